From an optimization exercise on the open Yosys and OpenROAD flow, aimed at small area, a short achievable clock period and few clock cycles per item; shortcuts taken in it are not production practice.
In this exercise RTL edits were held to simulation tests only and were not proved equivalent to the original.
Runs are listed by start time; runs that overlapped did not see each other's results, and the first one shown may already differ from the original design.
The series may have gaps, and a smaller design here may also do less where the tests do not look.
Power and IR drop assume default switching activity.

==> design.v <==
package skf_pkg;
  localparam int VAL_W     = 32;    
  localparam int GAIN_W    = 17;    
  localparam int FRAC_BITS = 16;
  localparam int CNT_W     = 5;
  localparam logic [CNT_W-1:0]  ITER_LAST = 5'd16;    
  localparam logic [GAIN_W-1:0] ONE_Q16   = 17'h10000;
  localparam logic [VAL_W-1:0]  Q_RESET   = 32'd1310720;
  localparam logic [VAL_W-1:0]  R_RESET   = 32'd13107200;
  typedef enum logic [0:0] {
    REG_PROCESS_NOISE     = 1'b0,
    REG_MEASUREMENT_NOISE = 1'b1
  } cfg_reg_t;
  typedef enum logic [3:0] {
    ST_IDLE,
    ST_PRED,     
    ST_DEN,      
    ST_DIV,      
    ST_INNOV,    
    ST_MUL1,     
    ST_ROUND,    
    ST_EST,      
    ST_ONEMG,    
    ST_MUL2,     
    ST_DONE
  } state_t;
  typedef struct packed {
    state_t op;
    logic   first;
    logic   start;
    logic   commit;
  } skf_ctrl_t;
endpackage
import skf_pkg::*;
module skf_seq (
  input  logic      clk,
  input  logic      rst_n,
  input  logic      in_valid,
  input  logic      out_free,
  output logic      in_stall,
  output skf_pkg::skf_ctrl_t ctrl
);
  skf_pkg::state_t   state_r, state_nxt;
  logic [CNT_W-1:0]  cnt_r, cnt_nxt;
  logic              last_iter;
  assign last_iter = (cnt_r == ITER_LAST);
  always_ff @(posedge clk) begin
    if (!rst_n) begin
      state_r <= ST_IDLE;
      cnt_r   <= '0;
    end else begin
      state_r <= state_nxt;
      cnt_r   <= cnt_nxt;
    end
  end
  always_comb begin
    state_nxt = state_r;
    unique case (state_r)
      ST_IDLE:  if (in_valid) state_nxt = ST_PRED;
      ST_PRED:  state_nxt = ST_DEN;
      ST_DEN:   state_nxt = ST_DIV;
      ST_DIV:   if (last_iter) state_nxt = ST_INNOV;
      ST_INNOV: state_nxt = ST_MUL1;
      ST_MUL1:  if (last_iter) state_nxt = ST_ROUND;
      ST_ROUND: state_nxt = ST_EST;
      ST_EST:   state_nxt = ST_ONEMG;
      ST_ONEMG: state_nxt = ST_MUL2;
      ST_MUL2:  if (last_iter) state_nxt = ST_DONE;
      ST_DONE:  if (out_free) state_nxt = ST_IDLE;
      default:  state_nxt = ST_IDLE;
    endcase
  end
  always_comb begin
    cnt_nxt = '0;
    if ((state_r == ST_DIV || state_r == ST_MUL1 || state_r == ST_MUL2) && !last_iter) begin
      cnt_nxt = cnt_r + 1'b1;
    end
  end
  always_comb begin
    in_stall    = (state_r != ST_IDLE);
    ctrl.op     = state_r;
    ctrl.first  = (cnt_r == '0);
    ctrl.start  = (state_r == ST_IDLE) && in_valid;
    ctrl.commit = (state_r == ST_DONE) && out_free;
  end
endmodule
import skf_pkg::*;
module skf_dp #(
  parameter int SAMPLE_BITS = 16
) (
  input  logic                    clk,
  input  logic                    rst_n,
  input  skf_pkg::skf_ctrl_t      ctrl,
  input  logic                    cfg_clear,
  input  logic [VAL_W-1:0]        process_noise,
  input  logic [VAL_W-1:0]        measurement_noise,
  input  logic [SAMPLE_BITS-1:0]  sample,
  output logic [VAL_W-1:0]        estimate,
  output logic [GAIN_W-1:0]       gain
);
  localparam int ZW = SAMPLE_BITS + FRAC_BITS;
  localparam int IW = ((ZW > VAL_W) ? ZW : VAL_W) + 1;
  localparam int PW = IW + GAIN_W;
  localparam int AW = (PW > VAL_W + GAIN_W + 1) ? PW : (VAL_W + GAIN_W + 1);
  localparam int SW = AW + 1;
  localparam int DW = VAL_W + 1;    
  localparam int RW = VAL_W + 2;    
  logic [VAL_W-1:0]       est_r, est_nxt;
  logic [VAL_W-1:0]       p_r, p_nxt;
  logic [SAMPLE_BITS-1:0] z_r, z_nxt;
  logic [VAL_W-1:0]       ppred_r, ppred_nxt;
  logic [DW-1:0]          denom_r, denom_nxt;
  logic [RW-1:0]          rem_r, rem_nxt;
  logic [GAIN_W-1:0]      quo_r, quo_nxt;
  logic [AW-1:0]          mcand_r, mcand_nxt;
  logic [GAIN_W-1:0]      mult_r, mult_nxt;
  logic [AW-1:0]          acc_r, acc_nxt;
  logic [SW-1:0]          opa, opb, sum;
  logic                   sub;
  logic [RW-1:0]          cand;
  logic [ZW-1:0]          zval;
  logic                   neg;
  logic                   ovf;
  assign cand = ctrl.first ? rem_r : {rem_r[RW-2:0], 1'b0};
  assign zval = {z_r, {FRAC_BITS{1'b0}}};
  always_comb begin
    opa = '0;
    opb = '0;
    sub = 1'b0;
    unique case (ctrl.op)
      ST_PRED: begin
        opa = {{(SW-VAL_W){1'b0}}, p_r};
        opb = {{(SW-VAL_W){1'b0}}, process_noise};
      end
      ST_DEN: begin
        opa = {{(SW-VAL_W){1'b0}}, ppred_r};
        opb = {{(SW-VAL_W){1'b0}}, measurement_noise};
      end
      ST_DIV: begin
        opa = {{(SW-RW){1'b0}}, cand};
        opb = {{(SW-DW){1'b0}}, denom_r};
        sub = 1'b1;
      end
      ST_INNOV: begin
        opa = {{(SW-ZW){zval[ZW-1]}}, zval};
        opb = {{(SW-VAL_W){est_r[VAL_W-1]}}, est_r};
        sub = 1'b1;
      end
      ST_MUL1, ST_MUL2: begin
        opa = {acc_r[AW-1], acc_r};
        opb = mult_r[0] ? {mcand_r[AW-1], mcand_r} : '0;
      end
      ST_ROUND: begin
        opa = {acc_r[AW-1], acc_r};
        opb = acc_r[AW-1] ? SW'({FRAC_BITS{1'b1}}) : '0;
      end
      ST_EST: begin
        opa = {{(SW-VAL_W){est_r[VAL_W-1]}}, est_r};
        opb = {{(FRAC_BITS+1){acc_r[AW-1]}}, acc_r[AW-1:FRAC_BITS]};
      end
      ST_ONEMG: begin
        opa = {{(SW-GAIN_W){1'b0}}, ONE_Q16};
        opb = {{(SW-GAIN_W){1'b0}}, quo_r};
        sub = 1'b1;
      end
      default: begin
        opa = '0;
        opb = '0;
      end
    endcase
    sum = opa + (sub ? ~opb : opb) + {{(SW-1){1'b0}}, sub};
  end
  assign neg = sum[SW-1];
  assign ovf = (sum[SW-1:VAL_W-1] != '0) && (sum[SW-1:VAL_W-1] != '1);
  always_comb begin
    est_nxt   = est_r;
    p_nxt     = p_r;
    z_nxt     = z_r;
    ppred_nxt = ppred_r;
    denom_nxt = denom_r;
    rem_nxt   = rem_r;
    quo_nxt   = quo_r;
    mcand_nxt = mcand_r;
    mult_nxt  = mult_r;
    acc_nxt   = acc_r;
    if (ctrl.start) begin
      z_nxt = sample;
    end
    if (ctrl.commit) begin
      p_nxt = acc_r[VAL_W+FRAC_BITS-1:FRAC_BITS];
    end
    unique case (ctrl.op)
      ST_PRED: ppred_nxt = sum[VAL_W] ? '1 : sum[VAL_W-1:0];
      ST_DEN: begin
        denom_nxt = sum[DW-1:0];
        rem_nxt   = {2'b00, ppred_r};
        quo_nxt   = '0;
      end
      ST_DIV: begin
        rem_nxt = neg ? cand : sum[RW-1:0];
        quo_nxt = {quo_r[GAIN_W-2:0], !neg && (denom_r != '0)};
      end
      ST_INNOV: begin
        mcand_nxt = sum[AW-1:0];
        mult_nxt  = quo_r;
        acc_nxt   = '0;
      end
      ST_MUL1, ST_MUL2: begin
        acc_nxt   = sum[AW-1:0];
        mcand_nxt = {mcand_r[AW-2:0], 1'b0};
        mult_nxt  = {1'b0, mult_r[GAIN_W-1:1]};
      end
      ST_ROUND: acc_nxt = sum[AW-1:0];
      ST_EST: begin
        if (ovf) begin
          est_nxt = neg ? {1'b1, {(VAL_W-1){1'b0}}} : {1'b0, {(VAL_W-1){1'b1}}};
        end else begin
          est_nxt = sum[VAL_W-1:0];
        end
        mcand_nxt = {{(AW-VAL_W){1'b0}}, ppred_r};
        acc_nxt   = '0;
      end
      ST_ONEMG: mult_nxt = sum[GAIN_W-1:0];
      default: ;
    endcase
  end
  always_ff @(posedge clk) begin
    if (!rst_n || cfg_clear) begin
      est_r <= '0;
      p_r   <= '0;
    end else begin
      est_r <= est_nxt;
      p_r   <= p_nxt;
    end
  end
  always_ff @(posedge clk) begin
    z_r     <= z_nxt;
    ppred_r <= ppred_nxt;
    denom_r <= denom_nxt;
    rem_r   <= rem_nxt;
    quo_r   <= quo_nxt;
    mcand_r <= mcand_nxt;
    mult_r  <= mult_nxt;
    acc_r   <= acc_nxt;
  end
  assign estimate = est_r;
  assign gain     = quo_r;
endmodule
import skf_pkg::*;
module scalar_kalman_filter_unit #(
  parameter int SAMPLE_BITS = 16
) (
  input  logic                   clk,
  input  logic                   rst_n,
  input  logic                   in_valid,
  output logic                   in_stall,
  input  logic [SAMPLE_BITS-1:0] in_sample,
  output logic                   out_valid,
  input  logic                   out_stall,
  output logic [VAL_W-1:0]       out_estimate,
  output logic [GAIN_W-1:0]      out_gain,
  input  logic                   cfg_we,
  input  logic [0:0]             cfg_index,
  input  logic [VAL_W-1:0]       cfg_wdata
);
  logic [VAL_W-1:0]  q_r, q_nxt;
  logic [VAL_W-1:0]  r_r, r_nxt;
  logic              out_valid_r, out_valid_nxt;
  logic [VAL_W-1:0]  out_est_r;
  logic [GAIN_W-1:0] out_gain_r;
  logic              out_free;
  skf_pkg::skf_ctrl_t ctrl;
  logic [VAL_W-1:0]  dp_estimate;
  logic [GAIN_W-1:0] dp_gain;
  assign out_free = !out_valid_r || !out_stall;
  always_comb begin
    q_nxt = q_r;
    r_nxt = r_r;
    if (cfg_we) begin
      unique case (cfg_index)
        REG_PROCESS_NOISE:     q_nxt = cfg_wdata;
        REG_MEASUREMENT_NOISE: r_nxt = cfg_wdata;
        default: ;
      endcase
    end
  end
  always_comb begin
    out_valid_nxt = out_valid_r;
    if (ctrl.commit) begin
      out_valid_nxt = 1'b1;
    end else if (!out_stall) begin
      out_valid_nxt = 1'b0;
    end
  end
  always_ff @(posedge clk) begin
    if (!rst_n) begin
      q_r         <= Q_RESET;
      r_r         <= R_RESET;
      out_valid_r <= 1'b0;
    end else begin
      q_r         <= q_nxt;
      r_r         <= r_nxt;
      out_valid_r <= out_valid_nxt;
    end
  end
  always_ff @(posedge clk) begin
    if (ctrl.commit) begin
      out_est_r  <= dp_estimate;
      out_gain_r <= dp_gain;
    end
  end
  skf_seq u_seq (
    .clk      (clk),
    .rst_n    (rst_n),
    .in_valid (in_valid),
    .out_free (out_free),
    .in_stall (in_stall),
    .ctrl     (ctrl)
  );
  skf_dp #(
    .SAMPLE_BITS (SAMPLE_BITS)
  ) u_dp (
    .clk               (clk),
    .rst_n             (rst_n),
    .ctrl              (ctrl),
    .cfg_clear         (cfg_we),
    .process_noise     (q_r),
    .measurement_noise (r_r),
    .sample            (in_sample),
    .estimate          (dp_estimate),
    .gain              (dp_gain)
  );
  assign out_valid    = out_valid_r;
  assign out_estimate = out_est_r;
  assign out_gain     = out_gain_r;
endmodule
==> run.sh <==
#!/bin/bash
# synth_recipe.tcl (not shown) runs the flow's synth.tcl, then flattens the netlist and writes it again
# the make line also repeats each setting of config.mk as NAME=value (left out here)
make -C /OpenROAD-flow-scripts/flow DESIGN_CONFIG=/design/flow/config.mk WORK_HOME=/design/flow/orfs CLKGATE_MAP_FILE= SYNTH_SCRIPT=/design/flow/synth_recipe.tcl finish
==> config.mk <==
export PLATFORM = sky130hd
export DESIGN_NAME = scalar_kalman_filter_unit
export DESIGN_NICKNAME = scalar_kalman_filter_unit
export VERILOG_FILES = /design/flow/design.v
export SDC_FILE = /design/flow/constraint.sdc
export NUM_CORES = 4
export LEC_CHECK = 0
export CAP_MARGIN = 20
export CORE_MARGIN = 2
export CORE_UTILIZATION = 40
export SLEW_MARGIN = 20
==> constraint.sdc <==
create_clock -name core_clock -period 8.0 [get_ports {clk}]
set_input_delay 1.6000 -clock core_clock [delete_from_list [all_inputs] [get_ports {clk}]]
set_output_delay 1.6000 -clock core_clock [all_outputs]
set_load 0.01 [all_outputs]
==> results.txt, run 1 <==
Status: no timing/DRC/antenna violations
Clock root cell: clkbuf_16
Part of the cycle the worst path needs: 92.55%
Setup crit end: u_dp.est_r[6]
Fmax: 135.1 MHz
Met3 usage: 4.791%
Post-CTS resize count: 0
Ports: 105
Final Util: 46.40%
Chip height: 245.7 um
Setup crit start kind: flip-flop
Share of layout cells above drive strength 1: 8.910%
Die W: 245.7 um
H-tree Lvls: 2
Port Buffers: 104
Worst r2r dst: u_dp.est_r[6]
Most used cell, CP: buf_4
Ranking of synthesized cells by area: edfxtp_1, dfxtp_1, nand2_1
MaxCap Viol Count: 0
Sequential share of the synthesized area: 50.13%
Synthesized area: 23360 sq um
Peak VDD IR: 0.1877 mV
Antenna violation net count after detailed routing: 0
Final Setup Violations: 0
Final clock skew: 0.02413 ns
Async SR Flop Fraction: 0%
Grt ovf: 0
Met2 GRT Util: 47.84%
Num rows: 88
Initial cell density of the core: 40.49%
Clock Path Buffers: 3
CTS tree: built
Final nets: 2580
CP max FO: 49
Sink Count: 436
Worst reg2reg setup slack: 0.60 ns
Area Growth Syn to Fin: 14.58%
Final Wtd Congestion: 1.010
DIE AREA: 60350 sq um
Crit path launch: u_seq.state_r[2]
Seq cells post-synth: 436
Primary FF master, synth: edfxtp_1
Residual DRC count: 0
R2R depth: 20
Top cell type's share of synthesized area: 38.31%
Lkg Pwr: 10.00 nW
Crit end category: flip-flop
Avg Inst Size Synth: 9.598 sq um
Final setup TNS: 0 ns
Worst Path Arrival: 7.91 ns
Number of synthesized flops with an enable pin: 298
Path type of the worst min-delay path: reg2reg
CP max stage cell: dfxtp_1
Clock Latency Late Sink: 0.62 ns
DRT Pass-1 Iters: 7
CP Cell Sequence: nand2b_1 -> nor3_4 -> buf_4 -> buf_4 -> a222oi_1 -> nand3_1 -> ha_1 -> a21oi_1 -> o211ai_1 -> a21boi_0 -> o21ai_0 -> and4_1 -> nor3_1 -> o21ai_1 -> xor2_1 -> nand3_1 -> nor4_4 -> o311ai_4 -> buf_4 -> a311oi_2
Final HPWL DP: 63240 um
Gate Count Post-Synth: 2434
Critical path type: reg2reg
P per Cell Area: 247.0 nW/um^2
Critical Path RT: 8.51 ns
Critical Path Max Stage Delay: 0.79 ns
Vias: 20400
DRT iter0 DRCs: 2923
Vias in the first global route: 19820
Slew @ Worst Pin: 1.186 ns
Reg2Reg Launch Point: u_seq.state_r[2]
# fillers: 5547
Endpoints failing hold: 0
Largest area contributor in the synthesized netlist: edfxtp_1
Postcts setup bufs: 0
Met1 GRT Util: 37.55%
Cts-stage hold buffer count: 0
Max transition margin: 20.36%
Antenna fix cells: 0
GRT busiest layer: met2
Clk slew on worst S/H paths: 0.06 ns
Syn Nets: 2540
CTS Buf Count: 49
Largest net degree at the start of global routing: 86
Core area: 57700 sq um
Final Critical Period: 7.404 ns
Initial antenna violation count: 2
Total Routing Usage GR: 29.64%
Global-route wire length before repair: 132100 um
RSZ-0062 raised after global routing: no
WL/cell: 27.55 um
Vias/cell: 6.221
Fin. max-slew vios: 0
DRT Wirelength: 90350 um
YS warnings: 3
Distinct cells, synth: 109
critical path, delay by kind of cell (launching register included):
family | cells | cell delay, ns
AOI/OAI and AO/OA | 8 | 1.99
xor gates and xnor gates | 1 | 0.47
adders and majority gates | 1 | 0.35
buffers and inverters | 3 | 1.28
DFF | 1 | 0.79
and+or+nand+nor | 7 | 2.27
power by group:
group	switching [mW]	total, mW	internal (mW)
sequential	0.142	2.81	2.67
clock	0.990	2.39	1.40
combinational	1.00	1.42	0.414
cell type report:
| class | count | area (sq um) | share of cell area (%) |
|---|---|---|---|
| sequential | 436 | 11710 | 43.75 |
| multi-input combinational | 1765 | 10650 | 39.80 |
| timing repair buffer | 161 | 1521 | 5.684 |
| clock buffer | 68 | 1361 | 5.086 |
| tap | 765 | 957.2 | 3.576 |
| clock inverter | 23 | 334.1 | 1.248 |
| inverter | 61 | 230.2 | 0.8601 |
kinds of logic after synthesis:
logic type / after synthesis / share of synthesized area [%]
compound gates: 708 / 21.53
xor+xnor: 81 / 3.133
fa+ha+maj: 52 / 2.817
buf+inv: 233 / 4.761
flops: 436 / 50.13
mux: 6 / 0.2624
simple gates: 918 / 17.36
placed cells by master, fill, tap and decap left out, drive strengths merged, types with 5 or more instances in the layout:
cell and count:
and2 24, a311oi 33, edfxtp 298, buf 58
a222oi 46, a31oi 7, clkbuf 68, o21ai 147
nor2b 7, bufinv 6, nor2 171, dfxtp 138
xor2 42, o21a 6, a211o 16, o211ai 15
a22oi 129, nand2 537, a21boi 64, a21oi 174
nand2b 11, ha 51, inv 61, xnor2 39
clkdlybuf4s50 103, or3 6, nor3 23, nand3 49
a21o 18, a211oi 6, and3 6, clkinv 15
nor4 12, mux2i 5, a221oi 5, nand4 40
metal layers:
layer,part of all wire (%),vias to the layer above
li1,-,9004
met1,39,10010
met2,46,1113
met3,8.5,277
met4,6.5,0
met5,0,-
state kept, by name, summed over array words and instances, names as in the netlist:
name,cells
u_dp.p_r,32
out_gain_r,17
u_dp.ppred_r,32
u_dp.acc_r,50
q_r,32
u_dp.mcand_r,50
u_seq.cnt_r,5
u_dp.quo_r,17
u_dp.est_r,32
u_dp.denom_r,33
u_seq.state_r,4
u_dp.z_r,16
r_r,32
out_valid_r,1
u_dp.mult_r,17
u_dp.rem_r,34
out_est_r,32
cells in the mapped netlist, types with 7 or more instances:
cell type / number
nand2_1: 536
edfxtp_1: 298
a21oi_1: 172
nor2_1: 171
o21ai_0: 142
dfxtp_1: 138
a22oi_1: 129
clkbuf_1: 124
a21boi_0: 64
inv_1: 60
ha_1: 51
nand3_1: 49
a222oi_1: 46
xor2_1: 41
nand4_1: 38
xnor2_1: 37
a311oi_2: 29
and2_1: 24
nor3_1: 21
a211o_1: 16
a21o_1: 16
o211ai_1: 13
nand2b_1: 11
nor4_1: 11
buf_1: 9
buf_6: 9
buf_2: 8
a31oi_1: 7
nor2b_1: 7
per-stage QoR:
stage / cell area (sq um) / power [mW] / hold WS [ns] / std cells / setup WS, ns
after global routing: 26770 / 6.818 / 0.4704 / 3279 / 0.2155
after detailed placement: 25050 / 4.237 / 0.4460 / 3187 / 0.8313
after CTS: 26740 / 6.602 / 0.4543 / 3278 / 0.7879
final: 26770 / 6.612 / 0.4534 / 3279 / 0.5963
after global placement: 25040 / 4.216 / 0.4414 / 3187 / 0.8471
after floorplan: 23360 / 3.713 / 0.4297 / 2434 / 1.255
how the worst min path moves through the flow:
| stage | cells after the start | end | slack, ns | startpoint |
|---|---|---|---|---|
| floorplan | 1 | u_seq.cnt_r[0] | 0.43 | u_seq.cnt_r[0] |
| global placement | 2 | u_dp.p_r[21] | 0.44 | u_dp.p_r[21] |
| detailed placement | 2 | u_dp.p_r[21] | 0.45 | u_dp.p_r[21] |
| CTS | 2 | u_dp.p_r[21] | 0.45 | u_dp.p_r[21] |
| global route | 2 | u_dp.p_r[6] | 0.47 | u_dp.p_r[6] |
| finish | 2 | u_dp.p_r[6] | 0.45 | u_dp.p_r[6] |
Testbench counts, summed over its fixed seeds: cycles 120,840, items 2,048.
==> run 2: changes to the inputs <==
==> design.v (replaced) <==
package skf_pkg;
  localparam int VAL_W     = 32;    
  localparam int GAIN_W    = 17;    
  localparam int FRAC_BITS = 16;
  localparam logic [VAL_W-1:0] Q_RESET = 32'd1310720;
  localparam logic [VAL_W-1:0] R_RESET = 32'd13107200;
endpackage
import skf_pkg::*;
module scalar_kalman_filter_unit #(
  parameter int SAMPLE_BITS = 16
) (
  input  logic                   clk,
  input  logic                   rst_n,
  input  logic                   in_valid,
  output logic                   in_stall,
  input  logic [SAMPLE_BITS-1:0] in_sample,
  output logic                   out_valid,
  input  logic                   out_stall,
  output logic [VAL_W-1:0]       out_estimate,
  output logic [GAIN_W-1:0]      out_gain,
  input  logic                   cfg_we,
  input  logic [0:0]             cfg_index,
  input  logic [VAL_W-1:0]       cfg_wdata
);
  localparam logic [1:0] PH_IDLE = 2'd0, PH_DIV = 2'd1, PH_E = 2'd2, PH_PEND = 2'd3;
  logic [1:0]  ph_r;
  logic [2:0]  cnt_r;
  logic        out_valid_r;
  logic [31:0] q_r, r_r;
  logic [31:0] x_r;
  logic [16:0] quo_r;
  logic        q16_r;
  logic [48:0] v_r;      
  logic [48:0] t_r;
  logic [32:0] rem_r;
  logic [32:0] den_r;
  logic [32:0] i_r;
  logic        take, step, rz;
  logic [31:0] ppred;
  logic        cin;
  logic [32:0] xn;
  assign rz       = (r_r == '0);
  assign in_stall = !(ph_r == PH_IDLE || ph_r == PH_PEND);
  assign take     = in_valid && !in_stall;
  assign step     = (ph_r == PH_DIV) && !((cnt_r == 3'd0) && out_valid_r && out_stall);
  assign ppred = v_r[48] ? 32'hFFFF_FFFF : v_r[47:16];
  assign cin   = i_r[32] && (t_r[15:0] != '0);
  assign xn    = {x_r[31], x_r} + t_r[48:16] + {32'd0, cin};
  logic [32:0] ia, ib, ic, is_s, is_c, i_n;
  assign ia   = {in_sample[15], in_sample, 16'd0};
  assign ib   = ~{x_r[31], x_r};
  assign ic   = ~t_r[48:16];
  assign is_s = ia ^ ib ^ ic;
  assign is_c = (ia & ib) | (ia & ic) | (ib & ic);
  assign i_n  = is_s + {is_c[31:0], 1'b0} + {31'd0, !cin, cin};
  logic [35:0] r4, s1, s2, s3;
  logic [35:0] d1n, d2n, c3s, c3c;
  logic [1:0]  dig;
  logic [32:0] rem_n;
  assign r4  = {1'b0, rem_r, 2'b00};
  assign d1n = ~{3'b000, den_r};
  assign d2n = ~{2'b00, den_r, 1'b0};
  assign s1  = r4 + d1n + 36'd1;
  assign s2  = r4 + d2n + 36'd1;
  assign c3s = r4 ^ d1n ^ d2n;
  assign c3c = (r4 & d1n) | (r4 & d2n) | (d1n & d2n);
  assign s3  = c3s + {c3c[34:0], 1'b1} + 36'd1;
  always_comb begin
    if (rz)            dig = 2'd0;
    else if (!s3[35])  dig = 2'd3;
    else if (!s2[35])  dig = 2'd2;
    else if (!s1[35])  dig = 2'd1;
    else               dig = 2'd0;
    unique case (dig)
      2'd3:    rem_n = s3[32:0];
      2'd2:    rem_n = s2[32:0];
      2'd1:    rem_n = s1[32:0];
      default: rem_n = r4[32:0];
    endcase
  end
  logic [1:0]  dd;
  logic [48:0] isx, ta, tb, tc, ts, tcy, t_n;
  logic [48:0] wa, wb, wc, wd, w1s, w1c, w2s, w2c, w_n;
  assign dd  = quo_r[1:0];
  assign isx = {{16{i_r[32]}}, i_r};
  assign ta  = {t_r[46:0], 2'b00};
  assign tb  = dd[1] ? {isx[47:0], 1'b0} : '0;
  assign tc  = dd[0] ? isx : '0;
  assign ts  = ta ^ tb ^ tc;
  assign tcy = (ta & tb) | (ta & tc) | (tb & tc);
  assign t_n = ts + {tcy[47:0], 1'b0};
  assign wa  = {v_r[46:0], 2'b00};
  assign wb  = dd[1] ? {16'd0, r_r, 1'b0} : '0;
  assign wc  = dd[0] ? {17'd0, r_r} : '0;
  assign wd  = (ph_r == PH_E) ? {16'd0, rem_r} : '0;
  assign w1s = wa ^ wb ^ wc;
  assign w1c = {((wa & wb) | (wa & wc) | (wb & wc)), 1'b0};
  assign w2s = w1s ^ w1c ^ wd;
  assign w2c = (w1s & w1c) | (w1s & wd) | (w1c & wd);
  assign w_n = w2s + {w2c[47:0], 1'b0};
  always_ff @(posedge clk) begin
    if (!rst_n) begin
      ph_r        <= PH_IDLE;
      cnt_r       <= '0;
      out_valid_r <= 1'b0;
      q_r         <= Q_RESET;
      r_r         <= R_RESET;
      x_r         <= '0;
      t_r         <= '0;
      v_r         <= {1'b0, Q_RESET, 16'd0};
    end else begin
      if (out_valid_r && !out_stall) out_valid_r <= 1'b0;
      unique case (ph_r)
        PH_DIV: if (step) begin
          cnt_r <= cnt_r + 3'd1;
          if (cnt_r == 3'd7) ph_r <= PH_E;
          if (cnt_r == 3'd0) begin
            t_r <= q16_r ? isx : '0;
          end else begin
            t_r <= t_n;
            v_r <= w_n;
          end
        end
        PH_E: begin
          t_r  <= t_n;
          v_r  <= w_n;
          ph_r <= PH_PEND;
        end
        PH_PEND: begin
          x_r         <= xn[31:0];
          t_r         <= '0;
          out_valid_r <= 1'b1;
          ph_r        <= PH_IDLE;
        end
        default: ;
      endcase
      if (take) begin
        ph_r  <= PH_DIV;
        cnt_r <= '0;
        v_r   <= {17'd0, q_r};
      end
      if (cfg_we) begin
        if (cfg_index == 1'b0) begin
          q_r <= cfg_wdata;
          v_r <= {1'b0, cfg_wdata, 16'd0};
        end else begin
          r_r <= cfg_wdata;
          v_r <= {1'b0, q_r, 16'd0};
        end
        x_r <= '0;
        t_r <= '0;
      end
    end
  end
  always_ff @(posedge clk) begin
    if (take) begin
      den_r <= {1'b0, ppred} + {1'b0, r_r};
      rem_r <= rz ? '0 : {1'b0, ppred};
      q16_r <= rz && (ppred != '0);
      i_r   <= i_n;
    end else if (step) begin
      rem_r <= rem_n;
    end
    if (step) begin
      quo_r[15:0] <= {quo_r[13:0], dig};
      if (cnt_r == 3'd0) quo_r[16] <= q16_r;
    end
  end
  assign out_valid    = out_valid_r;
  assign out_estimate = x_r;
  assign out_gain     = quo_r;
endmodule
==> run 2 against run 1 <==
  * Power increased to 2.7 times the previous value
  * Core utilization decreased by 1.9 points
  * Non-clock buffer count decreased by 24
  * Hold slack got worse by 0.0066 ns
  * Clock power decreased by 21%
  * Global-route usage decreased by 5.5 points
  * Die area increased by 37%
  * Largest power group is now combinational logic
  * Synthesized area increased by 38%
  * Critical path type unchanged
  * Fmax increased by 40%
  * Worst setup slack improved by 2.1 ns
  * First-iteration DRC count decreased by 29%
==> results.txt, run 2 <==
Status: no timing/DRC/antenna violations
Worst Path Arrival: 5.78 ns
Final clock skew: 0.02636 ns
P per Cell Area: 502.2 nW/um^2
Path type of the worst min-delay path: reg2reg
Primary FF master, synth: dfxtp_1
Critical Path RT: 8.47 ns
Post-CTS resize count: 0
Finished Layout Cells: 4866
Ranking of synthesized cells by area: ha_1, dfxtp_1, edfxtp_1
Met1 GRT Util: 34.75%
Simple-gate share of the synthesized area: 17.03%
Max transition margin: 31.79%
Endpoints failing hold: 0
Critical Path Max Stage Delay: 0.53 ns
Distinct cells, synth: 92
Residual DRC count: 0
Final nets: 4345
GRT busiest layer: met2
Mux cell area share after synthesis: 2.148%
Final Wtd Congestion: 0.9421
Met3 usage: 3.582%
Gate Count Post-Synth: 3736
Inst Count DP: 4794
Port Buffers: 104
Cts-stage hold buffer count: 0
Global-route wire length before repair: 156500 um
Avg Inst Size Synth: 8.623 sq um
CTS Buf Count: 40
CP Cell Sequence: buf_4 -> nand2_1 -> fa_1 -> inv_1 -> fa_1 -> fa_1 -> a21oi_1 -> o21ai_0 -> a211oi_1 -> o21bai_1 -> a311oi_1 -> nor2_1 -> a21oi_1 -> a21oi_1 -> nand3_1 -> xnor2_1 -> o311a_1
Initial cell density of the core: 40.19%
Critical path type: reg2reg
Fmax: 188.6 MHz
DRT Pass-1 Iters: 5
Count leader, synth: nand2_1
Setup crit start kind: flip-flop
CP max stage cell: fa_1
Share of layout cells above drive strength 1: 4.706%
Most common cell after layout, fill and taps aside: nand2_1
# fillers: 8066
Clock Latency Late Sink: 0.59 ns
CTS tree: built
Vias in the first global route: 26770
Most frequent cells in the layout: nand2_1, ha_1, a21oi_1, nor2_1, inv_1
Clock Path Buffers: 3
DRT iter0 DRCs: 2065
Hold WS: 0.4468 ns
Multi-input logic area: 23360 sq um
Clock root cell: clkbuf_16
Compound-cell area share of the yosys netlist: 22.66%
Syn Nets: 4305
H-tree Lvls: 2
Main combinational cell family by area after synthesis: adder cells
CP max FO: 41
Top cell type's share of synthesized area: 13.71%
Crit end category: flip-flop
Peak VDD IR: 0.2186 mV
Sequential share of the synthesized area: 23.33%
Largest net degree at the start of global routing: 62
Fin. max-slew vios: 0
WL/cell: 20.68 um
Die W: 287.8 um
Initial antenna violation count: 8
Chip height: 287.8 um
DRT Wirelength: 100600 um
Num rows: 104
Final HPWL DP: 78580 um
Lkg Pwr: 15.55 nW
Slew @ Worst Pin: 1.019 ns
Core area: 80160 sq um
Total Routing Usage GR: 24.11%
Sink Count: 317
DIE AREA: 82830 sq um
Area Growth Syn to Fin: 10.66%
Final Setup Violations: 0
Place WS: 2.572 ns
Register area: 7517 sq um
Final Critical Period: 5.302 ns
Clk slew on worst S/H paths: 0.06 ns
Final setup TNS: 0 ns
Part of the cycle the worst path needs: 66.28%
Seq cells post-synth: 317
Grt ovf: 0
Adder-Cell Fraction of Synth Area: 23.78%
Biggest regs: t_r (49), v_r (49)
Postcts setup bufs: 0
YS warnings: 1
Async SR Flop Fraction: 0%
Vias: 27860
RSZ-0062 raised after global routing: no
MaxCap Viol Count: 0
Fin worst setup slack: 2.698 ns
Synthesized area: 32220 sq um
Largest area contributor in the synthesized netlist: ha_1
Synth cell count leaders: nand2_1, ha_1, a21oi_1
Number of synthesized flops with an enable pin: 117
Ports: 105
Vias/cell: 5.726
Antenna violation net count after detailed routing: 0
Met2 GRT Util: 37.67%
Post-synthesis xor/xnor area fraction: 6.742%
==> run 2: changes by cell type in the layout (fill, tap and decap cells not counted), moves of 115 or more <==
cell,previous run,this run
fa_1,1,162
xnor2_1,37,159
inv_1,59,221
and2_1,24,167
a21o_1,16,155
a21oi_1,172,287
edfxtp_1,298,117
a22oi_1,129,10
ha_1,51,352
nand2_1,534,363
==> run 2: path summary, 6_finish.rpt <==
path / from / to / slack, ns / cells past startpoint
setup reg to reg: quo_r[0] / v_r[47] / 2.70 / 17
hold / removal: quo_r[5] / quo_r[7] / 0.45 / 0
setup / recovery: quo_r[0] / v_r[47] / 2.70 / 17
hold reg to reg: quo_r[5] / quo_r[7] / 0.45 / 0
==> run 2: power by group <==
part / leakage, nW / switching, mW / internal (mW)
clock: 0.648 / 0.781 / 1.11
combinational: 12.1 / 7.78 / 5.26
sequential: 2.76 / 0.595 / 2.38
total: 15.6 / 9.15 / 8.75
==> run 2: routing by layer <==
metal | routed length, um | share of wire (%)
met1 | 47400 | 47
met2 | 44220 | 44
met3 | 6673 | 6.6
met4 | 2306 | 2.3
met5 | 34 | 0.034
==> run 2: cell type report <==
cell class              count  area share (%)
multi-input cells        3057           65.51
flip-flops and latches    317           21.09
well taps                1060           3.720
repair buffers            137           3.573
clock buffers              52           3.106
inverters                 223           2.355
clock inverters            18          0.6317
diodes                      2         0.01404
==> run 2: kinds of logic (layout without fill, tap and decap cells) <==
kind of cell,Yosys count,count (layout)
AO/OA/AOI/OAI,1100,1100
XOR/XNOR,248,248
adder cells (fa/ha/maj),515,515
buffers and inverters,362,430
flip-flops,317,317
multiplexers,67,67
other,0,2
AND/OR/NAND/NOR,1127,1127
==> run 2: through the flow <==
| stage | power, mW | instance area, sq um | util (%) |
|---|---|---|---|
| 2_1_floorplan | 12.42 | 32220 | - |
| 3_3_place_gp | 15.80 | 34310 | 42.81 |
| 3_5_place_dp | 15.77 | 34310 | 42.81 |
| 4_1_cts | 17.79 | 35650 | 44.47 |
| 5_1_grt | 19.46 | 35650 | 44.48 |
| 6_report | 17.90 | 35650 | 44.48 |
==> run 2: worst max-delay path: cells and delay by family (launching register included) <==
kind / cells / cell delay [ns]
simple gates: 3 / 0.49
buf+inv: 2 / 0.45
compound gates: 8 / 2.35
fa+ha+maj: 3 / 1.48
flops: 1 / 0.35
xor+xnor: 1 / 0.08
Testbench counts for the RTL of run 2, summed over its fixed seeds: cycles 20,496, items 2,048.
==> run 3: changes to the inputs <==
==> design.v (replaced) <==
package skf_pkg;
  localparam int VAL_W     = 32;    
  localparam int GAIN_W    = 17;    
  localparam int FRAC_BITS = 16;
  localparam logic [VAL_W-1:0] Q_RESET = 32'd1310720;
  localparam logic [VAL_W-1:0] R_RESET = 32'd13107200;
endpackage
module skf_add #(
  parameter int N = 32
) (
  input  logic [N-1:0] a,
  input  logic [N-1:0] b,
  input  logic         ci,
  output logic [N-1:0] s
);
  localparam int L = (N <= 2) ? 1 : (N <= 4) ? 2 : (N <= 8) ? 3 : (N <= 16) ? 4 :
                     (N <= 32) ? 5 : (N <= 64) ? 6 : 7;    
  logic [N-1:0] p0, g0;
  assign p0 = a ^ b;
  assign g0 = a & b;
  logic [N-1:0] g [0:2*L];
  logic [N-1:0] p [0:2*L];
  assign g[0] = {g0[N-1:1], g0[0] | (p0[0] & ci)};
  assign p[0] = p0;
  for (genvar l = 0; l < L; l++) begin : up
    for (genvar i = 0; i < N; i++) begin : bit_
      if (((i + 1) % (1 << (l + 1))) == 0 && i >= (1 << l)) begin : pcell
        assign g[l+1][i] = g[l][i] | (p[l][i] & g[l][i - (1 << l)]);
        assign p[l+1][i] = p[l][i] & p[l][i - (1 << l)];
      end else begin : pskip
        assign g[l+1][i] = g[l][i];
        assign p[l+1][i] = p[l][i];
      end
    end
  end
  for (genvar k = 0; k < L; k++) begin : dn
    localparam int LV = L - 1 - k;
    for (genvar i = 0; i < N; i++) begin : bit_
      if (((i + 1) % (1 << (LV + 1))) == (1 << LV) && i >= (1 << LV)) begin : pcell
        assign g[L+k+1][i] = g[L+k][i] | (p[L+k][i] & g[L+k][i - (1 << LV)]);
        assign p[L+k+1][i] = p[L+k][i] & p[L+k][i - (1 << LV)];
      end else begin : pskip
        assign g[L+k+1][i] = g[L+k][i];
        assign p[L+k+1][i] = p[L+k][i];
      end
    end
  end
  assign s = p0 ^ {g[2*L][N-2:0], ci};
endmodule
import skf_pkg::*;
module scalar_kalman_filter_unit #(
  parameter int SAMPLE_BITS = 16
) (
  input  logic                   clk,
  input  logic                   rst_n,
  input  logic                   in_valid,
  output logic                   in_stall,
  input  logic [SAMPLE_BITS-1:0] in_sample,
  output logic                   out_valid,
  input  logic                   out_stall,
  output logic [VAL_W-1:0]       out_estimate,
  output logic [GAIN_W-1:0]      out_gain,
  input  logic                   cfg_we,
  input  logic [0:0]             cfg_index,
  input  logic [VAL_W-1:0]       cfg_wdata
);
  localparam logic [1:0] PH_IDLE = 2'd0, PH_DIV = 2'd1, PH_E = 2'd2, PH_END = 2'd3;
  logic [1:0]  ph_r;
  logic [2:0]  cnt_r;
  logic        out_valid_r;
  logic [31:0] q_r, r_r;
  logic [31:0] x_r;
  logic [16:0] quo_r;
  logic [1:0]  dig_r;    
  logic        q16_r;
  logic [15:0] z_r;
  logic [48:0] v_r;      
  logic [48:0] t_r;
  logic [32:0] rem_r;
  logic [32:0] den_r;
  logic [32:0] i_r;
  logic        wait_ph, d1, cons, step, rz;
  logic [31:0] ppred;
  assign wait_ph  = (ph_r == PH_IDLE) || (ph_r == PH_END);
  assign d1       = (ph_r == PH_DIV) && (cnt_r == 3'd0);
  assign cons     = ((ph_r == PH_DIV) && (cnt_r != 3'd0)) || (ph_r == PH_E);
  assign rz       = (r_r == '0);
  assign in_stall = !wait_ph;
  assign step     = (ph_r == PH_DIV) && !(d1 && out_valid_r && out_stall);
  assign ppred    = v_r[48] ? 32'hFFFF_FFFF : v_r[47:16];
  logic [35:0] r4, s1, s2, s3;
  logic [35:0] d1n, d2n, c3s, c3c;
  logic [1:0]  dig;
  logic [32:0] rem_n;
  assign r4  = {1'b0, rem_r, 2'b00};
  assign d1n = ~{3'b000, den_r};
  assign d2n = ~{2'b00, den_r, 1'b0};
  assign c3s = r4 ^ d1n ^ d2n;
  assign c3c = (r4 & d1n) | (r4 & d2n) | (d1n & d2n);
  skf_add #(.N(36)) u_s1 (.a(r4), .b(d1n), .ci(1'b1), .s(s1));
  skf_add #(.N(36)) u_s2 (.a(r4), .b(d2n), .ci(1'b1), .s(s2));
  skf_add #(.N(36)) u_s3 (.a(c3s), .b({c3c[34:0], 1'b1}), .ci(1'b1), .s(s3));
  always_comb begin
    if (rz)            dig = 2'd0;    
    else if (!s3[35])  dig = 2'd3;
    else if (!s2[35])  dig = 2'd2;
    else if (!s1[35])  dig = 2'd1;
    else               dig = 2'd0;
    unique case (dig)
      2'd3:    rem_n = s3[32:0];
      2'd2:    rem_n = s2[32:0];
      2'd1:    rem_n = s1[32:0];
      default: rem_n = r4[32:0];
    endcase
  end
  logic        ineg;
  logic [48:0] isx, ta, tb, tc, ts, tcy, t_n, t_init;
  assign ineg = i_r[32];
  assign isx  = {{16{i_r[32]}}, i_r};
  assign ta   = {t_r[46:0], ineg, ineg};
  assign tb   = dig_r[1] ? {isx[47:0], 1'b0} : '0;
  assign tc   = dig_r[0] ? isx : '0;
  assign ts   = ta ^ tb ^ tc;
  assign tcy  = (ta & tb) | (ta & tc) | (tb & tc);
  assign t_n  = ts + {tcy[47:0], 1'b0};
  assign t_init = q16_r ? {{17{z_r[15]}}, z_r, 16'd0} : {{16{t_r[48]}}, t_r[48:16]};
  logic [48:0] wa, wb, wc, wd, w1s, w1c, w2s, w2c, w_n;
  always_comb begin
    if (wait_ph)  wa = {17'd0, r_r};
    else if (d1)  wa = {16'd0, ~t_r[48:16]};
    else          wa = {v_r[46:0], 2'b00};
    if (ph_r == PH_E) wd = {16'd0, rem_r};
    else if (wait_ph) wd = {17'd0, ppred};
    else if (d1)      wd = {16'd0, z_r[15], z_r, 16'd0};
    else              wd = '0;
  end
  assign wb  = dig_r[1] ? {16'd0, r_r, 1'b0} : '0;
  assign wc  = dig_r[0] ? {17'd0, r_r} : '0;
  assign w1s = wa ^ wb ^ wc;
  assign w1c = {((wa & wb) | (wa & wc) | (wb & wc)), 1'b0};
  assign w2s = w1s ^ w1c ^ wd;
  assign w2c = (w1s & w1c) | (w1s & wd) | (w1c & wd);
  assign w_n = w2s + {w2c[47:0], d1};
  always_ff @(posedge clk) begin
    if (!rst_n) begin
      ph_r        <= PH_IDLE;
      cnt_r       <= '0;
      out_valid_r <= 1'b0;
      q_r         <= Q_RESET;
      r_r         <= R_RESET;
      x_r         <= '0;
      t_r         <= '0;
      v_r         <= {1'b0, Q_RESET, 16'd0};
      dig_r       <= '0;
    end else begin
      dig_r <= step ? dig : 2'd0;
      if (out_valid_r && !out_stall) out_valid_r <= 1'b0;
      unique case (ph_r)
        PH_DIV: if (step) begin
          cnt_r <= cnt_r + 3'd1;
          if (cnt_r == 3'd7) ph_r <= PH_E;
        end
        PH_E:   ph_r <= PH_END;
        PH_END: begin
          x_r         <= t_r[47:16];
          out_valid_r <= 1'b1;
          ph_r        <= PH_IDLE;
        end
        default: ;
      endcase
      if (wait_ph && in_valid) begin
        ph_r  <= PH_DIV;
        cnt_r <= '0;
      end
      if (d1 && step) begin
        t_r <= t_init;
        v_r <= {17'd0, q_r};
      end else if (cons) begin
        t_r <= t_n;
        v_r <= w_n;
      end
      if (cfg_we) begin
        if (cfg_index == 1'b0) begin
          q_r <= cfg_wdata;
          v_r <= {1'b0, cfg_wdata, 16'd0};
        end else begin
          r_r <= cfg_wdata;
          v_r <= {1'b0, q_r, 16'd0};
        end
        x_r <= '0;
        t_r <= '0;
      end
    end
  end
  always_ff @(posedge clk) begin
    if (wait_ph) begin
      den_r <= w_n[32:0];
      rem_r <= rz ? '0 : {1'b0, ppred};
      q16_r <= rz && (ppred != '0);
      z_r   <= in_sample;
    end else if (step) begin
      rem_r <= rem_n;
    end
    if (d1 && step) i_r <= w_n[32:0];
    if (step) begin
      quo_r[15:0] <= {quo_r[13:0], dig};
      if (d1) quo_r[16] <= q16_r;
    end
  end
  assign out_valid    = out_valid_r;
  assign out_estimate = x_r;
  assign out_gain     = quo_r;
endmodule
==> run 3 against run 2 <==
  * Critical path type unchanged
  * Synthesized cell count decreased by 15%
  * Core utilization up 0.56 points
  * Highest routed layer is now met4
  * Wire length fell by 6.2%
  * Via count decreased by 13%
  * Largest power group unchanged
  * Worst setup slack got worse by 1.1 ns
==> results.txt, run 3 <==
Area Growth Syn to Fin: 11.35%
Port Buffers: 104
P per Cell Area: 516.3 nW/um^2
Crit path launch: ph_r[1]
Distinct cells, synth: 73
CTS Buf Count: 38
Core area: 68590 sq um
Vias: 24190
Final setup TNS: 0 ns
Grt ovf: 0
Path type of the worst min-delay path: reg2reg
Final Critical Period: 6.415 ns
Clock root cell: clkbuf_16
WL/cell: 22.84 um
Status: no timing/DRC/antenna violations
Post-CTS resize count: 0
Async SR Flop Fraction: 0%
Vias in the first global route: 22960
Sink Count: 335
Final nets: 3607
Clk slew on worst S/H paths: 0.06 ns
Fmax: 155.9 MHz
Lkg Pwr: 12.61 nW
R2R depth: 20
Min-delay src: quo_r[13]
Part of the cycle the worst path needs: 80.19%
Final clock skew: 0.03332 ns
Crit end category: flip-flop
Biggest regs: t_r (49), v_r (49)
CP max FO: 68
Critical path type: reg2reg
Share of layout cells above drive strength 1: 5.000%
Seq cells post-synth: 335
Reg2Reg Launch Point: ph_r[1]
Initial antenna violation count: 0
Ports: 105
Antenna violation net count after detailed routing: 0
Count leader, synth: nand2_1
Sequential share of the synthesized area: 28.98%
Num rows: 96
Ranking of synthesized cells by area: dfxtp_1, edfxtp_1, fa_1
Final Wtd Congestion: 0.9595
Final HPWL DP: 72380 um
Vias/cell: 5.854
RSZ-0062 raised after global routing: no
DRT Wirelength: 94380 um
Hold WS: 0.4433 ns
YS warnings: 4
Peak VDD IR: 0.2847 mV
Chip height: 267.3 um
Largest area contributor in the synthesized netlist: dfxtp_1
Clock Latency Late Sink: 0.59 ns
Clock Path Buffers: 3
DRT iter0 DRCs: 2579
Primary FF master, synth: dfxtp_1
Final Setup Violations: 0
H-tree Lvls: 2
Fin. max-slew vios: 0
Inst Count DP: 4063
Total Routing Usage GR: 26.38%
Global-route wire length before repair: 142300 um
Initial cell density of the core: 40.44%
Max transition margin: 34.25%
CTS tree: built
Setup crit start kind: flip-flop
Worst Path Arrival: 6.89 ns
DIE AREA: 71470 sq um
Top cell type's share of synthesized area: 14.58%
DRT Pass-1 Iters: 6
Cts-stage hold buffer count: 0
Syn Nets: 3600
Postcts setup bufs: 0
Number of synthesized flops with an enable pin: 133
Most frequent cells in the layout: nand2_1, a21oi_1, nor2_1, dfxtp_1, inv_1
Residual DRC count: 0
Synthesized area: 27740 sq um
Finished Layout Cells: 4132
Gate Count Post-Synth: 3165
Largest net degree at the start of global routing: 83
Worst Hold Path Cells: 0
Most common cell after layout, fill and taps aside: nand2_1
Slew @ Worst Pin: 0.9863 ns
Synth cell count leaders: nand2_1, a21oi_1, nor2_1
Endpoints failing hold: 0
Critical Path RT: 8.47 ns
Die W: 267.3 um
Avg Inst Size Synth: 8.764 sq um
MaxCap Viol Count: 0
-- run 3: cell count changes in the layout (fill, tap and decap cells not counted), moves of 25 or more --
| cell | delta |
|---|---|
| a21o_1 | -87 |
| o221ai_1 | +25 |
| a21boi_0 | -70 |
| xnor2_1 | -101 |
| ha_1 | -161 |
| nand2_1 | +48 |
| and2_1 | -77 |
| fa_1 | +25 |
| a221oi_1 | -29 |
-- run 3: logic make-up after synthesis --
logic type	synth area share, %
AND/OR/NAND/NOR	15.30
AO/OA/AOI/OAI	20.61
adder cells (fa/ha/maj)	22.25
buffers and inverters	5.205
flip-flops	28.98
XOR/XNOR	4.042
multiplexers	3.622
-- run 3: cell type report --
cell class / count / area [sq um]
Clock buffer: 53 / 1070
Antenna cell: 1 / 2.502
Tap cell: 931 / 1165
Clock inverter: 15 / 197.7
Multi-Input combinational cell: 2451 / 18300
Inverter: 200 / 753.2
Timing Repair Buffer: 146 / 1359
Fill cell: 6842 / 37700
Sequential cell: 335 / 8040
-- run 3: path summary, 6_finish.rpt --
path	slack [ns]	to
min	0.44	quo_r[15]
max	1.58	v_r[48]
min reg2reg	0.44	quo_r[15]
max reg2reg	1.58	v_r[48]
-- run 3: worst max-delay path, cell delays in order, from the launching register on --
cell and delay [ns]:
dfxtp_1 0.42, inv_1 0.12, ha_1 0.29, nand3b_1 0.13
buf_4 0.52, inv_1 0.62, a21oi_1 0.31, nor2_1 0.06
mux2_2 0.28, fa_1 0.48, ha_1 0.46, nand2_1 0.15
nor3_1 0.38, and3_1 0.23, and3_1 0.15, a31oi_1 0.11
a21boi_0 0.54, o21ai_1 0.24, nor3_1 0.23, mux2_2 0.35
o31ai_1 0.18
-- run 3: through the flow --
stage / cell area, sq um / power [mW] / util (%) / worst slack (ns)
3_3_place_gp: 29600 / 13.99 / 43.16 / 1.857
6_report: 30890 / 15.95 / 45.03 / 1.585
2_1_floorplan: 27740 / 10.69 / - / 2.542
4_1_cts: 30880 / 15.97 / 45.03 / 1.788
3_5_place_dp: 29620 / 14.09 / 43.18 / 1.832
5_1_grt: 30880 / 17.32 / 45.03 / 1.132
-- run 3: power breakdown --
part | internal, mW | leakage, nW | total, mW | switching [mW]
logic | 4.00 | 9.01 | 10.8 | 6.84
clock network | 1.07 | 0.619 | 1.82 | 0.756
registers | 2.64 | 2.98 | 3.28 | 0.647
total | 7.71 | 12.6 | 15.9 | 8.24
-- run 3: metal layers --
metal	vias up	global-route usage (%)	part of all wire (%)	wire length, um
met5	-	0	0	0
met1	11850	35.72	43	40400
met3	172	4.248	7.5	7032
li1	11250	-	-	-
met2	913	42.56	46	43260
met4	0	9.399	3.9	3680
Testbench counts for the RTL of run 3, summed over its fixed seeds: cycles 20,496, items 2,048.
==> run 4: changes to the inputs <==
--- a/design.v
+++ b/design.v
@@ -65,10 +65,9 @@
   input  logic [VAL_W-1:0]       cfg_wdata
 );
-  localparam logic [1:0] PH_IDLE = 2'd0, PH_DIV = 2'd1, PH_E = 2'd2, PH_END = 2'd3;
+  localparam logic [1:0] PH_IDLE = 2'd0, PH_DIV = 2'd1, PH_E = 2'd2;
   logic [1:0]  ph_r;
   logic [2:0]  cnt_r;
   logic        out_valid_r;
   logic [31:0] q_r, r_r;
-  logic [31:0] x_r;
   logic [16:0] quo_r;
   logic [1:0]  dig_r;    
@@ -82,5 +81,5 @@
   logic        wait_ph, d1, cons, step, rz;
   logic [31:0] ppred;
-  assign wait_ph  = (ph_r == PH_IDLE) || (ph_r == PH_END);
+  assign wait_ph  = (ph_r == PH_IDLE);
   assign d1       = (ph_r == PH_DIV) && (cnt_r == 3'd0);
   assign cons     = ((ph_r == PH_DIV) && (cnt_r != 3'd0)) || (ph_r == PH_E);
@@ -149,5 +148,4 @@
       q_r         <= Q_RESET;
       r_r         <= R_RESET;
-      x_r         <= '0;
       t_r         <= '0;
       v_r         <= {1'b0, Q_RESET, 16'd0};
@@ -161,7 +159,5 @@
           if (cnt_r == 3'd7) ph_r <= PH_E;
         end
-        PH_E:   ph_r <= PH_END;
-        PH_END: begin
-          x_r         <= t_r[47:16];
+        PH_E: begin
           out_valid_r <= 1'b1;
           ph_r        <= PH_IDLE;
@@ -188,5 +184,4 @@
           v_r <= {1'b0, q_r, 16'd0};
         end
-        x_r <= '0;
         t_r <= '0;
       end
@@ -209,5 +204,5 @@
   end
   assign out_valid    = out_valid_r;
-  assign out_estimate = x_r;
+  assign out_estimate = t_r[47:16];
   assign out_gain     = quo_r;
 endmodule
==> run 4 against run 3 <==
  * Via count fell by 1.3%
  * Register-to-register slack improved by 0.34 ns
  * Clock skew fell by 0.0076 ns
  * Worst setup slack improved by 0.34 ns
  * Fmax rose by 5.5%
  * Hold slack improved by 0.0024 ns
  * Sequential power fell by 29%
  * Core utilization fell by 0.60 points
  * Synthesized area fell by 2.6%
  * Critical path type unchanged
  * Largest power group unchanged
==> results.txt, run 4 <==
Fmax: 164.5 MHz
Worst Path Arrival: 6.58 ns
Crit end category: flip-flop
Postcts setup bufs: 0
Final HPWL DP: 74090 um
Global-route wire length before repair: 145100 um
Pwr Total: 9.932 mW
Clock Path Buffers: 3
Core area: 67040 sq um
Finished Layout Cells: 4020
Antenna fix cells: 0
Final Critical Period: 6.078 ns
Peak VDD IR: 0.1391 mV
Ports: 105
WHS Endpoint: quo_r[7]
Final Setup Violations: 0
Synthesized area: 27030 sq um
Lkg Pwr: 12.37 nW
Sequential share of the synthesized area: 27.37%
Fin. max-slew vios: 0
Worst r2r dst: v_r[46]
Port Buffers: 104
Cts-stage hold buffer count: 0
Sink Count: 303
Final Wtd Congestion: 0.9753
Num rows: 95
Synth cell count leaders: nand2_1, a21oi_1, nor2_1
R2R depth: 22
Ranking of synthesized cells by area: edfxtp_1, fa_1, dfxtp_1
Avg Inst Size Synth: 8.624 sq um
Slew @ Worst Pin: 1.066 ns
Part of the cycle the worst path needs: 75.98%
Clk slew on worst S/H paths: 0.06 ns
DRT iter0 DRCs: 2387
Final Util: 44.43%
P per Cell Area: 333.4 nW/um^2
Reg2Reg Launch Point: ph_r[1]
Residual DRC count: 0
WL/cell: 24.08 um
Number of synthesized flops with an enable pin: 133
Largest area contributor in the synthesized netlist: edfxtp_1
Critical Path RT: 8.50 ns
Area Growth Syn to Fin: 10.21%
Total Routing Usage GR: 27.47%
DRT Pass-1 Iters: 5
CP max FO: 24
Async SR Flop Fraction: 0%
Endpoints failing hold: 0
Vias in the first global route: 22570
Inst Count DP: 3952
Setup crit start kind: flip-flop
Largest net degree at the start of global routing: 83
Gate Count Post-Synth: 3134
H-tree Lvls: 2
Max transition margin: 28.46%
Initial antenna violation count: 2
Path type of the worst min-delay path: reg2reg
Antenna violation net count after detailed routing: 0
Grt ovf: 0
Distinct cells, synth: 86
Seq cells post-synth: 303
RSZ-0062 raised after global routing: no
Top cell type's share of synthesized area: 14.78%
Worst Hold Path Cells: 0
Clock root cell: clkbuf_16
Most common cell after layout, fill and taps aside: nand2_1
Vias/cell: 5.940
Status: no timing/DRC/antenna violations
Clock Latency Late Sink: 0.57 ns
Final setup TNS: 0 ns
CTS tree: built
Primary FF master, synth: dfxtp_1
CTS Buf Count: 37
Syn Nets: 3567
Critical path type: reg2reg
MaxCap Viol Count: 0
YS warnings: 4
Initial cell density of the core: 40.32%
Biggest regs: t_r (49), v_r (49)
Worst reg2reg setup slack: 1.92 ns
Final clock skew: 0.02568 ns
Chip height: 263.9 um
Place WS: 2.001 ns
Post-CTS resize count: 0
Final nets: 3551
Count leader, synth: nand2_1
Die W: 263.9 um
DRT Wirelength: 96810 um
Vias: 23880
DIE AREA: 69670 sq um
Most frequent cells in the layout: nand2_1, a21oi_1, nor2_1, inv_1, ha_1
Fin worst setup slack: 1.922 ns
Share of layout cells above drive strength 1: 5.180%
Min-delay src: quo_r[5]
-- run 4: changes by cell type in the layout (fill, tap and decap cells not counted), sizes merged, moves of 14 or more --
| cell | before | now |
|---|---|---|
| nand3 | 46 | 60 |
| dfxtp | 202 | 170 |
| nor3 | 51 | 35 |
| a2bb2oi | 0 | 14 |
| xnor2 | 58 | 83 |
| mux2i | 70 | 27 |
| a21oi | 305 | 329 |
| xor2 | 70 | 49 |
| o211ai | 52 | 25 |
-- run 4: power breakdown --
part / switching, mW / internal, mW / total (mW)
Clock: 0.719 / 0.955 / 1.67
Sequential: 0.392 / 1.94 / 2.33
Combinational: 3.54 / 2.39 / 5.93
Total: 4.65 / 5.28 / 9.93
-- run 4: layout make-up --
type,count,area [sq um]
flip-flops and latches,303,7400
fillers,6706,37250
well taps,873,1092
clock inverters,13,80.08
clock buffers,55,1096
multi-input cells,2444,18110
inverters,197,740.7
repair buffers,135,1269
-- run 4: worst max-delay path by stage --
stage	start	to	slack, ns	cells after the start
3_5_place_dp	ph_r[1]	v_r[46]	2.00	21
5_1_grt	ph_r[1]	v_r[46]	1.51	21
6_report	ph_r[1]	v_r[46]	1.92	22
2_1_floorplan	ph_r[1]	v_r[46]	1.76	20
3_3_place_gp	ph_r[1]	v_r[46]	2.12	21
4_1_cts	ph_r[1]	v_r[46]	1.98	21
-- run 4: layer usage --
layer	vias to the layer above	share of wire, %	GRT usage [%]
met4	2	6.1	15.02
met2	1000	43	40.87
li1	11030	-	-
met1	11660	44	38.70
met5	-	0.011	0
met3	184	7.4	3.514
-- run 4: worst max-delay path, stage by stage, from the launching register on --
cell      delay (ns)
dfxtp_1         0.37
inv_1           0.10
ha_1            0.26
inv_1           0.15
or2_2           0.15
clkinv_1        0.53
nor2_1          0.26
a211oi_1        0.07
a21oi_1         0.20
fa_1            0.46
fa_1            0.49
inv_1           0.04
ha_1            0.33
a21o_1          0.17
a21o_1          0.20
a21o_1          0.22
a21oi_2         0.31
o21ai_1         0.26
a21oi_2         0.39
nor3_1          0.16
or2_2           0.30
o311ai_0        0.34
a221o_1         0.22
-- run 4: cell families (layout without fill, tap and decap cells) --
| family | count (synthesis) | after routing | share of synthesized area (%) |
|---|---|---|---|
| and+or+nand+nor | 982 | 982 | 16.42 |
| DFF | 303 | 303 | 27.37 |
| xor gates and xnor gates | 132 | 132 | 4.277 |
| adders and majority gates | 379 | 379 | 22.74 |
| AOI/OAI and AO/OA | 900 | 900 | 21.31 |
| buffers and inverters | 387 | 400 | 5.893 |
| muxes | 51 | 51 | 2.000 |
-- run 4: per-stage QoR --
stage | area, sq um | hold WS (ns)
2_1_floorplan | 27030 | 0.4244
3_3_place_gp | 28610 | 0.4264
3_5_place_dp | 28610 | 0.4320
4_1_cts | 29790 | 0.4465
5_1_grt | 29790 | 0.4617
6_report | 29790 | 0.4456
Testbench counts for the RTL of run 4, summed over its fixed seeds: cycles 20,488, items 2,048.
==> run 5: changes to the inputs <==
--- a/design.v
+++ b/design.v
@@ -65,6 +65,5 @@
   input  logic [VAL_W-1:0]       cfg_wdata
 );
-  localparam logic [1:0] PH_IDLE = 2'd0, PH_DIV = 2'd1, PH_E = 2'd2;
-  logic [1:0]  ph_r;
+  logic        st_idle_r, st_d1_r, st_dm_r, st_e_r, st_acc_r;
   logic [2:0]  cnt_r;
   logic        out_valid_r;
@@ -79,12 +78,9 @@
   logic [32:0] den_r;
   logic [32:0] i_r;
-  logic        wait_ph, d1, cons, step, rz;
+  logic        step, rz;
   logic [31:0] ppred;
-  assign wait_ph  = (ph_r == PH_IDLE);
-  assign d1       = (ph_r == PH_DIV) && (cnt_r == 3'd0);
-  assign cons     = ((ph_r == PH_DIV) && (cnt_r != 3'd0)) || (ph_r == PH_E);
   assign rz       = (r_r == '0);
-  assign in_stall = !wait_ph;
-  assign step     = (ph_r == PH_DIV) && !(d1 && out_valid_r && out_stall);
+  assign in_stall = !st_idle_r;
+  assign step     = st_dm_r || (st_d1_r && !(out_valid_r && out_stall));
   assign ppred    = v_r[48] ? 32'hFFFF_FFFF : v_r[47:16];
   logic [35:0] r4, s1, s2, s3;
@@ -125,13 +121,10 @@
   assign t_init = q16_r ? {{17{z_r[15]}}, z_r, 16'd0} : {{16{t_r[48]}}, t_r[48:16]};
   logic [48:0] wa, wb, wc, wd, w1s, w1c, w2s, w2c, w_n;
-  always_comb begin
-    if (wait_ph)  wa = {17'd0, r_r};
-    else if (d1)  wa = {16'd0, ~t_r[48:16]};
-    else          wa = {v_r[46:0], 2'b00};
-    if (ph_r == PH_E) wd = {16'd0, rem_r};
-    else if (wait_ph) wd = {17'd0, ppred};
-    else if (d1)      wd = {16'd0, z_r[15], z_r, 16'd0};
-    else              wd = '0;
-  end
+  assign wa = ({49{st_idle_r}} & {17'd0, r_r})
+            | ({49{st_d1_r}}   & {16'd0, ~t_r[48:16]})
+            | ({49{st_acc_r}}  & {v_r[46:0], 2'b00});
+  assign wd = ({49{st_e_r}}    & {16'd0, rem_r})
+            | ({49{st_idle_r}} & {17'd0, ppred})
+            | ({49{st_d1_r}}   & {16'd0, z_r[15], z_r, 16'd0});
   assign wb  = dig_r[1] ? {16'd0, r_r, 1'b0} : '0;
   assign wc  = dig_r[0] ? {17'd0, r_r} : '0;
@@ -140,8 +133,12 @@
   assign w2s = w1s ^ w1c ^ wd;
   assign w2c = (w1s & w1c) | (w1s & wd) | (w1c & wd);
-  assign w_n = w2s + {w2c[47:0], d1};
+  assign w_n = w2s + {w2c[47:0], st_d1_r};
   always_ff @(posedge clk) begin
     if (!rst_n) begin
-      ph_r        <= PH_IDLE;
+      st_idle_r   <= 1'b1;
+      st_d1_r     <= 1'b0;
+      st_dm_r     <= 1'b0;
+      st_e_r      <= 1'b0;
+      st_acc_r    <= 1'b0;
       cnt_r       <= '0;
       out_valid_r <= 1'b0;
@@ -154,23 +151,31 @@
       dig_r <= step ? dig : 2'd0;
       if (out_valid_r && !out_stall) out_valid_r <= 1'b0;
-      unique case (ph_r)
-        PH_DIV: if (step) begin
-          cnt_r <= cnt_r + 3'd1;
-          if (cnt_r == 3'd7) ph_r <= PH_E;
+      if (st_idle_r && in_valid) begin
+        st_idle_r <= 1'b0;
+        st_d1_r   <= 1'b1;
+      end
+      if (st_d1_r && step) begin
+        st_d1_r  <= 1'b0;
+        st_dm_r  <= 1'b1;
+        st_acc_r <= 1'b1;
+        cnt_r    <= '0;
+      end
+      if (st_dm_r) begin
+        cnt_r <= cnt_r + 3'd1;
+        if (cnt_r == 3'd6) begin
+          st_dm_r <= 1'b0;
+          st_e_r  <= 1'b1;
         end
-        PH_E: begin
-          out_valid_r <= 1'b1;
-          ph_r        <= PH_IDLE;
-        end
-        default: ;
-      endcase
-      if (wait_ph && in_valid) begin
-        ph_r  <= PH_DIV;
-        cnt_r <= '0;
-      end
-      if (d1 && step) begin
+      end
+      if (st_e_r) begin
+        st_e_r      <= 1'b0;
+        st_acc_r    <= 1'b0;
+        st_idle_r   <= 1'b1;
+        out_valid_r <= 1'b1;
+      end
+      if (st_d1_r && step) begin
         t_r <= t_init;
         v_r <= {17'd0, q_r};
-      end else if (cons) begin
+      end else if (st_acc_r) begin
         t_r <= t_n;
         v_r <= w_n;
@@ -189,5 +194,5 @@
   end
   always_ff @(posedge clk) begin
-    if (wait_ph) begin
+    if (st_idle_r) begin
       den_r <= w_n[32:0];
       rem_r <= rz ? '0 : {1'b0, ppred};
@@ -197,8 +202,8 @@
       rem_r <= rem_n;
     end
-    if (d1 && step) i_r <= w_n[32:0];
+    if (st_d1_r && step) i_r <= w_n[32:0];
     if (step) begin
       quo_r[15:0] <= {quo_r[13:0], dig};
-      if (d1) quo_r[16] <= q16_r;
+      if (st_d1_r) quo_r[16] <= q16_r;
     end
   end
==> run 5 against run 4 <==
  * Sequential cell count increased by 3
  * Combinational power up 14%
  * Worst setup slack better by 0.23 ns
  * Critical path type unchanged
  * First-iteration DRC count decreased by 7.9%
  * Largest cell class unchanged
  * Largest power group unchanged
==> results.txt, run 5 <==
Status: no timing/DRC/antenna violations
Adder-Cell Fraction of Synth Area: 22.96%
Core area: 65750 sq um
YS warnings: 4
Final Setup Violations: 0
Critical Path Max Stage Delay: 0.68 ns
Clk slew on worst S/H paths: 0.06 ns
Fin. max-slew vios: 0
Main combinational cell family by area after synthesis: adder cells
Multi-input logic area: 17530 sq um
Cts-stage hold buffer count: 0
Post-DP Area: 28100 sq um
Fmax: 171.1 MHz
Vias/cell: 6.034
Clock Path Buffers: 3
Grt ovf: 0
Worst Path Arrival: 6.10 ns
MaxCap Viol Count: 0
DRT Wirelength: 93210 um
Final HPWL DP: 73040 um
Avg Inst Size Synth: 8.923 sq um
Sequential share of the synthesized area: 28.09%
Final instance area: 29390 sq um
Post-CTS resize count: 0
Residual DRC count: 0
Chip height: 261.6 um
Num rows: 94
Gate Count Post-Synth: 2975
Endpoints failing hold: 0
WL/cell: 24.11 um
DIE AREA: 68440 sq um
P per Cell Area: 372.6 nW/um^2
Most common cell after layout, fill and taps aside: nand2_1
Count leader, synth: nand2_1
Synthesized area: 26550 sq um
CTS Buf Count: 37
Synth cell count leaders: nand2_1, a21oi_1, inv_1
Port Buffers: 104
Biggest regs: t_r (49), v_r (49)
Top cell type's share of synthesized area: 15.04%
RSZ-0062 raised after global routing: no
Global-route wire length before repair: 142500 um
Clock Latency Late Sink: 0.57 ns
Share of layout cells above drive strength 1: 5.035%
Final setup TNS: 0 ns
Final clock skew: 0.03638 ns
Peak VDD IR: 0.2699 mV
DRT Pass-1 Iters: 9
Total Routing Usage GR: 27.28%
Final Wtd Congestion: 0.9646
Lkg Pwr: 12.43 nW
Part of the cycle the worst path needs: 73.04%
H-tree Lvls: 2
Register area: 7467 sq um
Largest net degree at the start of global routing: 69
Path type of the worst min-delay path: reg2reg
Largest area contributor in the synthesized netlist: edfxtp_1
Initial antenna violation count: 0
Slew @ Worst Pin: 1.101 ns
Final Critical Period: 5.843 ns
Antenna violation net count after detailed routing: 0
Mux cell area share after synthesis: 2.833%
Seq cells post-synth: 306
Critical Path RT: 8.26 ns
Post-synthesis xor/xnor area fraction: 4.289%
Ports: 105
Final nets: 3401
Postcts setup bufs: 0
Die W: 261.6 um
CP Cell Sequence: buf_4 -> o21ai_0 -> a21boi_0 -> fa_1 -> fa_1 -> nand2b_1 -> a21oi_1 -> o211ai_1 -> o211ai_2 -> o2111a_1 -> o221ai_1 -> o21ai_0 -> nor2_1 -> xnor2_1
Max transition margin: 25.94%
CP max FO: 67
Area Growth Syn to Fin: 10.71%
Critical path type: reg2reg
Most frequent cells in the layout: nand2_1, a21oi_1, inv_1, ha_1, fa_1
CP max stage cell: buf_4
Clock root cell: clkbuf_16
Compound-cell area share of the yosys netlist: 21.15%
Initial cell density of the core: 40.38%
Setup crit start kind: flip-flop
Ranking of synthesized cells by area: edfxtp_1, fa_1, dfxtp_1
Number of synthesized flops with an enable pin: 133
# fillers: 6381
Primary FF master, synth: dfxtp_1
Vias: 23330
Async SR Flop Fraction: 0%
Crit end category: flip-flop
Simple-gate share of the synthesized area: 14.76%
Vias in the first global route: 23050
Distinct cells, synth: 86
CTS tree: built
DRT iter0 DRCs: 2198
Sink Count: 306
Syn Nets: 3404
==> run 5: worst max-delay path: cells and delay by family (launching register included) <==
family          cells  cell delay [ns]
simple gates        2             0.29
compound gates      8             2.48
buf+inv             1             0.68
xor+xnor            1             0.58
fa+ha+maj           2             1.00
flops               1             0.47
==> run 5: per-stage QoR <==
step / instances / utilization [%] / total power [mW] / worst slack, ns / hold slack (ns)
global placement: 3797 / 42.74 / 8.959 / 2.375 / 0.4429
floorplan: 2975 / - / 7.169 / 2.312 / 0.4414
global route: 3863 / 44.69 / 11.89 / 1.930 / 0.4622
CTS: 3863 / 44.69 / 10.97 / 2.295 / 0.4564
finish: 3866 / 44.70 / 10.95 / 2.157 / 0.4519
detailed placement: 3797 / 42.75 / 9.117 / 2.309 / 0.4442
==> run 5: path summary, 6_finish.rpt <==
check | from | endpoint | slack [ns] | depth (start not counted)
min | quo_r[12] | quo_r[14] | 0.45 | 0
min reg2reg | quo_r[12] | quo_r[14] | 0.45 | 0
max | st_idle_r | den_r[30] | 2.16 | 14
max reg2reg | st_idle_r | den_r[30] | 2.16 | 14
==> run 5: power breakdown <==
group          switching, mW  internal [mW]
clock                  0.725           1.08
sequential             0.379           1.99
combinational           4.09           2.69
total                   5.19           5.76
==> run 5: cell type report <==
| type | count | share of cell area [%] |
|---|---|---|
| timing repair buffer | 136 | 4.308 |
| multi-input combinational | 2290 | 59.66 |
| clock inverter | 15 | 0.7833 |
| sequential | 306 | 25.41 |
| tap | 864 | 3.678 |
| clock buffer | 51 | 3.567 |
| inverter | 201 | 2.571 |
| antenna | 3 | 0.02554 |
==> run 5: routing by layer <==
layer | part of all wire [%] | global-route usage (%)
met3 | 7.3 | 3.598
met2 | 46 | 43.80
met4 | 4.7 | 11.22
met5 | 0 | 0
met1 | 42 | 37.13
==> run 5: kinds of logic after synthesis <==
family / after synthesis
XOR/XNOR: 130
buffers and inverters: 379
adder cells (fa/ha/maj): 375
flip-flops: 306
AO/OA/AOI/OAI: 872
multiplexers: 73
AND/OR/NAND/NOR: 840
Testbench counts for the RTL of run 5, summed over its fixed seeds: cycles 20,488, items 2,048.
==> run 6: changes to the inputs <==
--- a/design.v
+++ b/design.v
@@ -78,4 +78,5 @@
   logic [32:0] den_r;
   logic [32:0] i_r;
+  logic [31:0] p_r;      
   logic        step, rz;
   logic [31:0] ppred;
@@ -113,25 +114,23 @@
   assign ineg = i_r[32];
   assign isx  = {{16{i_r[32]}}, i_r};
-  assign ta   = {t_r[46:0], ineg, ineg};
-  assign tb   = dig_r[1] ? {isx[47:0], 1'b0} : '0;
+  assign ta   = st_d1_r ? {16'd0, ~t_r[48:16]} : {t_r[46:0], ineg, ineg};
+  assign tb   = (dig_r[1] ? {isx[47:0], 1'b0} : '0)
+              | (st_d1_r ? {16'd0, z_r[15], z_r, 16'd0} : '0);
   assign tc   = dig_r[0] ? isx : '0;
   assign ts   = ta ^ tb ^ tc;
   assign tcy  = (ta & tb) | (ta & tc) | (tb & tc);
-  assign t_n  = ts + {tcy[47:0], 1'b0};
+  assign t_n  = ts + {tcy[47:0], st_d1_r};
   assign t_init = q16_r ? {{17{z_r[15]}}, z_r, 16'd0} : {{16{t_r[48]}}, t_r[48:16]};
-  logic [48:0] wa, wb, wc, wd, w1s, w1c, w2s, w2c, w_n;
-  assign wa = ({49{st_idle_r}} & {17'd0, r_r})
-            | ({49{st_d1_r}}   & {16'd0, ~t_r[48:16]})
-            | ({49{st_acc_r}}  & {v_r[46:0], 2'b00});
-  assign wd = ({49{st_e_r}}    & {16'd0, rem_r})
-            | ({49{st_idle_r}} & {17'd0, ppred})
-            | ({49{st_d1_r}}   & {16'd0, z_r[15], z_r, 16'd0});
-  assign wb  = dig_r[1] ? {16'd0, r_r, 1'b0} : '0;
-  assign wc  = dig_r[0] ? {17'd0, r_r} : '0;
-  assign w1s = wa ^ wb ^ wc;
-  assign w1c = {((wa & wb) | (wa & wc) | (wb & wc)), 1'b0};
-  assign w2s = w1s ^ w1c ^ wd;
-  assign w2c = (w1s & w1c) | (w1s & wd) | (w1c & wd);
-  assign w_n = w2s + {w2c[47:0], st_d1_r};
+  logic [48:0] va, vb, vc, vs, vcy, v_n;
+  assign va = ({49{st_idle_r}} & {17'd0, r_r})
+            | ({49{st_d1_r}}   & {17'd0, q_r})
+            | ({49{st_acc_r}}  & {v_r[46:0], 2'b10});
+  assign vb = ({49{st_idle_r}} & {17'd0, ppred})
+            | ({49{st_d1_r}}   & {16'd0, rem_r})
+            | ({49{st_acc_r}}  & ~(dig_r[1] ? {16'd0, p_r, 1'b0} : 49'd0));
+  assign vc = {49{st_acc_r}} & ~(dig_r[0] ? {17'd0, p_r} : 49'd0);
+  assign vs  = va ^ vb ^ vc;
+  assign vcy = (va & vb) | (va & vc) | (vb & vc);
+  assign v_n = vs + {vcy[47:0], 1'b0};
   always_ff @(posedge clk) begin
     if (!rst_n) begin
@@ -176,8 +175,8 @@
       if (st_d1_r && step) begin
         t_r <= t_init;
-        v_r <= {17'd0, q_r};
+        v_r <= v_n;
       end else if (st_acc_r) begin
         t_r <= t_n;
-        v_r <= w_n;
+        v_r <= v_n;
       end
       if (cfg_we) begin
@@ -195,5 +194,6 @@
   always_ff @(posedge clk) begin
     if (st_idle_r) begin
-      den_r <= w_n[32:0];
+      den_r <= v_n[32:0];
+      p_r   <= ppred;
       rem_r <= rz ? '0 : {1'b0, ppred};
       q16_r <= rz && (ppred != '0);
@@ -202,5 +202,5 @@
       rem_r <= rem_n;
     end
-    if (st_d1_r && step) i_r <= w_n[32:0];
+    if (st_d1_r && step) i_r <= t_n[32:0];
     if (step) begin
       quo_r[15:0] <= {quo_r[13:0], dig};
==> run 6 against run 5 <==
  * Still clean on timing, DRC and antenna
  * Clock power increased by 12%
  * Register-to-register slack improved by 0.22 ns
  * Critical endpoint is now v_r[48]
  * Largest cell class unchanged
  * Clock-buffer cell count down 1
  * Highest routed layer is now met5
==> results.txt, run 6 <==
Status: no timing/DRC/antenna violations
Global-route wire length before repair: 142900 um
Compound-cell area share of the yosys netlist: 21.63%
Antenna violation net count after detailed routing: 0
Max transition margin: 31.54%
Setup crit start kind: flip-flop
Seq cells post-synth: 338
Peak VDD IR: 0.3027 mV
Synth cell count leaders: nand2_1, a21oi_1, inv_1
WL/cell: 23.06 um
Final nets: 3461
DIE AREA: 71230 sq um
Vias in the first global route: 24240
Crit end category: flip-flop
Initial antenna violation count: 6
Ports: 105
Main combinational cell family by area after synthesis: compound AO/OA/AOI/OAI gates
Fmax: 177.7 MHz
Adder-Cell Fraction of Synth Area: 19.58%
Count leader, synth: nand2_1
Final HPWL DP: 69700 um
Fin. max-slew vios: 0
Sink Count: 338
Clock root cell: clkbuf_16
Most common cell after layout, fill and taps aside: nand2_1
Largest area contributor in the synthesized netlist: edfxtp_1
Mux cell area share after synthesis: 2.747%
Avg Inst Size Synth: 8.961 sq um
Part of the cycle the worst path needs: 70.34%
Distinct cells, synth: 85
Post-synthesis xor/xnor area fraction: 3.897%
Final Wtd Congestion: 0.9510
Post-CTS resize count: 0
Clk slew on worst S/H paths: 0.06 ns
Num rows: 96
Slew @ Worst Pin: 1.024 ns
P per Cell Area: 368.0 nW/um^2
Worst Path Arrival: 6.08 ns
Share of layout cells above drive strength 1: 6.649%
Area Growth Syn to Fin: 10.93%
Sequential share of the synthesized area: 30.45%
Top cell type's share of synthesized area: 17.92%
Number of synthesized flops with an enable pin: 165
Biggest regs: t_r (49), v_r (49)
Port Buffers: 104
Cts-stage hold buffer count: 0
Die W: 266.9 um
Largest net degree at the start of global routing: 84
Residual DRC count: 0
Path type of the worst min-delay path: reg2reg
Total Routing Usage GR: 25.75%
Chip height: 266.9 um
YS warnings: 4
Simple-gate share of the synthesized area: 15.72%
Clock Path Buffers: 3
Primary FF master, synth: dfxtp_1
DRT iter0 DRCs: 2535
Postcts setup bufs: 0
Final Critical Period: 5.627 ns
RSZ-0062 raised after global routing: no
Final clock skew: 0.02517 ns
DRT Pass-1 Iters: 7
CP max FO: 57
Async SR Flop Fraction: 0%
Critical Path RT: 8.46 ns
H-tree Lvls: 2
Endpoints failing hold: 0
Ranking of synthesized cells by area: edfxtp_1, dfxtp_1, fa_1
MaxCap Viol Count: 0
Clock Latency Late Sink: 0.57 ns
Initial cell density of the core: 40.38%
Most frequent cells in the layout: nand2_1, a21oi_1, inv_1, ha_1, dfxtp_1
CTS Buf Count: 39
Final Setup Violations: 0
Core area: 68470 sq um
Critical path type: reg2reg
CTS tree: built
Syn Nets: 3478
Vias: 24020
Grt ovf: 0
Hold WS: 0.4466 ns
Gate Count Post-Synth: 3085
Synthesized area: 27640 sq um
DRT Wirelength: 91800 um
Vias/cell: 6.032
Final setup TNS: 0 ns
Lkg Pwr: 12.70 nW
-- run 6: cells by family (layout without fill, tap and decap cells) --
family                     after synthesis  after routing
other                                    0              1
buffers and inverters                  399            412
xor gates and xnor gates               123            123
AOI/OAI and AO/OA                      877            877
muxes                                   73             73
and+or+nand+nor                        936            936
adders and majority gates              339            339
DFF                                    338            338
-- run 6: critical path, stage by stage, from the launching register on --
cell and delay, ns:
dfxtp_4 0.89, buf_4 0.71, a222oi_1 0.35, fa_1 0.57
inv_1 0.05, ha_1 0.45, nand4_1 0.20, nor3_1 0.26
nand3_1 0.11, a211oi_1 0.39, o21ai_1 0.17, o31ai_2 0.74
a211oi_1 0.21, mux2i_1 0.16, a41o_1 0.21
-- run 6: power breakdown --
| part | internal (mW) | leakage, nW | total (mW) | switching, mW |
|---|---|---|---|---|
| clock | 1.25 | 0.693 | 2.03 | 0.775 |
| sequential | 2.17 | 3.09 | 2.54 | 0.368 |
| combinational | 2.71 | 8.92 | 6.72 | 4.01 |
| total | 6.13 | 12.7 | 11.3 | 5.15 |
-- run 6: worst paths after layout --
| check | start | endpoint | slack (ns) | cells after the start |
|---|---|---|---|---|
| worst max-delay path | st_idle_r | v_r[48] | 2.37 | 14 |
| worst min-delay path | quo_r[11] | quo_r[13] | 0.45 | 0 |
| worst max register to register | st_idle_r | v_r[48] | 2.37 | 14 |
| worst min register to register | quo_r[11] | quo_r[13] | 0.45 | 0 |
-- run 6: stage by stage --
step / total power, mW / utilization [%] / cell area, sq um / cells / setup slack [ns]
final: 11.28 / 44.79 / 30670 / 3981 / 2.373
after global routing: 12.15 / 44.79 / 30660 / 3980 / 2.003
after CTS: 11.26 / 44.79 / 30660 / 3980 / 2.444
after detailed placement: 9.204 / 42.69 / 29230 / 3909 / 2.394
after global placement: 8.976 / 42.69 / 29230 / 3909 / 2.441
after floorplan: 7.274 / - / 27640 / 3085 / 1.881
-- run 6: layout make-up --
cell class,instances,area (sq um)
multi-input combinational,2348,17610
timing repair buffer,145,1344
antenna,1,2.502
clock buffer,50,1122
tap,882,1104
sequential,338,8432
clock inverter,21,312.8
fill,6585,37800
inverter,196,735.7
-- run 6: per-layer routing --
metal / wire length (um) / track usage, % / vias to the layer above
li1: - / - / 11070
met4: 4392 / 11.49 / 10
met3: 6145 / 3.746 / 211
met2: 43360 / 43.26 / 978
met1: 37830 / 32.80 / 11740
met5: 70 / 0 / -
Testbench counts for the RTL of run 6, summed over its fixed seeds: cycles 20,488, items 2,048.
==> run 7: changes to the inputs <==
==> design.v: back to that of run 5 <==
--- a/config.mk
+++ b/config.mk
@@ -9,3 +9,4 @@
 export CORE_MARGIN = 2
 export CORE_UTILIZATION = 40
+export SETUP_SLACK_MARGIN = 3
 export SLEW_MARGIN = 20
==> run 7 against run 6 <==
  * Fmax grew 15%
  * Largest power group unchanged
  * Global-route usage grew 1.6 points
  * Sequential power fell by 7%
  * Wire length grew 3.5%
  * Synthesized area is 4.0% lower
  * Register-to-register slack gained 0.75 ns
  * Hold slack better by 0.0066 ns
  * Power decreased by 1.3%
  * Sequential share of layout area is 2.4 points lower
  * Clock power decreased by 13%
==> results.txt, run 7 <==
CTS tree: built
Fin. max-slew vios: 0
Residual DRC count: 0
Clk slew on worst S/H paths: 0.06 ns
Number of synthesized flops with an enable pin: 133
Critical Path Max Stage Delay: 0.55 ns
Sink Count: 306
Initial antenna violation count: 3
CP max FO: 5
Biggest regs: t_r (49), v_r (49)
Syn Nets: 3404
Crit end category: flip-flop
DRT iter0 DRCs: 2462
Synth cell count leaders: nand2_1, a21oi_1, inv_1
Fmax: 205.2 MHz
Sequential share of the synthesized area: 28.09%
DRT Pass-1 Iters: 7
Critical Path RT: 8.49 ns
Distinct cells, synth: 86
Path type of the worst min-delay path: reg2reg
Max transition margin: 20.88%
Final nets: 3421
YS warnings: 4
Ranking of synthesized cells by area: edfxtp_1, fa_1, dfxtp_1
Final HPWL DP: 71980 um
WL/cell: 24.46 um
CTS Buf Count: 38
MaxCap Viol Count: 0
Worst Path Arrival: 5.36 ns
DRT Wirelength: 95020 um
Met1 GRT Util: 36.87%
Antenna fix cells: 0
Vias/cell: 6.036
Final Setup Violations: 0
Total Routing Usage GR: 27.34%
Seq cells post-synth: 306
Largest net degree at the start of global routing: 81
Gate Count Post-Synth: 2975
GRT busiest layer: met2
Cts-stage hold buffer count: 0
Critical path type: reg2reg
Post-DP Area: 28090 sq um
Met2 GRT Util: 44.91%
Largest area contributor in the synthesized netlist: edfxtp_1
Final clock skew: 0.02810 ns
Clock Latency Late Sink: 0.57 ns
Chip height: 261.6 um
Num rows: 94
Setup crit start kind: flip-flop
Final instance area: 29800 sq um
P per Cell Area: 373.6 nW/um^2
Place WS: 2.019 ns
Avg Inst Size Synth: 8.923 sq um
Async SR Flop Fraction: 0%
Port Buffers: 104
Synthesized area: 26550 sq um
Grt ovf: 0
Met3 usage: 3.791%
Final setup TNS: 0 ns
RSZ-0062 raised after global routing: yes
Peak VDD IR: 0.2144 mV
Pwr Total: 11.13 mW
Area Growth Syn to Fin: 12.27%
Antenna violation net count after detailed routing: 0
Part of the cycle the worst path needs: 60.92%
Core area: 65750 sq um
Final Critical Period: 4.874 ns
Slew @ Worst Pin: 1.187 ns
Vias in the first global route: 22610
Vias: 23450
Count leader, synth: nand2_1
H-tree Lvls: 2
Primary FF master, synth: dfxtp_1
Clock Path Buffers: 3
Clock root cell: clkbuf_16
DIE AREA: 68440 sq um
Most frequent cells in the layout: nand2_1, a21oi_1, inv_1, ha_1, fa_1
Share of layout cells above drive strength 1: 6.918%
Die W: 261.6 um
Lkg Pwr: 12.58 nW
Fin worst setup slack: 3.126 ns
Status: no timing/DRC/antenna violations
Most common cell after layout, fill and taps aside: nand2_1
Ports: 105
Endpoints failing hold: 0
CP Cell Sequence: inv_1 -> a222oi_1 -> fa_1 -> inv_1 -> fa_1 -> ha_1 -> nand2_1 -> a2111oi_2 -> o21ai_1 -> a211oi_2 -> nor2_2 -> o31a_1 -> xnor2_4 -> a21oi_1 -> a211o_1 -> a21boi_0
Initial cell density of the core: 40.38%
Global-route wire length before repair: 141400 um
Final Wtd Congestion: 0.9331
Top cell type's share of synthesized area: 15.04%
CP max stage cell: a222oi_1
-- run 7: cell count changes after synthesis, moves of 31 or more --
cell	previous run	this run
a21oi_1	318	256
a222oi_1	68	14
and2_1	56	93
edfxtp_1	165	133
fa_1	156	187
nand2_1	420	360
o21ai_0	88	167
o22ai_1	10	44
-- run 7: per-stage QoR --
| step | std cells | hold slack [ns] | utilization [%] |
|---|---|---|---|
| floorplan | 2975 | 0.4414 | - |
| global placement | 3796 | 0.4411 | 42.73 |
| detailed placement | 3796 | 0.4389 | 42.73 |
| CTS | 3872 | 0.4586 | 44.92 |
| global route | 3885 | 0.4653 | 45.33 |
| finish | 3885 | 0.4532 | 45.33 |
-- run 7: power by group --
group / leakage, nW / switching, mW / total [mW] / internal, mW
sequential: 2.75 / 0.384 / 2.37 / 1.99
combinational: 9.23 / 4.18 / 7.00 / 2.82
clock: 0.608 / 0.704 / 1.76 / 1.06
total: 12.6 / 5.27 / 11.1 / 5.87
-- run 7: path summary, 6_finish.rpt --
path	cells after the start	endpoint	slack, ns	startpoint
worst max-delay path	16	v_r[25]	3.13	t_r[28]
worst min-delay path	0	quo_r[14]	0.45	quo_r[12]
worst max register to register	16	v_r[25]	3.13	t_r[28]
worst min register to register	0	quo_r[14]	0.45	quo_r[12]
-- run 7: cell type report --
class | count | area (sq um)
inverter | 201 | 767.0
sequential | 306 | 7483
timing repair buffer | 153 | 1510
multi-input combinational | 2290 | 17700
fill | 6350 | 35940
clock buffer | 56 | 1112
tap | 864 | 1081
timing repair inverter | 2 | 10.01
clock inverter | 13 | 141.4
-- run 7: per-layer routing --
layer | wire (um) | share of wire, %
met5 | 0 | 0
met4 | 4034 | 4.2
met3 | 6857 | 7.2
met2 | 44110 | 46
met1 | 40020 | 42
-- run 7: kinds of logic after synthesis --
group / Yosys count / synth area share, %
AND/OR/NAND/NOR: 840 / 14.76
XOR/XNOR: 130 / 4.289
multiplexers: 73 / 2.833
buffers and inverters: 379 / 5.910
flip-flops: 306 / 28.09
adder cells (fa/ha/maj): 375 / 22.96
AO/OA/AOI/OAI: 872 / 21.15
-- run 7: repair_timing --
item                                    in CTS  in global routing
setup buffers                                5                 12
pin swaps                                    3                 16
resized for setup                           25                 45
endpoints found under the setup margin      60                 65
cloned                                       2                  1
hold endpoints to repair                     0                  0
-- run 7: critical path, delay by kind of cell (launching register included) --
kind                       cells  cell delay [ns]
AOI/OAI and AO/OA              8             2.29
xor gates and xnor gates       1             0.25
adders and majority gates      3             1.32
buffers and inverters          2             0.23
DFF                            1             0.45
and+or+nand+nor                2             0.26
Testbench counts for the RTL of run 7, summed over its fixed seeds: cycles 20,488, items 2,048.
==> run 8: changes to the inputs <==
--- a/config.mk
+++ b/config.mk
@@ -9,4 +9,4 @@
 export CORE_MARGIN = 2
 export CORE_UTILIZATION = 40
-export SETUP_SLACK_MARGIN = 3
+export SETUP_SLACK_MARGIN = 3.5
 export SLEW_MARGIN = 20
==> run 8 against run 7 <==
  * Register-to-register slack improved by 0.19 ns
  * Cell area rose by 5.2%
  * Critical path type unchanged
  * Clock-buffer cell count fell by 2
  * Via count rose by 2.8%
  * Sequential power barely moved
  * Synthesized cell count did not move
  * Clock power rose by 2%
  * Global-route usage rose by 0.64 points
  * Non-clock buffer count rose by 69
  * Largest power group unchanged
  * Critical path depth rose by 1
  * Still clean on timing, DRC and antenna
  * Combinational power rose by 15%
==> results.txt, run 8 <==
Top cell type's share of synthesized area: 15.04%
Largest net degree at the start of global routing: 70
Vias: 24100
Max transition margin: 24.87%
Most common cell after layout, fill and taps aside: nand2_1
Async SR Flop Fraction: 0%
Vias in the first global route: 23270
Final clock skew: 0.01812 ns
Peak VDD IR: 0.2849 mV
Initial cell density of the core: 40.38%
Clock Latency Late Sink: 0.57 ns
Slew @ Worst Pin: 1.127 ns
Vias/cell: 6.086
CP max FO: 5
Final HPWL DP: 72040 um
Gate Count Post-Synth: 2975
R2R depth: 17
Primary FF master, synth: dfxtp_1
Critical Path RT: 8.49 ns
Biggest regs: t_r (49), v_r (49)
Critical path type: reg2reg
RSZ-0062 raised after global routing: yes
Status: no timing/DRC/antenna violations
Synth cell count leaders: nand2_1, a21oi_1, inv_1
Share of layout cells above drive strength 1: 12.92%
Fmax: 213.4 MHz
Setup crit end: v_r[39]
Port Buffers: 104
Path type of the worst min-delay path: reg2reg
Avg Inst Size Synth: 8.923 sq um
Cts-stage hold buffer count: 0
Endpoints failing hold: 0
Final Wtd Congestion: 0.9605
Crit end category: flip-flop
Clock Path Buffers: 3
CTS Buf Count: 39
Part of the cycle the worst path needs: 58.56%
DRT Pass-1 Iters: 8
CTS tree: built
Hold WS: 0.4540 ns
Worst r2r dst: v_r[39]
Residual DRC count: 0
Distinct cells, synth: 86
Sink Count: 306
DRT Wirelength: 97930 um
Clock root cell: clkbuf_16
Die W: 261.6 um
Lkg Pwr: 13.09 nW
Setup crit start kind: flip-flop
Final Setup Violations: 0
Sequential share of the synthesized area: 28.09%
Global-route wire length before repair: 144900 um
Clk slew on worst S/H paths: 0.06 ns
Largest area contributor in the synthesized netlist: edfxtp_1
Grt ovf: 0
Final Critical Period: 4.685 ns
Syn Nets: 3404
Fin. max-slew vios: 0
Synthesized area: 26550 sq um
DRT iter0 DRCs: 2696
Area Growth Syn to Fin: 18.12%
Num rows: 94
Total Routing Usage GR: 27.97%
Ports: 105
Worst reg2reg setup slack: 3.31 ns
H-tree Lvls: 2
Count leader, synth: nand2_1
MaxCap Viol Count: 0
Antenna violation net count after detailed routing: 0
Antenna fix cells: 0
WL/cell: 24.73 um
Final nets: 3493
P per Cell Area: 388.8 nW/um^2
Reg2Reg Launch Point: st_d1_r
Core area: 65750 sq um
DIE AREA: 68440 sq um
Most frequent cells in the layout: nand2_1, a21oi_1, fa_1, inv_1, ha_1
Chip height: 261.6 um
Initial antenna violation count: 1
Seq cells post-synth: 306
Final setup TNS: 0 ns
Number of synthesized flops with an enable pin: 133
Ranking of synthesized cells by area: edfxtp_1, fa_1, dfxtp_1
Crit path launch: st_d1_r
YS warnings: 4
Worst Path Arrival: 5.18 ns
-- run 8: cell counts after synthesis --
No cell type changed its count.
-- run 8: report_power, final --
group / internal (mW) / switching [mW]
Sequential: 1.98 / 0.355
Combinational: 3.31 / 4.74
Clock: 1.05 / 0.755
Total: 6.34 / 5.85
-- run 8: per-stage QoR --
stage | power, mW | std cells | worst slack (ns) | area (sq um) | util [%]
after global placement | 9.147 | 3796 | 2.368 | 28140 | 42.80
final | 12.19 | 3959 | 3.315 | 31360 | 47.69
after CTS | 11.51 | 3923 | 3.328 | 30450 | 46.32
after floorplan | 7.181 | 2975 | 3.492 | 26630 | -
after detailed placement | 9.274 | 3796 | 2.317 | 28140 | 42.81
after global routing | 13.02 | 3959 | 3.221 | 31360 | 47.69
-- run 8: area by class of cell --
type / count / area [sq um]
sequential: 306 / 7497
inverter: 201 / 774.5
timing repair buffer: 222 / 2147
multi-input combinational: 2292 / 18570
fill: 6150 / 34390
timing repair inverter: 2 / 12.51
tap: 864 / 1081
clock buffer: 54 / 1114
clock inverter: 18 / 163.9
-- run 8: worst max-delay path, stage by stage, from the launching register on --
cell	delay, ns
dfxtp_4	0.38
buf_12	0.15
a222oi_1	0.53
fa_1	0.51
inv_1	0.08
fa_1	0.45
ha_4	0.34
nand2_4	0.07
a2111oi_4	0.34
o21ai_4	0.16
a211oi_4	0.35
nor2_4	0.09
o2111ai_2	0.19
buf_6	0.16
a41oi_4	0.13
buf_6	0.18
or3_1	0.30
a31oi_1	0.17
-- run 8: logic make-up (layout without fill, tap and decap cells) --
logic type	after synthesis	after routing	share of synthesized area, %
mux	73	73	2.833
xor+xnor	130	130	4.289
flops	306	306	28.09
fa+ha+maj	375	375	22.96
buf+inv	379	497	5.910
simple gates	840	842	14.76
compound gates	872	872	21.15
-- run 8: worst min-delay path by stage --
stage                          from   endpoint  slack [ns]  depth (start not counted)
after floorplan             q_r[14]    q_r[14]        0.44                          2
after global placement    quo_r[12]  quo_r[14]        0.44                          0
after detailed placement   quo_r[6]   quo_r[8]        0.44                          0
after CTS                 quo_r[12]  quo_r[14]        0.45                          0
after global routing       quo_r[4]   quo_r[6]        0.47                          0
final                     quo_r[12]  quo_r[14]        0.45                          0
-- run 8: per-layer routing --
metal	wire length (um)	GRT usage (%)
met1	39810	37.30
met2	44640	44.76
met3	8119	3.733
met4	5356	13.76
met5	0	0
-- run 8: timing repair --
item / in CTS / in global routing
endpoints found under the setup margin: 131 / 107
setup buffers: 52 / 33
pin swaps: 55 / 78
gates cloned: 3 / 3
gates resized for setup: 132 / 115
==> run 9: changes to the inputs <==
--- a/config.mk
+++ b/config.mk
@@ -9,4 +9,4 @@
 export CORE_MARGIN = 2
 export CORE_UTILIZATION = 40
-export SETUP_SLACK_MARGIN = 3.5
+export SETUP_SLACK_MARGIN = 4
 export SLEW_MARGIN = 20
==> run 9 against run 8 <==
  * Core utilization rose by 3.8 points
  * Wire length increased by 6.4%
  * Clock-buffer cell count fell by 2
  * Non-clock buffer count rose by 119
  * Cell count increased by 3.0%
  * Clock power is essentially flat
  * Global-route usage up 1.3 points
  * Register-to-register slack better by 0.03 ns
  * Fmax rose by 0.65%
  * Clock skew up 0.0096 ns
  * Critical path type unchanged
  * Critical endpoint is now v_r[43]
  * Largest cell class unchanged
==> results.txt, run 9 <==
Final nets: 3612
Sink Count: 306
DRT Wirelength: 104200 um
Ports: 105
Count leader, synth: nand2_1
Final clock skew: 0.02768 ns
Biggest regs: t_r (49), v_r (49)
Lkg Pwr: 13.95 nW
Register area: 7496 sq um
DRT iter0 DRCs: 2765
Final Util: 51.53%
Vias: 24880
Area Growth Syn to Fin: 27.63%
Vias in the first global route: 24130
Distinct cells, synth: 86
Final HPWL DP: 73320 um
Peak VDD IR: 0.4003 mV
CTS tree: built
Gate Count Post-Synth: 2975
Max transition margin: 25.55%
Primary FF master, synth: dfxtp_1
Antenna violation net count after detailed routing: 0
Final Critical Period: 4.655 ns
Slew @ Worst Pin: 1.113 ns
Async SR Flop Fraction: 0%
# fillers: 5944
Final instance area: 33880 sq um
Sequential share of the synthesized area: 28.09%
Initial antenna violation count: 4
Chip height: 261.6 um
Synthesized area: 26550 sq um
Largest net degree at the start of global routing: 77
Synth cell count leaders: nand2_1, a21oi_1, inv_1
Status: no timing/DRC/antenna violations
Number of synthesized flops with an enable pin: 133
Worst Path Arrival: 5.10 ns
Setup crit start kind: flip-flop
WL/cell: 25.55 um
P per Cell Area: 439.1 nW/um^2
CP max FO: 7
YS warnings: 4
Die W: 261.6 um
Top cell type's share of synthesized area: 15.04%
Most frequent cells in the layout: nand2_1, a21oi_1, fa_1, inv_1, buf_4
H-tree Lvls: 2
Num rows: 94
Multi-input logic area: 19850 sq um
Residual DRC count: 0
Endpoints failing hold: 0
Global-route wire length before repair: 150800 um
Ranking of synthesized cells by area: edfxtp_1, fa_1, dfxtp_1
Fmax: 214.8 MHz
Path type of the worst min-delay path: reg2reg
Total Routing Usage GR: 29.25%
Avg Inst Size Synth: 8.923 sq um
Critical path type: reg2reg
Clock Latency Late Sink: 0.57 ns
Post-DP Area: 28260 sq um
Part of the cycle the worst path needs: 58.19%
Final Setup Violations: 0
Most common cell after layout, fill and taps aside: nand2_1
Place WS: 2.357 ns
Syn Nets: 3404
Crit end category: flip-flop
Core area: 65750 sq um
Clock Path Buffers: 3
DRT Pass-1 Iters: 8
Pwr Total: 14.88 mW
Fin worst setup slack: 3.345 ns
Share of layout cells above drive strength 1: 21.50%
Fin. max-slew vios: 0
Grt ovf: 0
MaxCap Viol Count: 0
Vias/cell: 6.100
Final Wtd Congestion: 0.9966
Largest area contributor in the synthesized netlist: edfxtp_1
Final setup TNS: 0 ns
Cts-stage hold buffer count: 0
Seq cells post-synth: 306
Antenna fix cells: 0
CTS Buf Count: 39
DIE AREA: 68440 sq um
RSZ-0062 raised after global routing: yes
Critical Path RT: 8.44 ns
Clock root cell: clkbuf_16
Port Buffers: 104
Finished Layout Cells: 4078
Initial cell density of the core: 40.38%
Hold WS: 0.4488 ns
Inst Count DP: 3794
Clk slew on worst S/H paths: 0.06 ns
[run 9: changes by cell type in the layout (fill, tap and decap cells not counted), sizes merged]
cell / previous run / this run
buf: 119 / 235
inv: 203 / 197
clkinv: 10 / 15
clkinvlp: 6 / 8
clkbuf: 55 / 56
nand3b: 3 / 4
[run 9: worst max-delay path, stage by stage (launching register included)]
cell and delay [ns]:
dfxtp_2 0.46, inv_1 0.17, a222oi_1 0.41, fa_1 0.48, inv_1 0.08, fa_1 0.45, ha_4 0.34, a2111oi_4 0.09
a2111oi_4 0.39, o21ai_4 0.15, a211oi_4 0.29, nor2_2 0.13, o2111ai_4 0.28, a41oi_4 0.25, buf_4 0.21, nor2_2 0.09
xnor2_1 0.15, a31oi_1 0.11
[run 9: power by group]
part           switching (mW)  total [mW]  internal [mW]
Sequential              0.364        2.35           1.99
Clock                   0.749        1.78           1.04
Combinational            5.87        10.7           4.87
[run 9: kinds of logic after synthesis]
logic type,synth area share [%]
DFF,28.09
muxes,2.833
xor gates and xnor gates,4.289
and+or+nand+nor,14.76
adders and majority gates,22.96
buffers and inverters,5.910
AOI/OAI and AO/OA,21.15
[run 9: area by class of cell]
cell class,instances,area share [%]
Clock buffer,52,3.242
Clock inverter,20,0.5096
Inverter,201,2.312
Multi-Input combinational cell,2293,58.59
Sequential cell,306,22.12
Tap cell,864,3.191
Timing Repair Buffer,341,10.02
Timing Repair inverter,1,0.01477
[run 9: metal layers]
| layer | GRT usage, % | vias to the layer above | wire length [um] |
|---|---|---|---|
| met5 | 0 | - | 0 |
| met1 | 38.28 | 12320 | 41260 |
| met3 | 4.340 | 290 | 8869 |
| met4 | 16.27 | 0 | 6743 |
| li1 | - | 11020 | - |
| met2 | 46.47 | 1241 | 47300 |
[run 9: worst paths after layout]
kind	from	to	slack, ns	depth (start not counted)
worst max-delay path	t_r[22]	v_r[43]	3.35	17
worst min-delay path	quo_r[2]	quo_r[4]	0.45	0
worst max register to register	t_r[22]	v_r[43]	3.35	17
worst min register to register	quo_r[2]	quo_r[4]	0.45	0
[run 9: timing repair]
item                       CTS  global route
setup endpoints to repair  220           154
pin swaps                  115           153
setup buffers              133            67
gates cloned                 7             5
gates resized for setup    280           226
==> run 10: changes to the inputs <==
--- a/design.v
+++ b/design.v
@@ -72,5 +72,4 @@
   logic [1:0]  dig_r;    
   logic        q16_r;
-  logic [15:0] z_r;
   logic [48:0] v_r;      
   logic [48:0] t_r;
@@ -78,4 +77,5 @@
   logic [32:0] den_r;
   logic [32:0] i_r;
+  logic [31:0] p_r;      
   logic        step, rz;
   logic [31:0] ppred;
@@ -110,28 +110,27 @@
   end
   logic        ineg;
-  logic [48:0] isx, ta, tb, tc, ts, tcy, t_n, t_init;
+  logic [48:0] isx, ta, tb, tc, ts, tcy, t_n;
   assign ineg = i_r[32];
   assign isx  = {{16{i_r[32]}}, i_r};
-  assign ta   = {t_r[46:0], ineg, ineg};
-  assign tb   = dig_r[1] ? {isx[47:0], 1'b0} : '0;
-  assign tc   = dig_r[0] ? isx : '0;
+  assign ta   = ({49{st_idle_r}} & {16'd0, ~t_r[48:16]})
+              | ({49{st_d1_r}}   & {{16{t_r[48]}}, t_r[48:16]})
+              | ({49{st_acc_r}}  & {t_r[46:0], ineg, ineg});
+  assign tb   = (dig_r[1] ? {isx[47:0], 1'b0} : '0)
+              | (st_idle_r ? {16'd0, in_sample[15], in_sample, 16'd0} : '0);
+  assign tc   = (dig_r[0] || (st_d1_r && q16_r)) ? isx : '0;
   assign ts   = ta ^ tb ^ tc;
   assign tcy  = (ta & tb) | (ta & tc) | (tb & tc);
-  assign t_n  = ts + {tcy[47:0], 1'b0};
-  assign t_init = q16_r ? {{17{z_r[15]}}, z_r, 16'd0} : {{16{t_r[48]}}, t_r[48:16]};
-  logic [48:0] wa, wb, wc, wd, w1s, w1c, w2s, w2c, w_n;
-  assign wa = ({49{st_idle_r}} & {17'd0, r_r})
-            | ({49{st_d1_r}}   & {16'd0, ~t_r[48:16]})
-            | ({49{st_acc_r}}  & {v_r[46:0], 2'b00});
-  assign wd = ({49{st_e_r}}    & {16'd0, rem_r})
-            | ({49{st_idle_r}} & {17'd0, ppred})
-            | ({49{st_d1_r}}   & {16'd0, z_r[15], z_r, 16'd0});
-  assign wb  = dig_r[1] ? {16'd0, r_r, 1'b0} : '0;
-  assign wc  = dig_r[0] ? {17'd0, r_r} : '0;
-  assign w1s = wa ^ wb ^ wc;
-  assign w1c = {((wa & wb) | (wa & wc) | (wb & wc)), 1'b0};
-  assign w2s = w1s ^ w1c ^ wd;
-  assign w2c = (w1s & w1c) | (w1s & wd) | (w1c & wd);
-  assign w_n = w2s + {w2c[47:0], st_d1_r};
+  assign t_n  = ts + {tcy[47:0], st_idle_r};
+  logic [48:0] va, vb, vc, vs, vcy, v_n;
+  assign va = ({49{st_idle_r}} & {17'd0, r_r})
+            | ({49{st_d1_r}}   & {17'd0, q_r})
+            | ({49{st_acc_r}}  & {v_r[46:0], 2'b10});
+  assign vb = ({49{st_idle_r}} & {17'd0, ppred})
+            | ({49{st_d1_r}}   & {16'd0, rem_r})
+            | ({49{st_acc_r}}  & ~(dig_r[1] ? {16'd0, p_r, 1'b0} : 49'd0));
+  assign vc = {49{st_acc_r}} & ~(dig_r[0] ? {17'd0, p_r} : 49'd0);
+  assign vs  = va ^ vb ^ vc;
+  assign vcy = (va & vb) | (va & vc) | (vb & vc);
+  assign v_n = vs + {vcy[47:0], 1'b0};
   always_ff @(posedge clk) begin
     if (!rst_n) begin
@@ -175,9 +174,9 @@
       end
       if (st_d1_r && step) begin
-        t_r <= t_init;
-        v_r <= {17'd0, q_r};
+        t_r <= t_n;
+        v_r <= v_n;
       end else if (st_acc_r) begin
         t_r <= t_n;
-        v_r <= w_n;
+        v_r <= v_n;
       end
       if (cfg_we) begin
@@ -195,12 +194,12 @@
   always_ff @(posedge clk) begin
     if (st_idle_r) begin
-      den_r <= w_n[32:0];
+      den_r <= v_n[32:0];
+      p_r   <= ppred;
       rem_r <= rz ? '0 : {1'b0, ppred};
       q16_r <= rz && (ppred != '0);
-      z_r   <= in_sample;
+      i_r   <= t_n[32:0];
     end else if (step) begin
       rem_r <= rem_n;
     end
-    if (st_d1_r && step) i_r <= w_n[32:0];
     if (step) begin
       quo_r[15:0] <= {quo_r[13:0], dig};
--- a/config.mk
+++ b/config.mk
@@ -9,4 +9,4 @@
 export CORE_MARGIN = 2
 export CORE_UTILIZATION = 40
-export SETUP_SLACK_MARGIN = 4
+export SETUP_SLACK_MARGIN = 3
 export SLEW_MARGIN = 20
==> run 10 against run 9 <==
  * Largest cell class unchanged
  * Register-to-register slack got worse by 0.16 ns
  * Cell count fell by 2.7%
  * Fmax down 5.5%
  * Global-route usage is 4.0 points lower
  * First-iteration DRC count fell by 14%
  * Power shrank 18%
  * Core utilization fell by 6.5 points
  * Sequential cell count is 16 higher
==> results.txt, run 10 <==
Status: no timing/DRC/antenna violations
Core area: 65980 sq um
CTS Buf Count: 39
Clk slew on worst S/H paths: 0.06 ns
Distinct cells, synth: 84
Lkg Pwr: 12.65 nW
Fin. max-slew vios: 0
Num rows: 94
Stages on worst setup path: 16
Setup crit start kind: input port
Final nets: 3465
Async SR Flop Fraction: 0%
# fillers: 6339
Fmax: 203.0 MHz
Final setup TNS: 0 ns
Area Growth Syn to Fin: 11.33%
Die W: 262.4 um
WL/cell: 22.41 um
Final HPWL DP: 66470 um
DRT Wirelength: 88890 um
Register area: 7954 sq um
Cts-stage hold buffer count: 0
Syn Nets: 3473
Vias/cell: 5.891
Multi-input logic area: 17020 sq um
Part of the cycle the worst path needs: 61.58%
Initial antenna violation count: 2
Residual DRC count: 0
Ports: 105
Final Wtd Congestion: 0.9894
Share of layout cells above drive strength 1: 6.738%
Most frequent cells in the layout: nand2_1, a21oi_1, inv_1, ha_1, dfxtp_1
Inst Count DP: 3885
CP Cell Sequence: clkdlybuf4s50_1 -> a22oi_1 -> fa_1 -> inv_1 -> ha_1 -> a21oi_1 -> o21ai_1 -> a221oi_2 -> o21ba_2 -> o31ai_1 -> a311o_1 -> a221oi_2 -> o21ai_2 -> a21oi_2 -> xor2_1 -> o21ai_1
RSZ-0062 raised after global routing: yes
P per Cell Area: 408.2 nW/um^2
Vias: 23360
Top cell type's share of synthesized area: 16.75%
Gate Count Post-Synth: 3080
Finished Layout Cells: 3966
Grt ovf: 0
Final Setup Violations: 0
Most common cell after layout, fill and taps aside: nand2_1
Clock Path Buffers: 3
MaxCap Viol Count: 0
Number of synthesized flops with an enable pin: 149
Clock root cell: clkbuf_16
Count leader, synth: nand2_1
Antenna violation net count after detailed routing: 0
Chip height: 262.4 um
YS warnings: 4
Final clock skew: 0.02732 ns
Largest net degree at the start of global routing: 89
Ranking of synthesized cells by area: edfxtp_1, dfxtp_1, fa_1
Synth cell count leaders: nand2_1, a21oi_1, inv_1
Primary FF master, synth: dfxtp_1
Antenna fix cells: 0
Crit-path leading delay family: compound AO/OA/AOI/OAI gates
DRT iter0 DRCs: 2380
Sequential share of the synthesized area: 29.71%
Worst Hold Path Cells: 0
Seq cells post-synth: 322
R2R depth: 19
Endpoints failing hold: 0
Critical Path RT: 8.44 ns
Crit end category: flip-flop
Worst Path Arrival: 5.36 ns
Biggest regs: t_r (49), v_r (49)
CP max FO: 5
Sink Count: 322
H-tree Lvls: 2
Avg Inst Size Synth: 8.674 sq um
CP Buf/Inv Count: 2
CTS tree: built
CP max stage cell: fa_1
Path type of the worst min-delay path: reg2reg
Synthesized area: 26720 sq um
Global-route wire length before repair: 137600 um
Largest area contributor in the synthesized netlist: edfxtp_1
Port Buffers: 104
Initial cell density of the core: 40.49%
Vias in the first global route: 22730
Final Critical Period: 4.926 ns
DIE AREA: 68870 sq um
Total Routing Usage GR: 25.26%
Critical Path Max Stage Delay: 0.55 ns
Max transition margin: 28.48%
Slew @ Worst Pin: 1.065 ns
Peak VDD IR: 0.2085 mV
DRT Pass-1 Iters: 7
Final Util: 45.08%
Critical path type: in2reg
Clock Latency Late Sink: 0.57 ns
-- run 10: through the flow --
| step | hold WS (ns) | total power [mW] | cell area (sq um) | worst slack [ns] |
|---|---|---|---|---|
| global placement | 0.4356 | 9.951 | 28240 | 2.417 |
| global route | 0.4663 | 13.13 | 29740 | 2.925 |
| detailed placement | 0.4376 | 10.15 | 28240 | 2.330 |
| CTS | 0.4533 | 12.00 | 29540 | 3.001 |
| finish | 0.4509 | 12.14 | 29740 | 3.074 |
| floorplan | 0.4268 | 8.023 | 26720 | 3.075 |
-- run 10: power by group --
part	leakage (nW)	total [mW]	switching, mW	internal, mW
clock	0.603	1.77	0.747	1.02
sequential	2.95	2.65	0.431	2.21
combinational	9.10	7.72	4.66	3.07
total	12.7	12.1	5.83	6.31
-- run 10: worst reg2reg max path, stage by stage (launching register included) --
cell and delay, ns:
dfxtp_1 0.32, buf_4 0.23, nor2_2 0.28, inv_1 0.20, a222oi_1 0.39, fa_1 0.48, inv_1 0.07, ha_1 0.19
fa_1 0.22, a21oi_1 0.10, nand4b_1 0.21, a21o_1 0.22, a211oi_2 0.33, o21ai_1 0.16, a21oi_2 0.25, o2111ai_1 0.18
a21o_1 0.27, and4b_1 0.25, mux2i_1 0.16, o21a_1 0.19
-- run 10: what timing repair did --
item	CTS	global route
endpoints found under the setup margin	32	40
gates resized for setup	10	40
pin swaps	0	8
setup buffers	2	8
-- run 10: layout make-up --
class	count	share of cell area, %
multi-input combinational	2292	57.23
clock inverter	16	0.4585
sequential	322	26.74
timing repair buffer	145	4.787
clock buffer	55	3.694
tap	864	3.635
inverter	272	3.454
-- run 10: kinds of logic after synthesis --
| family | after synthesis | share of synthesized area, % |
|---|---|---|
| flops | 322 | 29.71 |
| simple gates | 908 | 15.09 |
| mux | 38 | 1.438 |
| buf+inv | 466 | 7.123 |
| fa+ha+maj | 339 | 20.26 |
| compound gates | 874 | 22.02 |
| xor+xnor | 133 | 4.360 |
-- run 10: path summary, 6_finish.rpt --
kind                startpoint        end  slack (ns)
setup / recovery  in_sample[1]    t_r[42]        3.07
hold / removal       quo_r[10]  quo_r[12]        0.45
setup reg to reg       v_r[48]    v_r[47]        3.19
hold reg to reg      quo_r[10]  quo_r[12]        0.45
-- run 10: routing by layer --
layer  up-vias  routed length [um]  global-route usage, %
li1      10820                   -                      -
met1     11500               41540                  37.62
met2       913               37980                  37.56
met3       123                7350                  4.741
met4         2                2009                  6.042
met5         -                  12                      0
Testbench counts for the RTL of run 10, summed over its fixed seeds: cycles 20,488, items 2,048.
==> run 11: changes to the inputs <==
==> design.v: back to that of run 5 <==
--- a/config.mk
+++ b/config.mk
@@ -8,5 +8,5 @@
 export CAP_MARGIN = 20
 export CORE_MARGIN = 2
-export CORE_UTILIZATION = 40
+export CORE_UTILIZATION = 55
 export SETUP_SLACK_MARGIN = 3
 export SLEW_MARGIN = 20
==> run 11 against run 10 <==
  * Still clean on timing, DRC and antenna
  * Fmax up 0.83%
  * Sequential share of layout area decreased by 1.5 points
  * Largest cell class unchanged
  * Clock skew down 0.0044 ns
  * Highest routed layer is now met4
  * Synthesized area down 0.63%
  * Synthesized cell count shrank 3.4%
  * Clock power down 8%
  * Die area shrank 27%
==> results.txt, run 11 <==
Synth cell count leaders: nand2_1, a21oi_1, inv_1
MaxCap Viol Count: 0
Cts-stage hold buffer count: 0
Lkg Pwr: 12.57 nW
Number of synthesized flops with an enable pin: 133
Slew @ Worst Pin: 1.093 ns
Worst Path Arrival: 5.36 ns
Vias in the first global route: 22940
Crit end category: flip-flop
Status: no timing/DRC/antenna violations
Sequential share of the synthesized area: 28.09%
Fmax: 204.7 MHz
Endpoints failing hold: 0
Final Critical Period: 4.885 ns
Hold WS: 0.4550 ns
Port Buffers: 104
DRT Pass-1 Iters: 6
Num rows: 80
Total Routing Usage GR: 36.30%
Max transition margin: 27.10%
Critical Path RT: 8.47 ns
Die W: 223.7 um
Post-DP Area: 27830 sq um
Synthesized area: 26550 sq um
CTS tree: built
Final clock skew: 0.02297 ns
Syn Nets: 3404
Largest area contributor in the synthesized netlist: edfxtp_1
Primary FF master, synth: dfxtp_1
Antenna fix cells: 0
DRT iter0 DRCs: 2485
Final Setup Violations: 0
Grt ovf: 0
CP max stage cell: a222oi_1
Avg Inst Size Synth: 8.923 sq um
Setup crit start kind: flip-flop
Finished Layout Cells: 3643
Initial cell density of the core: 55.72%
DIE AREA: 50040 sq um
Vias/cell: 6.467
Most frequent cells in the layout: nand2_1, a21oi_1, inv_1, fa_1, ha_1
Vias: 23560
Critical path type: reg2reg
Clk slew on worst S/H paths: 0.07 ns
CTS Buf Count: 35
Initial antenna violation count: 0
Final instance area: 29620 sq um
Final HPWL DP: 68480 um
Ports: 105
Final setup TNS: 0 ns
CP Cell Sequence: buf_12 -> a222oi_1 -> fa_1 -> inv_1 -> fa_1 -> ha_4 -> nand2_1 -> a2111oi_4 -> o21ai_2 -> a211oi_2 -> nor3_1 -> o21bai_1 -> xor2_2 -> nand2_1 -> a221o_1 -> a21boi_0
Share of layout cells above drive strength 1: 7.299%
Clock Latency Late Sink: 0.55 ns
Antenna violation net count after detailed routing: 0
Final nets: 3430
Final Util: 62.16%
YS warnings: 4
Area Growth Syn to Fin: 11.57%
Peak VDD IR: 0.4478 mV
Biggest regs: t_r (49), v_r (49)
RSZ-0062 raised after global routing: no
Clock root cell: clkbuf_16
Fin. max-slew vios: 0
WL/cell: 25.05 um
Residual DRC count: 0
Part of the cycle the worst path needs: 61.07%
Inst Count DP: 3553
Distinct cells, synth: 86
Ranking of synthesized cells by area: edfxtp_1, fa_1, dfxtp_1
Seq cells post-synth: 306
Top cell type's share of synthesized area: 15.04%
Critical Path Max Stage Delay: 0.53 ns
Chip height: 223.7 um
H-tree Lvls: 2
P per Cell Area: 374.0 nW/um^2
Clock Path Buffers: 3
Sink Count: 306
Count leader, synth: nand2_1
DRT Wirelength: 91250 um
Core area: 47650 sq um
Most common cell after layout, fill and taps aside: nand2_1
Async SR Flop Fraction: 0%
Gate Count Post-Synth: 2975
Global-route wire length before repair: 138500 um
Final Wtd Congestion: 0.9772
Largest net degree at the start of global routing: 69
Path type of the worst min-delay path: reg2reg
CP max FO: 18
Worst reg2reg setup slack: 3.11 ns
## run 11: area by class of cell
| type | count | area (sq um) |
|---|---|---|
| Clock inverter | 21 | 210.2 |
| Clock buffer | 43 | 905.9 |
| Timing Repair Buffer | 164 | 1639 |
| Inverter | 201 | 767.0 |
| Fill cell | 4130 | 18030 |
| Timing Repair inverter | 2 | 12.51 |
| Tap cell | 615 | 769.5 |
| Multi-Input combinational cell | 2291 | 17830 |
| Sequential cell | 306 | 7488 |
## run 11: timing repair
| action | CTS | global route |
|---|---|---|
| setup endpoints to repair | 94 | 89 |
| endpoints found under the hold margin | 0 | 0 |
| setup buffers | 12 | 10 |
| pin swaps | 8 | 24 |
| resized for setup | 35 | 51 |
| gates cloned | 3 | 1 |
## run 11: logic make-up after synthesis
family / after synthesis / synth area share, %
multiplexers: 73 / 2.833
AND/OR/NAND/NOR: 840 / 14.76
XOR/XNOR: 130 / 4.289
flip-flops: 306 / 28.09
buffers and inverters: 379 / 5.910
adder cells (fa/ha/maj): 375 / 22.96
AO/OA/AOI/OAI: 872 / 21.15
## run 11: final timing paths
check | start | to | cells after the start
worst max-delay path | st_d1_r | v_r[23] | 16
worst max register to register | st_d1_r | v_r[23] | 16
worst min register to register | quo_r[9] | quo_r[11] | 0
worst min-delay path | quo_r[9] | quo_r[11] | 0
## run 11: critical path, delay by kind of cell, from the launching register on
family	cells	cell delay (ns)
AO/OA/AOI/OAI	7	2.15
adder cells (fa/ha/maj)	3	1.26
buffers and inverters	2	0.26
XOR/XNOR	1	0.39
AND/OR/NAND/NOR	3	0.33
flip-flops	1	0.39
## run 11: per-layer routing
metal	up-vias	wire, um	GRT usage [%]
li1	10630	-	-
met1	11530	36850	48.19
met4	0	5277	17.68
met3	267	7966	6.309
met2	1133	41160	57.65
met5	-	0	0
## run 11: where the power goes
group	internal (mW)	total [mW]	leakage, nW	switching (mW)
Clock	0.939	1.63	0.537	0.696
Combinational	2.84	7.08	9.29	4.24
Sequential	1.99	2.36	2.75	0.379
Total	5.76	11.1	12.6	5.32
## run 11: per-stage QoR
step	setup slack, ns	total power [mW]
2_1_floorplan	3.003	7.169
3_3_place_gp	2.200	8.924
3_5_place_dp	2.280	9.097
4_1_cts	3.007	10.90
5_1_grt	2.980	11.97
6_report	3.115	11.08
Testbench counts for the RTL of run 11, summed over its fixed seeds: cycles 20,488, items 2,048.
==> run 12: changes to the inputs <==
==> design.v: back to that of run 10 <==
--- a/config.mk
+++ b/config.mk
@@ -8,5 +8,5 @@
 export CAP_MARGIN = 20
 export CORE_MARGIN = 2
-export CORE_UTILIZATION = 55
-export SETUP_SLACK_MARGIN = 3
+export CORE_UTILIZATION = 40
+export SETUP_SLACK_MARGIN = 4
 export SLEW_MARGIN = 20
==> run 12 against run 11 <==
  * Still clean on timing, DRC and antenna
  * Combinational power rose by 45%
  * Sequential power grew 11%
  * Core utilization is 9.1 points lower
  * Critical path depth is the same
  * Worst setup slack improved by 0.36 ns
  * Synthesized cell count is 3.5% higher
  * Clock skew increased by 0.0095 ns
  * Fmax up 7.9%
==> results.txt, run 12 <==
Status: no timing/DRC/antenna violations
Pwr Total: 14.79 mW
Share of layout cells above drive strength 1: 23.64%
Sequential share of the synthesized area: 29.71%
Chip height: 262.4 um
Final instance area: 35000 sq um
Clock Latency Late Sink: 0.59 ns
Comb power frac: 69.9%
DRT Pass-1 Iters: 8
Worst Path Arrival: 4.99 ns
Antenna violation net count after detailed routing: 0
Inst Count DP: 3881
Num rows: 94
Crit end category: flip-flop
Async SR Flop Fraction: 0%
DRT iter0 DRCs: 2709
Clock power frac: 12.4%
Avg Inst Size Synth: 8.674 sq um
Clock root cell: clkbuf_16
Path type of the worst min-delay path: reg2reg
Finished Layout Cells: 4199
Synthesized area: 26720 sq um
Count leader, synth: nand2_1
Primary FF master, synth: dfxtp_1
Vias/cell: 6.032
Final setup TNS: 0 ns
Fin worst setup slack: 3.474 ns
Place WS: 2.294 ns
Grt ovf: 0
Critical path type: reg2reg
CP Cell Sequence: buf_4 -> buf_16 -> a222oi_1 -> fa_1 -> inv_2 -> ha_4 -> nand2_4 -> or4_4 -> o211ai_4 -> a21oi_4 -> buf_6 -> buf_6 -> buf_6 -> buf_6 -> xnor2_4 -> a221o_1
Residual DRC count: 0
Area Growth Syn to Fin: 31.00%
P per Cell Area: 422.7 nW/um^2
Final nets: 3697
Gate Count Post-Synth: 3080
Sink Count: 322
Ports: 105
WL/cell: 24.22 um
Biggest regs: t_r (49), v_r (49)
Lkg Pwr: 14.54 nW
Slew @ Worst Pin: 1.156 ns
Final Wtd Congestion: 0.9680
Setup crit start kind: flip-flop
CP max FO: 24
Fmax: 220.9 MHz
Distinct cells, synth: 84
Final HPWL DP: 65700 um
Core area: 65980 sq um
Most used cell, CP: buf_6
CP max stage cell: a222oi_1
Post-DP Area: 28430 sq um
Final clock skew: 0.03247 ns
Final Critical Period: 4.526 ns
Hold WS: 0.4503 ns
CP Buf/Inv Count: 7
RSZ-0062 raised after global routing: yes
Crit-path leading delay family: compound AO/OA/AOI/OAI gates
Part of the cycle the worst path needs: 56.58%
Total Routing Usage GR: 28.09%
Largest net degree at the start of global routing: 90
Number of synthesized flops with an enable pin: 149
Pint: 7.906 mW
Critical Path RT: 8.47 ns
Die W: 262.4 um
Net Sw Power: 6.888 mW
Largest area contributor in the synthesized netlist: edfxtp_1
H-tree Lvls: 2
Syn Nets: 3473
Clock Path Buffers: 3
Most frequent cells in the layout: nand2_1, a21oi_1, inv_1, buf_4, dfxtp_1
DRT Wirelength: 101700 um
Seq cells post-synth: 322
Top cell type's share of synthesized area: 16.75%
Final Util: 53.04%
CTS Buf Count: 38
Sequential Power Share: 17.7%
Final Setup Violations: 0
Clk slew on worst S/H paths: 0.06 ns
Ranking of synthesized cells by area: edfxtp_1, dfxtp_1, fa_1
Max transition margin: 22.92%
Global-route wire length before repair: 150900 um
MaxCap Viol Count: 0
Initial cell density of the core: 40.49%
Peak VDD IR: 0.2469 mV
YS warnings: 4
Synth cell count leaders: nand2_1, a21oi_1, inv_1
Vias: 25330
Most common cell after layout, fill and taps aside: nand2_1
CTS tree: built
DIE AREA: 68870 sq um
Port Buffers: 104
Critical Path Max Stage Delay: 0.82 ns
Fin. max-slew vios: 0
Endpoints failing hold: 0
Switching part of the total: 46.56%
Initial antenna violation count: 2
Vias in the first global route: 24420
run 12: cell count changes after synthesis, sizes merged, moves of 33 or more:
cell | before | now
a221oi | 22 | 64
and2 | 93 | 29
nand2 | 361 | 513
inv | 198 | 272
a211oi | 66 | 33
o21ai | 173 | 102
a21oi | 256 | 314
run 12: logic make-up (layout without fill, tap and decap cells):
kind of cell               Yosys count  in the layout  synth area share (%)
buffers and inverters              466            717                 7.123
adders and majority gates          339            339                 20.26
DFF                                322            322                 29.71
and+or+nand+nor                    908            911                 15.09
xor gates and xnor gates           133            133                 4.360
other                                0              1                     0
AOI/OAI and AO/OA                  874            874                 22.02
muxes                               38             38                 1.438
run 12: layout make-up:
| type | count | area [sq um] |
|---|---|---|
| Fill cell | 5755 | 30980 |
| Multi-Input combinational cell | 2295 | 19580 |
| Sequential cell | 322 | 7959 |
| Timing Repair Buffer | 373 | 4013 |
| Clock buffer | 55 | 1151 |
| Tap cell | 864 | 1081 |
| Inverter | 272 | 1055 |
| Clock inverter | 15 | 135.1 |
| Timing Repair inverter | 2 | 25.02 |
| Antenna cell | 1 | 2.502 |
run 12: worst register-to-register path: stages, from the launching register on:
cell	delay [ns]
dfxtp_4	0.36
buf_4	0.16
buf_16	0.16
a222oi_1	0.83
fa_1	0.59
inv_2	0.10
ha_4	0.17
nand2_4	0.05
or4_4	0.55
o211ai_4	0.38
a21oi_4	0.13
buf_6	0.13
buf_6	0.10
buf_6	0.12
buf_6	0.12
xnor2_4	0.13
a221o_1	0.33
run 12: repair_timing:
item / 4_1_cts / 5_1_grt
gates cloned: 21 / 2
gates resized for setup: 424 / 163
pin swaps: 240 / 128
setup buffers: 174 / 50
hold buffers: 0 / 0
endpoints found under the setup margin: 177 / 118
run 12: path summary, 6_finish.rpt:
check	start	end	cells after the start	slack, ns
setup reg to reg	st_acc_r	v_r[32]	16	3.47
hold reg to reg	quo_r[12]	quo_r[14]	0	0.45
setup / recovery	st_acc_r	v_r[32]	16	3.47
hold / removal	quo_r[12]	quo_r[14]	0	0.45
run 12: per-layer routing:
layer | global-route usage [%] | share of wire (%) | vias up | wire length (um)
li1 | - | - | 11340 | -
met4 | 10.02 | 4.0 | 0 | 4036
met3 | 3.851 | 8.1 | 206 | 8286
met1 | 38.56 | 42 | 12620 | 42580
met5 | 0 | 0 | - | 0
met2 | 45.31 | 46 | 1167 | 46790
run 12: power by group through the flow:
stage	logic, mW	clock network, mW	registers, mW
after global placement	7.30	0	2.64
final	10.3	1.84	2.61
after global routing	11.2	1.90	2.65
after floorplan	5.67	0	2.47
after detailed placement	7.51	0	2.65
after CTS	9.49	1.85	2.60
Testbench counts for the RTL of run 12, summed over its fixed seeds: cycles 20,488, items 2,048.
==> run 13: changes to the inputs <==
--- a/design.v
+++ b/design.v
@@ -71,31 +71,37 @@
   logic [16:0] quo_r;
   logic [1:0]  dig_r;    
-  logic        q16_r;
+  logic [15:0] z_r;
   logic [48:0] v_r;      
   logic [48:0] t_r;
-  logic [32:0] rem_r;
-  logic [32:0] den_r;
+  logic [32:0] rem_r;    
+  logic [32:0] den_r;    
   logic [32:0] i_r;
-  logic [31:0] p_r;      
-  logic        step, rz;
-  logic [31:0] ppred;
+  logic        step, rz, take_ph, q16;
   assign rz       = (r_r == '0);
-  assign in_stall = !st_idle_r;
+  assign take_ph  = st_idle_r || st_e_r;
+  assign in_stall = !take_ph;
   assign step     = st_dm_r || (st_d1_r && !(out_valid_r && out_stall));
-  assign ppred    = v_r[48] ? 32'hFFFF_FFFF : v_r[47:16];
+  assign q16      = rz && (rem_r != '0);
+  logic [32:0] rx;
   logic [35:0] r4, s1, s2, s3;
-  logic [35:0] d1n, d2n, c3s, c3c;
+  logic [35:0] d1n, d2n, a1, a2, a3, c1s, c1c, c3s, c3c;
   logic [1:0]  dig;
   logic [32:0] rem_n;
-  assign r4  = {1'b0, rem_r, 2'b00};
+  assign rx  = {rem_r[32] && !st_d1_r, rem_r[31:0] | {32{rem_r[32] && st_d1_r}}};
+  assign r4  = {1'b0, rx, 2'b00};
   assign d1n = ~{3'b000, den_r};
   assign d2n = ~{2'b00, den_r, 1'b0};
-  assign c3s = r4 ^ d1n ^ d2n;
-  assign c3c = (r4 & d1n) | (r4 & d2n) | (d1n & d2n);
-  skf_add #(.N(36)) u_s1 (.a(r4), .b(d1n), .ci(1'b1), .s(s1));
-  skf_add #(.N(36)) u_s2 (.a(r4), .b(d2n), .ci(1'b1), .s(s2));
+  assign a1  = st_d1_r ? {3'b000, rx} : r4;
+  assign a2  = st_d1_r ? {2'b00, rx, 1'b0} : 36'd0;
+  assign a3  = st_d1_r ? {3'b000, rx} : r4;
+  assign c1s = a1 ^ a2 ^ d1n;
+  assign c1c = (a1 & a2) | (a1 & d1n) | (a2 & d1n);
+  assign c3s = a3 ^ d1n ^ d2n;
+  assign c3c = (a3 & d1n) | (a3 & d2n) | (d1n & d2n);
+  skf_add #(.N(36)) u_s1 (.a(c1s), .b({c1c[34:0], 1'b1}), .ci(1'b0), .s(s1));
+  skf_add #(.N(36)) u_s2 (.a(st_d1_r ? {2'b00, rx, 1'b0} : r4), .b(d2n), .ci(1'b1), .s(s2));
   skf_add #(.N(36)) u_s3 (.a(c3s), .b({c3c[34:0], 1'b1}), .ci(1'b1), .s(s3));
   always_comb begin
-    if (rz)            dig = 2'd0;    
+    if (rz)            dig = 2'd0;
     else if (!s3[35])  dig = 2'd3;
     else if (!s2[35])  dig = 2'd2;
@@ -110,27 +116,27 @@
   end
   logic        ineg;
-  logic [48:0] isx, ta, tb, tc, ts, tcy, t_n;
+  logic [48:0] isx, ta, tb, tc, ts, tcy, t_n, t_init;
   assign ineg = i_r[32];
   assign isx  = {{16{i_r[32]}}, i_r};
-  assign ta   = ({49{st_idle_r}} & {16'd0, ~t_r[48:16]})
-              | ({49{st_d1_r}}   & {{16{t_r[48]}}, t_r[48:16]})
-              | ({49{st_acc_r}}  & {t_r[46:0], ineg, ineg});
+  assign ta   = st_d1_r ? {16'd0, ~t_r[48:16]} : {t_r[46:0], ineg, ineg};
   assign tb   = (dig_r[1] ? {isx[47:0], 1'b0} : '0)
-              | (st_idle_r ? {16'd0, in_sample[15], in_sample, 16'd0} : '0);
-  assign tc   = (dig_r[0] || (st_d1_r && q16_r)) ? isx : '0;
+              | (st_d1_r ? {16'd0, z_r[15], z_r, 16'd0} : '0);
+  assign tc   = dig_r[0] ? isx : '0;
   assign ts   = ta ^ tb ^ tc;
   assign tcy  = (ta & tb) | (ta & tc) | (tb & tc);
-  assign t_n  = ts + {tcy[47:0], st_idle_r};
-  logic [48:0] va, vb, vc, vs, vcy, v_n;
-  assign va = ({49{st_idle_r}} & {17'd0, r_r})
-            | ({49{st_d1_r}}   & {17'd0, q_r})
-            | ({49{st_acc_r}}  & {v_r[46:0], 2'b10});
-  assign vb = ({49{st_idle_r}} & {17'd0, ppred})
-            | ({49{st_d1_r}}   & {16'd0, rem_r})
-            | ({49{st_acc_r}}  & ~(dig_r[1] ? {16'd0, p_r, 1'b0} : 49'd0));
-  assign vc = {49{st_acc_r}} & ~(dig_r[0] ? {17'd0, p_r} : 49'd0);
-  assign vs  = va ^ vb ^ vc;
-  assign vcy = (va & vb) | (va & vc) | (vb & vc);
-  assign v_n = vs + {vcy[47:0], 1'b0};
+  assign t_n  = ts + {tcy[47:0], st_d1_r};
+  assign t_init = q16 ? {{17{z_r[15]}}, z_r, 16'd0} : {{16{t_r[48]}}, t_r[48:16]};
+  logic [48:0] wa, wb, wc, wd, w1s, w1c, w2s, w2c, w_n;
+  assign wa = ({49{st_d1_r}}  & {16'd0, den_r})
+            | ({49{st_acc_r}} & {v_r[46:0], 2'b00});
+  assign wd = ({49{st_idle_r}} & v_r)
+            | ({49{st_d1_r || (st_e_r && !rz)}} & {16'd0, rx});
+  assign wb  = dig_r[1] ? {16'd0, r_r, 1'b0} : '0;
+  assign wc  = dig_r[0] ? {17'd0, r_r} : '0;
+  assign w1s = wa ^ wb ^ wc;
+  assign w1c = {((wa & wb) | (wa & wc) | (wb & wc)), 1'b0};
+  assign w2s = w1s ^ w1c ^ wd;
+  assign w2c = (w1s & w1c) | (w1s & wd) | (w1c & wd);
+  assign w_n = w2s + {w2c[47:0], 1'b0};
   always_ff @(posedge clk) begin
     if (!rst_n) begin
@@ -150,8 +156,4 @@
       dig_r <= step ? dig : 2'd0;
       if (out_valid_r && !out_stall) out_valid_r <= 1'b0;
-      if (st_idle_r && in_valid) begin
-        st_idle_r <= 1'b0;
-        st_d1_r   <= 1'b1;
-      end
       if (st_d1_r && step) begin
         st_d1_r  <= 1'b0;
@@ -173,10 +175,14 @@
         out_valid_r <= 1'b1;
       end
+      if (take_ph && in_valid) begin
+        st_idle_r <= 1'b0;
+        st_d1_r   <= 1'b1;
+      end
       if (st_d1_r && step) begin
-        t_r <= t_n;
-        v_r <= v_n;
+        t_r <= t_init;
+        v_r <= {17'd0, q_r};
       end else if (st_acc_r) begin
         t_r <= t_n;
-        v_r <= v_n;
+        v_r <= w_n;
       end
       if (cfg_we) begin
@@ -193,16 +199,16 @@
   end
   always_ff @(posedge clk) begin
-    if (st_idle_r) begin
-      den_r <= v_n[32:0];
-      p_r   <= ppred;
-      rem_r <= rz ? '0 : {1'b0, ppred};
-      q16_r <= rz && (ppred != '0);
-      i_r   <= t_n[32:0];
+    if (take_ph) begin
+      rem_r <= w_n[48:16];
+      den_r <= {1'b0, r_r};
+      z_r   <= in_sample;
     end else if (step) begin
       rem_r <= rem_n;
-    end
+      if (st_d1_r) den_r <= w_n[32:0];
+    end
+    if (st_d1_r && step) i_r <= t_n[32:0];
     if (step) begin
       quo_r[15:0] <= {quo_r[13:0], dig};
-      if (st_d1_r) quo_r[16] <= q16_r;
+      if (st_d1_r) quo_r[16] <= q16;
     end
   end
--- a/config.mk
+++ b/config.mk
@@ -9,4 +9,4 @@
 export CORE_MARGIN = 2
 export CORE_UTILIZATION = 40
-export SETUP_SLACK_MARGIN = 4
+export SETUP_SLACK_MARGIN = 3
 export SLEW_MARGIN = 20
==> run 13 against run 12 <==
  * Core utilization shrank 4.7 points
  * Clock-buffer cell count shrank 6
  * Cell count grew 12%
  * Still clean
  * Synthesized cell count grew 18%
  * Combinational power shrank 16%
  * Non-clock buffer count shrank 103
  * Synthesized area grew 13%
  * Highest routed layer is now met5
  * Sequential power shrank about 10%
  * Power shrank 14%
  * Sequential share of layout area shrank 2.1 points
==> results.txt, run 13 <==
Simple-gate share of the synthesized area: 17.06%
Chip height: 279.1 um
Sequential share of the synthesized area: 24.50%
Async SR Flop Fraction: 0%
Vias/cell: 5.918
Register area: 7443 sq um
Num rows: 100
Setup crit start kind: flip-flop
Largest area contributor in the synthesized netlist: fa_1
CP max FO: 8
Clock Path Buffers: 3
Sequential Power Share: 18.4%
Path type of the worst min-delay path: reg2reg
Multi-input logic area: 22550 sq um
CTS Buf Count: 38
Switching part of the total: 47.99%
Vias: 27930
DRT Wirelength: 111600 um
Status: no timing/DRC/antenna violations
Seq cells post-synth: 305
Net Sw Power: 6.112 mW
Residual DRC count: 0
Syn Nets: 4131
Most common cell after layout, fill and taps aside: nand2_1
Final HPWL DP: 82020 um
Final Critical Period: 5.204 ns
Fmax: 192.2 MHz
Initial cell density of the core: 40.53%
Global-route wire length before repair: 166800 um
Initial antenna violation count: 4
Final setup TNS: 0 ns
Fin worst setup slack: 2.796 ns
Vias in the first global route: 26600
Adder-Cell Fraction of Synth Area: 23.55%
MaxCap Viol Count: 0
Peak VDD IR: 0.2117 mV
Comb power frac: 67.8%
Compound-cell area share of the yosys netlist: 21.16%
Core area: 74700 sq um
Most frequent cells in the layout: nand2_1, nor2_1, inv_1, a21oi_1, fa_1
Place WS: 1.117 ns
Total Routing Usage GR: 27.85%
Ports: 105
Number of synthesized flops with an enable pin: 131
WL/cell: 23.64 um
Clock power frac: 13.9%
Synth cell count leaders: nand2_1, nor2_1, a21oi_1
RSZ-0062 raised after global routing: yes
Slew @ Worst Pin: 1.081 ns
Avg Inst Size Synth: 8.320 sq um
DRT iter0 DRCs: 2555
Worst Path Arrival: 5.51 ns
Top cell type's share of synthesized area: 14.55%
Max transition margin: 27.85%
Primary FF master, synth: dfxtp_1
Final Wtd Congestion: 0.9691
Pint: 6.623 mW
Sink Count: 305
Main combinational cell family by area after synthesis: adder cells
Fin. max-slew vios: 0
Clock Latency Late Sink: 0.58 ns
Distinct cells, synth: 85
DIE AREA: 77910 sq um
DRT Pass-1 Iters: 8
Final nets: 4214
Final Setup Violations: 0
Antenna fix cells: 0
Die W: 279.1 um
Port Buffers: 104
Biggest regs: t_r (49), v_r (49)
Area Growth Syn to Fin: 19.21%
Lkg Pwr: 15.63 nW
Count leader, synth: nand2_1
Final clock skew: 0.02531 ns
Synthesized area: 30280 sq um
Largest net degree at the start of global routing: 78
Critical path type: reg2reg
Post-synthesis xor/xnor area fraction: 3.905%
Part of the cycle the worst path needs: 65.05%
YS warnings: 4
Gate Count Post-Synth: 3639
Clock root cell: clkbuf_16
Endpoints failing hold: 0
Mux cell area share after synthesis: 2.781%
Grt ovf: 0
Crit end category: flip-flop
Critical Path RT: 8.30 ns
CTS tree: built
# fillers: 7130
Antenna violation net count after detailed routing: 0
Ranking of synthesized cells by area: fa_1, edfxtp_1, dfxtp_1
Clk slew on worst S/H paths: 0.06 ns
H-tree Lvls: 2
P per Cell Area: 352.8 nW/um^2
Share of layout cells above drive strength 1: 14.40%
==> run 13: changes by cell type in the layout (fill, tap and decap cells not counted), sizes merged, moves of 30 or more <==
cell	change
a221oi	-52
a222oi	-43
and2	+62
buf	-95
fa	+64
ha	+35
mux2i	+30
nand2	-44
nor2	+226
nor2b	+38
o21ai	+92
==> run 13: cells by family after synthesis <==
family,count (synthesis)
simple gates,1159
compound gates,991
buf+inv,529
fa+ha+maj,438
flops,305
xor+xnor,135
mux,82
==> run 13: final timing paths <==
path | from | to | slack, ns | cells past startpoint
setup / recovery | r_r[8] | rem_r[29] | 2.80 | 21
hold / removal | quo_r[2] | quo_r[4] | 0.45 | 0
setup reg to reg | r_r[8] | rem_r[29] | 2.80 | 21
hold reg to reg | quo_r[2] | quo_r[4] | 0.45 | 0
==> run 13: final cells by class <==
type	instances	share of cell area [%]
Multi-Input combinational cell	2806	62.47
Sequential cell	305	20.62
Timing Repair Buffer	270	6.961
Tap cell	969	3.359
Inverter	301	3.154
Clock buffer	49	2.891
Clock inverter	20	0.5477
==> run 13: power by group through the flow <==
stage / clock network [mW] / logic (mW) / registers, mW
final: 1.77 / 8.63 / 2.34
after global routing: 1.84 / 9.44 / 2.35
after CTS: 1.79 / 7.65 / 2.31
after detailed placement: 0 / 6.90 / 2.35
after global placement: 0 / 6.88 / 2.34
after floorplan: 0 / 5.01 / 2.12
==> run 13: stage by stage <==
stage | hold slack (ns) | cells | total power [mW] | util, % | cell area [sq um]
after global placement | 0.4283 | 4530 | 9.220 | 42.72 | 31910
after global routing | 0.4607 | 4720 | 13.63 | 48.32 | 36090
after detailed placement | 0.4353 | 4530 | 9.251 | 42.72 | 31910
final | 0.4473 | 4720 | 12.73 | 48.32 | 36090
after CTS | 0.4512 | 4659 | 11.75 | 46.51 | 34740
after floorplan | 0.4414 | 3639 | 7.132 | - | 30300
==> run 13: routing by layer <==
layer / routed length, um / track usage (%) / vias up
met5: 22 / 0 / -
met4: 3537 / 8.023 / 4
met3: 10820 / 5.623 / 189
met2: 48280 / 42.37 / 1272
met1: 48910 / 39.81 / 13680
li1: - / - / 12790
==> run 13: what timing repair did <==
| item | 4_1_cts | 5_1_grt |
|---|---|---|
| resized for setup | 234 | 173 |
| endpoints found under the setup margin | 140 | 100 |
| setup buffers | 58 | 60 |
| gates cloned | 2 | 1 |
| pin swaps | 92 | 100 |
| hold buffers | 0 | 0 |
==> run 13: worst max-delay path: stages, from the launching register on <==
cell,delay (ns)
dfxtp_1,0.35
nor4_1,0.29
nand4_1,0.29
nor2_4,0.29
clkinv_4,0.11
a21oi_4,0.24
buf_12,0.16
buf_8,0.12
o21ai_4,0.06
fa_2,0.55
ha_4,0.20
a21o_1,0.18
a221oi_4,0.35
o2bb2ai_2,0.10
and3b_2,0.26
o31ai_4,0.25
a211oi_2,0.13
buf_4,0.17
or4_4,0.48
a21o_1,0.19
nand3_2,0.08
o31ai_1,0.07
Testbench counts for the RTL of run 13, summed over its fixed seeds: cycles 18,448, items 2,048.
==> run 14: changes to the inputs <==
--- a/design.v
+++ b/design.v
@@ -71,37 +71,31 @@
   logic [16:0] quo_r;
   logic [1:0]  dig_r;    
-  logic [15:0] z_r;
+  logic        q16_r;
   logic [48:0] v_r;      
   logic [48:0] t_r;
-  logic [32:0] rem_r;    
-  logic [32:0] den_r;    
+  logic [32:0] rem_r;
+  logic [32:0] den_r;
   logic [32:0] i_r;
-  logic        step, rz, take_ph, q16;
+  logic [31:0] p_r;      
+  logic        step, rz;
+  logic [31:0] ppred;
   assign rz       = (r_r == '0);
-  assign take_ph  = st_idle_r || st_e_r;
-  assign in_stall = !take_ph;
+  assign in_stall = !st_idle_r;
   assign step     = st_dm_r || (st_d1_r && !(out_valid_r && out_stall));
-  assign q16      = rz && (rem_r != '0);
-  logic [32:0] rx;
+  assign ppred    = v_r[48] ? 32'hFFFF_FFFF : v_r[47:16];
   logic [35:0] r4, s1, s2, s3;
-  logic [35:0] d1n, d2n, a1, a2, a3, c1s, c1c, c3s, c3c;
+  logic [35:0] d1n, d2n, c3s, c3c;
   logic [1:0]  dig;
   logic [32:0] rem_n;
-  assign rx  = {rem_r[32] && !st_d1_r, rem_r[31:0] | {32{rem_r[32] && st_d1_r}}};
-  assign r4  = {1'b0, rx, 2'b00};
+  assign r4  = {1'b0, rem_r, 2'b00};
   assign d1n = ~{3'b000, den_r};
   assign d2n = ~{2'b00, den_r, 1'b0};
-  assign a1  = st_d1_r ? {3'b000, rx} : r4;
-  assign a2  = st_d1_r ? {2'b00, rx, 1'b0} : 36'd0;
-  assign a3  = st_d1_r ? {3'b000, rx} : r4;
-  assign c1s = a1 ^ a2 ^ d1n;
-  assign c1c = (a1 & a2) | (a1 & d1n) | (a2 & d1n);
-  assign c3s = a3 ^ d1n ^ d2n;
-  assign c3c = (a3 & d1n) | (a3 & d2n) | (d1n & d2n);
-  skf_add #(.N(36)) u_s1 (.a(c1s), .b({c1c[34:0], 1'b1}), .ci(1'b0), .s(s1));
-  skf_add #(.N(36)) u_s2 (.a(st_d1_r ? {2'b00, rx, 1'b0} : r4), .b(d2n), .ci(1'b1), .s(s2));
-  skf_add #(.N(36)) u_s3 (.a(c3s), .b({c3c[34:0], 1'b1}), .ci(1'b1), .s(s3));
+  assign c3s = r4 ^ d1n ^ d2n;
+  assign c3c = (r4 & d1n) | (r4 & d2n) | (d1n & d2n);
+  assign s1 = r4 + d1n + 36'd1;
+  assign s2 = r4 + d2n + 36'd1;
+  assign s3 = c3s + {c3c[34:0], 1'b1} + 36'd1;
   always_comb begin
-    if (rz)            dig = 2'd0;
+    if (rz)            dig = 2'd0;    
     else if (!s3[35])  dig = 2'd3;
     else if (!s2[35])  dig = 2'd2;
@@ -116,27 +110,27 @@
   end
   logic        ineg;
-  logic [48:0] isx, ta, tb, tc, ts, tcy, t_n, t_init;
+  logic [48:0] isx, ta, tb, tc, ts, tcy, t_n;
   assign ineg = i_r[32];
   assign isx  = {{16{i_r[32]}}, i_r};
-  assign ta   = st_d1_r ? {16'd0, ~t_r[48:16]} : {t_r[46:0], ineg, ineg};
+  assign ta   = ({49{st_idle_r}} & {16'd0, ~t_r[48:16]})
+              | ({49{st_d1_r}}   & {{16{t_r[48]}}, t_r[48:16]})
+              | ({49{st_acc_r}}  & {t_r[46:0], ineg, ineg});
   assign tb   = (dig_r[1] ? {isx[47:0], 1'b0} : '0)
-              | (st_d1_r ? {16'd0, z_r[15], z_r, 16'd0} : '0);
-  assign tc   = dig_r[0] ? isx : '0;
+              | (st_idle_r ? {16'd0, in_sample[15], in_sample, 16'd0} : '0);
+  assign tc   = (dig_r[0] || (st_d1_r && q16_r)) ? isx : '0;
   assign ts   = ta ^ tb ^ tc;
   assign tcy  = (ta & tb) | (ta & tc) | (tb & tc);
-  assign t_n  = ts + {tcy[47:0], st_d1_r};
-  assign t_init = q16 ? {{17{z_r[15]}}, z_r, 16'd0} : {{16{t_r[48]}}, t_r[48:16]};
-  logic [48:0] wa, wb, wc, wd, w1s, w1c, w2s, w2c, w_n;
-  assign wa = ({49{st_d1_r}}  & {16'd0, den_r})
-            | ({49{st_acc_r}} & {v_r[46:0], 2'b00});
-  assign wd = ({49{st_idle_r}} & v_r)
-            | ({49{st_d1_r || (st_e_r && !rz)}} & {16'd0, rx});
-  assign wb  = dig_r[1] ? {16'd0, r_r, 1'b0} : '0;
-  assign wc  = dig_r[0] ? {17'd0, r_r} : '0;
-  assign w1s = wa ^ wb ^ wc;
-  assign w1c = {((wa & wb) | (wa & wc) | (wb & wc)), 1'b0};
-  assign w2s = w1s ^ w1c ^ wd;
-  assign w2c = (w1s & w1c) | (w1s & wd) | (w1c & wd);
-  assign w_n = w2s + {w2c[47:0], 1'b0};
+  assign t_n  = ts + {tcy[47:0], st_idle_r};
+  logic [48:0] va, vb, vc, vs, vcy, v_n;
+  assign va = ({49{st_idle_r}} & {17'd0, r_r})
+            | ({49{st_d1_r}}   & {17'd0, q_r})
+            | ({49{st_acc_r}}  & {v_r[46:0], 2'b10});
+  assign vb = ({49{st_idle_r}} & {17'd0, ppred})
+            | ({49{st_d1_r}}   & {16'd0, rem_r})
+            | ({49{st_acc_r}}  & ~(dig_r[1] ? {16'd0, p_r, 1'b0} : 49'd0));
+  assign vc = {49{st_acc_r}} & ~(dig_r[0] ? {17'd0, p_r} : 49'd0);
+  assign vs  = va ^ vb ^ vc;
+  assign vcy = (va & vb) | (va & vc) | (vb & vc);
+  assign v_n = vs + {vcy[47:0], 1'b0};
   always_ff @(posedge clk) begin
     if (!rst_n) begin
@@ -156,4 +150,8 @@
       dig_r <= step ? dig : 2'd0;
       if (out_valid_r && !out_stall) out_valid_r <= 1'b0;
+      if (st_idle_r && in_valid) begin
+        st_idle_r <= 1'b0;
+        st_d1_r   <= 1'b1;
+      end
       if (st_d1_r && step) begin
         st_d1_r  <= 1'b0;
@@ -175,14 +173,10 @@
         out_valid_r <= 1'b1;
       end
-      if (take_ph && in_valid) begin
-        st_idle_r <= 1'b0;
-        st_d1_r   <= 1'b1;
-      end
       if (st_d1_r && step) begin
-        t_r <= t_init;
-        v_r <= {17'd0, q_r};
+        t_r <= t_n;
+        v_r <= v_n;
       end else if (st_acc_r) begin
         t_r <= t_n;
-        v_r <= w_n;
+        v_r <= v_n;
       end
       if (cfg_we) begin
@@ -199,16 +193,16 @@
   end
   always_ff @(posedge clk) begin
-    if (take_ph) begin
-      rem_r <= w_n[48:16];
-      den_r <= {1'b0, r_r};
-      z_r   <= in_sample;
+    if (st_idle_r) begin
+      den_r <= v_n[32:0];
+      p_r   <= ppred;
+      rem_r <= rz ? '0 : {1'b0, ppred};
+      q16_r <= rz && (ppred != '0);
+      i_r   <= t_n[32:0];
     end else if (step) begin
       rem_r <= rem_n;
-      if (st_d1_r) den_r <= w_n[32:0];
-    end
-    if (st_d1_r && step) i_r <= t_n[32:0];
+    end
     if (step) begin
       quo_r[15:0] <= {quo_r[13:0], dig};
-      if (st_d1_r) quo_r[16] <= q16;
+      if (st_d1_r) quo_r[16] <= q16_r;
     end
   end
==> run 14 against run 13 <==
  * Power rose by 4.8%
  * Synthesized area shrank 9.4%
  * Register-to-register slack better by 0.43 ns
  * Die area shrank 9.2%
  * Worst setup slack better by 0.41 ns
  * Global-route usage decreased by 3.0 points
  * Largest cell class unchanged
  * Core utilization fell by 3.5 points
  * Synthesized cell count fell by 10%
  * Sequential share of layout area is 5.4 points higher
  * Critical endpoint is now t_r[44]
  * Cell area down 15%
  * Highest routed layer unchanged
==> results.txt, run 14 <==
Synthesized area: 27450 sq um
Vias in the first global route: 23230
Share of layout cells above drive strength 1: 6.286%
Cts-stage hold buffer count: 0
Clock root cell: clkbuf_16
Worst Path Arrival: 5.27 ns
Net Sw Power: 6.557 mW
Area Growth Syn to Fin: 11.32%
Die W: 265.9 um
Synth cell count leaders: nand2_1, a21oi_1, inv_1
Sequential Power Share: 19.3%
Final clock skew: 0.01959 ns
Crit end category: flip-flop
Status: no timing/DRC/antenna violations
DRT Pass-1 Iters: 10
Residual DRC count: 0
Ranking of synthesized cells by area: edfxtp_1, dfxtp_1, ha_1
Most common cell after layout, fill and taps aside: nand2_1
Final Wtd Congestion: 0.9256
Clock Path Buffers: 3
Endpoints failing hold: 0
Initial cell density of the core: 40.23%
Initial antenna violation count: 17
Vias/cell: 5.931
Total Routing Usage GR: 24.87%
Count leader, synth: nand2_1
Primary FF master, synth: dfxtp_1
Most used cell, CP: o32ai_1
Slew @ Worst Pin: 0.9867 ns
MaxCap Viol Count: 0
Pint: 6.794 mW
Crit-path leading delay family: compound AO/OA/AOI/OAI gates
Async SR Flop Fraction: 0%
Seq cells post-synth: 322
DRT iter0 DRCs: 2536
Part of the cycle the worst path needs: 59.97%
Largest net degree at the start of global routing: 110
WL/cell: 21.82 um
Largest area contributor in the synthesized netlist: edfxtp_1
Final nets: 3596
Avg Inst Size Synth: 8.411 sq um
Fmax: 208.4 MHz
Core area: 68230 sq um
Ports: 105
Sink Count: 322
Antenna violation net count after detailed routing: 0
CP Buf/Inv Count: 2
Finished Layout Cells: 4163
Final Setup Violations: 0
Path type of the worst min-delay path: reg2reg
Global-route wire length before repair: 137800 um
Top cell type's share of synthesized area: 16.30%
Syn Nets: 3614
Biggest regs: t_r (49), v_r (49)
Critical Path RT: 8.48 ns
DRT Wirelength: 90850 um
Number of synthesized flops with an enable pin: 149
Clk slew on worst S/H paths: 0.06 ns
P per Cell Area: 437.0 nW/um^2
Gate Count Post-Synth: 3263
Switching part of the total: 49.11%
Peak VDD IR: 0.2247 mV
RSZ-0062 raised after global routing: no
CP max FO: 6
H-tree Lvls: 2
Inst Count DP: 4075
Grt ovf: 0
Num rows: 96
Critical Path Max Stage Delay: 0.54 ns
Setup crit start kind: input port
DIE AREA: 70730 sq um
Critical path type: in2reg
CP Cell Sequence: clkdlybuf4s50_1 -> a22oi_1 -> fa_1 -> inv_1 -> ha_1 -> nand2_1 -> o21a_1 -> o32ai_1 -> nor2_1 -> o211a_1 -> o21ai_1 -> a31oi_2 -> o32ai_1 -> nor3_1 -> o31ai_1
CTS Buf Count: 40
Comb power frac: 66.6%
Pwr Total: 13.35 mW
Final setup TNS: 0 ns
Final Critical Period: 4.798 ns
Clock power frac: 14.1%
Most frequent cells in the layout: nand2_1, a21oi_1, inv_1, ha_1, nor2_1
Max transition margin: 32.52%
Port Buffers: 104
Distinct cells, synth: 96
Sequential share of the synthesized area: 28.92%
YS warnings: 1
Clock Latency Late Sink: 0.58 ns
Lkg Pwr: 12.61 nW
Chip height: 265.9 um
Final HPWL DP: 67070 um
Vias: 24690
CP max stage cell: fa_1
Fin. max-slew vios: 0
CTS tree: built
==> run 14: worst paths after layout <==
kind / start / to / slack, ns / cells after the start
hold reg to reg: quo_r[7] / quo_r[9] / 0.45 / 0
hold / removal: quo_r[7] / quo_r[9] / 0.45 / 0
setup / recovery: in_sample[1] / t_r[44] / 3.20 / 15
setup reg to reg: st_idle_r / v_r[37] / 3.23 / 15
==> run 14: final cells by class <==
cell class              instances  area [sq um]
fillers                      6882         37670
multi-input cells            2537         17910
flip-flops and latches        322          7954
repair buffers                144          1473
clock buffers                  53          1134
well taps                     882          1104
inverters                     200         753.2
clock inverters                21         214.0
diodes                          4         10.01
==> run 14: cells by family after synthesis <==
family | share of synthesized area [%]
multiplexers | 1.468
AO/OA/AOI/OAI | 24.65
adder cells (fa/ha/maj) | 16.63
XOR/XNOR | 5.138
AND/OR/NAND/NOR | 17.12
flip-flops | 28.92
buffers and inverters | 6.068
==> run 14: power groups by stage <==
| stage | Combinational [mW] | Sequential, mW | Clock [mW] |
|---|---|---|---|
| after detailed placement | 8.68 | 2.60 | 0 |
| after global routing | 9.83 | 2.62 | 1.97 |
| final | 8.89 | 2.58 | 1.88 |
| after floorplan | 6.69 | 2.43 | 0 |
| after global placement | 8.70 | 2.60 | 0 |
| after CTS | 8.75 | 2.57 | 1.92 |
==> run 14: metal layers <==
metal	wire, um	track usage (%)
met5	193	0
met4	3817	9.186
met3	6196	3.882
met2	40380	39.07
met1	40250	34.52
==> run 14: per-stage QoR <==
stage	cell area, sq um	util (%)	setup WS (ns)	hold slack [ns]
global placement	28960	42.44	2.432	0.4317
detailed placement	28960	42.44	2.293	0.4341
global route	30550	44.77	3.006	0.4627
finish	30550	44.78	3.202	0.4497
floorplan	27450	-	3.062	0.4268
CTS	30330	44.46	3.026	0.4512
==> run 14: timing repair <==
item                       4_1_cts  5_1_grt
hold endpoints to repair         0        0
setup buffers                    0        6
gates cloned                     1        2
pin swaps                        1        5
gates resized for setup          6       15
setup endpoints to repair       28       63
Testbench counts for the RTL of run 14, summed over its fixed seeds: cycles 20,488, items 2,048.
==> run 15: changes to the inputs <==
==> design.v: back to that of run 5 <==
--- a/config.mk
+++ b/config.mk
@@ -9,4 +9,4 @@
 export CORE_MARGIN = 2
 export CORE_UTILIZATION = 40
-export SETUP_SLACK_MARGIN = 3
+export SETUP_SLACK_MARGIN = 2.5
 export SLEW_MARGIN = 20
==> run 15 against run 14 <==
  * Hold slack got worse by 0.010 ns
  * First-iteration DRC count down 16%
  * Sequential cell count down 16
==> results.txt, run 15 <==
Final clock skew: 0.05154 ns
Critical path type: reg2reg
CTS Buf Count: 39
Die W: 261.6 um
Sink Count: 306
Most common cell after layout, fill and taps aside: nand2_1
Sequential share of the synthesized area: 28.09%
YS warnings: 4
Top cell type's share of synthesized area: 15.04%
Grt ovf: 0
CTS tree: built
Area Growth Syn to Fin: 11.29%
CP max stage cell: a2111oi_0
Clk slew on worst S/H paths: 0.06 ns
Antenna violation net count after detailed routing: 0
Biggest regs: t_r (49), v_r (49)
P per Cell Area: 377.0 nW/um^2
Most frequent cells in the layout: nand2_1, a21oi_1, inv_1, ha_1, fa_1
CP max FO: 35
Worst Path Arrival: 5.87 ns
Slew @ Worst Pin: 1.065 ns
Distinct cells, synth: 86
Final Critical Period: 5.379 ns
Synthesized area: 26550 sq um
Gate Count Post-Synth: 2975
Number of synthesized flops with an enable pin: 133
Initial cell density of the core: 40.38%
Antenna fix cells: 0
Largest net degree at the start of global routing: 75
Critical Path Max Stage Delay: 0.61 ns
Max transition margin: 29.03%
Ranking of synthesized cells by area: edfxtp_1, fa_1, dfxtp_1
Synth cell count leaders: nand2_1, a21oi_1, inv_1
Path type of the worst min-delay path: reg2reg
DRT iter0 DRCs: 2131
Final HPWL DP: 72330 um
Finished Layout Cells: 3873
Avg Inst Size Synth: 8.923 sq um
Stages on worst setup path: 17
Global-route wire length before repair: 140500 um
Initial antenna violation count: 1
Worst Hold Path Cells: 0
Pwr Total: 11.14 mW
DRT Pass-1 Iters: 6
Total Routing Usage GR: 27.02%
Primary FF master, synth: dfxtp_1
Hold WS: 0.4392 ns
Fin. max-slew vios: 0
Port Buffers: 104
Chip height: 261.6 um
Clock root cell: clkbuf_16
Syn Nets: 3404
Core area: 65750 sq um
H-tree Lvls: 2
Seq cells post-synth: 306
Fin worst setup slack: 2.621 ns
Final setup TNS: 0 ns
Final nets: 3408
Async SR Flop Fraction: 0%
Endpoints failing hold: 0
MaxCap Viol Count: 0
CP Cell Sequence: buf_4 -> a222oi_1 -> fa_1 -> inv_1 -> fa_1 -> ha_1 -> a2111oi_0 -> a2111oi_0 -> o21ai_1 -> a211oi_2 -> nor2_1 -> o2111ai_1 -> a41oi_2 -> buf_4 -> nor2_1 -> xnor2_1 -> a31oi_1
Clock Latency Late Sink: 0.59 ns
Vias in the first global route: 23020
Share of layout cells above drive strength 1: 5.484%
Final Wtd Congestion: 1.019
Vias: 23310
Peak VDD IR: 0.2282 mV
Place WS: 2.223 ns
Critical Path RT: 8.49 ns
Crit-path leading delay family: compound AO/OA/AOI/OAI gates
Status: no timing/DRC/antenna violations
Final Setup Violations: 0
Setup crit start kind: flip-flop
DIE AREA: 68440 sq um
RSZ-0062 raised after global routing: no
Residual DRC count: 0
Vias/cell: 6.019
Cts-stage hold buffer count: 0
Fmax: 185.9 MHz
DRT Wirelength: 93470 um
Ports: 105
Largest area contributor in the synthesized netlist: edfxtp_1
Clock Path Buffers: 3
Crit end category: flip-flop
R2R depth: 17
WL/cell: 24.13 um
CP Buf/Inv Count: 3
Lkg Pwr: 12.48 nW
Part of the cycle the worst path needs: 67.24%
Count leader, synth: nand2_1
Inst Count DP: 3794
Num rows: 94
## run 15: worst paths after layout
path,slack (ns),start,endpoint
worst max-delay path,2.62,st_d1_r,v_r[43]
worst max register to register,2.62,st_d1_r,v_r[43]
worst min-delay path,0.44,quo_r[9],quo_r[11]
worst min register to register,0.44,quo_r[9],quo_r[11]
## run 15: logic make-up after synthesis
family	after synthesis	share of synthesized area, %
AOI/OAI and AO/OA	872	21.15
and+or+nand+nor	840	14.76
buffers and inverters	379	5.910
adders and majority gates	375	22.96
DFF	306	28.09
xor gates and xnor gates	130	4.289
muxes	73	2.833
## run 15: timing repair
action                                 4_1_cts  5_1_grt
pin swaps                                    0        1
setup endpoints to repair                   18       34
resized for setup                            3        9
setup buffers                                2        4
cloned                                       0        2
endpoints found under the hold margin        0        0
## run 15: area by class of cell
type / count / area (sq um)
clock buffers: 56 / 1177
clock inverters: 15 / 155.1
fillers: 6366 / 36200
inverters: 201 / 763.2
multi-input cells: 2290 / 17560
flip-flops and latches: 306 / 7472
well taps: 864 / 1081
repair buffers: 139 / 1325
repair inverters: 2 / 10.01
## run 15: worst reg2reg max path: cells and delay by family (launching register included)
family	cells	cell delay, ns
buffers and inverters	3	0.71
flip-flops	1	0.46
adder cells (fa/ha/maj)	3	1.36
AND/OR/NAND/NOR	2	0.35
XOR/XNOR	1	0.12
AO/OA/AOI/OAI	8	2.32
## run 15: per-layer routing
| layer | part of all wire (%) | global-route usage [%] |
|---|---|---|
| met2 | 46 | 43.31 |
| met4 | 5.7 | 14.13 |
| met5 | 0 | 0 |
| met3 | 7.1 | 3.983 |
| met1 | 42 | 35.41 |
## run 15: through the flow
step                      instance area [sq um]  utilization (%)
after floorplan                           26550                -
final                                     29540            44.94
after global placement                    28070            42.70
after global routing                      29540            44.94
after detailed placement                  28080            42.71
after CTS                                 29470            44.83
## run 15: where the power goes
group	switching, mW	internal (mW)	total, mW	leakage, nW
clock network	0.772	1.07	1.85	0.652
registers	0.399	1.99	2.39	2.74
logic	4.17	2.74	6.91	9.09
total	5.34	5.80	11.1	12.5
Testbench counts for the RTL of run 15, summed over its fixed seeds: cycles 20,488, items 2,048.
==> run 16: changes to the inputs <==
--- a/design.v
+++ b/design.v
@@ -72,5 +72,4 @@
   logic [1:0]  dig_r;    
   logic        q16_r;
-  logic [15:0] z_r;
   logic [48:0] v_r;      
   logic [48:0] t_r;
@@ -110,21 +109,21 @@
   end
   logic        ineg;
-  logic [48:0] isx, ta, tb, tc, ts, tcy, t_n, t_init;
+  logic [48:0] isx, ta, tb, tc, ts, tcy, t_n;
   assign ineg = i_r[32];
   assign isx  = {{16{i_r[32]}}, i_r};
-  assign ta   = {t_r[46:0], ineg, ineg};
-  assign tb   = dig_r[1] ? {isx[47:0], 1'b0} : '0;
-  assign tc   = dig_r[0] ? isx : '0;
+  assign ta   = ({49{st_idle_r}} & {16'd0, ~t_r[48:16]})
+              | ({49{st_d1_r}}   & {{16{t_r[48]}}, t_r[48:16]})
+              | ({49{st_acc_r}}  & {t_r[46:0], ineg, ineg});
+  assign tb   = (dig_r[1] ? {isx[47:0], 1'b0} : '0)
+              | (st_idle_r ? {16'd0, in_sample[15], in_sample, 16'd0} : '0);
+  assign tc   = (dig_r[0] || (st_d1_r && q16_r)) ? isx : '0;
   assign ts   = ta ^ tb ^ tc;
   assign tcy  = (ta & tb) | (ta & tc) | (tb & tc);
-  assign t_n  = ts + {tcy[47:0], 1'b0};
-  assign t_init = q16_r ? {{17{z_r[15]}}, z_r, 16'd0} : {{16{t_r[48]}}, t_r[48:16]};
+  assign t_n  = ts + {tcy[47:0], st_idle_r};
   logic [48:0] wa, wb, wc, wd, w1s, w1c, w2s, w2c, w_n;
   assign wa = ({49{st_idle_r}} & {17'd0, r_r})
-            | ({49{st_d1_r}}   & {16'd0, ~t_r[48:16]})
             | ({49{st_acc_r}}  & {v_r[46:0], 2'b00});
   assign wd = ({49{st_e_r}}    & {16'd0, rem_r})
-            | ({49{st_idle_r}} & {17'd0, ppred})
-            | ({49{st_d1_r}}   & {16'd0, z_r[15], z_r, 16'd0});
+            | ({49{st_idle_r}} & {17'd0, ppred});
   assign wb  = dig_r[1] ? {16'd0, r_r, 1'b0} : '0;
   assign wc  = dig_r[0] ? {17'd0, r_r} : '0;
@@ -133,5 +132,5 @@
   assign w2s = w1s ^ w1c ^ wd;
   assign w2c = (w1s & w1c) | (w1s & wd) | (w1c & wd);
-  assign w_n = w2s + {w2c[47:0], st_d1_r};
+  assign w_n = w2s + {w2c[47:0], 1'b0};
   always_ff @(posedge clk) begin
     if (!rst_n) begin
@@ -175,5 +174,5 @@
       end
       if (st_d1_r && step) begin
-        t_r <= t_init;
+        t_r <= t_n;
         v_r <= {17'd0, q_r};
       end else if (st_acc_r) begin
@@ -198,9 +197,8 @@
       rem_r <= rz ? '0 : {1'b0, ppred};
       q16_r <= rz && (ppred != '0);
-      z_r   <= in_sample;
+      i_r   <= t_n[32:0];
     end else if (step) begin
       rem_r <= rem_n;
     end
-    if (st_d1_r && step) i_r <= w_n[32:0];
     if (step) begin
       quo_r[15:0] <= {quo_r[13:0], dig};
--- a/config.mk
+++ b/config.mk
@@ -9,4 +9,4 @@
 export CORE_MARGIN = 2
 export CORE_UTILIZATION = 40
-export SETUP_SLACK_MARGIN = 2.5
+export SETUP_SLACK_MARGIN = 3
 export SLEW_MARGIN = 20
==> run 16 against run 15 <==
  * Worst setup slack gained 0.57 ns
  * Cell area decreased by 0.66%
  * Largest power group unchanged
  * Core utilization rose by 0.43 points
  * Critical path depth shrank 1
  * Cell count rose by 2.0%
  * First-iteration DRC count decreased by 5.8%
  * Still clean
  * Largest cell class unchanged
  * Hold slack better by 0.0032 ns
  * Sequential power barely moved
==> results.txt, run 16 <==
Initial cell density of the core: 40.61%
Residual DRC count: 0
Avg Inst Size Synth: 8.581 sq um
Clk slew on worst S/H paths: 0.07 ns
Final Setup Violations: 0
Ports: 105
Lkg Pwr: 12.57 nW
Vias in the first global route: 22150
Final Critical Period: 4.805 ns
Primary FF master, synth: dfxtp_1
Synthesized area: 26280 sq um
Antenna fix cells: 0
Finished Layout Cells: 3949
Vias: 22690
# fillers: 6342
Comb power frac: 61.7%
Max transition margin: 30.60%
Grt ovf: 0
Inst Count DP: 3870
Gate Count Post-Synth: 3062
RSZ-0062 raised after global routing: no
Slew @ Worst Pin: 1.028 ns
Fmax: 208.1 MHz
Switching part of the total: 46.78%
DRT iter0 DRCs: 2007
Final clock skew: 0.04493 ns
Num rows: 93
MaxCap Viol Count: 0
Cts-stage hold buffer count: 0
Chip height: 260.3 um
Fin. max-slew vios: 0
Multi-input logic area: 17540 sq um
Status: no timing/DRC/antenna violations
Clock power frac: 15.9%
DRT Wirelength: 84100 um
Syn Nets: 3491
Crit end category: flip-flop
Worst reg2reg setup slack: 3.20 ns
Clock root cell: clkbuf_16
P per Cell Area: 357.9 nW/um^2
Endpoints failing hold: 0
Critical path type: reg2reg
Critical Path RT: 8.43 ns
WL met2: 36870 um
Register area: 6992 sq um
Pint: 5.589 mW
Sink Count: 290
Clock Path Buffers: 3
Net Sw Power: 4.914 mW
Async SR Flop Fraction: 0%
Met3 routed WL: 5587 um
Part of the cycle the worst path needs: 60.06%
DRT Pass-1 Iters: 6
Path type of the worst min-delay path: reg2reg
CTS tree: built
Top sig layer: met4
Worst Path Arrival: 5.23 ns
Seq cells post-synth: 290
Area Growth Syn to Fin: 11.69%
Global-route wire length before repair: 129600 um
Final setup TNS: 0 ns
Total Routing Usage GR: 24.42%
Ranking of synthesized cells by area: fa_1, edfxtp_1, dfxtp_1
Count leader, synth: nand2_1
Sequential Power Share: 22.5%
Core area: 64700 sq um
Distinct cells, synth: 75
WL/cell: 21.30 um
Met1 WL: 40170 um
Share of layout cells above drive strength 1: 5.915%
Vias/cell: 5.746
Most common cell after layout, fill and taps aside: nand2_1
Clock Latency Late Sink: 0.58 ns
Initial antenna violation count: 0
Top cell type's share of synthesized area: 14.25%
Setup crit start kind: flip-flop
Final nets: 3497
Number of synthesized flops with an enable pin: 117
Synth cell count leaders: nand2_1, inv_1, a21oi_1
Final Util: 45.36%
Final Wtd Congestion: 0.9411
Largest net degree at the start of global routing: 72
Port Buffers: 104
Sequential share of the synthesized area: 26.55%
Final instance area: 29350 sq um
Largest area contributor in the synthesized netlist: fa_1
Antenna violation net count after detailed routing: 0
Pwr Total: 10.50 mW
YS warnings: 4
Biggest regs: t_r (49), v_r (49)
Most frequent cells in the layout: nand2_1, inv_1, a21oi_1, fa_1, ha_1
CP max FO: 40
H-tree Lvls: 2
DIE AREA: 67760 sq um
Peak VDD IR: 0.1961 mV
CTS Buf Count: 35
Die W: 260.3 um
Post-DP Area: 27810 sq um
Final HPWL DP: 63990 um
==> run 16: cell count changes after synthesis, moves of 40 or more <==
cell,before,now
a211oi_1,66,26
nand2_1,360,479
a21boi_0,12,61
and2_1,93,42
o21ai_0,167,125
inv_1,198,280
==> run 16: what timing repair did <==
item	4_1_cts	5_1_grt
hold endpoints to repair	0	0
pin swaps	3	4
gates resized for setup	17	25
endpoints found under the setup margin	105	71
cloned	1	1
setup buffers	6	8
==> run 16: power by group through the flow <==
stage	combinational, mW	sequential, mW	clock, mW
after floorplan	4.70	2.20	0
after detailed placement	6.31	2.39	0
after global placement	6.11	2.38	0
after global routing	7.24	2.40	1.74
final	6.48	2.36	1.66
after CTS	6.38	2.36	1.69
==> run 16: worst max-delay path: stages (launching register included) <==
cell and delay, ns:
dfxtp_4 0.39, buf_12 0.19, a22oi_1 0.25, fa_1 0.48, fa_1 0.49, inv_1 0.04, ha_1 0.35, a21o_1 0.18
a21oi_1 0.27, a31oi_2 0.19, a41o_1 0.34, a31oi_1 0.37, o21ai_0 0.31, a31oi_2 0.44, nor2b_1 0.12, xnor2_1 0.15
o211ai_1 0.09
==> run 16: cell families after synthesis <==
kind of cell	after synthesis	synth area share (%)
AOI/OAI and AO/OA	824	20.83
xor gates and xnor gates	133	4.433
adders and majority gates	375	23.20
buffers and inverters	462	7.228
muxes	55	2.157
DFF	290	26.55
and+or+nand+nor	923	15.60
==> run 16: worst paths after layout <==
| kind | depth (start not counted) | from | endpoint |
|---|---|---|---|
| setup reg to reg | 16 | st_acc_r | v_r[36] |
| setup / recovery | 16 | st_acc_r | v_r[36] |
| hold / removal | 0 | quo_r[3] | quo_r[5] |
| hold reg to reg | 0 | quo_r[3] | quo_r[5] |
==> run 16: final cells by class <==
| cell class | count | share of cell area (%) |
|---|---|---|
| Sequential cell | 290 | 23.82 |
| Tap cell | 855 | 3.645 |
| Clock inverter | 20 | 0.7759 |
| Inverter | 282 | 3.636 |
| Clock buffer | 43 | 3.261 |
| Timing Repair Buffer | 148 | 5.103 |
| Multi-Input combinational cell | 2311 | 59.76 |
==> run 16: per-stage QoR <==
stage	hold WS, ns	setup slack (ns)
2_1_floorplan	0.4268	2.988
3_3_place_gp	0.4284	2.317
3_5_place_dp	0.4313	2.159
4_1_cts	0.4446	3.027
5_1_grt	0.4597	3.043
6_report	0.4423	3.195
==> run 16: layer usage <==
metal  track usage (%)  up-vias
li1                  -    10670
met1             36.81    11140
met2             37.72      777
met3             2.710      102
met4             4.762        0
met5                 0        -
Testbench counts for the RTL of run 16, summed over its fixed seeds: cycles 20,488, items 2,048.
==> run 17: changes to the inputs <==
--- a/design.v
+++ b/design.v
@@ -77,4 +77,5 @@
   logic [32:0] den_r;
   logic [32:0] i_r;
+  logic [31:0] p_r;      
   logic        step, rz;
   logic [31:0] ppred;
@@ -120,17 +121,16 @@
   assign ts   = ta ^ tb ^ tc;
   assign tcy  = (ta & tb) | (ta & tc) | (tb & tc);
-  assign t_n  = ts + {tcy[47:0], st_idle_r};
-  logic [48:0] wa, wb, wc, wd, w1s, w1c, w2s, w2c, w_n;
-  assign wa = ({49{st_idle_r}} & {17'd0, r_r})
-            | ({49{st_acc_r}}  & {v_r[46:0], 2'b00});
-  assign wd = ({49{st_e_r}}    & {16'd0, rem_r})
-            | ({49{st_idle_r}} & {17'd0, ppred});
-  assign wb  = dig_r[1] ? {16'd0, r_r, 1'b0} : '0;
-  assign wc  = dig_r[0] ? {17'd0, r_r} : '0;
-  assign w1s = wa ^ wb ^ wc;
-  assign w1c = {((wa & wb) | (wa & wc) | (wb & wc)), 1'b0};
-  assign w2s = w1s ^ w1c ^ wd;
-  assign w2c = (w1s & w1c) | (w1s & wd) | (w1c & wd);
-  assign w_n = w2s + {w2c[47:0], 1'b0};
+  skf_add #(.N(49)) u_t (.a(ts), .b({tcy[47:0], st_idle_r}), .ci(1'b0), .s(t_n));
+  logic [48:0] va, vb, vc, vs, vcy, v_n;
+  assign va = ({49{st_idle_r}} & {17'd0, r_r})
+            | ({49{st_d1_r}}   & {17'd0, q_r})
+            | ({49{st_acc_r}}  & {v_r[46:0], 2'b10});
+  assign vb = ({49{st_idle_r}} & {17'd0, ppred})
+            | ({49{st_d1_r}}   & {16'd0, rem_r})
+            | ({49{st_acc_r}}  & ~(dig_r[1] ? {16'd0, p_r, 1'b0} : 49'd0));
+  assign vc = {49{st_acc_r}} & ~(dig_r[0] ? {17'd0, p_r} : 49'd0);
+  assign vs  = va ^ vb ^ vc;
+  assign vcy = (va & vb) | (va & vc) | (vb & vc);
+  skf_add #(.N(49)) u_v (.a(vs), .b({vcy[47:0], 1'b0}), .ci(1'b0), .s(v_n));
   always_ff @(posedge clk) begin
     if (!rst_n) begin
@@ -175,8 +175,8 @@
       if (st_d1_r && step) begin
         t_r <= t_n;
-        v_r <= {17'd0, q_r};
+        v_r <= v_n;
       end else if (st_acc_r) begin
         t_r <= t_n;
-        v_r <= w_n;
+        v_r <= v_n;
       end
       if (cfg_we) begin
@@ -194,5 +194,6 @@
   always_ff @(posedge clk) begin
     if (st_idle_r) begin
-      den_r <= w_n[32:0];
+      den_r <= v_n[32:0];
+      p_r   <= ppred;
       rem_r <= rz ? '0 : {1'b0, ppred};
       q16_r <= rz && (ppred != '0);
==> run 17 against run 16 <==
  * Power is 20% higher
  * Synthesized area hardly changed
  * Die area hardly changed
  * Worst setup slack worse by 0.087 ns
  * Hold slack better by 0.0086 ns
  * Cell count is 4.9% lower
  * Wire length is 3.1% higher
  * First-iteration DRC count is 23% higher
  * Critical path type unchanged
  * Still clean
==> results.txt, run 17 <==
Initial antenna violation count: 0
Multi-input logic area: 16730 sq um
WL/cell: 23.08 um
Primary FF master, synth: dfxtp_1
Distinct cells, synth: 81
Sequential share of the synthesized area: 30.21%
Final nets: 3306
Clock root cell: clkbuf_16
Top cell type's share of synthesized area: 17.03%
DIE AREA: 67750 sq um
Gate Count Post-Synth: 2835
Final Wtd Congestion: 0.9182
DRT iter0 DRCs: 2461
Simple-gate share of the synthesized area: 14.17%
Die W: 260.3 um
Seq cells post-synth: 322
Compound-cell area share of the yosys netlist: 19.59%
Critical path type: reg2reg
CTS Buf Count: 40
Register area: 7958 sq um
Largest net degree at the start of global routing: 107
Fin worst setup slack: 3.109 ns
Synth cell count leaders: nand2_1, inv_1, fa_1
H-tree Lvls: 2
Chip height: 260.3 um
Crit end category: flip-flop
RSZ-0062 raised after global routing: yes
Path type of the worst min-delay path: reg2reg
Final Critical Period: 4.891 ns
Vias: 21940
Area Growth Syn to Fin: 14.11%
CP max FO: 9
Clock Latency Late Sink: 0.61 ns
Clk slew on worst S/H paths: 0.06 ns
Main combinational cell family by area after synthesis: adder cells
Inst Count DP: 3639
Synthesized area: 26270 sq um
Fmax: 204.4 MHz
Peak VDD IR: 0.2181 mV
Vias in the first global route: 21800
Cts-stage hold buffer count: 0
Most frequent cells in the layout: nand2_1, inv_1, fa_1, ha_1, a21oi_1
Grt ovf: 0
Max transition margin: 31.83%
Endpoints failing hold: 0
Core area: 64700 sq um
Lkg Pwr: 12.56 nW
Global-route wire length before repair: 130400 um
Total Routing Usage GR: 24.98%
Initial cell density of the core: 40.61%
Share of layout cells above drive strength 1: 10.03%
Sink Count: 322
Ranking of synthesized cells by area: edfxtp_1, fa_1, dfxtp_1
Setup crit start kind: flip-flop
Most common cell after layout, fill and taps aside: nand2_1
Post-synthesis xor/xnor area fraction: 3.300%
Num rows: 93
Adder-Cell Fraction of Synth Area: 23.78%
Finished Layout Cells: 3756
Mux cell area share after synthesis: 1.672%
Final Setup Violations: 0
Part of the cycle the worst path needs: 61.14%
Hold WS: 0.4509 ns
Residual DRC count: 0
MaxCap Viol Count: 0
Antenna violation net count after detailed routing: 0
Biggest regs: t_r (49), v_r (49)
P per Cell Area: 420.1 nW/um^2
DRT Wirelength: 86680 um
Worst Path Arrival: 5.37 ns
Slew @ Worst Pin: 1.023 ns
CTS tree: built
DRT Pass-1 Iters: 9
Largest area contributor in the synthesized netlist: edfxtp_1
Ports: 105
Final setup TNS: 0 ns
Critical Path RT: 8.48 ns
Count leader, synth: nand2_1
Clock Path Buffers: 3
# fillers: 6131
Status: no timing/DRC/antenna violations
YS warnings: 7
Avg Inst Size Synth: 9.268 sq um
Place WS: 2.381 ns
Syn Nets: 3272
Number of synthesized flops with an enable pin: 149
Final HPWL DP: 60560 um
Pwr Total: 12.60 mW
Final clock skew: 0.08637 ns
Antenna fix cells: 0
Fin. max-slew vios: 0
Port Buffers: 104
Async SR Flop Fraction: 0%
Vias/cell: 5.840
-- run 17: cell types whose count changed in the layout (fill, tap and decap cells not counted), sizes merged, moves of 23 or more --
cell and change:
nor2 -81, o21ai -78, a21o -27, a222oi +43, xor2 -23, a211oi +27, edfxtp +32, nand3 -27
or2 +25, a21oi -41, a22oi -28
-- run 17: what timing repair did --
| action | 4_1_cts | 5_1_grt |
|---|---|---|
| resized for setup | 16 | 45 |
| cloned | 1 | 5 |
| setup buffers | 6 | 31 |
| setup endpoints to repair | 85 | 53 |
| pin swaps | 3 | 39 |
-- run 17: power breakdown --
group | leakage (nW) | internal (mW) | switching [mW]
Clock | 0.667 | 1.10 | 0.814
Sequential | 2.95 | 2.23 | 0.408
Combinational | 8.94 | 3.31 | 4.73
Total | 12.6 | 6.65 | 5.95
-- run 17: per-stage QoR --
stage          cell area (sq um)  utilization (%)
2_1_floorplan              26440                -
3_3_place_gp               27880            43.10
3_5_place_dp               27880            43.10
4_1_cts                    29470            45.56
5_1_grt                    29980            46.34
6_report                   29980            46.34
-- run 17: area by class of cell --
class	count	share of cell area [%]
Sequential cell	322	26.54
Tap cell	855	3.568
Inverter	281	3.555
Clock inverter	21	0.8179
Multi-Input combinational cell	2051	55.80
Timing Repair Buffer	173	5.972
Clock buffer	53	3.743
-- run 17: worst paths after layout --
path,startpoint,to,slack (ns),cells past startpoint
worst max register to register,st_idle_r,v_r[45],3.11,22
worst min-delay path,quo_r[6],quo_r[8],0.45,0
worst min register to register,quo_r[6],quo_r[8],0.45,0
worst max-delay path,st_idle_r,v_r[45],3.11,22
-- run 17: worst max-delay path, stage by stage (launching register included) --
cell and delay (ns):
dfxtp_4 0.44, buf_4 0.22, a222oi_1 0.56, fa_1 0.54
inv_1 0.07, ha_1 0.15, and4_1 0.24, a21oi_1 0.09
o21ai_1 0.10, a31oi_2 0.06, buf_4 0.17, o41ai_4 0.30
buf_4 0.20, nand4_1 0.17, a21o_1 0.27, o211a_1 0.27
nor2b_1 0.15, ha_2 0.20, nor2_1 0.05, xor2_1 0.15
nand2_1 0.07, o21ai_0 0.08, o211a_1 0.21
-- run 17: logic make-up (layout without fill, tap and decap cells) --
group,Yosys count,after routing
AOI/OAI and AO/OA,695,695
xor gates and xnor gates,99,99
adders and majority gates,383,383
buffers and inverters,464,528
DFF,322,322
muxes,42,42
and+or+nand+nor,830,832
-- run 17: per-layer routing --
| metal | global-route usage, % | up-vias | wire (um) |
|---|---|---|---|
| met5 | 0 | - | 0 |
| met4 | 8.873 | 0 | 3012 |
| met3 | 4.147 | 152 | 7543 |
| met2 | 38.30 | 977 | 38490 |
| met1 | 35.52 | 10840 | 37640 |
| li1 | - | 9966 | - |
Testbench counts for the RTL of run 17, summed over its fixed seeds: cycles 20,488, items 2,048.
==> run 18: changes to the inputs <==
--- a/design.v
+++ b/design.v
@@ -77,5 +77,4 @@
   logic [32:0] den_r;
   logic [32:0] i_r;
-  logic [31:0] p_r;      
   logic        step, rz;
   logic [31:0] ppred;
@@ -121,16 +120,17 @@
   assign ts   = ta ^ tb ^ tc;
   assign tcy  = (ta & tb) | (ta & tc) | (tb & tc);
-  skf_add #(.N(49)) u_t (.a(ts), .b({tcy[47:0], st_idle_r}), .ci(1'b0), .s(t_n));
-  logic [48:0] va, vb, vc, vs, vcy, v_n;
-  assign va = ({49{st_idle_r}} & {17'd0, r_r})
-            | ({49{st_d1_r}}   & {17'd0, q_r})
-            | ({49{st_acc_r}}  & {v_r[46:0], 2'b10});
-  assign vb = ({49{st_idle_r}} & {17'd0, ppred})
-            | ({49{st_d1_r}}   & {16'd0, rem_r})
-            | ({49{st_acc_r}}  & ~(dig_r[1] ? {16'd0, p_r, 1'b0} : 49'd0));
-  assign vc = {49{st_acc_r}} & ~(dig_r[0] ? {17'd0, p_r} : 49'd0);
-  assign vs  = va ^ vb ^ vc;
-  assign vcy = (va & vb) | (va & vc) | (vb & vc);
-  skf_add #(.N(49)) u_v (.a(vs), .b({vcy[47:0], 1'b0}), .ci(1'b0), .s(v_n));
+  assign t_n  = ts + {tcy[47:0], st_idle_r};
+  logic [48:0] wa, wb, wc, wd, w1s, w1c, w2s, w2c, w_n;
+  assign wa = ({49{st_idle_r}} & {17'd0, r_r})
+            | ({49{st_acc_r}}  & {v_r[46:0], 2'b00});
+  assign wd = ({49{st_e_r}}    & {16'd0, rem_r})
+            | ({49{st_idle_r}} & {17'd0, ppred});
+  assign wb  = dig_r[1] ? {16'd0, r_r, 1'b0} : '0;
+  assign wc  = dig_r[0] ? {17'd0, r_r} : '0;
+  assign w1s = wa ^ wb ^ wc;
+  assign w1c = {((wa & wb) | (wa & wc) | (wb & wc)), 1'b0};
+  assign w2s = w1s ^ w1c ^ wd;
+  assign w2c = (w1s & w1c) | (w1s & wd) | (w1c & wd);
+  assign w_n = w2s + {w2c[47:0], 1'b0};
   always_ff @(posedge clk) begin
     if (!rst_n) begin
@@ -175,8 +175,8 @@
       if (st_d1_r && step) begin
         t_r <= t_n;
-        v_r <= v_n;
+        v_r <= {17'd0, q_r};
       end else if (st_acc_r) begin
         t_r <= t_n;
-        v_r <= v_n;
+        v_r <= w_n;
       end
       if (cfg_we) begin
@@ -194,6 +194,5 @@
   always_ff @(posedge clk) begin
     if (st_idle_r) begin
-      den_r <= v_n[32:0];
-      p_r   <= ppred;
+      den_r <= w_n[32:0];
       rem_r <= rz ? '0 : {1'b0, ppred};
       q16_r <= rz && (ppred != '0);
--- a/config.mk
+++ b/config.mk
@@ -9,4 +9,4 @@
 export CORE_MARGIN = 2
 export CORE_UTILIZATION = 40
-export SETUP_SLACK_MARGIN = 3
+export SETUP_SLACK_MARGIN = 3.25
 export SLEW_MARGIN = 20
==> run 18 against run 17 <==
  * Still clean on timing, DRC and antenna
  * Power decreased by 16%
  * Wire length decreased by 0.81%
  * Global-route usage decreased by 0.27 points
  * Critical path type is now in2reg
==> results.txt, run 18 <==
Clock Latency Late Sink: 0.56 ns
DIE AREA: 67760 sq um
Critical Path RT: 8.44 ns
Multi-input logic area: 17670 sq um
Vias in the first global route: 22200
Register area: 6992 sq um
# fillers: 6350
Grt ovf: 0
CTS Buf Count: 36
Final clock skew: 0.01763 ns
P per Cell Area: 356.8 nW/um^2
Final HPWL DP: 63630 um
Crit end category: flip-flop
DRT iter0 DRCs: 2196
Endpoints failing hold: 0
Critical path type: in2reg
Num rows: 93
Compound-cell area share of the yosys netlist: 20.83%
Switching part of the total: 46.69%
Initial cell density of the core: 40.61%
YS warnings: 4
Total Routing Usage GR: 24.71%
H-tree Lvls: 2
CP max FO: 6
Final setup TNS: 0 ns
Lkg Pwr: 12.71 nW
Sequential share of the synthesized area: 26.55%
Worst Path Arrival: 5.12 ns
Most frequent cells in the layout: nand2_1, inv_1, a21oi_1, fa_1, ha_1
Largest area contributor in the synthesized netlist: fa_1
Antenna violation net count after detailed routing: 0
Primary FF master, synth: dfxtp_1
Distinct cells, synth: 75
Clock Path Buffers: 3
Post-DP Area: 27820 sq um
Async SR Flop Fraction: 0%
Part of the cycle the worst path needs: 58.48%
CTS tree: built
Most common cell after layout, fill and taps aside: nand2_1
Port Buffers: 104
Max transition margin: 12.54%
Vias/cell: 5.791
Clock power frac: 15.4%
Comb power frac: 62.4%
Slew @ Worst Pin: 1.295 ns
Pwr Total: 10.61 mW
Share of layout cells above drive strength 1: 7.159%
Ranking of synthesized cells by area: fa_1, edfxtp_1, dfxtp_1
Core area: 64700 sq um
Setup crit start kind: input port
Main combinational cell family by area after synthesis: adder cells
Top cell type's share of synthesized area: 14.25%
Place WS: 2.417 ns
Vias: 22990
Clock root cell: clkbuf_16
Status: no timing/DRC/antenna violations
DRT Wirelength: 85980 um
Pint: 5.657 mW
MaxCap Viol Count: 0
Final Wtd Congestion: 0.9505
Syn Nets: 3491
Fin. max-slew vios: 0
Synthesized area: 26280 sq um
Finished Layout Cells: 3970
Final Critical Period: 4.679 ns
Area Growth Syn to Fin: 13.20%
Ports: 105
Gate Count Post-Synth: 3062
Synth cell count leaders: nand2_1, inv_1, a21oi_1
Initial antenna violation count: 0
Final instance area: 29750 sq um
Fin worst setup slack: 3.321 ns
Residual DRC count: 0
Count leader, synth: nand2_1
Simple-gate share of the synthesized area: 15.60%
Biggest regs: t_r (49), v_r (49)
RSZ-0062 raised after global routing: no
DRT Pass-1 Iters: 7
Net Sw Power: 4.954 mW
Fmax: 213.7 MHz
Seq cells post-synth: 290
Global-route wire length before repair: 130500 um
Antenna fix cells: 0
Die W: 260.3 um
Mux cell area share after synthesis: 2.157%
Avg Inst Size Synth: 8.581 sq um
Sink Count: 290
Largest net degree at the start of global routing: 66
Clk slew on worst S/H paths: 0.06 ns
Inst Count DP: 3867
Sequential Power Share: 22.1%
Final Setup Violations: 0
WL/cell: 21.66 um
Peak VDD IR: 0.1744 mV
Adder-Cell Fraction of Synth Area: 23.20%
Cts-stage hold buffer count: 0
Final nets: 3516
Number of synthesized flops with an enable pin: 117
Path type of the worst min-delay path: reg2reg
Post-synthesis xor/xnor area fraction: 4.433%
Chip height: 260.3 um
[run 18: changes by cell type after synthesis, sizes merged, moves of 17 or more]
cell	change
a211oi	-27
a222oi	-43
xor2	+23
nand3	+27
o21ai	+78
nor2	+82
nor3	+17
a21o	+27
a22oi	+28
edfxtp	-32
a21oi	+41
or2	-25
nand2	-22
[run 18: cell type report]
type	instances	area share, %
flip-flops and latches	290	23.50
inverters	282	3.580
multi-input cells	2311	59.41
clock buffers	55	3.580
repair buffers	166	5.990
clock inverters	11	0.3407
well taps	855	3.596
[run 18: kinds of logic after synthesis]
group,Yosys count
xor+xnor,133
buf+inv,462
flops,290
fa+ha+maj,375
compound gates,824
simple gates,923
mux,55
[run 18: repair_timing]
action,in CTS,in global routing
pin swaps,5,19
resized for setup,20,53
setup buffers,14,14
gates cloned,3,6
setup endpoints to repair,121,95
[run 18: final timing paths]
| check | slack, ns | depth (start not counted) | to | from |
|---|---|---|---|---|
| setup / recovery | 3.32 | 15 | t_r[47] | in_sample[0] |
| hold / removal | 0.45 | 0 | quo_r[4] | quo_r[2] |
| setup reg to reg | 3.41 | 18 | v_r[30] | st_idle_r |
| hold reg to reg | 0.45 | 0 | quo_r[4] | quo_r[2] |
[run 18: metal layers]
metal  track usage [%]  vias to the layer above  part of all wire (%)
li1                  -                    10690                     -
met1             36.79                    11220                    46
met2             37.64                      952                    44
met3             3.293                      123                   7.7
met4             6.222                        0                   2.4
met5                 0                        -                     0
[run 18: power by group through the flow]
stage / Clock [mW] / Sequential (mW) / Combinational (mW)
5_1_grt: 1.72 / 2.39 / 7.34
3_3_place_gp: 0 / 2.36 / 6.13
2_1_floorplan: 0 / 2.20 / 4.70
4_1_cts: 1.66 / 2.33 / 6.44
6_report: 1.64 / 2.35 / 6.63
3_5_place_dp: 0 / 2.37 / 6.28
[run 18: per-stage QoR]
stage	hold WS, ns	utilization, %
6_report	0.4480	45.98
4_1_cts	0.4510	45.28
3_3_place_gp	0.4318	43.00
5_1_grt	0.4601	45.98
3_5_place_dp	0.4371	43.00
2_1_floorplan	0.4268	-
[run 18: critical path, stage by stage]
cell	delay (ns)
clkdlybuf4s50_1	0.47
a22oi_1	0.09
fa_1	0.52
inv_1	0.05
ha_1	0.37
a21oi_1	0.24
o21ai_1	0.16
a221oi_2	0.30
nor4_1	0.10
a21o_1	0.22
o2bb2ai_1	0.17
or3_1	0.37
a41oi_2	0.22
xor2_1	0.16
o21ai_0	0.09
Testbench counts for the RTL of run 18, summed over its fixed seeds: cycles 20,488, items 2,048.
==> run 19: changes to the inputs <==
--- a/design.v
+++ b/design.v
@@ -120,5 +120,5 @@
   assign ts   = ta ^ tb ^ tc;
   assign tcy  = (ta & tb) | (ta & tc) | (tb & tc);
-  assign t_n  = ts + {tcy[47:0], st_idle_r};
+  skf_add #(.N(49)) u_t (.a(ts), .b({tcy[47:0], st_idle_r}), .ci(1'b0), .s(t_n));
   logic [48:0] wa, wb, wc, wd, w1s, w1c, w2s, w2c, w_n;
   assign wa = ({49{st_idle_r}} & {17'd0, r_r})
@@ -132,5 +132,5 @@
   assign w2s = w1s ^ w1c ^ wd;
   assign w2c = (w1s & w1c) | (w1s & wd) | (w1c & wd);
-  assign w_n = w2s + {w2c[47:0], 1'b0};
+  skf_add #(.N(49)) u_w (.a(w2s), .b({w2c[47:0], 1'b0}), .ci(1'b0), .s(w_n));
   always_ff @(posedge clk) begin
     if (!rst_n) begin
--- a/config.mk
+++ b/config.mk
@@ -9,4 +9,4 @@
 export CORE_MARGIN = 2
 export CORE_UTILIZATION = 40
-export SETUP_SLACK_MARGIN = 3.25
+export SETUP_SLACK_MARGIN = 3
 export SLEW_MARGIN = 20
==> run 19 against run 18 <==
  * Hold slack worse by 0.0044 ns
  * First-iteration DRC count fell by 16%
  * Fmax is 6.6% lower
  * Wire length decreased by 7.3%
  * Via count down 7.3%
  * Power shrank 0.11%
  * Combinational power hardly changed
  * Register-to-register slack worse by 0.37 ns
  * Core utilization increased by 0.42 points
  * Clock-buffer cell count decreased by 5
  * Non-clock buffer count increased by 4
  * Sequential share of layout area rose by 0.31 points
==> results.txt, run 19 <==
Clk slew on worst S/H paths: 0.06 ns
Antenna violation net count after detailed routing: 0
Max transition margin: 33.05%
Crit end category: flip-flop
RSZ-0062 raised after global routing: yes
DRT iter0 DRCs: 1846
Die W: 257.7 um
Ports: 105
Syn Nets: 3330
Ranking of synthesized cells by area: fa_1, edfxtp_1, dfxtp_1
Lkg Pwr: 12.45 nW
Slew @ Worst Pin: 1.003 ns
Total Routing Usage GR: 23.36%
Worst Hold Path Cells: 0
Residual DRC count: 0
Cts-stage hold buffer count: 0
Worst r2r dst: v_r[30]
Part of the cycle the worst path needs: 62.64%
Synthesized area: 25740 sq um
CP Buf/Inv Count: 1
Final Setup Violations: 0
P per Cell Area: 360.9 nW/um^2
Count leader, synth: nand2_1
Critical Path Max Stage Delay: 0.51 ns
Synth cell count leaders: nand2_1, inv_1, a21oi_1
Path type of the worst min-delay path: reg2reg
Global-route wire length before repair: 122300 um
Initial antenna violation count: 1
DIE AREA: 66390 sq um
Clock Latency Late Sink: 0.56 ns
R2R depth: 21
Top cell type's share of synthesized area: 17.58%
Chip height: 257.7 um
Finished Layout Cells: 3763
Final Critical Period: 5.011 ns
Final nets: 3362
Largest net degree at the start of global routing: 77
Status: no timing/DRC/antenna violations
Vias/cell: 5.664
Fin. max-slew vios: 0
WL/cell: 21.18 um
Num rows: 92
Seq cells post-synth: 290
Gate Count Post-Synth: 2857
Final clock skew: 0.03135 ns
Primary FF master, synth: dfxtp_1
Async SR Flop Fraction: 0%
Avg Inst Size Synth: 9.008 sq um
Most common cell after layout, fill and taps aside: nand2_1
Inst Count DP: 3661
Sink Count: 290
Clock Path Buffers: 3
Area Growth Syn to Fin: 14.13%
Final setup TNS: 0 ns
Core area: 63310 sq um
CP max stage cell: fa_1
Distinct cells, synth: 73
Worst reg2reg setup slack: 3.04 ns
DRT Pass-1 Iters: 6
Biggest regs: t_r (49), v_r (49)
CTS tree: built
CP max FO: 4
Share of layout cells above drive strength 1: 7.988%
Initial cell density of the core: 40.65%
Largest area contributor in the synthesized netlist: fa_1
Critical path type: in2reg
YS warnings: 7
Vias: 21320
MaxCap Viol Count: 0
Sequential share of the synthesized area: 27.11%
Worst Path Arrival: 5.40 ns
WHS Endpoint: quo_r[8]
Port Buffers: 104
Min-delay src: quo_r[6]
Fmax: 199.6 MHz
Peak VDD IR: 0.2104 mV
Crit-path leading delay family: adder cells
CTS Buf Count: 36
Hold WS: 0.4436 ns
Critical Path RT: 8.39 ns
Grt ovf: 0
Vias in the first global route: 20900
Endpoints failing hold: 0
Setup crit start kind: input port
Most frequent cells in the layout: nand2_1, inv_1, a21oi_1, fa_1, ha_1
Final Wtd Congestion: 0.8863
CP Cell Sequence: clkdlybuf4s50_1 -> a22o_1 -> fa_1 -> ha_4 -> nand3_1 -> or3_4 -> nor4_2 -> o2bb2ai_4 -> nor2_2 -> o21ai_2 -> nand2_1 -> o21ai_2 -> a31o_2 -> fa_1 -> nand2_1 -> a21oi_1
Antenna fix cells: 0
Clock root cell: clkbuf_16
H-tree Lvls: 2
DRT Wirelength: 79720 um
Number of synthesized flops with an enable pin: 117
Reg2Reg Launch Point: st_idle_r
Final HPWL DP: 58530 um
## run 19: cell count changes in the layout (fill, tap and decap cells not counted), sizes merged, moves of 30 or more
| cell | before | now |
|---|---|---|
| nand2 | 479 | 361 |
| a21boi | 61 | 5 |
| a211oi | 26 | 79 |
| and2 | 43 | 93 |
| o21ai | 139 | 98 |
| fa | 187 | 226 |
| nand3 | 46 | 16 |
## run 19: final cells by class
class,count,area [sq um]
clock inverter,16,138.9
tap,846,1059
timing repair buffer,170,1764
multi-input combinational,2088,17260
fill,6102,33940
inverter,303,1145
clock buffer,50,1015
sequential,290,6997
## run 19: how the worst max path moves through the flow
stage / start / end / slack (ns) / depth (start not counted)
after global placement: dig_r[0] / t_r[42] / 2.12 / 18
after detailed placement: dig_r[0] / t_r[42] / 1.99 / 18
after global routing: st_idle_r / v_r[46] / 2.84 / 22
after CTS: in_sample[15] / t_r[42] / 2.86 / 16
final: in_sample[15] / t_r[42] / 2.99 / 16
after floorplan: st_acc_r / v_r[31] / 3.00 / 26
## run 19: cells by family after synthesis
group           Yosys count  synth area share [%]
compound gates          728                 18.80
xor+xnor                 99                 3.369
mux                      72                 2.849
buf+inv                 479                 7.555
simple gates            770                 13.36
fa+ha+maj               419                 26.96
flops                   290                 27.11
## run 19: power by group
group | leakage [nW] | internal, mW | switching, mW
clock network | 0.571 | 0.929 | 0.683
logic | 9.26 | 2.76 | 3.86
registers | 2.62 | 1.98 | 0.386
total | 12.5 | 5.68 | 4.92
## run 19: what timing repair did
| action | CTS | global route |
|---|---|---|
| cloned | 0 | 4 |
| setup buffers | 9 | 23 |
| pin swaps | 5 | 50 |
| endpoints found under the setup margin | 101 | 72 |
| gates resized for setup | 24 | 73 |
## run 19: layer usage
layer | global-route usage [%] | share of wire (%) | wire (um) | vias to the layer above
li1 | - | - | - | 9882
met3 | 4.122 | 7.5 | 6003 | 121
met2 | 35.02 | 44 | 34810 | 806
met1 | 34.35 | 46 | 36710 | 10510
met5 | 0 | 0 | 0 | -
met4 | 6.824 | 2.7 | 2188 | 0
## run 19: per-stage QoR
stage / utilization (%) / area [sq um] / power [mW] / setup slack (ns)
finish: 46.40 / 29370 / 10.60 / 2.989
global route: 46.40 / 29370 / 11.44 / 2.843
CTS: 45.33 / 28700 / 10.37 / 2.858
detailed placement: 43.21 / 27360 / 8.679 / 1.991
global placement: 43.20 / 27350 / 8.485 / 2.120
floorplan: - / 25850 / 6.804 / 3.003
Testbench counts for the RTL of run 19, summed over its fixed seeds: cycles 20,488, items 2,048.
==> run 20: changes to the inputs <==
--- a/design.v
+++ b/design.v
@@ -120,5 +120,5 @@
   assign ts   = ta ^ tb ^ tc;
   assign tcy  = (ta & tb) | (ta & tc) | (tb & tc);
-  skf_add #(.N(49)) u_t (.a(ts), .b({tcy[47:0], st_idle_r}), .ci(1'b0), .s(t_n));
+  assign t_n  = ts + {tcy[47:0], st_idle_r};
   logic [48:0] wa, wb, wc, wd, w1s, w1c, w2s, w2c, w_n;
   assign wa = ({49{st_idle_r}} & {17'd0, r_r})
@@ -132,5 +132,5 @@
   assign w2s = w1s ^ w1c ^ wd;
   assign w2c = (w1s & w1c) | (w1s & wd) | (w1c & wd);
-  skf_add #(.N(49)) u_w (.a(w2s), .b({w2c[47:0], 1'b0}), .ci(1'b0), .s(w_n));
+  assign w_n = w2s + {w2c[47:0], 1'b0};
   always_ff @(posedge clk) begin
     if (!rst_n) begin
--- a/config.mk
+++ b/config.mk
@@ -9,4 +9,4 @@
 export CORE_MARGIN = 2
 export CORE_UTILIZATION = 40
-export SETUP_SLACK_MARGIN = 3
+export SETUP_SLACK_MARGIN = 3.5
 export SLEW_MARGIN = 20
==> run 20 against run 19 <==
  * Still clean
  * Sequential power is essentially flat
  * Hold slack gained 0.0057 ns
  * Core utilization grew 1.2 points
  * Register-to-register slack gained 0.51 ns
  * Via count grew 8.9%
  * Clock skew is essentially flat
  * Worst setup slack gained 0.56 ns
  * Synthesized cell count grew 7.2%
  * Clock power grew 4%
  * Sequential share of layout area shrank 1.1 points
  * Clock-buffer cell count is the same
  * Critical endpoint is now den_r[25]
  * Largest power group unchanged
  * Highest routed layer is now met5
==> results.txt, run 20 <==
WL/cell: 21.17 um
Async SR Flop Fraction: 0%
Vias in the first global route: 22460
RSZ-0062 raised after global routing: yes
Worst Path Arrival: 4.71 ns
Avg Inst Size Synth: 8.581 sq um
Cts-stage hold buffer count: 0
Clk slew on worst S/H paths: 0.06 ns
Top cell type's share of synthesized area: 14.25%
Worst Hold Path Cells: 0
Reg2Reg Launch Point: st_idle_r
Min-delay src: quo_r[3]
Core area: 64700 sq um
Initial antenna violation count: 2
Compound-cell area share of the yosys netlist: 20.83%
DRT Pass-1 Iters: 6
Fmax: 224.7 MHz
Final clock skew: 0.03153 ns
Syn Nets: 3491
Area Growth Syn to Fin: 17.30%
Sequential Power Share: 21.2%
Total Routing Usage GR: 24.44%
H-tree Lvls: 2
Worst reg2reg setup slack: 3.55 ns
Pint: 5.977 mW
R2R depth: 16
Crit end category: flip-flop
Share of layout cells above drive strength 1: 11.53%
Residual DRC count: 0
Gate Count Post-Synth: 3062
Adder-Cell Fraction of Synth Area: 23.20%
Largest net degree at the start of global routing: 105
Mux cell area share after synthesis: 2.157%
Finished Layout Cells: 4002
MaxCap Viol Count: 0
Primary FF master, synth: dfxtp_1
Biggest regs: t_r (49), v_r (49)
Port Buffers: 104
CTS Buf Count: 35
DRT Wirelength: 84740 um
Synth cell count leaders: nand2_1, inv_1, a21oi_1
Post-synthesis xor/xnor area fraction: 4.433%
Register area: 6995 sq um
Lkg Pwr: 13.02 nW
Final Setup Violations: 0
Net Sw Power: 5.090 mW
Multi-input logic area: 18430 sq um
Final HPWL DP: 63210 um
Slew @ Worst Pin: 1.002 ns
Endpoints failing hold: 0
Num rows: 93
Path type of the worst min-delay path: reg2reg
Most frequent cells in the layout: nand2_1, inv_1, a21oi_1, fa_1, nor2_1
DIE AREA: 67760 sq um
Number of synthesized flops with an enable pin: 117
Inst Count DP: 3866
# fillers: 6135
Chip height: 260.3 um
Seq cells post-synth: 290
Clock root cell: clkbuf_16
Distinct cells, synth: 75
Final nets: 3551
Part of the cycle the worst path needs: 55.62%
Critical path type: reg2reg
Comb power frac: 63.6%
Setup crit start kind: flip-flop
YS warnings: 4
Synthesized area: 26280 sq um
Clock Path Buffers: 3
Switching part of the total: 45.99%
Status: no timing/DRC/antenna violations
CP max FO: 7
WHS Endpoint: quo_r[5]
Ports: 105
Final Critical Period: 4.450 ns
Antenna fix cells: 0
Final setup TNS: 0 ns
Clock power frac: 15.1%
Final Wtd Congestion: 0.9330
Initial cell density of the core: 40.61%
Vias: 23220
Die W: 260.3 um
Count leader, synth: nand2_1
Main combinational cell family by area after synthesis: adder cells
CTS tree: built
Global-route wire length before repair: 130500 um
Ranking of synthesized cells by area: fa_1, edfxtp_1, dfxtp_1
Hold WS: 0.4493 ns
Largest area contributor in the synthesized netlist: fa_1
P per Cell Area: 359.0 nW/um^2
Critical Path RT: 8.26 ns
Grt ovf: 0
DRT iter0 DRCs: 2174
Sequential share of the synthesized area: 26.55%
Clock Latency Late Sink: 0.56 ns
Most common cell after layout, fill and taps aside: nand2_1
Worst r2r dst: den_r[25]
Sink Count: 290
Final Util: 47.64%
Simple-gate share of the synthesized area: 15.60%
Vias/cell: 5.802
Fin. max-slew vios: 0
Max transition margin: 32.92%
Antenna violation net count after detailed routing: 0
Peak VDD IR: 0.2038 mV
[run 20: cell types whose count changed in the layout (fill, tap and decap cells not counted), moves of 22 or more]
cell      delta
nand2_1    +116
a21boi_0    +55
and2_1      -54
a211oi_1    -48
fa_1        -39
buf_4       +31
inv_1       -31
nand3_1     +28
a21oi_1     -26
a22o_1      -22
[run 20: critical path: stages, from the launching register on]
cell	delay (ns)
dfxtp_4	0.48
buf_12	0.16
nand2_2	0.06
fa_1	0.48
fa_1	0.49
inv_1	0.04
ha_2	0.19
fa_2	0.37
a211oi_4	0.26
nor3_2	0.09
o21ai_2	0.28
a31oi_4	0.18
o21ai_1	0.17
nand2b_1	0.19
a311oi_4	0.40
o21ai_2	0.11
xor2_2	0.19
[run 20: final cells by class]
| class | instances | share of cell area [%] |
|---|---|---|
| Timing Repair Buffer | 201 | 6.576 |
| Clock inverter | 12 | 0.6008 |
| Tap cell | 855 | 3.471 |
| Multi-Input combinational cell | 2311 | 59.78 |
| Timing Repair inverter | 1 | 0.01624 |
| Clock buffer | 50 | 3.353 |
| Inverter | 282 | 3.503 |
| Sequential cell | 290 | 22.70 |
[run 20: cells by family (layout without fill, tap and decap cells)]
| family | Yosys count | in the layout |
|---|---|---|
| AO/OA/AOI/OAI | 824 | 824 |
| XOR/XNOR | 133 | 133 |
| adder cells (fa/ha/maj) | 375 | 375 |
| buffers and inverters | 462 | 546 |
| flip-flops | 290 | 290 |
| multiplexers | 55 | 55 |
| AND/OR/NAND/NOR | 923 | 924 |
[run 20: worst max path at each step]
stage                     end  slack, ns    startpoint  cells past startpoint
floorplan             v_r[35]       3.40     st_idle_r                     20
global placement      t_r[48]       2.11     out_stall                     11
detailed placement    t_r[48]       1.96     out_stall                     11
CTS                   t_r[42]       3.43  in_sample[7]                     15
global route          t_r[42]       3.45  in_sample[7]                     15
finish              den_r[25]       3.55     st_idle_r                     16
[run 20: what timing repair did]
item,4_1_cts,5_1_grt
gates cloned,2,4
gates resized for setup,66,141
pin swaps,21,68
setup buffers,22,45
setup endpoints to repair,140,110
[run 20: power by group through the flow]
stage	Clock, mW	Combinational (mW)	Sequential [mW]
after floorplan	0	4.74	2.20
after global placement	0	6.14	2.36
after detailed placement	0	6.31	2.38
after CTS	1.71	6.53	2.34
after global routing	1.76	7.81	2.39
final	1.68	7.04	2.35
[run 20: per-stage QoR]
| step | power (mW) | worst slack, ns | instance area (sq um) |
|---|---|---|---|
| detailed placement | 8.689 | 1.964 | 27920 |
| floorplan | 6.940 | 3.398 | 26510 |
| global placement | 8.502 | 2.108 | 27920 |
| global route | 11.96 | 3.453 | 30820 |
| CTS | 10.57 | 3.427 | 29660 |
| finish | 11.07 | 3.550 | 30820 |
[run 20: routing by layer]
| metal | wire length (um) | up-vias | part of all wire, % | track usage [%] |
|---|---|---|---|---|
| met5 | 66 | - | 0.078 | 0 |
| li1 | - | 10770 | - | - |
| met1 | 38470 | 11390 | 45 | 36.40 |
| met2 | 37410 | 930 | 44 | 37.50 |
| met4 | 2084 | 4 | 2.5 | 5.794 |
| met3 | 6710 | 123 | 7.9 | 3.108 |
Testbench counts for the RTL of run 20, summed over its fixed seeds: cycles 20,488, items 2,048.
==> run 21: changes to the inputs <==
--- a/config.mk
+++ b/config.mk
@@ -6,7 +6,7 @@
 export NUM_CORES = 4
 export LEC_CHECK = 0
-export CAP_MARGIN = 20
+export CAP_MARGIN = 0
 export CORE_MARGIN = 2
 export CORE_UTILIZATION = 40
-export SETUP_SLACK_MARGIN = 3.5
-export SLEW_MARGIN = 20
+export SETUP_SLACK_MARGIN = 3.25
+export SLEW_MARGIN = 0
==> run 21 against run 20 <==
  * Still clean on timing, DRC and antenna
  * Die area stayed put
  * Global-route usage is 0.27 points higher
  * Register-to-register slack worse by 0.23 ns
  * Power is 4.1% lower
  * Synthesized area stayed put
  * Clock power is 2% lower
  * Sequential power hardly changed
  * Clock skew is 0.017 ns lower
  * Non-clock buffer count is 35 lower
  * Cell count is 0.80% lower
  * Sequential cell count stayed put
  * Largest power group unchanged
==> results.txt, run 21 <==
Top cell type's share of synthesized area: 14.25%
Adder-Cell Fraction of Synth Area: 23.20%
RSZ-0062 raised after global routing: no
Sequential share of the synthesized area: 26.55%
Reg2Reg Launch Point: st_idle_r
Most frequent cells in the layout: nand2_1, inv_1, a21oi_1, fa_1, ha_1
Setup crit start kind: flip-flop
Comb power frac: 62.4%
R2R depth: 17
Final Critical Period: 4.679 ns
Clk slew on worst S/H paths: 0.06 ns
Count leader, synth: nand2_1
Ports: 105
Chip height: 260.3 um
Peak VDD IR: 0.1755 mV
Most common cell after layout, fill and taps aside: nand2_1
Simple-gate share of the synthesized area: 15.60%
Residual DRC count: 0
Crit end category: flip-flop
Syn Nets: 3491
WL/cell: 21.68 um
Worst r2r dst: v_r[30]
Biggest regs: t_r (49), v_r (49)
P per Cell Area: 356.9 nW/um^2
Fmax: 213.7 MHz
Worst reg2reg setup slack: 3.32 ns
Die W: 260.3 um
Sequential Power Share: 22.1%
Async SR Flop Fraction: 0%
Initial cell density of the core: 40.61%
Largest net degree at the start of global routing: 66
Path type of the worst min-delay path: reg2reg
Antenna violation net count after detailed routing: 0
Final nets: 3516
CP max FO: 38
Status: no timing/DRC/antenna violations
Pint: 5.658 mW
Final HPWL DP: 63630 um
Seq cells post-synth: 290
Final setup TNS: 0 ns
Total Routing Usage GR: 24.71%
Final instance area: 29740 sq um
Compound-cell area share of the yosys netlist: 20.83%
Grt ovf: 0
Largest area contributor in the synthesized netlist: fa_1
Vias: 23050
Worst Path Arrival: 5.15 ns
Port Buffers: 104
Vias/cell: 5.806
CTS tree: built
Synth cell count leaders: nand2_1, inv_1, a21oi_1
DRT Wirelength: 86090 um
Avg Inst Size Synth: 8.581 sq um
Vias in the first global route: 22200
Worst Hold Path Cells: 0
Core area: 64700 sq um
Global-route wire length before repair: 130500 um
Main combinational cell family by area after synthesis: adder cells
Synthesized area: 26280 sq um
Endpoints failing hold: 0
Post-synthesis xor/xnor area fraction: 4.433%
Fin. max-slew vios: 0
Distinct cells, synth: 75
Lkg Pwr: 12.71 nW
Sink Count: 290
DIE AREA: 67760 sq um
Final Setup Violations: 0
Num rows: 93
Slew @ Worst Pin: 1.203 ns
Final clock skew: 0.01499 ns
H-tree Lvls: 2
Ranking of synthesized cells by area: fa_1, edfxtp_1, dfxtp_1
Post-DP Area: 27820 sq um
Clock root cell: clkbuf_16
Net Sw Power: 4.957 mW
Switching part of the total: 46.70%
Mux cell area share after synthesis: 2.157%
CTS Buf Count: 36
Min-delay src: quo_r[2]
Max transition margin: 18.75%
Area Growth Syn to Fin: 13.18%
Final Wtd Congestion: 0.9505
Antenna fix cells: 0
DRT Pass-1 Iters: 7
Critical path type: reg2reg
Clock Latency Late Sink: 0.56 ns
Clock Path Buffers: 3
Initial antenna violation count: 0
Clock power frac: 15.4%
Primary FF master, synth: dfxtp_1
MaxCap Viol Count: 0
Critical Path RT: 8.47 ns
WHS Endpoint: quo_r[4]
Part of the cycle the worst path needs: 58.49%
Number of synthesized flops with an enable pin: 117
YS warnings: 4
DRT iter0 DRCs: 2209
Share of layout cells above drive strength 1: 7.095%
Gate Count Post-Synth: 3062
## run 21: cell counts after synthesis
No cell type changed its count.
## run 21: area by class of cell
cell class                 count  area, sq um
fill                        6349        34960
inverter                     282         1065
timing repair buffer         166         1782
tap                          855         1070
clock inverter                11        101.3
sequential                   290         6992
clock buffer                  55         1065
multi-input combinational   2311        17670
## run 21: cell families after synthesis
kind of cell	Yosys count
and+or+nand+nor	923
AOI/OAI and AO/OA	824
buffers and inverters	462
adders and majority gates	375
DFF	290
xor gates and xnor gates	133
muxes	55
## run 21: how the worst max path moves through the flow
stage	from	to	depth (start not counted)
floorplan	st_idle_r	v_r[25]	19
global placement	st_idle_r	v_r[17]	18
detailed placement	out_stall	t_r[33]	11
CTS	in_sample[2]	t_r[47]	15
global route	in_sample[0]	t_r[47]	15
finish	st_idle_r	v_r[30]	17
## run 21: power groups by stage
stage | clock, mW | sequential (mW) | combinational, mW
after floorplan | 0 | 2.20 | 4.70
after global placement | 0 | 2.36 | 6.13
after detailed placement | 0 | 2.37 | 6.28
after CTS | 1.66 | 2.33 | 6.44
after global routing | 1.72 | 2.38 | 7.34
final | 1.64 | 2.35 | 6.63
## run 21: critical path: stages (launching register included)
cell     delay, ns
dfxtp_4       0.49
inv_4         0.15
buf_8         0.23
nor2_1        0.28
a21oi_1       0.14
fa_1          0.56
inv_1         0.04
ha_1          0.35
a21o_1        0.15
a21oi_2       0.08
a31oi_2       0.24
a41o_1        0.34
a31oi_1       0.18
or2_2         0.38
o31ai_1       0.25
xor2_1        0.33
nor3_1        0.10
o32ai_1       0.28
## run 21: repair_timing
item,CTS,global route
resized for setup,20,52
gates cloned,3,6
pin swaps,5,18
setup buffers,14,14
setup endpoints to repair,121,95
hold buffers,0,0
endpoints found under the hold margin,0,0
## run 21: per-stage QoR
step / total power, mW / utilization, % / cells / worst slack [ns] / hold WS [ns]
after detailed placement: 8.650 / 43.00 / 3867 / 2.417 / 0.4371
after CTS: 10.44 / 45.28 / 3950 / 3.255 / 0.4510
after floorplan: 6.907 / - / 3062 / 3.264 / 0.4268
after global routing: 11.44 / 45.97 / 3970 / 3.161 / 0.4601
after global placement: 8.493 / 43.00 / 3867 / 2.536 / 0.4318
final: 10.61 / 45.97 / 3970 / 3.321 / 0.4478
## run 21: routing by layer
metal	track usage (%)	part of all wire, %	up-vias
met1	36.79	46	11260
met3	3.293	7.8	131
met5	0	0	-
met2	37.64	44	952
met4	6.222	2.5	0
li1	-	-	10710
==> run 22: changes to the inputs <==
--- a/config.mk
+++ b/config.mk
@@ -6,7 +6,7 @@
 export NUM_CORES = 4
 export LEC_CHECK = 0
-export CAP_MARGIN = 0
+export CAP_MARGIN = 20
 export CORE_MARGIN = 2
 export CORE_UTILIZATION = 40
-export SETUP_SLACK_MARGIN = 3.25
-export SLEW_MARGIN = 0
+export SETUP_SLACK_MARGIN = 3.75
+export SLEW_MARGIN = 20
==> run 22 against run 21 <==
  * Still clean on timing, DRC and antenna
  * Power rose by 14%
  * Clock-buffer cell count shrank 8
  * First-iteration DRC count grew 7.4%
  * Core utilization increased by 4.9 points
  * Critical path depth increased by 1
  * Sequential cell count stayed put
  * Cell area up 11%
  * Largest power group unchanged
==> results.txt, run 22 <==
Crit end category: flip-flop
Slew @ Worst Pin: 1.017 ns
# fillers: 6040
DRT Pass-1 Iters: 6
Endpoints failing hold: 0
Final Critical Period: 4.410 ns
Reg2Reg Launch Point: st_idle_r
Most frequent cells in the layout: nand2_1, inv_1, a21oi_1, fa_1, dfxtp_1
Mux cell area share after synthesis: 2.157%
Clock Path Buffers: 3
CTS tree: built
Fin. max-slew vios: 0
Initial cell density of the core: 40.61%
Worst Path Arrival: 4.91 ns
Min-delay src: quo_r[4]
Critical Path RT: 8.50 ns
Main combinational cell family by area after synthesis: adder cells
Final instance area: 32940 sq um
RSZ-0062 raised after global routing: yes
Simple-gate share of the synthesized area: 15.60%
Cts-stage hold buffer count: 0
Multi-input logic area: 19490 sq um
Path type of the worst min-delay path: reg2reg
Number of synthesized flops with an enable pin: 117
Max transition margin: 31.86%
DRT iter0 DRCs: 2372
Die W: 260.3 um
Synthesized area: 26280 sq um
Place WS: 2.206 ns
Gate Count Post-Synth: 3062
Num rows: 93
Fin worst setup slack: 3.590 ns
Syn Nets: 3491
Share of layout cells above drive strength 1: 18.98%
WHS Endpoint: quo_r[6]
Finished Layout Cells: 4105
Compound-cell area share of the yosys netlist: 20.83%
Residual DRC count: 0
CTS Buf Count: 34
Vias/cell: 5.815
Biggest regs: t_r (49), v_r (49)
Inst Count DP: 3868
Sink Count: 290
CP max FO: 7
Primary FF master, synth: dfxtp_1
MaxCap Viol Count: 0
Post-DP Area: 28100 sq um
Top cell type's share of synthesized area: 14.25%
Final Setup Violations: 0
Final Wtd Congestion: 0.9535
Setup crit start kind: flip-flop
Async SR Flop Fraction: 0%
WL/cell: 22.27 um
Clk slew on worst S/H paths: 0.06 ns
Clock root cell: clkbuf_16
Final nets: 3653
Post-synthesis xor/xnor area fraction: 4.433%
Global-route wire length before repair: 137000 um
H-tree Lvls: 2
Lkg Pwr: 13.74 nW
Peak VDD IR: 0.2335 mV
Final setup TNS: 0 ns
Antenna fix cells: 0
R2R depth: 18
Most common cell after layout, fill and taps aside: nand2_1
Sequential Power Share: 19.4%
Distinct cells, synth: 75
Chip height: 260.3 um
Grt ovf: 0
Net Sw Power: 5.583 mW
Vias in the first global route: 23270
Register area: 6992 sq um
Final Util: 50.91%
Sequential share of the synthesized area: 26.55%
Seq cells post-synth: 290
YS warnings: 4
Port Buffers: 104
Synth cell count leaders: nand2_1, inv_1, a21oi_1
Avg Inst Size Synth: 8.581 sq um
Final clock skew: 0.02444 ns
Core area: 64700 sq um
Worst r2r dst: v_r[37]
Clock power frac: 13.5%
Vias: 23870
Worst reg2reg setup slack: 3.59 ns
Total Routing Usage GR: 25.85%
Switching part of the total: 46.07%
DRT Wirelength: 91410 um
Part of the cycle the worst path needs: 55.13%
P per Cell Area: 367.9 nW/um^2
Pint: 6.536 mW
Status: no timing/DRC/antenna violations
Comb power frac: 67.0%
Worst Hold Path Cells: 0
Antenna violation net count after detailed routing: 0
Largest net degree at the start of global routing: 63
Ranking of synthesized cells by area: fa_1, edfxtp_1, dfxtp_1
Critical path type: reg2reg
Clock Latency Late Sink: 0.57 ns
Final HPWL DP: 64020 um
Area Growth Syn to Fin: 25.36%
Initial antenna violation count: 0
Ports: 105
Adder-Cell Fraction of Synth Area: 23.20%
Largest area contributor in the synthesized netlist: fa_1
Count leader, synth: nand2_1
DIE AREA: 67760 sq um
Fmax: 226.8 MHz
-- run 22: cell counts after synthesis --
Identical to the previous run, type by type.
-- run 22: power by group through the flow --
stage	Clock [mW]	Combinational, mW	Sequential (mW)
finish	1.64	8.12	2.35
global placement	0	6.22	2.38
detailed placement	0	6.41	2.39
floorplan	0	4.80	2.20
CTS	1.66	7.06	2.33
global route	1.72	8.90	2.38
-- run 22: cells by family (layout without fill, tap and decap cells) --
group           Yosys count  count (layout)
flops                   290             290
mux                      55              55
simple gates            923             925
fa+ha+maj               375             375
buf+inv                 462             647
compound gates          824             825
xor+xnor                133             133
-- run 22: layout make-up --
class | instances | share of cell area, %
sequential | 290 | 21.23
tap | 855 | 3.248
timing repair buffer | 299 | 9.329
inverter | 282 | 3.354
clock inverter | 15 | 0.5508
clock buffer | 47 | 3.012
multi-input combinational | 2313 | 59.18
timing repair inverter | 4 | 0.1026
-- run 22: worst max-delay path by stage --
stage / startpoint / end / cells after the start
global route: st_idle_r / v_r[25] / 18
detailed placement: out_stall / t_r[46] / 12
finish: st_idle_r / v_r[37] / 18
CTS: dig_r[0] / den_r[25] / 16
global placement: out_stall / t_r[46] / 12
floorplan: st_idle_r / v_r[35] / 20
-- run 22: per-layer routing --
metal  track usage, %  part of all wire [%]  vias to the layer above
met5                0                     0                        -
met3            3.642                   7.2                      194
met1            37.44                    45                    11740
li1                 -                     -                    10970
met2            39.47                    44                      961
met4            8.714                   3.9                        0
-- run 22: repair_timing --
item                                    in CTS  in global routing
gates cloned                                 5                 12
endpoints found under the setup margin     171                108
gates resized for setup                    192                272
pin swaps                                   99                176
setup buffers                               86                 72
-- run 22: metrics by stage --
step / total power [mW] / hold slack [ns]
floorplan: 7.003 / 0.4268
global placement: 8.600 / 0.4313
detailed placement: 8.798 / 0.4366
CTS: 11.05 / 0.4507
global route: 13.00 / 0.4594
finish: 12.12 / 0.4478
-- run 22: critical path, stage by stage (launching register included) --
cell and delay, ns:
dfxtp_4 0.38, buf_6 0.13, buf_12 0.14, a22o_1 0.19
fa_1 0.48, inv_1 0.06, fa_1 0.50, inv_2 0.05
ha_4 0.29, and4_4 0.24, a221oi_4 0.08, o21ai_2 0.19
a21oi_2 0.09, a31o_2 0.26, o31a_1 0.38, o211ai_4 0.37
nand4_1 0.18, xor2_1 0.18, a31oi_1 0.16
==> run 23: changes to the inputs <==
--- a/config.mk
+++ b/config.mk
@@ -9,4 +9,4 @@
 export CORE_MARGIN = 2
 export CORE_UTILIZATION = 40
-export SETUP_SLACK_MARGIN = 3.75
+export SETUP_SLACK_MARGIN = 4
 export SLEW_MARGIN = 20
==> run 23 against run 22 <==
  * Sequential cell count stayed put
  * Cell count is 2.1% higher
  * Critical path type unchanged
  * Critical endpoint unchanged
  * Largest power group unchanged
  * Sequential power hardly changed
==> results.txt, run 23 <==
Ports: 105
Antenna fix cells: 0
Largest area contributor in the synthesized netlist: fa_1
DIE AREA: 67760 sq um
DRT Pass-1 Iters: 7
Adder-Cell Fraction of Synth Area: 23.20%
Seq cells post-synth: 290
Area Growth Syn to Fin: 31.73%
Initial cell density of the core: 40.61%
Cts-stage hold buffer count: 0
Critical Path RT: 8.50 ns
Worst Path Arrival: 4.91 ns
Clock Latency Late Sink: 0.57 ns
Final setup TNS: 0 ns
Top cell type's share of synthesized area: 14.25%
Multi-input logic area: 20410 sq um
Clk slew on worst S/H paths: 0.06 ns
Die W: 260.3 um
Slew @ Worst Pin: 1.057 ns
Compound-cell area share of the yosys netlist: 20.83%
CTS Buf Count: 36
Antenna violation net count after detailed routing: 0
Fmax: 226.7 MHz
Path type of the worst min-delay path: reg2reg
Switching part of the total: 45.91%
Part of the cycle the worst path needs: 55.14%
Final HPWL DP: 64120 um
DRT iter0 DRCs: 2324
Comb power frac: 69.5%
Final instance area: 34610 sq um
Peak VDD IR: 0.1771 mV
Number of synthesized flops with an enable pin: 117
Endpoints failing hold: 0
Grt ovf: 0
MaxCap Viol Count: 0
Core area: 64700 sq um
Most common cell after layout, fill and taps aside: nand2_1
Mux cell area share after synthesis: 2.157%
Synthesized area: 26280 sq um
Largest net degree at the start of global routing: 81
Syn Nets: 3491
Status: no timing/DRC/antenna violations
Pint: 7.031 mW
Max transition margin: 29.24%
Most frequent cells in the layout: nand2_1, inv_1, buf_4, a21oi_1, fa_1
Avg Inst Size Synth: 8.581 sq um
Sink Count: 290
Main combinational cell family by area after synthesis: adder cells
Critical path type: reg2reg
Vias/cell: 5.865
CP max FO: 7
Final Critical Period: 4.411 ns
Global-route wire length before repair: 138300 um
Final clock skew: 0.01228 ns
Biggest regs: t_r (49), v_r (49)
Distinct cells, synth: 75
Final nets: 3737
Setup crit start kind: flip-flop
Post-synthesis xor/xnor area fraction: 4.433%
Gate Count Post-Synth: 3062
Share of layout cells above drive strength 1: 25.04%
Ranking of synthesized cells by area: fa_1, edfxtp_1, dfxtp_1
DRT Wirelength: 94810 um
CTS tree: built
Synth cell count leaders: nand2_1, inv_1, a21oi_1
RSZ-0062 raised after global routing: yes
YS warnings: 4
Clock Path Buffers: 3
Residual DRC count: 0
Num rows: 93
Final Wtd Congestion: 0.9822
Chip height: 260.3 um
Simple-gate share of the synthesized area: 15.60%
Async SR Flop Fraction: 0%
Final Setup Violations: 0
Crit end category: flip-flop
Port Buffers: 104
Lkg Pwr: 14.42 nW
# fillers: 5751
Net Sw Power: 5.967 mW
Total Routing Usage GR: 26.07%
Sequential Power Share: 18.1%
Primary FF master, synth: dfxtp_1
WL/cell: 22.63 um
Clock root cell: clkbuf_16
Vias in the first global route: 23460
H-tree Lvls: 2
Register area: 6992 sq um
Count leader, synth: nand2_1
Post-DP Area: 28210 sq um
Vias: 24580
Fin. max-slew vios: 0
Sequential share of the synthesized area: 26.55%
Initial antenna violation count: 0
Clock power frac: 12.4%
P per Cell Area: 375.5 nW/um^2
[run 23: final timing paths]
path / start / end / slack (ns) / cells past startpoint
worst max-delay path: dig_r[0] / v_r[37] / 3.59 / 18
worst min-delay path: quo_r[8] / quo_r[10] / 0.45 / 0
worst max register to register: dig_r[0] / v_r[37] / 3.59 / 18
worst min register to register: quo_r[8] / quo_r[10] / 0.45 / 0
[run 23: cell type report]
| type | instances | share of cell area (%) |
|---|---|---|
| clock buffer | 49 | 2.772 |
| clock inverter | 16 | 0.4988 |
| inverter | 282 | 3.253 |
| multi-input combinational | 2315 | 58.96 |
| sequential | 290 | 20.20 |
| tap | 855 | 3.091 |
| timing repair buffer | 379 | 11.10 |
| timing repair inverter | 4 | 0.1265 |
[run 23: stage by stage]
step / utilization, % / power [mW] / hold WS (ns) / setup WS [ns] / cells
6_report: 53.50 / 13.00 / 0.4469 / 3.589 / 4190
5_1_grt: 53.50 / 13.82 / 0.4588 / 3.487 / 4190
4_1_cts: 49.03 / 11.63 / 0.4479 / 3.635 / 4051
3_5_place_dp: 43.60 / 8.871 / 0.4365 / 2.258 / 3868
2_1_floorplan: - / 7.074 / 0.4268 / 3.398 / 3062
3_3_place_gp: 43.60 / 8.647 / 0.4306 / 2.395 / 3868
[run 23: worst max-delay path: stages (launching register included)]
cell and delay [ns]:
dfxtp_4 0.38, clkbuf_16 0.17, and2_1 0.17, fa_1 0.60, inv_2 0.05, fa_1 0.49, inv_2 0.05, ha_4 0.28
and4_4 0.23, a221oi_2 0.07, o21ai_2 0.22, a21oi_2 0.09, a31o_2 0.23, o31a_1 0.31, buf_6 0.14, o211ai_4 0.31
nand4_1 0.19, xor2_1 0.19, a31oi_1 0.16
[run 23: per-layer routing]
layer	routed length (um)	track usage, %	vias to the layer above
li1	-	-	11170
met1	41410	37.59	12050
met2	42060	40.99	1126
met3	7405	3.108	235
met4	3936	7.603	0
met5	0	0	-
[run 23: cell families after synthesis]
| kind of cell | after synthesis |
|---|---|
| AO/OA/AOI/OAI | 824 |
| XOR/XNOR | 133 |
| adder cells (fa/ha/maj) | 375 |
| buffers and inverters | 462 |
| flip-flops | 290 |
| multiplexers | 55 |
| AND/OR/NAND/NOR | 923 |
[run 23: power groups by stage]
stage                     Sequential (mW)  Clock, mW  Combinational [mW]
after floorplan                      2.20          0                4.87
after CTS                            2.33       1.63                7.67
after global placement               2.37          0                6.28
after global routing                 2.39       1.69                9.75
final                                2.36       1.61                9.03
after detailed placement             2.37          0                6.50
[run 23: repair_timing]
item,4_1_cts,5_1_grt
setup buffers,112,126
cloned,6,13
pin swaps,142,238
endpoints found under the setup margin,172,122
resized for setup,290,363
==> run 24: changes to the inputs <==
--- a/design.v
+++ b/design.v
@@ -120,5 +120,5 @@
   assign ts   = ta ^ tb ^ tc;
   assign tcy  = (ta & tb) | (ta & tc) | (tb & tc);
-  assign t_n  = ts + {tcy[47:0], st_idle_r};
+  skf_add #(.N(49)) u_t (.a(ts), .b({tcy[47:0], st_idle_r}), .ci(1'b0), .s(t_n));
   logic [48:0] wa, wb, wc, wd, w1s, w1c, w2s, w2c, w_n;
   assign wa = ({49{st_idle_r}} & {17'd0, r_r})
@@ -132,5 +132,5 @@
   assign w2s = w1s ^ w1c ^ wd;
   assign w2c = (w1s & w1c) | (w1s & wd) | (w1c & wd);
-  assign w_n = w2s + {w2c[47:0], 1'b0};
+  skf_add #(.N(49)) u_w (.a(w2s), .b({w2c[47:0], 1'b0}), .ci(1'b0), .s(w_n));
   always_ff @(posedge clk) begin
     if (!rst_n) begin
--- a/config.mk
+++ b/config.mk
@@ -9,4 +9,4 @@
 export CORE_MARGIN = 2
 export CORE_UTILIZATION = 40
-export SETUP_SLACK_MARGIN = 4
+export SETUP_SLACK_MARGIN = 3.5
 export SLEW_MARGIN = 20
==> run 24 against run 23 <==
  * Combinational power down about 20%
  * Cell area down 10%
  * Sequential power about the same
  * Wire length down 13%
  * Register-to-register slack worse by 0.50 ns
  * Global-route usage down 1.8 points
  * Clock skew up 0.023 ns
  * Via count down 11%
  * Power down 14%
  * Clock-buffer cell count up 6
  * Clock power up 5%
==> results.txt, run 24 <==
Sink Count: 290
Slew @ Worst Pin: 0.9743 ns
Ranking of synthesized cells by area: fa_1, edfxtp_1, dfxtp_1
Fmax: 203.6 MHz
Final HPWL DP: 58850 um
Crit end category: flip-flop
H-tree Lvls: 2
Reg2Reg Launch Point: st_acc_r
Final clock skew: 0.03534 ns
Final Wtd Congestion: 0.8845
Share of layout cells above drive strength 1: 15.28%
Final nets: 3437
Final Util: 49.02%
Die W: 257.7 um
Vias in the first global route: 21800
Final Setup Violations: 0
Synthesized area: 25740 sq um
Distinct cells, synth: 73
DRT iter0 DRCs: 1904
MaxCap Viol Count: 0
Num rows: 92
Port Buffers: 104
Avg Inst Size Synth: 9.008 sq um
Biggest regs: t_r (49), v_r (49)
Part of the cycle the worst path needs: 61.39%
Global-route wire length before repair: 127200 um
Antenna violation net count after detailed routing: 0
Chip height: 257.7 um
Critical path type: reg2reg
Syn Nets: 3330
Total Routing Usage GR: 24.24%
Hold WS: 0.4474 ns
Area Growth Syn to Fin: 20.58%
Gate Count Post-Synth: 2857
Primary FF master, synth: dfxtp_1
Status: no timing/DRC/antenna violations
Initial antenna violation count: 0
Final Critical Period: 4.911 ns
Crit path launch: st_acc_r
Ports: 105
Worst Path Arrival: 5.33 ns
Critical Path RT: 8.42 ns
CP max FO: 8
Residual DRC count: 0
Setup crit start kind: flip-flop
Number of synthesized flops with an enable pin: 117
Inst Count DP: 3664
Worst r2r dst: v_r[35]
Seq cells post-synth: 290
Lkg Pwr: 13.03 nW
Fin. max-slew vios: 0
Initial cell density of the core: 40.65%
DRT Pass-1 Iters: 5
RSZ-0062 raised after global routing: yes
Count leader, synth: nand2_1
DRT Wirelength: 82170 um
R2R depth: 23
Largest net degree at the start of global routing: 68
Vias/cell: 5.717
Clock Latency Late Sink: 0.55 ns
Peak VDD IR: 0.1740 mV
Antenna fix cells: 0
CTS tree: built
Async SR Flop Fraction: 0%
Top cell type's share of synthesized area: 17.58%
Grt ovf: 0
Endpoints failing hold: 0
WL/cell: 21.42 um
Most common cell after layout, fill and taps aside: nand2_1
Setup crit end: v_r[35]
Most frequent cells in the layout: nand2_1, inv_1, a21oi_1, fa_1, nor2_1
CTS Buf Count: 37
Vias: 21940
Final setup TNS: 0 ns
Core area: 63310 sq um
YS warnings: 7
Max transition margin: 34.81%
Sequential share of the synthesized area: 27.11%
P per Cell Area: 361.9 nW/um^2
DIE AREA: 66390 sq um
Clock root cell: clkbuf_16
Worst reg2reg setup slack: 3.09 ns
Clk slew on worst S/H paths: 0.06 ns
Largest area contributor in the synthesized netlist: fa_1
Synth cell count leaders: nand2_1, inv_1, a21oi_1
Path type of the worst min-delay path: reg2reg
Finished Layout Cells: 3837
Clock Path Buffers: 3
[run 24: changes by cell type after synthesis, sizes merged, moves of 30 or more]
cell / before / now
nand2: 479 / 361
a21boi: 61 / 5
a211oi: 26 / 79
and2: 43 / 93
o21ai: 139 / 98
fa: 187 / 226
nand3: 46 / 16
[run 24: area by class of cell]
class / instances / area [sq um]
Timing Repair inverter: 2 / 17.52
Clock buffer: 55 / 1097
Clock inverter: 11 / 125.1
Fill cell: 5949 / 32280
Tap cell: 846 / 1059
Sequential cell: 290 / 6995
Inverter: 303 / 1157
Multi-Input combinational cell: 2088 / 18100
Timing Repair Buffer: 242 / 2482
[run 24: worst max-delay path: stages (launching register included)]
cell and delay (ns):
dfxtp_4 0.39, a22o_1 0.28, fa_1 0.50, inv_1 0.06, fa_1 0.60, inv_2 0.06, ha_4 0.26, o211ai_1 0.10
o21ai_2 0.20, o2111a_2 0.26, o2111a_2 0.25, o21ai_4 0.10, buf_12 0.13, a211oi_4 0.31, buf_6 0.16, o21ai_2 0.06
nand2b_1 0.11, a21oi_2 0.07, fa_2 0.34, xnor2_1 0.13, mux2i_1 0.18, nor3_2 0.06, a21oi_1 0.14, nor2_1 0.05
[run 24: worst min path at each step]
stage	from	end	cells past startpoint
floorplan	q16_r	quo_r[16]	0
global placement	quo_r[7]	quo_r[9]	0
detailed placement	quo_r[13]	quo_r[15]	0
CTS	quo_r[13]	quo_r[15]	0
global route	quo_r[13]	quo_r[15]	0
finish	quo_r[13]	quo_r[15]	0
[run 24: logic make-up after synthesis]
family	count (synthesis)	share of synthesized area (%)
AO/OA/AOI/OAI	728	18.80
XOR/XNOR	99	3.369
adder cells (fa/ha/maj)	419	26.96
buffers and inverters	479	7.555
flip-flops	290	27.11
multiplexers	72	2.849
AND/OR/NAND/NOR	770	13.36
[run 24: routing by layer]
| layer | track usage, % | wire length, um | share of wire (%) | up-vias |
|---|---|---|---|---|
| li1 | - | - | - | 10040 |
| met1 | 36.38 | 37740 | 46 | 10910 |
| met2 | 36.89 | 36160 | 44 | 874 |
| met3 | 2.984 | 6410 | 7.8 | 112 |
| met4 | 6.150 | 1862 | 2.3 | 0 |
| met5 | 0 | 0 | 0 | - |
[run 24: what timing repair did]
item | in CTS | in global routing
setup endpoints to repair | 152 | 123
hold buffers | 0 | 0
setup buffers | 67 | 32
gates cloned | 8 | 0
pin swaps | 131 | 107
gates resized for setup | 173 | 110
[run 24: through the flow]
stage | power, mW | setup slack, ns | cell area [sq um]
floorplan | 6.873 | 3.008 | 26080
global route | 12.07 | 2.859 | 31030
CTS | 10.86 | 3.155 | 30340
global placement | 8.572 | 2.411 | 27580
finish | 11.23 | 3.089 | 31030
detailed placement | 8.730 | 2.341 | 27590
[run 24: power by group]
group	switching (mW)	leakage [nW]	internal, mW
Clock	0.676	0.592	1.02
Sequential	0.374	2.62	1.98
Combinational	4.08	9.82	3.11
Total	5.13	13.0	6.11
Testbench counts for the RTL of run 24, summed over its fixed seeds: cycles 20,488, items 2,048.

==> re-timing with driven ports <==
In the flow no input, the clock included, has a driving cell. The finished layouts below were timed again as built, in two steps. Step 1 assumes that a clkbuf_16 drives the clock port and a buf_2 every other input. Step 2 times the ports against the registers' clock, not the clock port: input delays grow and output delays shrink by t, the midpoint of the rising clock arrivals with the driver on. Slacks: ideal ports / drivers / drivers and shift; pairs: ideal ports / drivers.
run | t (ns) | slack for setup (ns) | worst register clock-pin slew, ns | worst data-port slew with drivers (ns)
run 1 | 0.664 | 0.596 / 0.596 / 0.596 | 0.07 / 0.07 | 0.06
run 2 | 0.641 | 2.698 / 2.698 / 2.488 | 0.07 / 0.07 | 0.11
run 3 | 0.622 | 1.585 / 1.585 / 1.585 | 0.07 / 0.07 | 0.06
run 4 | 0.615 | 1.922 / 1.922 / 1.922 | 0.07 / 0.07 | 0.05
run 5 | 0.621 | 2.157 / 2.157 / 2.157 | 0.07 / 0.07 | 0.06
run 6 | 0.619 | 2.373 / 2.373 / 2.331 | 0.07 / 0.07 | 0.09
run 7 | 0.618 | 3.126 / 3.126 / 2.878 | 0.06 / 0.06 | 0.04
run 8 | 0.625 | 3.315 / 3.315 / 3.246 | 0.07 / 0.07 | 0.04
run 9 | 0.621 | 3.345 / 3.345 / 3.343 | 0.07 / 0.07 | 0.04
run 10 | 0.611 | 3.074 / 3.097 / 2.486 | 0.07 / 0.07 | 0.07
run 11 | 0.597 | 3.115 / 3.115 / 2.805 | 0.07 / 0.07 | 0.04
run 12 | 0.630 | 3.474 / 3.474 / 3.195 | 0.07 / 0.07 | 0.10
run 13 | 0.627 | 2.796 / 2.796 / 2.516 | 0.07 / 0.07 | 0.10
run 14 | 0.621 | 3.202 / 3.231 / 2.610 | 0.07 / 0.07 | 0.09
run 15 | 0.632 | 2.621 / 2.621 / 2.597 | 0.07 / 0.07 | 0.05
run 16 | 0.609 | 3.195 / 3.195 / 2.657 | 0.07 / 0.07 | 0.06
run 17 | 0.629 | 3.109 / 3.109 / 2.608 | 0.07 / 0.07 | 0.09
run 18 | 0.608 | 3.321 / 3.349 / 2.741 | 0.06 / 0.06 | 0.06
run 19 | 0.601 | 2.989 / 3.024 / 2.422 | 0.06 / 0.06 | 0.05
run 20 | 0.607 | 3.550 / 3.550 / 2.981 | 0.06 / 0.06 | 0.07
run 21 | 0.611 | 3.321 / 3.321 / 2.745 | 0.06 / 0.06 | 0.06
run 22 | 0.615 | 3.590 / 3.590 / 3.201 | 0.07 / 0.07 | 0.06
run 23 | 0.617 | 3.589 / 3.589 / 3.169 | 0.06 / 0.06 | 0.05
run 24 | 0.593 | 3.089 / 3.089 / 2.724 | 0.06 / 0.06 | 0.05
After both steps setup and hold are still met in every run listed. The setup slack of run 14, which loses most, moves by +0.029 ns with the drivers and by -0.592 ns with both steps.
